What follows belongs to an exercise in optimizing a design on an open flow for small area, a short achievable clock period and few clock cycles; a production flow would make more cautious choices. RTL that was checked went through simulation tests only; none was proved equivalent to the original. Order is by start time. A run may have started before the one above it ended, and the first run may already hold edits. Some runs may be left out. An edit can pass the tests and still lose a function that they never use. No functional check of the RTL was part of runs 5 to 7, 14 to 16, 26, 27, 29, 30, 32 and 39.

--- flow/design.v ---
module aes_sbox (
    input  logic [7:0] a,
    output logic [7:0] y
);
    function automatic logic [7:0] xtime(input logic [7:0] x);
        xtime = {x[6:0], 1'b0} ^ (x[7] ? 8'h1b : 8'h00);
    endfunction
    function automatic logic [7:0] gf_mul(input logic [7:0] x, input logic [7:0] v);
        logic [7:0] p;
        logic [7:0] m;
        p = 8'h00;
        m = x;
        for (int i = 0; i < 8; i++) begin
            if (v[i]) p = p ^ m;
            m = xtime(m);
        end
        gf_mul = p;
    endfunction
    logic [7:0] x2, x3, x6, x12, x15, x30, x60, x120, x240, x252, inv;
    always_comb begin
        x2   = gf_mul(a, a);
        x3   = gf_mul(x2, a);
        x6   = gf_mul(x3, x3);
        x12  = gf_mul(x6, x6);
        x15  = gf_mul(x12, x3);
        x30  = gf_mul(x15, x15);
        x60  = gf_mul(x30, x30);
        x120 = gf_mul(x60, x60);
        x240 = gf_mul(x120, x120);
        x252 = gf_mul(x240, x12);
        inv  = gf_mul(x252, x2);
    end
    assign y = inv
             ^ {inv[6:0], inv[7]}
             ^ {inv[5:0], inv[7:6]}
             ^ {inv[4:0], inv[7:5]}
             ^ {inv[3:0], inv[7:4]}
             ^ 8'h63;
endmodule
module aes_inv_key_sched #(
    parameter int SKIP_FWD = 0
) (
    input  logic         clk,
    input  logic         rst_n,
    input  logic         clear,
    input  logic [127:0] key_in,
    input  logic         key_valid,
    output logic         key_ready,
    output logic [127:0] rk_out,
    output logic [3:0]   rk_round,
    output logic         rk_valid,
    input  logic         rk_ready,
    output logic         rk_last,
    output logic         busy
);
    typedef enum logic [1:0] {
        S_IDLE = 2'd0,
        S_FWD  = 2'd1,
        S_EMIT = 2'd2
    } state_t;
    state_t       state, state_nxt;
    logic [127:0] key_reg;
    logic [3:0]   ctr;
    logic [31:0]  w0, w1, w2, w3;
    logic [31:0]  sbox_in, rot, sub, t;
    logic [7:0]   rcon;
    logic [127:0] fwd_key, inv_key;
    logic         handshake;
    assign w0 = key_reg[127:96];
    assign w1 = key_reg[95:64];
    assign w2 = key_reg[63:32];
    assign w3 = key_reg[31:0];
    assign sbox_in = (state == S_EMIT) ? (w3 ^ w2) : w3;
    assign rot     = {sbox_in[23:0], sbox_in[31:24]};
    for (genvar b = 0; b < 4; b++) begin : g_sbox
        aes_sbox u_sbox (
            .a (rot[8*b +: 8]),
            .y (sub[8*b +: 8])
        );
    end
    always_comb begin
        rcon = 8'h00;
        case (ctr)
            4'd1:    rcon = 8'h01;
            4'd2:    rcon = 8'h02;
            4'd3:    rcon = 8'h04;
            4'd4:    rcon = 8'h08;
            4'd5:    rcon = 8'h10;
            4'd6:    rcon = 8'h20;
            4'd7:    rcon = 8'h40;
            4'd8:    rcon = 8'h80;
            4'd9:    rcon = 8'h1b;
            4'd10:   rcon = 8'h36;
            default: rcon = 8'h00;
        endcase
    end
    assign t = sub ^ {rcon, 24'h000000};
    always_comb begin
        logic [31:0] f0, f1, f2, f3;
        f0 = w0 ^ t;
        f1 = w1 ^ f0;
        f2 = w2 ^ f1;
        f3 = w3 ^ f2;
        fwd_key = {f0, f1, f2, f3};
        inv_key = {w0 ^ t, w1 ^ w0, w2 ^ w1, w3 ^ w2};
    end
    assign handshake = (state == S_EMIT) && rk_ready;
    always_ff @(posedge clk or negedge rst_n) begin
        if (!rst_n) state <= S_IDLE;
        else        state <= state_nxt;
    end
    always_comb begin
        state_nxt = state;
        case (state)
            S_IDLE: if (key_valid) state_nxt = (SKIP_FWD != 0) ? S_EMIT : S_FWD;
            S_FWD:  if (ctr == 4'd10) state_nxt = S_EMIT;
            S_EMIT: if (handshake && ctr == 4'd0) state_nxt = S_IDLE;
            default: state_nxt = S_IDLE;
        endcase
        if (clear) state_nxt = S_IDLE;
    end
    always_comb begin
        key_ready = (state == S_IDLE);
        rk_valid  = (state == S_EMIT);
        rk_last   = (state == S_EMIT) && (ctr == 4'd0);
        busy      = (state == S_FWD) || (state == S_EMIT);
        rk_out    = key_reg;
        rk_round  = ctr;
    end
    always_ff @(posedge clk or negedge rst_n) begin
        if (!rst_n) begin
            key_reg <= '0;
            ctr     <= 4'd0;
        end else if (clear) begin
            ctr <= 4'd0;
        end else begin
            case (state)
                S_IDLE: if (key_valid) begin
                    key_reg <= key_in;
                    ctr     <= (SKIP_FWD != 0) ? 4'd10 : 4'd1;
                end
                S_FWD: begin
                    key_reg <= fwd_key;
                    if (ctr != 4'd10) ctr <= ctr + 4'd1;
                end
                S_EMIT: if (handshake && ctr != 4'd0) begin
                    key_reg <= inv_key;
                    ctr     <= ctr - 4'd1;
                end
                default: ;
            endcase
        end
    end
endmodule
--- flow/run.sh ---
#!/bin/bash
# synth_recipe.tcl (not shown) runs the flow's synth.tcl, then flattens the netlist and writes it again
# the make line also repeats each setting of config.mk as NAME=value (left out here)
make -C /OpenROAD-flow-scripts/flow DESIGN_CONFIG=/design/flow/config.mk WORK_HOME=/design/flow/orfs CLKGATE_MAP_FILE= SYNTH_SCRIPT=/design/flow/synth_recipe.tcl finish
--- flow/config.mk ---
export PLATFORM = sky130hd
export DESIGN_NAME = aes_inv_key_sched
export DESIGN_NICKNAME = aes_inv_key_sched
export VERILOG_FILES = /design/flow/design.v
export SDC_FILE = /design/flow/constraint.sdc
export NUM_CORES = 4
export LEC_CHECK = 0
export CAP_MARGIN = 20
export CORE_MARGIN = 2
export CORE_UTILIZATION = 40
export SLEW_MARGIN = 20
--- flow/constraint.sdc ---
create_clock -name core_clock -period 25.0 [get_ports {clk}]
set_input_delay 5.0000 -clock core_clock [delete_from_list [all_inputs] [get_ports {clk}]]
set_output_delay 5.0000 -clock core_clock [all_outputs]
set_load 0.01 [all_outputs]
==> impl_metrics.ini, run 1 <==
[critical_path]
worst-path-stages = 70
worstPathRequired_ns = 25.33
startpoint_type = register
worst_path_largest_cell_delay_ns = 0.67
crit_path_end = key_reg[37]
endpoint_kind = register
critPathKind = register to register
worst-path-buf-inv = 6
regToRegSetupSlack_ns = 1.77
cp.arrival_ns = 23.56
cp_top_family = XOR/XNOR gates
r2r-end = key_reg[37]
reg2reg_depth = 70
crit_slowest_cell = xor2_2
critPathMaxFanout = 38
crit_start = state[0]
worstReg2RegStart = state[0]

[yosys]
synth-async-reset-ratio_pct = 100
syn_area_per_cell_sq_um = 7.89
synth_nets = 7375
ys_seq_area_share_pct = 5.90
synth.top_cell.area_share_pct = 19.8
synth_cells = 7202
synth_edf_count = 0
synth_ff_type = dfrtp_1
syn-cell-area_sq_um = 56800
synth_cell_types = 124
post-synth-top-area-cell = xnor2_1
synthTopCellsByArea = xnor2_1 (20%), xnor3_1 (13%), xor2_1 (7.6%)
ys_ff_latch = 134
yosys_warnings = 2

[detailed_routing]
postRouteAntennaNets = 0
drc = 0
dr_total_vias = 53000
drt_iter0_drc = 4972
wl_per_cell_um = 21.3
drt_wl_total_um = 196000
first_pass_iters = 8
vias_per_cell = 5.78

[cts]
htree_levels = 4
cts_buffers = 17
cts_tree = built
path_clk_slew_ns = 0.07
cts_root_buf = clkbuf_16
cts_max_path_buffers = 2
worstSkewPairLatency_ns = 0.51
cts.sinks = 134

[finish]
area_delta_synth_final_pct = 10.3
final_common_cell = xnor2_1
final_cell_mix = xnor2_1 (1,274), nor2_1 (889), nand2_1 (628), xor2_1 (491), o21ai_0 (329)
multi_input_area_sq_um = 51000
nNetsFinal = 7446
largest_reg_flops = 128
n_fill_cell = 14200
layout-drive-gt1-share_pct = 9.11
seq_area_sq_um = 3350

[floorplan]
die_area_sq_um = 145000
die_w_um = 381
start_util_pct = 40.2
io_pins = 269
core_area_sq_um = 141000
rows = 138
die_h_um = 381

[timing]
skew_ns = 0.0161
tightest_slew_ns = 1.14
fmax_mhz = 43.0
finalCriticalPeriod_ns = 23.23
drv_slew = 0
period_share_pct = 92.9
rsz0062_at_grt = false
setup_viol = 0
setup_tns_ns = 0
hold_viol = 0
timing.slew.headroom_pct = 23.4

[global_route]
antenna_found_initial = 7
grt_pass1_vias = 49800
grt-ovfl-total = 0
grt_pass1_wl_um = 303000
grt_max_degree = 73
grt.total_usage_pct = 26.1

[hold_path]
holdPathStages = 2
hold_class = register to register

[place]
portBuffers = 268
routabilityCongestion = 0.940
hpwlAfterDp_um = 148000

[outcome]
run_status = timing/DRC/antenna clean

[run]
maxCapViolCount = 0
cell usage after synthesis, types with 40 or more instances:
library cell	n
a211oi_1	80
a21oi_1	308
a221oi_1	48
a22oi_1	58
and2_1	40
and3_1	45
buf_2	125
clkbuf_1	310
dfrtp_1	134
inv_1	89
mux2i_1	199
nand2_1	629
nand2b_1	97
nand3_1	135
nor2_1	892
nor2b_1	53
nor3_1	259
o21ai_0	330
o22ai_1	84
or3_1	46
xnor2_1	1287
xnor2_2	99
xnor3_1	329
xor2_1	496
xor2_2	40
xor3_1	47
per-stage QoR:
stage          instance area [sq um]  util [%]  std cells  hold slack [ns]  setup slack (ns)
2_1_floorplan                  56800         -       7202            0.495              3.51
3_3_place_gp                   62000      43.9       9143            0.545              1.25
3_5_place_dp                   62000      43.9       9143            0.553             0.978
4_1_cts                        62600      44.3       9174            0.572             0.902
5_1_grt                        62600      44.3       9177            0.607             0.112
6_report                       62600      44.3       9180            0.575              1.77
cell families after synthesis:
kind of cell / synth area share (%)
simple gates: 19.2
fa+ha+maj: 0.894
mux: 4.15
flops: 5.90
compound gates: 17.3
buf+inv: 4.69
xor+xnor: 47.8
how the worst min path moves through the flow:
stage	from	end
after floorplan	state[0]	state[0]
after global placement	key_reg[98]	key_reg[98]
after detailed placement	key_reg[98]	key_reg[98]
after CTS	key_reg[98]	key_reg[98]
after global routing	key_reg[98]	key_reg[98]
final	key_reg[98]	key_reg[98]
area by class of cell:
cell class,instances,area share (%)
repair buffers,558,7.76
clock buffers,17,0.679
multi-input cells,6448,81.5
clock inverters,14,0.242
well taps,1890,3.78
flip-flops and latches,134,5.35
inverters,114,0.685
diodes,5,0.0200
timing repair:
action / CTS / global route
setup endpoints to repair: 0 / 32
resized for setup: 0 / 5
hold buffers: 0 / 0
hold endpoints to repair: 0 / 0
setup buffers: 0 / 0
worst reg2reg max path: cells and delay by family, from the launching register on:
family,cells,cell delay (ns)
buffers and inverters,6,1.74
adders and majority gates,8,3.70
AOI/OAI and AO/OA,10,2.84
xor gates and xnor gates,34,12.38
muxes,1,0.30
DFF,1,0.44
and+or+nand+nor,11,1.67
routing by layer:
layer	GRT usage [%]	routed length [um]	part of all wire, %
met3	4.00	15400	7.9
met4	7.14	5020	2.6
met5	0	37	0.019
met1	37.6	89300	46
met2	40.2	85700	44
Testbench counts, summed over its fixed seeds: cycles 7,040.
Power of run 1 is left out: the tool's default activity adds up to more than one toggle a clock period on the data nets, which glitch-free logic cannot reach.
==> run 2: changes to the inputs <==
==> flow/design.v (replaced) <==
module aes_sbox (
    input  logic [7:0] a,
    output logic [7:0] y
);
    logic U0,U1,U2,U3,U4,U5,U6,U7;
    logic T1,T2,T3,T4,T5,T6,T7,T8,T9,T10,T11,T12,T13,T14,T15,T16,T17,T18,T19,T20,T21,T22,T23,T24,T25,T26,T27;
    logic M1,M2,M3,M4,M5,M6,M7,M8,M9,M10,M11,M12,M13,M14,M15,M16,M17,M18,M19,M20,M21,M22,M23,M24,M25,M26,M27,M28,M29,M30;
    logic M31,M32,M33,M34,M35,M36,M37,M38,M39,M40,M41,M42,M43,M44,M45,M46,M47,M48,M49,M50,M51,M52,M53,M54,M55,M56,M57,M58,M59,M60,M61,M62,M63;
    logic L0,L1,L2,L3,L4,L5,L6,L7,L8,L9,L10,L11,L12,L13,L14,L15,L16,L17,L18,L19,L20,L21,L22,L23,L24,L25,L26,L27,L28,L29;
    assign {U0,U1,U2,U3,U4,U5,U6,U7} = a;
    assign T1 = U0 ^ U3;
    assign T2 = U0 ^ U5;
    assign T3 = U0 ^ U6;
    assign T4 = U3 ^ U5;
    assign T5 = U4 ^ U6;
    assign T6 = T1 ^ T5;
    assign T7 = U1 ^ U2;
    assign T8 = U7 ^ T6;
    assign T9 = U7 ^ T7;
    assign T10 = T6 ^ T7;
    assign T11 = U1 ^ U5;
    assign T12 = U2 ^ U5;
    assign T13 = T3 ^ T4;
    assign T14 = T6 ^ T11;
    assign T15 = T5 ^ T11;
    assign T16 = T5 ^ T12;
    assign T17 = T9 ^ T16;
    assign T18 = U3 ^ U7;
    assign T19 = T7 ^ T18;
    assign T20 = T1 ^ T19;
    assign T21 = U6 ^ U7;
    assign T22 = T7 ^ T21;
    assign T23 = T2 ^ T22;
    assign T24 = T2 ^ T10;
    assign T25 = T20 ^ T17;
    assign T26 = T3 ^ T16;
    assign T27 = T1 ^ T12;
    assign M1 = T13 & T6;
    assign M2 = T23 & T8;
    assign M3 = T14 ^ M1;
    assign M4 = T19 & U7;
    assign M5 = M4 ^ M1;
    assign M6 = T3 & T16;
    assign M7 = T22 & T9;
    assign M8 = T26 ^ M6;
    assign M9 = T20 & T17;
    assign M10 = M9 ^ M6;
    assign M11 = T1 & T15;
    assign M12 = T4 & T27;
    assign M13 = M12 ^ M11;
    assign M14 = T2 & T10;
    assign M15 = M14 ^ M11;
    assign M16 = M3 ^ M2;
    assign M17 = M5 ^ T24;
    assign M18 = M8 ^ M7;
    assign M19 = M10 ^ M15;
    assign M20 = M16 ^ M13;
    assign M21 = M17 ^ M15;
    assign M22 = M18 ^ M13;
    assign M23 = M19 ^ T25;
    assign M24 = M22 ^ M23;
    assign M25 = M22 & M20;
    assign M26 = M21 ^ M25;
    assign M27 = M20 ^ M21;
    assign M28 = M23 ^ M25;
    assign M29 = M28 & M27;
    assign M30 = M26 & M24;
    assign M31 = M20 & M23;
    assign M32 = M27 & M31;
    assign M33 = M27 ^ M25;
    assign M34 = M21 & M22;
    assign M35 = M24 & M34;
    assign M36 = M24 ^ M25;
    assign M37 = M21 ^ M29;
    assign M38 = M32 ^ M33;
    assign M39 = M23 ^ M30;
    assign M40 = M35 ^ M36;
    assign M41 = M38 ^ M40;
    assign M42 = M37 ^ M39;
    assign M43 = M37 ^ M38;
    assign M44 = M39 ^ M40;
    assign M45 = M42 ^ M41;
    assign M46 = M44 & T6;
    assign M47 = M40 & T8;
    assign M48 = M39 & U7;
    assign M49 = M43 & T16;
    assign M50 = M38 & T9;
    assign M51 = M37 & T17;
    assign M52 = M42 & T15;
    assign M53 = M45 & T27;
    assign M54 = M41 & T10;
    assign M55 = M44 & T13;
    assign M56 = M40 & T23;
    assign M57 = M39 & T19;
    assign M58 = M43 & T3;
    assign M59 = M38 & T22;
    assign M60 = M37 & T20;
    assign M61 = M42 & T1;
    assign M62 = M45 & T4;
    assign M63 = M41 & T2;
    assign L0 = M61 ^ M62;
    assign L1 = M50 ^ M56;
    assign L2 = M46 ^ M48;
    assign L3 = M47 ^ M55;
    assign L4 = M54 ^ M58;
    assign L5 = M49 ^ M61;
    assign L6 = M62 ^ L5;
    assign L7 = M46 ^ L3;
    assign L8 = M51 ^ M59;
    assign L9 = M52 ^ M53;
    assign L10 = M53 ^ L4;
    assign L11 = M60 ^ L2;
    assign L12 = M48 ^ M51;
    assign L13 = M50 ^ L0;
    assign L14 = M52 ^ M61;
    assign L15 = M55 ^ L1;
    assign L16 = M56 ^ L0;
    assign L17 = M57 ^ L1;
    assign L18 = M58 ^ L8;
    assign L19 = M63 ^ L4;
    assign L20 = L0 ^ L1;
    assign L21 = L1 ^ L7;
    assign L22 = L3 ^ L12;
    assign L23 = L18 ^ L2;
    assign L24 = L15 ^ L9;
    assign L25 = L6 ^ L10;
    assign L26 = L7 ^ L9;
    assign L27 = L8 ^ L10;
    assign L28 = L11 ^ L14;
    assign L29 = L11 ^ L17;
    assign y[7] = L6 ^ L24;
    assign y[6] = ~(L16 ^ L26);
    assign y[5] = ~(L19 ^ L28);
    assign y[4] = L6 ^ L21;
    assign y[3] = L20 ^ L22;
    assign y[2] = L25 ^ L29;
    assign y[1] = ~(L13 ^ L27);
    assign y[0] = ~(L6 ^ L23);
endmodule
module aes_inv_key_sched (
    input  logic         clk,
    input  logic         rst_n,
    input  logic         clear,
    input  logic [127:0] key_in,
    input  logic         key_valid,
    output logic         key_ready,
    output logic [127:0] rk_out,
    output logic [3:0]   rk_round,
    output logic         rk_valid,
    input  logic         rk_ready,
    output logic         rk_last,
    output logic         busy
);
    logic [127:0] key_reg;
    logic [3:0]   ctr;
    logic         busy_q, ready_q, emit_q, last_q;
    logic [31:0]  w0, w1, w2, w3;
    logic [31:0]  a1, a2, a3;
    logic [31:0]  sbox_in, rot, sub, t;
    logic [7:0]   rcon;
    logic [127:0] fwd_key, inv_key, nxt_key;
    assign w0 = key_reg[127:96];
    assign w1 = key_reg[95:64];
    assign w2 = key_reg[63:32];
    assign w3 = key_reg[31:0];
    assign a1 = w1 ^ w0;
    assign a2 = w2 ^ w1;
    assign a3 = w3 ^ w2;
    assign sbox_in = emit_q ? a3 : w3;
    assign rot     = {sbox_in[23:0], sbox_in[31:24]};
    for (genvar b = 0; b < 4; b++) begin : g_sbox
        aes_sbox u_sbox (
            .a (rot[8*b +: 8]),
            .y (sub[8*b +: 8])
        );
    end
    always_comb begin
        case (ctr)
            4'd1:    rcon = 8'h01;
            4'd2:    rcon = 8'h02;
            4'd3:    rcon = 8'h04;
            4'd4:    rcon = 8'h08;
            4'd5:    rcon = 8'h10;
            4'd6:    rcon = 8'h20;
            4'd7:    rcon = 8'h40;
            4'd8:    rcon = 8'h80;
            4'd9:    rcon = 8'h1b;
            4'd10:   rcon = 8'h36;
            default: rcon = 8'h00;
        endcase
    end
    assign t = sub ^ {rcon, 24'h000000};
    always_comb begin
        logic [31:0] f0;
        f0 = w0 ^ t;
        fwd_key = {f0, a1 ^ t, a2 ^ f0, a3 ^ a1 ^ t};
        inv_key = {f0, a1, a2, a3};
    end
    logic step;
    assign step = !emit_q || rk_ready;
    always_comb begin
        if (!busy_q)   nxt_key = key_in;
        else if (!step) nxt_key = key_reg;
        else if (emit_q) nxt_key = inv_key;
        else            nxt_key = fwd_key;
    end
    always_ff @(posedge clk) key_reg <= nxt_key;
    always_ff @(posedge clk) begin
        if (!busy_q)                      ctr <= 4'd1;
        else if (!emit_q) begin
            if (ctr != 4'd10)             ctr <= ctr + 4'd1;
        end else if (rk_ready)            ctr <= ctr - 4'd1;
    end
    logic accept, fwd_done, rk_hs, done;
    assign accept   = !busy_q && key_valid;
    assign fwd_done = busy_q && !emit_q && (ctr == 4'd10);
    assign rk_hs    = emit_q && rk_ready;
    assign done     = rk_hs && (ctr == 4'd0);
    always_ff @(posedge clk or negedge rst_n) begin
        if (!rst_n) begin
            busy_q  <= 1'b0;
            ready_q <= 1'b1;
            emit_q  <= 1'b0;
            last_q  <= 1'b0;
        end else if (clear) begin
            busy_q  <= 1'b0;
            ready_q <= 1'b1;
            emit_q  <= 1'b0;
            last_q  <= 1'b0;
        end else begin
            if (accept) begin
                busy_q  <= 1'b1;
                ready_q <= 1'b0;
            end else if (done) begin
                busy_q  <= 1'b0;
                ready_q <= 1'b1;
            end
            if (fwd_done)  emit_q <= 1'b1;
            else if (done) emit_q <= 1'b0;
            if (rk_hs) last_q <= (ctr == 4'd1);
        end
    end
    assign key_ready = ready_q;
    assign busy      = busy_q;
    assign rk_valid  = emit_q;
    assign rk_last   = last_q;
    assign rk_out    = key_reg;
    assign rk_round  = ctr;
endmodule
==> impl_metrics.ini, run 2 <==
[detailed_routing]
dr_total_vias = 16200
postRouteAntennaNets = 0
drt_iter0_drc = 1281
first_pass_iters = 5
vias_per_cell = 5.76
wl_per_cell_um = 21.3
drc = 0
drt_wl_total_um = 60000

[finish]
final_common_cell = xnor2_1
area_delta_synth_final_pct = 19.4
antenna_cells = 0
final_cell_mix = xnor2_1 (306), clkdlybuf4s50_1 (268), nor2_1 (161), nand2_1 (157), xor2_1 (148)
nNetsFinal = 2360
largest_reg_flops = 128
layout-drive-gt1-share_pct = 11.0
n_fill_cell = 4344
multi_input_area_sq_um = 13500
seq_area_sq_um = 4190

[critical_path]
critPathKind = register to register
startpoint_type = register
worstPathRequired_ns = 25.25
regToRegSetupSlack_ns = 17.31
path_cells = inv_4 -> or3_1 -> a211o_1 -> and2_1 -> xnor2_1 -> inv_1 -> ha_1 -> xnor3_1 -> xnor2_2 -> xnor3_1 -> nand3_1 -> o211ai_1 -> a221oi_2 -> xor2_1 -> xor3_1 -> xor2_1 -> or3_1 -> a31o_1
crit_slowest_cell = dfrtp_4
cp_top_family = XOR/XNOR gates
endpoint_kind = register
worst_path_largest_cell_delay_ns = 0.78
worst-path-buf-inv = 2
cp.arrival_ns = 7.94
critPathMaxFanout = 70

[cts]
htree_levels = 4
cts_tree = built
path_clk_slew_ns = 0.07
cts.sinks = 144
cts_buffers = 17
worstSkewPairLatency_ns = 0.50
holdBufCountCts = 0
post_cts_buffers = 0
cts-resized-gates = 0
cts_root_buf = clkbuf_16
cts_max_path_buffers = 2

[global_route]
grt-ovfl-total = 0
grt_pass1_vias = 16000
grt.total_usage_pct = 25.3
antenna_found_initial = 0
grt_max_degree = 72
grt_pass1_wl_um = 93300

[yosys]
ys_ff_latch = 144
synthAdderAreaFrac_pct = 1.16
synth_nets = 2180
syn_area_per_cell_sq_um = 9.02
synth.top_cell.area_share_pct = 21.0
yosys.area_share.simple_pct = 16.1
post-synth-top-area-cell = edfxtp_1
synthTopCellsByArea = edfxtp_1 (21%), xnor2_1 (15%), xor2_1 (7.1%)
synth_comb_area_leader = XOR/XNOR gates
syn-cell-area_sq_um = 18300
yosysMostFrequentCell = xnor2_1
synth_cells = 2030
synth_ff_type = edfxtp_1
synth-async-reset-ratio_pct = 2.78
synthXorXnorAreaFrac_pct = 32.0
synth_cell_types = 107
synth_edf_count = 128
synth.area.mux_share_pct = 5.69
synthTopCellsByCount = xnor2_1 (310), nor2_1 (161), nand2_1 (157), xor2_1 (148), edfxtp_1 (128)
yosys_warnings = 1
synth_compound_area_share_pct = 18.4
ys_seq_area_share_pct = 22.9

[floorplan]
core_area_sq_um = 45300
start_util_pct = 40.4
die_area_sq_um = 47500
die_h_um = 218
io_pins = 269
die_w_um = 218
rows = 78

[outcome]
run_status = timing/DRC/antenna clean

[timing]
drv_slew = 0
holdWs_ns = 0.485
setup_tns_ns = 0
timing.slew.headroom_pct = 26.1
skew_ns = 0.0161
hold_viol = 0
setup_viol = 0
rsz0062_at_grt = false
finalCriticalPeriod_ns = 7.69
period_share_pct = 30.8
tightest_slew_ns = 1.10
fmax_mhz = 130

[place]
portBuffers = 268
routabilityCongestion = 0.896
hpwlAfterDp_um = 44500

[run]
maxCapViolCount = 0

[hold_path]
hold_class = register to register
==> run 2: cell types whose count changed after synthesis, moves of 197 or more <==
cell / delta
nor3_1: -207
a21oi_1: -197
xor2_1: -348
o21ai_0: -259
nand2_1: -472
nor2_1: -731
xnor2_1: -977
clkbuf_1: -242
xnor3_1: -285
==> run 2: layer usage <==
metal / global-route usage [%] / share of wire [%] / vias up / wire length [um]
li1: - / - / 7734 / -
met1: 34.1 / 45 / 7888 / 26900
met2: 40.4 / 46 / 560 / 27800
met3: 4.42 / 6.0 / 66 / 3590
met4: 9.21 / 2.8 / 0 / 1690
met5: 0 / 0 / - / 0
==> run 2: area by class of cell <==
cell class                 count  share of cell area [%]
tap                          600                    3.43
timing repair buffer         289                    13.0
inverter                      22                   0.395
sequential                   144                    19.2
clock buffer                  18                    1.96
multi-input combinational   1736                    61.6
clock inverter                14                   0.492
==> run 2: path summary, 6_finish.rpt <==
kind / from / end / depth (start not counted)
worst min register to register: ready_q / ready_q / 2
worst min-delay path: ready_q / ready_q / 2
min in group asynchronous: rst_n / emit_q / 1
worst max register to register: emit_q / key_reg[27] / 18
max in group asynchronous: rst_n / ready_q / 1
worst max-delay path: emit_q / key_reg[27] / 18
==> run 2: per-stage QoR <==
step / worst slack [ns] / util, % / instance area (sq um) / instances
after CTS: 17.39 / 48.3 / 21900 / 2823
after floorplan: 17.99 / - / 18300 / 2030
final: 17.31 / 48.3 / 21900 / 2823
after global routing: 16.91 / 48.3 / 21900 / 2823
after global placement: 17.35 / 47.1 / 21300 / 2791
after detailed placement: 17.31 / 47.1 / 21300 / 2791
==> run 2: kinds of logic after synthesis <==
family | Yosys count
xor gates and xnor gates | 546
AOI/OAI and AO/OA | 474
and+or+nand+nor | 604
muxes | 95
adders and majority gates | 17
DFF | 144
buffers and inverters | 150
==> run 2: worst min-delay path, delay by kind of cell (launching register included) <==
| family | cells | cell delay (ns) |
|---|---|---|
| flip-flops | 1 | 0.37 |
| buffers and inverters | 1 | 0.05 |
| AO/OA/AOI/OAI | 1 | 0.05 |
Testbench counts for the RTL of run 2, summed over its fixed seeds: cycles 7,040.
Power of run 2 is left out for the same reason.
==> run 3: changes to the inputs <==
==> flow/flow/run.sh (new file) <==
#!/bin/bash
# The standard layout (standard.sh), with two changes:
#  - synthesis maps logic with an area-oriented ABC script (flow/area.abc)
#    instead of ORFS's speed script; everything else in synthesis is as in
#    synth_recipe.tcl (same register mapping, flattening and renaming);
#  - the port buffers are buf_2 cells.
set -euo pipefail
D=$(pwd)
{ cat flow/my_abc.tcl; cat synth_recipe.tcl; } > my_synth.tcl
sed 's#/synth_recipe.tcl#/my_synth.tcl#' standard.sh > my_standard.sh
export MY_ABC_SCRIPT=$D/flow/area.abc
export BUFFER_PORTS_ARGS="-buffer_cell sky130_fd_sc_hd__buf_2"
bash my_standard.sh > standard.log 2>&1
==> flow/flow/area.abc (new file) <==
strash
dch
map -a
topo
stime -c
buffer -c
upsize -c
dnsize -c
==> flow/flow/my_abc.tcl (new file) <==
proc abc {args} {
  set i [lsearch -exact $args -script]
  if {$i >= 0 && [info exists ::env(MY_ABC_SCRIPT)]} { lset args [expr {$i+1}] $::env(MY_ABC_SCRIPT) }
  set j [lsearch -exact $args -D]
  if {$j >= 0 && [info exists ::env(MY_ABC_NO_D)]} { set args [lreplace $args $j [expr {$j+1}]] }
  yosys abc {*}$args
}
==> flow/standard.sh (new file) <==
#!/bin/bash
# synth_recipe.tcl (not shown) runs the flow's synth.tcl, then flattens the netlist and writes it again
# the make line also repeats each setting of config.mk as NAME=value (left out here)
make -C /OpenROAD-flow-scripts/flow DESIGN_CONFIG=/design/flow/config.mk WORK_HOME=/design/flow/orfs CLKGATE_MAP_FILE= SYNTH_SCRIPT=/design/flow/synth_recipe.tcl "${@:-finish}"
removed: flow/run.sh
==> impl_metrics.ini, run 3 <==
[outcome]
run_status = timing/DRC/antenna clean

[critical_path]
critPathKind = register to output port
r2r-end = key_reg[34]
critPathMaxFanout = 46
endpoint_kind = output port
crit_slowest_cell = dfrtp_4
worstPathRequired_ns = 20.00
reg2reg_depth = 31
cp.arrival_ns = 2.20
path_cells = buf_4 -> buf_2
worst_path_largest_cell_delay_ns = 0.79
crit_start = emit_q
crit_path_end = rk_valid
regToRegSetupSlack_ns = 18.06
worstReg2RegStart = emit_q
startpoint_type = register

[cts]
cts-resized-gates = 0
htree_levels = 4
worstSkewPairLatency_ns = 0.44
cts_tree = built
path_clk_slew_ns = 0.07
cts_max_path_buffers = 2
cts.sinks = 144
cts_buffers = 17
holdBufCountCts = 0
cts_root_buf = clkbuf_16
post_cts_buffers = 0

[global_route]
grt_pass1_vias = 11200
grt-ovfl-total = 0
grt_max_degree = 110
antenna_found_initial = 0
grt.total_usage_pct = 20.9
grt_pass1_wl_um = 57000

[yosys]
synthTopCellsByArea = edfxtp_1 (29%), xor2_1 (16%), xnor2_1 (13%)
yosysMostFrequentCell = nand2_1
synth_ff_type = edfxtp_1
synth.top_cell.area_share_pct = 29.0
syn-cell-area_sq_um = 13300
synth.area.mux_share_pct = 0
synth_edf_count = 128
synth_cells = 1672
synth_cell_types = 48
synth_compound_area_share_pct = 9.40
yosys.area_share.simple_pct = 20.8
syn_area_per_cell_sq_um = 7.93
post-synth-top-area-cell = edfxtp_1
synth_comb_area_leader = XOR/XNOR gates
ys_ff_latch = 144
ys_seq_area_share_pct = 31.6
synth_nets = 1822
synth-async-reset-ratio_pct = 2.78
yosys_warnings = 1
synthTopCellsByCount = nand2_1 (418), xor2_1 (242), xnor2_1 (194), edfxtp_1 (128), nor2_1 (121)
synthAdderAreaFrac_pct = 1.60
synthXorXnorAreaFrac_pct = 31.2

[finish]
layout-drive-gt1-share_pct = 21.5
antenna_cells = 0
area_delta_synth_final_pct = 17.5
nNetsFinal = 2065
final_common_cell = nand2_1
final_cell_mix = nand2_1 (417), buf_2 (268), xor2_1 (242), xnor2_1 (194), edfxtp_1 (128)
n_fill_cell = 3198
largest_reg_flops = 128

[floorplan]
start_util_pct = 40.7
die_w_um = 186
core_area_sq_um = 32600
io_pins = 269
die_area_sq_um = 34600
rows = 66
die_h_um = 186

[timing]
period_share_pct = 28.8
setup_tns_ns = 0
finalCriticalPeriod_ns = 7.20
timing.slew.headroom_pct = 26.0
skew_ns = 0.0118
fmax_mhz = 139
rsz0062_at_grt = false
hold_viol = 0
tightest_slew_ns = 1.11
setup_viol = 0
drv_slew = 0

[hold_path]
hold_path_startpoint = ready_q
hold_class = register to register

[detailed_routing]
wl_per_cell_um = 15.3
drt_iter0_drc = 612
drt_wl_total_um = 36200
dr_total_vias = 11500
postRouteAntennaNets = 0
drc = 0
first_pass_iters = 5
vias_per_cell = 4.84

[place]
hpwlAfterDp_um = 27400
portBuffers = 268
routabilityCongestion = 0.859

[run]
maxCapViolCount = 0
==> run 3: changes by cell type after synthesis, sizes merged, moves of 39 or more <==
| cell | before | now |
|---|---|---|
| xor2 | 153 | 255 |
| o21ai | 80 | 145 |
| nor3 | 58 | 6 |
| inv | 21 | 131 |
| xnor2 | 334 | 200 |
| nand2 | 159 | 432 |
| mux2 | 72 | 0 |
| a21oi | 116 | 34 |
| buf | 56 | 16 |
| clkbuf | 72 | 33 |
| xnor3 | 48 | 0 |
==> run 3: stage by stage <==
step,util (%),hold WS (ns),cell area (sq um),std cells,setup slack (ns)
floorplan,-,0.546,13300,1672,16.74
global placement,45.9,0.530,15000,2338,17.86
detailed placement,45.9,0.528,15000,2338,17.81
CTS,47.8,0.542,15600,2370,17.79
global route,47.8,0.568,15600,2370,17.38
finish,47.8,0.540,15600,2370,17.80
==> run 3: worst min path at each step <==
stage                     endpoint  slack, ns  cells after the start
final                      ready_q       0.54                      1
after global routing       ready_q       0.57                      1
after CTS                  ready_q       0.54                      1
after detailed placement   ready_q       0.53                      1
after global placement     ready_q       0.53                      1
after floorplan            ready_q       0.55                      1
==> run 3: layer usage <==
metal / up-vias / part of all wire (%) / GRT usage [%]
met2: 295 / 48 / 35.6
met5: - / 0 / 0
met4: 0 / 1.6 / 5.80
met1: 5328 / 46 / 27.8
met3: 38 / 4.3 / 2.74
li1: 5809 / - / -
==> run 3: final cells by class <==
cell class | count | area [sq um] | area share (%)
multi-input cells | 1347 | 8360 | 53.6
flip-flops and latches | 144 | 4190 | 26.9
repair buffers | 273 | 1380 | 8.84
well taps | 442 | 553 | 3.55
clock buffers | 24 | 547 | 3.51
inverters | 132 | 500 | 3.21
clock inverters | 8 | 61.3 | 0.393
==> run 3: critical path, delay by kind of cell, from the launching register on <==
family | cells | cell delay, ns
buffers and inverters | 2 | 0.88
flip-flops | 1 | 0.79
==> run 3: cell families (layout without fill, tap and decap cells) <==
logic type / count (synthesis) / in the layout
simple gates: 658 / 658
xor+xnor: 455 / 455
compound gates: 217 / 217
buf+inv: 181 / 437
flops: 144 / 144
fa+ha+maj: 17 / 17
Power of run 3 is left out for the same reason.
==> run 4: changes to the inputs <==
--- a/flow/flow/run.sh
+++ b/flow/flow/run.sh
@@ -10,4 +10,5 @@
 sed 's#/synth_recipe.tcl#/my_synth.tcl#' standard.sh > my_standard.sh
 export MY_ABC_SCRIPT=$D/flow/area.abc
 export BUFFER_PORTS_ARGS="-buffer_cell sky130_fd_sc_hd__buf_2"
+export SETUP_SLACK_MARGIN=19
 bash my_standard.sh > standard.log 2>&1
==> impl_metrics.ini, run 4 <==
[finish]
final_common_cell = nand2_1
final_cell_mix = nand2_1 (401), buf_2 (245), buf_4 (212), xor2_1 (204), xnor2_1 (174)
largest_reg_flops = 128
n_fill_cell = 2976
antenna_cells = 0
fin_cells = 2590
nNetsFinal = 2285
seq_area_sq_um = 4210
multi_input_area_sq_um = 9260
layout-drive-gt1-share_pct = 35.3
area_delta_synth_final_pct = 39.6

[floorplan]
die_w_um = 186
die_h_um = 186
core_area_sq_um = 32600
start_util_pct = 40.7
die_area_sq_um = 34600
rows = 66
io_pins = 269

[run]
maxCapViolCount = 0

[cts]
holdBufCountCts = 0
cts.sinks = 144
worstSkewPairLatency_ns = 0.45
cts_buffers = 17
path_clk_slew_ns = 0.07
cts_tree = built
cts_max_path_buffers = 2
cts_root_buf = clkbuf_16
htree_levels = 4

[timing]
tightest_slew_ns = 0.754
worst_slack_ns = 18.90
drv_slew = 0
rsz0062_at_grt = true
setup_viol = 0
fmax_mhz = 164
hold_viol = 0
skew_ns = 0.0137
period_share_pct = 24.4
setup_tns_ns = 0
finalCriticalPeriod_ns = 6.10
timing.slew.headroom_pct = 49.7

[detailed_routing]
vias_per_cell = 4.85
drc = 0
wl_per_cell_um = 15.9
drt_wl_total_um = 41200
drt_iter0_drc = 639
postRouteAntennaNets = 0
first_pass_iters = 5
dr_total_vias = 12600

[yosys]
synth_edf_count = 128
syn_area_per_cell_sq_um = 7.93
synth-async-reset-ratio_pct = 2.78
synth.top_cell.area_share_pct = 29.0
post-synth-top-area-cell = edfxtp_1
yosys_warnings = 1
synth_nets = 1822
synth_cells = 1672
syn-cell-area_sq_um = 13300
synth_ff_type = edfxtp_1
synthTopCellsByArea = edfxtp_1 (29%), xor2_1 (16%), xnor2_1 (13%)
ys_ff_latch = 144
synth_cell_types = 48
synthTopCellsByCount = nand2_1 (418), xor2_1 (242), xnor2_1 (194), edfxtp_1 (128), nor2_1 (121)
yosysMostFrequentCell = nand2_1
ys_seq_area_share_pct = 31.6

[place]
pre_cts_ws_ns = 18.03
portBuffers = 268
place_inst = 2340
routabilityCongestion = 0.879
hpwlAfterDp_um = 27300

[critical_path]
crit_slowest_cell = dfstp_2
endpoint_kind = output port
worst_path_largest_cell_delay_ns = 0.55
cp_top_family = flip-flops
critPathKind = register to output port
cp.arrival_ns = 1.10
critPathMaxFanout = 2
startpoint_type = register
worstPathRequired_ns = 20.00
worst-path-buf-inv = 1
path_cells = buf_6

[global_route]
grt_pass1_vias = 11900
grt.total_usage_pct = 22.1
grt_pass1_wl_um = 59600
antenna_found_initial = 0
grt_max_degree = 70
grt-ovfl-total = 0

[outcome]
run_status = timing/DRC/antenna clean

[hold_path]
hold_class = register to register
## run 4: cell counts after synthesis
Identical to the previous run, type by type.
## run 4: cell families (layout without fill, tap and decap cells)
group,Yosys count,in the layout,synth area share (%)
xor gates and xnor gates,455,455,31.2
and+or+nand+nor,658,658,20.8
adders and majority gates,17,17,1.60
DFF,144,144,31.6
AOI/OAI and AO/OA,217,217,9.40
buffers and inverters,181,657,5.47
## run 4: cell type report
| cell class | count | area share, % |
|---|---|---|
| repair inverters | 1 | 0.0608 |
| inverters | 132 | 2.91 |
| well taps | 442 | 2.99 |
| clock inverters | 11 | 0.466 |
| multi-input cells | 1347 | 50.0 |
| clock buffers | 21 | 2.78 |
| repair buffers | 492 | 18.1 |
| flip-flops and latches | 144 | 22.7 |
## run 4: routing by layer
metal	global-route usage (%)	wire length (um)	part of all wire [%]
met5	0	0	0
met4	5.67	703	1.7
met3	3.68	1990	4.8
met2	38.2	20300	49
met1	28.5	18200	44
## run 4: metrics by stage
stage | utilization (%) | hold slack [ns] | instance area (sq um)
final | 56.8 | 0.546 | 18500
after global routing | 56.8 | 0.567 | 18500
after detailed placement | 46.1 | 0.539 | 15000
after floorplan | - | 0.546 | 13300
after global placement | 46.1 | 0.529 | 15000
after CTS | 51.9 | 0.550 | 16900
## run 4: final timing paths
path	from	to	slack, ns	cells past startpoint
min in group asynchronous	rst_n	emit_q	4.34	1
worst max register to register	emit_q	key_reg[42]	19.22	30
worst min-delay path	last_q	last_q	0.55	2
max in group asynchronous	rst_n	ready_q	20.46	1
worst min register to register	last_q	last_q	0.55	2
worst max-delay path	ready_q	key_ready	18.90	1
## run 4: timing repair
item,CTS,global route
resized for setup,43,165
pin swaps,4,53
setup buffers,137,75
gates cloned,1,5
endpoints found under the setup margin,334,261
Power of run 4 is left out for the same reason.
==> run 5: changes to the inputs <==
--- a/flow/design.v
+++ b/flow/design.v
@@ -154,6 +154,7 @@
     logic [127:0] key_reg;
     logic [3:0]   ctr;
     logic         busy_q, ready_q, emit_q, last_q;
+    logic         dir_q;    
     logic [31:0]  w0, w1, w2, w3;
     logic [31:0]  a1, a2, a3;
     logic [31:0]  sbox_in, rot, sub, t;
@@ -166,7 +167,7 @@
     assign a1 = w1 ^ w0;
     assign a2 = w2 ^ w1;
     assign a3 = w3 ^ w2;
-    assign sbox_in = emit_q ? a3 : w3;
+    assign sbox_in = dir_q ? a3 : w3;
     assign rot     = {sbox_in[23:0], sbox_in[31:24]};
     for (genvar b = 0; b < 4; b++) begin : g_sbox
         aes_sbox u_sbox (
@@ -201,7 +202,7 @@
     always_comb begin
         if (!busy_q)   nxt_key = key_in;
         else if (!step) nxt_key = key_reg;
-        else if (emit_q) nxt_key = inv_key;
+        else if (dir_q) nxt_key = inv_key;
         else            nxt_key = fwd_key;
     end
     always_ff @(posedge clk) key_reg <= nxt_key;
@@ -216,6 +217,10 @@
     assign fwd_done = busy_q && !emit_q && (ctr == 4'd10);
     assign rk_hs    = emit_q && rk_ready;
     assign done     = rk_hs && (ctr == 4'd0);
+    always_ff @(posedge clk) begin
+        if (clear || !busy_q) dir_q <= 1'b0;
+        else if (fwd_done)    dir_q <= 1'b1;
+    end
     always_ff @(posedge clk or negedge rst_n) begin
         if (!rst_n) begin
             busy_q  <= 1'b0;
==> flow/flow/run.sh (replaced) <==
#!/bin/bash
# The standard layout (standard.sh), with these changes:
#  - synthesis maps logic with an area-oriented ABC script (flow/area.abc)
#    instead of ORFS's speed script; everything else in synthesis is as in
#    synth_recipe.tcl (same register mapping, flattening and renaming);
#  - the port buffers are buf_2 cells;
#  - repair_timing works to a setup margin of MARGIN ns (the SDC and its
#    clock period are unchanged).
set -euo pipefail
D=$(pwd)
MARGIN=$(cat flow/margin.txt)
{ cat flow/my_abc.tcl; cat synth_recipe.tcl; } > my_synth.tcl
sed 's#/synth_recipe.tcl#/my_synth.tcl#' standard.sh > my_standard.sh
export MY_ABC_SCRIPT=$D/flow/area.abc
export BUFFER_PORTS_ARGS="-buffer_cell sky130_fd_sc_hd__buf_2"
export SETUP_SLACK_MARGIN=$MARGIN
bash my_standard.sh > standard.log 2>&1
==> flow/flow/area.abc (replaced) <==
strash
&get -n
&st
&dch -f
&nf -a -R 1000
&put
topo
stime -c
buffer -c
upsize -c
dnsize -c
==> flow/flow/margin.txt (new file) <==
18.5
==> impl_metrics.ini, run 5 <==
[finish]
area_delta_synth_final_pct = 21.2
final_common_cell = xnor2_1
final_cell_mix = xnor2_1 (288), buf_2 (268), nor2_1 (236), xor2_1 (197), a21oi_1 (142)
layout-drive-gt1-share_pct = 22.8
nNetsFinal = 1791
largest_reg_flops = 128
n_fill_cell = 2972
finish.instance_area_sq_um = 15100

[critical_path]
crit_slowest_cell = dfrtp_4
cp.arrival_ns = 1.41
cp_top_family = flip-flops
worstPathRequired_ns = 20.00
path_cells = buf_2
worst_path_largest_cell_delay_ns = 0.75
worst-path-buf-inv = 1
endpoint_kind = output port
startpoint_type = register
critPathMaxFanout = 42
critPathKind = register to output port

[detailed_routing]
first_pass_iters = 5
drt_wl_total_um = 35300
dr_total_vias = 10200
wl_per_cell_um = 17.2
drt_iter0_drc = 558
drc = 0
vias_per_cell = 4.99
postRouteAntennaNets = 0

[yosys]
synth-async-reset-ratio_pct = 2.76
synthTopCellsByArea = edfxtp_1 (31%), xnor2_1 (21%), xor2_1 (15%)
yosys_warnings = 1
synth_edf_count = 128
post-synth-top-area-cell = edfxtp_1
syn-cell-area_sq_um = 12500
yosysMostFrequentCell = xnor2_1
synthTopCellsByCount = xnor2_1 (299), nor2_1 (236), xor2_1 (209), a21oi_1 (144), edfxtp_1 (128)
synth_cell_types = 51
synth.top_cell.area_share_pct = 30.8
ys_seq_area_share_pct = 33.7
ys_ff_latch = 145
synth_ff_type = edfxtp_1
synth_cells = 1391
synth_nets = 1541
syn_area_per_cell_sq_um = 8.97

[global_route]
grt_pass1_wl_um = 54100
grt_max_degree = 83
grt-ovfl-total = 0
antenna_found_initial = 2
grt_pass1_vias = 10200
grt.total_usage_pct = 20.6

[run]
maxCapViolCount = 0

[floorplan]
die_area_sq_um = 32600
rows = 64
die_h_um = 181
start_util_pct = 40.7
die_w_um = 181
core_area_sq_um = 30700
io_pins = 269

[timing]
hold_viol = 0
timing.slew.headroom_pct = 36.5
fmax_mhz = 156
drv_slew = 0
setup_viol = 0
skew_ns = 0.0107
finalCriticalPeriod_ns = 6.41
tightest_slew_ns = 0.942
setup_tns_ns = 0
period_share_pct = 25.6
rsz0062_at_grt = true

[place]
hpwlAfterDp_um = 25400
portBuffers = 268
dpl-instance-area_sq_um = 14200
routabilityCongestion = 0.829

[cts]
cts_max_path_buffers = 2
worstSkewPairLatency_ns = 0.44
cts_tree = built
htree_levels = 4
cts_root_buf = clkbuf_16
cts_buffers = 17
path_clk_slew_ns = 0.07
holdBufCountCts = 0
cts.sinks = 145

[outcome]
run_status = timing/DRC/antenna clean

[hold_path]
hold_class = register to register
-- run 5: cell count changes after synthesis, moves of 24 or more --
cell     change
a21oi_1    +112
inv_1       -92
nand2_1    -315
nand3_1     -34
nor2_1     +115
o21ai_0     -45
o21ai_1     -24
or2_1       -26
xnor2_1    +105
xor2_1      -33
-- run 5: area by class of cell --
| type | count | area, sq um | area share (%) |
|---|---|---|---|
| repair buffers | 277 | 1470 | 9.69 |
| well taps | 396 | 495 | 3.28 |
| multi-input cells | 1183 | 8230 | 54.4 |
| clock buffers | 19 | 443 | 2.93 |
| flip-flops and latches | 145 | 4210 | 27.9 |
| inverters | 17 | 66.3 | 0.439 |
| diodes | 2 | 5.00 | 0.0331 |
| clock inverters | 13 | 208 | 1.37 |
-- run 5: kinds of logic after synthesis --
group	Yosys count	share of synthesized area (%)
XOR/XNOR	525	38.0
buffers and inverters	64	2.24
adder cells (fa/ha/maj)	17	1.71
multiplexers	6	0.542
AND/OR/NAND/NOR	380	12.2
AO/OA/AOI/OAI	254	11.6
flip-flops	145	33.7
-- run 5: final timing paths --
kind / startpoint / to / slack [ns] / cells past startpoint
min in group asynchronous: rst_n / last_q / 4.36 / 1
worst min-delay path: ready_q / ready_q / 0.47 / 2
worst max-delay path: busy_q / busy / 18.59 / 1
max in group asynchronous: rst_n / ready_q / 20.44 / 1
worst max register to register: dir_q / key_reg[82] / 18.90 / 25
worst min register to register: ready_q / ready_q / 0.47 / 2
-- run 5: repair_timing --
item	in CTS	in global routing
cloned	0	1
pin swaps	0	1
setup endpoints to repair	175	169
resized for setup	7	31
setup buffers	2	1
-- run 5: metal layers --
metal  vias to the layer above  global-route usage [%]  share of wire [%]
li1                       5092                       -                  -
met1                      4854                    27.6                 46
met2                       264                    34.3                 47
met3                        27                    4.35                5.4
met4                         0                    4.61                1.2
met5                         -                       0                  0
-- run 5: stage by stage --
step                instances  utilization (%)  setup WS, ns  hold slack [ns]
floorplan                1391                -         18.59            0.467
global placement         2014             46.1         17.85            0.450
detailed placement       2014             46.1         17.84            0.461
CTS                      2048             48.5         18.45            0.472
global route             2051             49.3         18.37            0.499
finish                   2052             49.3         18.59            0.467
Power of run 5 is left out for the same reason.
==> run 6: changes to the inputs <==
==> flow/flow/margin.txt (replaced) <==
0
==> impl_metrics.ini, run 6 <==
[global_route]
grt-ovfl-total = 0
grt_max_degree = 95
grt.total_usage_pct = 20.1
grt_pass1_wl_um = 53300
antenna_found_initial = 0
grt_pass1_vias = 9941

[detailed_routing]
dr_total_vias = 10100
first_pass_iters = 4
vias_per_cell = 4.96
postRouteAntennaNets = 0
drc = 0
drt_wl_total_um = 33100
drt_iter0_drc = 560
wl_per_cell_um = 16.2

[cts]
worstSkewPairLatency_ns = 0.44
holdBufCountCts = 0
cts_tree = built
cts_root_buf = clkbuf_16
cts.sinks = 145
cts-resized-gates = 0
path_clk_slew_ns = 0.07
cts_buffers = 17
post_cts_buffers = 0
htree_levels = 4
cts_max_path_buffers = 2

[yosys]
synth_cells = 1391
synth_cell_types = 51
post-synth-top-area-cell = edfxtp_1
syn_area_per_cell_sq_um = 8.97
synth_edf_count = 128
yosysMostFrequentCell = xnor2_1
synthTopCellsByArea = edfxtp_1 (31%), xnor2_1 (21%), xor2_1 (15%)
synthTopCellsByCount = xnor2_1 (299), nor2_1 (236), xor2_1 (209), a21oi_1 (144), edfxtp_1 (128)
synth_nets = 1541
ys_seq_area_share_pct = 33.7
synth-async-reset-ratio_pct = 2.76
ys_ff_latch = 145
synth.top_cell.area_share_pct = 30.8
synth_ff_type = edfxtp_1
syn-cell-area_sq_um = 12500
yosys_warnings = 1

[place]
hpwlAfterDp_um = 25000
routabilityCongestion = 0.875
portBuffers = 268
place_inst = 2014

[floorplan]
die_w_um = 181
die_h_um = 181
start_util_pct = 40.7
die_area_sq_um = 32600
rows = 64
core_area_sq_um = 30700
io_pins = 269

[critical_path]
r2r-end = key_reg[26]
worst-path-buf-inv = 3
startpoint_type = register
reg2reg_depth = 25
critPathMaxFanout = 63
endpoint_kind = register
cpMostUsedCell = xnor2_1
worstPathRequired_ns = 25.14
cp_top_family = XOR/XNOR gates
cp.arrival_ns = 7.30
crit_slowest_cell = dfxtp_4
critPathKind = register to register
worst_path_largest_cell_delay_ns = 0.73
regToRegSetupSlack_ns = 17.85
worstReg2RegStart = dir_q

[timing]
finalCriticalPeriod_ns = 7.15
fmax_mhz = 140
rsz0062_at_grt = false
hold_viol = 0
tightest_slew_ns = 1.06
timing.slew.headroom_pct = 29.7
skew_ns = 0.0148
setup_tns_ns = 0
setup_viol = 0
drv_slew = 0
period_share_pct = 28.6

[finish]
postLayoutCoreUtil_pct = 48.1
antenna_cells = 0
final_common_cell = xnor2_1
area_delta_synth_final_pct = 18.3
nNetsFinal = 1787
layout-drive-gt1-share_pct = 21.0
largest_reg_flops = 128
fin_cells = 2046
final_cell_mix = xnor2_1 (299), buf_2 (268), nor2_1 (236), xor2_1 (209), a21oi_1 (144)

[hold_path]
hold_class = register to register
holdPathStages = 2
hold_end = ready_q
hold_path_startpoint = ready_q

[outcome]
run_status = timing/DRC/antenna clean

[run]
maxCapViolCount = 0
[run 6: cell counts after synthesis]
No cell type changed its count.
[run 6: logic make-up after synthesis]
logic type | Yosys count | share of synthesized area [%]
flip-flops | 145 | 33.7
XOR/XNOR | 525 | 38.0
multiplexers | 6 | 0.542
AO/OA/AOI/OAI | 254 | 11.6
adder cells (fa/ha/maj) | 17 | 1.71
buffers and inverters | 64 | 2.24
AND/OR/NAND/NOR | 380 | 12.2
[run 6: worst max-delay path by stage]
| stage | depth (start not counted) | slack, ns | start | to |
|---|---|---|---|---|
| floorplan | 1 | 16.74 | rk_ready | key_reg[0] |
| global placement | 3 | 17.88 | rk_ready | key_reg[18] |
| detailed placement | 3 | 17.87 | rk_ready | key_reg[50] |
| CTS | 25 | 17.92 | dir_q | key_reg[26] |
| global route | 25 | 17.31 | dir_q | key_reg[26] |
| finish | 25 | 17.85 | dir_q | key_reg[26] |
[run 6: metal layers]
layer	track usage (%)	vias to the layer above	routed length [um]	share of wire [%]
met2	32.5	245	15400	46
met3	3.86	23	1650	5.0
li1	-	5096	-	-
met1	28.0	4779	15800	48
met5	0	-	0	0
met4	4.00	0	353	1.1
[run 6: worst min-delay path: stages, from the launching register on]
cell	delay (ns)
dfstp_2	0.37
inv_1	0.04
a21oi_1	0.05
[run 6: metrics by stage]
| stage | setup slack, ns | instance area (sq um) | hold slack, ns |
|---|---|---|---|
| after floorplan | 16.74 | 12500 | 0.467 |
| after global placement | 17.88 | 14200 | 0.451 |
| after detailed placement | 17.87 | 14200 | 0.452 |
| after CTS | 17.92 | 14800 | 0.468 |
| after global routing | 17.31 | 14800 | 0.484 |
| final | 17.85 | 14800 | 0.466 |
[run 6: area by class of cell]
type                       instances  area [sq um]
timing repair buffer             274          1390
tap                              396           495
fill                            3049         15900
multi-input combinational       1182          7990
sequential                       145          4210
clock inverter                    13           150
clock buffer                      19           453
inverter                          17          63.8
Power of run 6 is left out for the same reason.
==> run 7: changes to the inputs <==
==> flow/flow/margin.txt (replaced) <==
19
==> impl_metrics.ini, run 7 <==
[cts]
cts_buffers = 17
path_clk_slew_ns = 0.07
worstSkewPairLatency_ns = 0.45
cts.sinks = 145
cts_root_buf = clkbuf_16
cts_tree = built
htree_levels = 4
cts_max_path_buffers = 2

[yosys]
synth_nets = 1541
synth_comb_area_leader = XOR/XNOR gates
yosys.area_share.simple_pct = 12.2
synth_cells = 1391
post-synth-top-area-cell = edfxtp_1
synthAdderAreaFrac_pct = 1.71
synth_compound_area_share_pct = 11.6
yosys_warnings = 1
synth-async-reset-ratio_pct = 2.76
synth_edf_count = 128
yosysMostFrequentCell = xnor2_1
synthTopCellsByArea = edfxtp_1 (31%), xnor2_1 (21%), xor2_1 (15%)
synth_ff_type = edfxtp_1
synth.top_cell.area_share_pct = 30.8
syn-cell-area_sq_um = 12500
synthXorXnorAreaFrac_pct = 38.0
ys_ff_latch = 145
synthTopCellsByCount = xnor2_1 (299), nor2_1 (236), xor2_1 (209), a21oi_1 (144), edfxtp_1 (128)
syn_area_per_cell_sq_um = 8.97
synth.area.mux_share_pct = 0.542
ys_seq_area_share_pct = 33.7
synth_cell_types = 51

[place]
hpwlAfterDp_um = 25100
portBuffers = 268
routabilityCongestion = 0.872

[critical_path]
startpoint_type = register
worstReg2RegStart = key_reg[26]
cp.arrival_ns = 1.08
endpoint_kind = output port
worstPathRequired_ns = 20.00
path_cells = buf_6
critPathKind = register to output port
critPathMaxFanout = 2
worst_path_largest_cell_delay_ns = 0.54
crit_start = ready_q
worst-path-buf-inv = 1
regToRegSetupSlack_ns = 19.29
crit_slowest_cell = dfstp_2
cp_top_family = flip-flops

[global_route]
grt-ovfl-total = 0
grt_pass1_wl_um = 57300
grt_max_degree = 99
grt_pass1_vias = 11000
grt.total_usage_pct = 21.9
antenna_found_initial = 1

[detailed_routing]
wl_per_cell_um = 16.6
postRouteAntennaNets = 0
drc = 0
vias_per_cell = 4.96
drt_iter0_drc = 591
first_pass_iters = 6
dr_total_vias = 11200
drt_wl_total_um = 37500

[run]
maxCapViolCount = 0

[timing]
finalCriticalPeriod_ns = 6.08
fmax_mhz = 164
tightest_slew_ns = 0.983
skew_ns = 0.0152
drv_slew = 0
rsz0062_at_grt = true
period_share_pct = 24.3
holdWs_ns = 0.475
setup_tns_ns = 0
timing.slew.headroom_pct = 34.4
setup_viol = 0
hold_viol = 0

[finish]
layout-drive-gt1-share_pct = 35.2
nNetsFinal = 1997
final_cell_mix = xnor2_1 (269), buf_2 (243), nor2_1 (232), buf_4 (206), xor2_1 (176)
n_fill_cell = 2779
largest_reg_flops = 128
final_common_cell = xnor2_1
antenna_cells = 0
postLayoutCoreUtil_pct = 57.1
area_delta_synth_final_pct = 40.3

[floorplan]
die_w_um = 181
io_pins = 269
start_util_pct = 40.7
die_h_um = 181
die_area_sq_um = 32600
core_area_sq_um = 30700
rows = 64

[outcome]
run_status = timing/DRC/antenna clean

[hold_path]
hold_class = register to register
hold_path_startpoint = ready_q
run 7: cells by family (layout without fill, tap and decap cells):
| logic type | Yosys count | count (layout) |
|---|---|---|
| AOI/OAI and AO/OA | 254 | 254 |
| xor gates and xnor gates | 525 | 525 |
| adders and majority gates | 17 | 17 |
| buffers and inverters | 64 | 532 |
| DFF | 145 | 145 |
| muxes | 6 | 6 |
| and+or+nand+nor | 380 | 381 |
run 7: stage by stage:
stage | instance area [sq um] | cells | setup WS (ns)
after CTS | 16200 | 2182 | 18.90
after floorplan | 12500 | 1391 | 18.66
after global routing | 17500 | 2256 | 18.85
after global placement | 14200 | 2014 | 17.82
final | 17500 | 2256 | 18.92
after detailed placement | 14200 | 2014 | 17.81
run 7: final timing paths:
check	to	depth (start not counted)
worst max-delay path	key_ready	1
worst min-delay path	ready_q	2
worst max register to register	key_reg[4]	24
worst min register to register	ready_q	2
max in group asynchronous	ready_q	1
min in group asynchronous	last_q	1
run 7: timing repair:
item                                    in CTS  in global routing
resized for setup                           72                102
setup buffers                              135                 73
endpoints found under the setup margin     341                329
pin swaps                                    5                 27
endpoints found under the hold margin        0                  0
cloned                                       1                  1
hold buffers                                 0                  0
run 7: final cells by class:
type / instances / area (sq um) / share of cell area (%)
multi-input combinational: 1183 / 8910 / 50.9
sequential: 145 / 4230 / 24.2
timing repair buffer: 482 / 3210 / 18.4
tap: 396 / 495 / 2.83
clock buffer: 20 / 437 / 2.49
clock inverter: 12 / 136 / 0.779
inverter: 17 / 76.3 / 0.436
timing repair inverter: 1 / 8.76 / 0.0500
run 7: metal layers:
metal,global-route usage (%),wire [um]
met1,28.7,16700
met2,37.4,18500
met3,4.37,1840
met4,4.65,432
met5,0,13
Power of run 7 is left out for the same reason.
==> run 8: changes to the inputs <==
--- a/flow/design.v
+++ b/flow/design.v
@@ -156,18 +156,15 @@
     logic         busy_q, ready_q, emit_q, last_q;
     logic         dir_q;    
     logic [31:0]  w0, w1, w2, w3;
-    logic [31:0]  a1, a2, a3;
     logic [31:0]  sbox_in, rot, sub, t;
     logic [7:0]   rcon;
-    logic [127:0] fwd_key, inv_key, nxt_key;
+    logic [31:0]  n0, n1, n2, n3, t_f;
+    logic         e, f;
     assign w0 = key_reg[127:96];
     assign w1 = key_reg[95:64];
     assign w2 = key_reg[63:32];
     assign w3 = key_reg[31:0];
-    assign a1 = w1 ^ w0;
-    assign a2 = w2 ^ w1;
-    assign a3 = w3 ^ w2;
-    assign sbox_in = dir_q ? a3 : w3;
+    assign sbox_in = w3 ^ ({32{dir_q}} & w2);
     assign rot     = {sbox_in[23:0], sbox_in[31:24]};
     for (genvar b = 0; b < 4; b++) begin : g_sbox
         aes_sbox u_sbox (
@@ -191,21 +188,14 @@
         endcase
     end
     assign t = sub ^ {rcon, 24'h000000};
-    always_comb begin
-        logic [31:0] f0;
-        f0 = w0 ^ t;
-        fwd_key = {f0, a1 ^ t, a2 ^ f0, a3 ^ a1 ^ t};
-        inv_key = {f0, a1, a2, a3};
-    end
-    logic step;
-    assign step = !emit_q || rk_ready;
-    always_comb begin
-        if (!busy_q)   nxt_key = key_in;
-        else if (!step) nxt_key = key_reg;
-        else if (dir_q) nxt_key = inv_key;
-        else            nxt_key = fwd_key;
-    end
-    always_ff @(posedge clk) key_reg <= nxt_key;
+    assign e   = !emit_q || rk_ready;
+    assign f   = e && !dir_q;
+    assign t_f = {32{f}} & t;
+    assign n0 = w0 ^ ({32{e}} & t);
+    assign n1 = w1 ^ ({32{e}} & w0) ^ t_f;
+    assign n2 = w2 ^ ({32{e}} & w1) ^ ({32{f}} & n0);
+    assign n3 = w3 ^ ({32{e}} & w2) ^ ({32{f}} & n1);
+    always_ff @(posedge clk) key_reg <= busy_q ? {n0, n1, n2, n3} : key_in;
     always_ff @(posedge clk) begin
         if (!busy_q)                      ctr <= 4'd1;
         else if (!emit_q) begin
==> flow/flow/margin.txt (replaced) <==
18.5
==> impl_metrics.ini, run 8 <==
[critical_path]
regToRegSetupSlack_ns = 19.07
startpoint_type = input pin
critPathKind = input pin to register
critPathMaxFanout = 7
worstPathRequired_ns = 25.33
endpoint_kind = register
cp.arrival_ns = 6.70

[global_route]
grt.total_usage_pct = 21.2
grt_pass1_wl_um = 55600
grt-ovfl-total = 0
grt_max_degree = 102
grt_pass1_vias = 10300
antenna_found_initial = 2

[floorplan]
die_h_um = 180
core_area_sq_um = 30600
die_area_sq_um = 32500
io_pins = 269
die_w_um = 180
start_util_pct = 40.7
rows = 64

[timing]
skew_ns = 0.0115
drv_slew = 0
holdWs_ns = 0.468
rsz0062_at_grt = true
period_share_pct = 25.5
setup_tns_ns = 0
timing.slew.headroom_pct = 32.5
setup_viol = 0
tightest_slew_ns = 1.01
finalCriticalPeriod_ns = 6.38
fmax_mhz = 157
hold_viol = 0

[yosys]
synth_cells = 1521
syn_area_per_cell_sq_um = 8.18
synth_edf_count = 0
post-synth-top-area-cell = dfxtp_1
yosys_warnings = 1
synthTopCellsByCount = xnor2_1 (309), nor2_1 (243), nand2_1 (214), xor2_1 (191), dfxtp_1 (141)
synth.top_cell.area_share_pct = 22.7
synth_cell_types = 53
yosysMostFrequentCell = xnor2_1
synth-async-reset-ratio_pct = 2.76
ys_seq_area_share_pct = 23.5
synth_ff_type = dfxtp_1
synthTopCellsByArea = dfxtp_1 (23%), xnor2_1 (22%), xor2_1 (13%)
synth_nets = 1671
ys_ff_latch = 145
syn-cell-area_sq_um = 12400

[run]
maxCapViolCount = 0

[outcome]
run_status = timing/DRC/antenna clean

[cts]
htree_levels = 4
cts_max_path_buffers = 2
worstSkewPairLatency_ns = 0.44
cts_tree = built
cts.sinks = 145
path_clk_slew_ns = 0.06
holdBufCountCts = 0
cts_buffers = 17
cts_root_buf = clkbuf_16

[place]
hpwlAfterDp_um = 25100
routabilityCongestion = 0.876
portBuffers = 268

[finish]
area_delta_synth_final_pct = 19.8
final_cell_mix = xnor2_1 (308), buf_2 (267), nor2_1 (241), nand2_1 (214), xor2_1 (188)
largest_reg_flops = 128
n_fill_cell = 3071
final_common_cell = xnor2_1
postLayoutCoreUtil_pct = 48.8
nNetsFinal = 1919
layout-drive-gt1-share_pct = 24.5

[hold_path]
hold_class = register to register

[detailed_routing]
drt_wl_total_um = 34900
wl_per_cell_um = 16.0
drt_iter0_drc = 450
vias_per_cell = 4.83
drc = 0
first_pass_iters = 5
dr_total_vias = 10500
postRouteAntennaNets = 0
[run 8: kinds of logic (layout without fill, tap and decap cells)]
logic type	count (synthesis)	in the layout	share of synthesized area, %
xor gates and xnor gates	562	562	45.0
buffers and inverters	76	332	2.53
muxes	17	17	1.54
AOI/OAI and AO/OA	177	177	8.32
and+or+nand+nor	527	531	17.4
other	0	1	0
DFF	145	145	23.5
adders and majority gates	17	17	1.71
[run 8: metal layers]
layer | wire (um) | part of all wire [%] | GRT usage, % | vias to the layer above
met3 | 2020 | 5.8 | 5.07 | 21
met1 | 16600 | 47 | 29.1 | 4925
li1 | - | - | - | 5301
met5 | 11 | 0.031 | 0 | -
met2 | 16100 | 46 | 34.0 | 270
met4 | 264 | 0.76 | 4.16 | 2
[run 8: worst max-delay path, cell delays in order]
cell,delay [ns]
clkbuf_4,0.17
nand2b_4,0.26
buf_4,0.18
buf_4,0.15
nand2_1,0.08
xor2_1,0.18
xor2_1,0.20
nor2_1,0.07
xnor2_1,0.13
mux2_2,0.26
[run 8: final timing paths]
path                               start     endpoint  cells after the start
worst min register to register   ready_q      ready_q                      2
worst min-delay path             ready_q      ready_q                      2
max in group asynchronous          rst_n      ready_q                      1
worst max register to register     dir_q  key_reg[26]                     25
min in group asynchronous          rst_n       last_q                      1
worst max-delay path            rk_ready   key_reg[2]                     10
[run 8: repair_timing]
| action | in CTS | in global routing |
|---|---|---|
| resized for setup | 9 | 12 |
| pin swaps | 0 | 1 |
| setup endpoints to repair | 76 | 38 |
| setup buffers | 6 | 3 |
| cloned | 4 | 1 |
[run 8: stage by stage]
step / instance area [sq um] / worst slack (ns) / instances
global route: 14900 / 18.48 / 2177
floorplan: 12500 / 18.50 / 1521
finish: 14900 / 18.62 / 2178
global placement: 14100 / 17.23 / 2132
CTS: 14800 / 18.53 / 2173
detailed placement: 14100 / 17.19 / 2132
[run 8: cell type report]
class / count / area (sq um) / share of cell area [%]
Multi-Input combinational cell: 1304 / 9320 / 62.5
Sequential cell: 145 / 2930 / 19.6
Timing Repair Buffer: 284 / 1530 / 10.3
Tap cell: 396 / 495 / 3.32
Clock buffer: 18 / 439 / 2.94
Clock inverter: 13 / 139 / 0.931
Inverter: 17 / 63.8 / 0.428
Antenna cell: 1 / 2.50 / 0.0168
Testbench counts for the RTL of run 8, summed over its fixed seeds: cycles 7,040.
Power of run 8 is left out for the same reason.
==> run 9: changes to the inputs <==
==> flow/flow/run.sh (replaced) <==
#!/bin/bash
# The standard layout (standard.sh), with these changes:
#  - synthesis maps logic with an area-oriented ABC script (flow/area.abc)
#    instead of ORFS's speed script; everything else in synthesis is as in
#    synth_recipe.tcl (same register mapping, flattening and renaming);
#  - the port buffers are buf_1 cells (repair_timing upsizes those on critical paths);
#  - repair_timing works to a setup margin of MARGIN ns (the SDC and its
#    clock period are unchanged).
set -euo pipefail
D=$(pwd)
MARGIN=$(cat flow/margin.txt)
{ cat flow/my_abc.tcl; cat synth_recipe.tcl; } > my_synth.tcl
sed 's#/synth_recipe.tcl#/my_synth.tcl#' standard.sh > my_standard.sh
export MY_ABC_SCRIPT=$D/flow/area.abc
export BUFFER_PORTS_ARGS="-buffer_cell sky130_fd_sc_hd__buf_1"
export SETUP_SLACK_MARGIN=$MARGIN
bash my_standard.sh > standard.log 2>&1
==> impl_metrics.ini, run 9 <==
[yosys]
yosysMostFrequentCell = xnor2_1
synth_cell_types = 53
synthTopCellsByCount = xnor2_1 (309), nor2_1 (243), nand2_1 (214), xor2_1 (191), dfxtp_1 (141)
ys_ff_latch = 145
synth_edf_count = 0
ys_seq_area_share_pct = 23.5
synth-async-reset-ratio_pct = 2.76
syn_area_per_cell_sq_um = 8.18
yosys_warnings = 1
synth_cells = 1521
synth_nets = 1671
synth.top_cell.area_share_pct = 22.7
syn-cell-area_sq_um = 12400
synth_ff_type = dfxtp_1
synthTopCellsByArea = dfxtp_1 (23%), xnor2_1 (22%), xor2_1 (13%)
post-synth-top-area-cell = dfxtp_1

[finish]
nNetsFinal = 1918
multi_input_area_sq_um = 9310
largest_reg_flops = 128
final_cell_mix = xnor2_1 (308), buf_1 (267), nor2_1 (241), nand2_1 (214), xor2_1 (189)
area_delta_synth_final_pct = 17.2
n_fill_cell = 3072
final_common_cell = xnor2_1
layout-drive-gt1-share_pct = 9.43
seq_area_sq_um = 2930

[timing]
finalCriticalPeriod_ns = 6.44
skew_ns = 0.0145
drv_slew = 0
setup_viol = 0
period_share_pct = 25.8
setup_tns_ns = 0
hold_viol = 0
tightest_slew_ns = 1.05
rsz0062_at_grt = true
timing.slew.headroom_pct = 30.1
fmax_mhz = 155

[outcome]
run_status = timing/DRC/antenna clean

[floorplan]
rows = 64
io_pins = 269
die_w_um = 180
die_h_um = 180
die_area_sq_um = 32500
start_util_pct = 40.7
core_area_sq_um = 30600

[detailed_routing]
drt_wl_total_um = 34600
first_pass_iters = 5
postRouteAntennaNets = 0
dr_total_vias = 10600
drt_iter0_drc = 397
vias_per_cell = 4.87
wl_per_cell_um = 15.9
drc = 0

[cts]
holdBufCountCts = 0
cts_root_buf = clkbuf_16
cts_max_path_buffers = 2
htree_levels = 4
worstSkewPairLatency_ns = 0.45
cts_tree = built
cts.sinks = 145
path_clk_slew_ns = 0.06
cts_buffers = 17

[critical_path]
startpoint_type = input pin
worstPathRequired_ns = 25.33
critPathKind = input pin to register
cp.arrival_ns = 6.77
critPathMaxFanout = 32
endpoint_kind = register

[hold_path]
hold_class = register to register

[global_route]
grt_pass1_vias = 10600
antenna_found_initial = 1
grt_max_degree = 108
grt_pass1_wl_um = 55000
grt.total_usage_pct = 20.9
grt-ovfl-total = 0

[place]
portBuffers = 268
hpwlAfterDp_um = 25000
routabilityCongestion = 0.851

[run]
maxCapViolCount = 0
[run 9: cell families after synthesis]
| kind of cell | count (synthesis) | synth area share (%) |
|---|---|---|
| muxes | 17 | 1.54 |
| buffers and inverters | 76 | 2.53 |
| xor gates and xnor gates | 562 | 45.0 |
| DFF | 145 | 23.5 |
| AOI/OAI and AO/OA | 177 | 8.32 |
| adders and majority gates | 17 | 1.71 |
| and+or+nand+nor | 527 | 17.4 |
[run 9: final timing paths]
check | start | endpoint | slack, ns | cells past startpoint
min in group asynchronous | rst_n | last_q | 4.38 | 1
max in group asynchronous | rst_n | ready_q | 20.36 | 1
min | ready_q | ready_q | 0.49 | 2
min reg2reg | ready_q | ready_q | 0.49 | 2
max reg2reg | dir_q | key_reg[26] | 18.87 | 25
max | rk_ready | key_reg[26] | 18.56 | 10
[run 9: routing by layer]
metal / vias to the layer above / routed length, um / global-route usage, %
li1: 5288 / - / -
met1: 4956 / 16300 / 27.7
met2: 309 / 15500 / 33.8
met3: 49 / 2210 / 5.23
met4: 0 / 647 / 5.97
met5: - / 0 / 0
[run 9: final cells by class]
class | instances | area share [%]
Multi-Input combinational cell | 1304 | 63.8
Sequential cell | 145 | 20.1
Timing Repair Buffer | 283 | 8.39
Tap cell | 396 | 3.40
Clock buffer | 19 | 3.11
Clock inverter | 13 | 0.763
Inverter | 17 | 0.437
Antenna cell | 1 | 0.0172
[run 9: through the flow]
step	hold slack [ns]	cells	instance area [sq um]	utilization, %	setup WS, ns
finish	0.487	2178	14600	47.7	18.56
detailed placement	0.487	2132	13800	45.0	17.08
global route	0.515	2177	14600	47.7	18.45
global placement	0.465	2132	13800	45.0	17.15
floorplan	0.476	1521	12500	-	18.50
CTS	0.495	2169	14400	47.2	18.48
[run 9: worst max-delay path, stage by stage]
cell and delay (ns):
clkbuf_4 0.20, nand2b_4 0.25, buf_12 0.14, nand2b_4 0.11
buf_16 0.19, nor2_1 0.16, xor2_1 0.25, nor2_2 0.06
xnor2_1 0.12, mux2_2 0.26
[run 9: what timing repair did]
action / 4_1_cts / 5_1_grt
gates resized for setup: 13 / 10
pin swaps: 0 / 1
gates cloned: 4 / 1
endpoints found under the setup margin: 83 / 36
setup buffers: 1 / 7
Power of run 9 is left out for the same reason.
==> run 10: changes to the inputs <==
==> flow/flow/margin.txt (replaced) <==
18.8
==> impl_metrics.ini, run 10 <==
[outcome]
run_status = timing/DRC/antenna clean

[critical_path]
reg2reg_depth = 23
path_cells = buf_12 -> nand2b_4 -> buf_12 -> buf_16 -> nand2_4 -> xor2_1 -> xor2_1 -> nor2_1 -> xnor2_1 -> mux2_4
cp.arrival_ns = 6.57
worstPathRequired_ns = 25.33
crit_slowest_cell = mux2_4
worst-path-buf-inv = 3
worst_path_largest_cell_delay_ns = 0.26
cp_top_family = XOR/XNOR gates
worst-path-stages = 10
critPathKind = input pin to register
endpoint_kind = register
critPathMaxFanout = 8
startpoint_type = input pin

[yosys]
synth_cells = 1521
synth.top_cell.area_share_pct = 22.7
yosys_warnings = 1
synthTopCellsByCount = xnor2_1 (309), nor2_1 (243), nand2_1 (214), xor2_1 (191), dfxtp_1 (141)
synth_cell_types = 53
syn-cell-area_sq_um = 12400
syn_area_per_cell_sq_um = 8.18
yosysMostFrequentCell = xnor2_1
synthTopCellsByArea = dfxtp_1 (23%), xnor2_1 (22%), xor2_1 (13%)
ys_ff_latch = 145
synth-async-reset-ratio_pct = 2.76
ys_seq_area_share_pct = 23.5
synth_ff_type = dfxtp_1
synth_edf_count = 0
synth_nets = 1671
post-synth-top-area-cell = dfxtp_1

[timing]
hold_viol = 0
setup_viol = 0
fmax_mhz = 160
period_share_pct = 25.0
setup_tns_ns = 0
tightest_slew_ns = 0.965
skew_ns = 0.0138
drv_slew = 0
finalCriticalPeriod_ns = 6.24
rsz0062_at_grt = true
timing.slew.headroom_pct = 35.7

[floorplan]
die_w_um = 180
die_area_sq_um = 32500
io_pins = 269
rows = 64
start_util_pct = 40.7
die_h_um = 180
core_area_sq_um = 30600

[cts]
cts_root_buf = clkbuf_16
worstSkewPairLatency_ns = 0.45
cts_buffers = 17
htree_levels = 4
path_clk_slew_ns = 0.07
holdBufCountCts = 0
cts_max_path_buffers = 2
cts_tree = built
cts.sinks = 145

[hold_path]
hold_class = register to register
holdPathStages = 2

[global_route]
grt_pass1_vias = 10900
antenna_found_initial = 1
grt.total_usage_pct = 21.9
grt-ovfl-total = 0
grt_max_degree = 97
grt_pass1_wl_um = 57200

[run]
maxCapViolCount = 0

[place]
portBuffers = 268
hpwlAfterDp_um = 24700
routabilityCongestion = 0.851

[detailed_routing]
dr_total_vias = 10800
drc = 0
vias_per_cell = 4.88
wl_per_cell_um = 16.5
postRouteAntennaNets = 0
drt_iter0_drc = 569
drt_wl_total_um = 36700
first_pass_iters = 5

[finish]
final_common_cell = xnor2_1
layout-drive-gt1-share_pct = 15.2
nNetsFinal = 1956
n_fill_cell = 2998
largest_reg_flops = 128
final_cell_mix = xnor2_1 (290), buf_1 (265), nor2_1 (231), nand2_1 (196), xor2_1 (171)
area_delta_synth_final_pct = 24.7
run 10: cell counts after synthesis:
No cell type changed its count.
run 10: what timing repair did:
item | CTS | global route
setup buffers | 25 | 16
gates cloned | 8 | 3
setup endpoints to repair | 121 | 86
pin swaps | 8 | 33
resized for setup | 23 | 73
run 10: cells by family after synthesis:
kind of cell	share of synthesized area, %
xor gates and xnor gates	45.0
and+or+nand+nor	17.4
AOI/OAI and AO/OA	8.32
DFF	23.5
buffers and inverters	2.53
muxes	1.54
adders and majority gates	1.71
run 10: cell type report:
cell class | instances | area [sq um] | share of cell area (%)
Clock inverter | 13 | 116 | 0.750
Clock buffer | 19 | 464 | 2.99
Multi-Input combinational cell | 1305 | 9810 | 63.2
Tap cell | 396 | 495 | 3.19
Inverter | 17 | 63.8 | 0.411
Antenna cell | 1 | 2.50 | 0.0161
Sequential cell | 145 | 2940 | 18.9
Timing Repair Buffer | 320 | 1630 | 10.5
run 10: worst min-delay path, stage by stage, from the launching register on:
cell and delay, ns:
dfstp_2 0.37, inv_1 0.05, a22oi_1 0.07
run 10: path summary, 6_finish.rpt:
check | slack (ns) | from | end
min in group asynchronous | 4.37 | rst_n | last_q
worst min register to register | 0.50 | ready_q | ready_q
worst max register to register | 19.07 | dir_q | key_reg[10]
worst min-delay path | 0.50 | ready_q | ready_q
max in group asynchronous | 20.38 | rst_n | ready_q
worst max-delay path | 18.76 | rk_ready | key_reg[2]
run 10: through the flow:
stage	area, sq um	utilization [%]	setup WS (ns)	hold WS (ns)	std cells
2_1_floorplan	12700	-	18.73	0.476	1521
3_3_place_gp	13900	45.3	17.20	0.464	2131
3_5_place_dp	13900	45.3	17.15	0.490	2131
4_1_cts	14900	48.7	18.76	0.501	2196
5_1_grt	15500	50.7	18.72	0.534	2216
6_report	15500	50.7	18.76	0.498	2216
run 10: layer usage:
metal,vias to the layer above,wire length [um],global-route usage [%]
met2,266,17700,36.9
li1,5370,-,-
met4,0,799,7.42
met3,39,1730,4.35
met1,5143,16500,28.1
met5,-,0,0
Power of run 10 is left out for the same reason.
==> run 11: changes to the inputs <==
--- a/flow/design.v
+++ b/flow/design.v
@@ -188,8 +188,8 @@
         endcase
     end
     assign t = sub ^ {rcon, 24'h000000};
-    assign e   = !emit_q || rk_ready;
-    assign f   = e && !dir_q;
+    assign e   = !dir_q || rk_ready;
+    assign f   = !dir_q;    
     assign t_f = {32{f}} & t;
     assign n0 = w0 ^ ({32{e}} & t);
     assign n1 = w1 ^ ({32{e}} & w0) ^ t_f;
==> flow/flow/margin.txt (replaced) <==
18.0
==> impl_metrics.ini, run 11 <==
[outcome]
run_status = timing/DRC/antenna clean

[critical_path]
cpMostUsedCell = xnor2_1
critPathKind = input pin to register
worstPathRequired_ns = 25.27
crit_path_end = key_reg[8]
regToRegSetupSlack_ns = 18.58
cp.arrival_ns = 6.98
worst_path_largest_cell_delay_ns = 0.40
r2r-end = key_reg[18]
startpoint_type = input pin
critPathMaxFanout = 57
reg2reg_depth = 24
worstReg2RegStart = dir_q
crit_start = rk_ready
crit_slowest_cell = nand2b_4
path_cells = buf_1 -> nand2b_4 -> buf_8 -> nand2_1 -> xnor2_1 -> xnor2_1 -> nor2_1 -> xnor2_1 -> a21oi_1
endpoint_kind = register

[detailed_routing]
wl_per_cell_um = 14.9
dr_total_vias = 10300
drt_wl_total_um = 32400
postRouteAntennaNets = 0
first_pass_iters = 4
drt_iter0_drc = 447
drc = 0
vias_per_cell = 4.76

[timing]
tightest_slew_ns = 0.966
worst_slack_ns = 18.29
timing.slew.headroom_pct = 35.6
finalCriticalPeriod_ns = 6.71
drv_slew = 0
setup_tns_ns = 0
rsz0062_at_grt = false
fmax_mhz = 149
holdWs_ns = 0.464
hold_viol = 0
period_share_pct = 26.8
skew_ns = 0.0133
setup_viol = 0

[yosys]
post-synth-top-area-cell = xnor2_1
synth_cell_types = 49
synth_nets = 1679
synth_cells = 1529
yosysMostFrequentCell = xnor2_1
synthTopCellsByArea = xnor2_1 (29%), dfxtp_1 (23%), xor2_1 (10%)
ys_seq_area_share_pct = 24.3
synth-async-reset-ratio_pct = 2.76
syn_area_per_cell_sq_um = 7.86
ys_ff_latch = 145
yosys_warnings = 1
synthTopCellsByCount = xnor2_1 (391), nor2_1 (272), nand2_1 (208), a21oi_1 (145), xor2_1 (144)
syn-cell-area_sq_um = 12000
synth_ff_type = dfxtp_1
synth_edf_count = 0
synth.top_cell.area_share_pct = 28.5

[floorplan]
die_w_um = 177
rows = 63
die_area_sq_um = 31400
io_pins = 269
start_util_pct = 40.5
die_h_um = 177
core_area_sq_um = 29600

[hold_path]
hold_class = register to register

[finish]
n_fill_cell = 3071
antenna_cells = 0
finish.instance_area_sq_um = 14000
final_common_cell = xnor2_1
multi_input_area_sq_um = 8840
final_cell_mix = xnor2_1 (390), nor2_1 (272), buf_1 (268), nand2_1 (208), a21oi_1 (145)
nNetsFinal = 1916
layout-drive-gt1-share_pct = 5.73
seq_area_sq_um = 2930
area_delta_synth_final_pct = 16.3
largest_reg_flops = 128

[global_route]
grt_max_degree = 99
antenna_found_initial = 0
grt_pass1_vias = 10300
grt.total_usage_pct = 20.1
grt_pass1_wl_um = 51000
grt-ovfl-total = 0

[cts]
cts_buffers = 17
path_clk_slew_ns = 0.07
cts_max_path_buffers = 2
htree_levels = 4
cts.sinks = 145
worstSkewPairLatency_ns = 0.44
cts_root_buf = clkbuf_16
cts_tree = built

[run]
maxCapViolCount = 0

[place]
pre_cts_ws_ns = 17.44
routabilityCongestion = 0.887
hpwlAfterDp_um = 23800
portBuffers = 268
dpl-instance-area_sq_um = 13300
run 11: changes by cell type in the layout (fill, tap and decap cells not counted), moves of 14 or more:
cell,previous run,this run
xnor2_1,290,390
nand2_2,21,3
xor2_2,36,19
nand2b_1,10,26
xnor2_2,39,21
xor2_1,171,143
o21ai_1,18,2
nor3_1,20,2
nor2_1,231,272
a21oi_1,109,145
o22a_1,17,1
buf_4,36,3
xor2_4,15,1
run 11: logic make-up after synthesis:
| logic type | after synthesis | share of synthesized area (%) |
|---|---|---|
| fa+ha+maj | 17 | 1.77 |
| flops | 145 | 24.3 |
| xor+xnor | 578 | 45.3 |
| simple gates | 547 | 18.6 |
| compound gates | 169 | 7.53 |
| mux | 1 | 0.0833 |
| buf+inv | 72 | 2.42 |
run 11: worst min-delay path by stage:
stage            start       to  slack [ns]  cells after the start
5_1_grt        ready_q  ready_q        0.49                      2
4_1_cts        ready_q  ready_q        0.47                      2
2_1_floorplan  ready_q  ready_q        0.47                      2
6_report       ready_q  ready_q        0.46                      2
3_5_place_dp   ready_q  ready_q        0.46                      2
3_3_place_gp   ready_q  ready_q        0.45                      2
run 11: stage by stage:
stage | utilization (%) | instances
floorplan | - | 1529
global placement | 45.0 | 2134
detailed placement | 45.0 | 2134
CTS | 46.9 | 2166
global route | 47.1 | 2169
finish | 47.1 | 2169
run 11: cell type report:
type                       count  area share [%]
tap                          390            3.49
clock buffer                  18            3.22
multi-input combinational   1314            63.3
clock inverter                14           0.869
inverter                      14           0.376
sequential                   145            21.0
timing repair buffer         274            7.76
run 11: layer usage:
| layer | global-route usage [%] | share of wire [%] |
|---|---|---|
| met1 | 26.3 | 47 |
| met2 | 34.3 | 47 |
| met3 | 3.34 | 4.6 |
| met4 | 5.12 | 1.4 |
| met5 | 0 | 0 |
run 11: worst max-delay path, delay by kind of cell:
family | cells | cell delay (ns)
buffers and inverters | 2 | 0.74
and+or+nand+nor | 3 | 0.60
AOI/OAI and AO/OA | 1 | 0.08
xor gates and xnor gates | 3 | 0.54
run 11: timing repair:
| action | CTS | global route |
|---|---|---|
| resized for setup | 2 | 7 |
| endpoints found under the setup margin | 23 | 70 |
| cloned | 0 | 2 |
| hold buffers | 0 | 0 |
| setup buffers | 0 | 1 |
| hold endpoints to repair | 0 | 0 |
Testbench counts for the RTL of run 11, summed over its fixed seeds: cycles 7,040.
Power of run 11 is left out for the same reason.
==> run 12: changes to the inputs <==
==> flow/flow/margin.txt (replaced) <==
18.5
--- a/flow/config.mk
+++ b/flow/config.mk
@@ -8,4 +8,5 @@
 export CAP_MARGIN = 20
 export CORE_MARGIN = 2
 export CORE_UTILIZATION = 40
+export CTS_BUF_LIST = sky130_fd_sc_hd__clkbuf_4 sky130_fd_sc_hd__clkbuf_8
 export SLEW_MARGIN = 20
==> impl_metrics.ini, run 12 <==
[place]
portBuffers = 268
routabilityCongestion = 0.867
hpwlAfterDp_um = 23700
pre_cts_ws_ns = 17.43

[floorplan]
rows = 63
start_util_pct = 40.5
die_h_um = 177
die_area_sq_um = 31400
die_w_um = 177
io_pins = 269
core_area_sq_um = 29600

[finish]
antenna_cells = 0
area_delta_synth_final_pct = 16.4
largest_reg_flops = 128
layout-drive-gt1-share_pct = 6.51
nNetsFinal = 1918
final_common_cell = xnor2_1
final_cell_mix = xnor2_1 (386), nor2_1 (272), buf_1 (267), nand2_1 (208), a21oi_1 (145)

[timing]
tightest_slew_ns = 1.02
rsz0062_at_grt = true
period_share_pct = 25.7
hold_viol = 0
timing.slew.headroom_pct = 32.2
finalCriticalPeriod_ns = 6.43
drv_slew = 0
fmax_mhz = 156
skew_ns = 0.0180
setup_tns_ns = 0
worst_slack_ns = 18.57
setup_viol = 0

[critical_path]
critPathKind = input pin to register
startpoint_type = input pin
worst-path-stages = 9
crit_start = rk_ready
r2r-end = key_reg[42]
endpoint_kind = register
crit_slowest_cell = nand2b_4
cpMostUsedCell = xnor2_1
worst_path_largest_cell_delay_ns = 0.34
cp_top_family = XOR/XNOR gates
regToRegSetupSlack_ns = 19.05
worstReg2RegStart = dir_q
path_cells = buf_2 -> nand2b_4 -> buf_12 -> nand2_1 -> xnor2_1 -> xnor2_1 -> nor2_1 -> xnor2_1 -> a21oi_1
reg2reg_depth = 24
worst-path-buf-inv = 2
cp.arrival_ns = 6.76
critPathMaxFanout = 58
crit_path_end = key_reg[14]
worstPathRequired_ns = 25.32

[yosys]
synth-async-reset-ratio_pct = 2.76
synth_cells = 1529
synth.top_cell.area_share_pct = 28.5
synthTopCellsByArea = xnor2_1 (29%), dfxtp_1 (23%), xor2_1 (10%)
ys_seq_area_share_pct = 24.3
ys_ff_latch = 145
post-synth-top-area-cell = xnor2_1
synth_cell_types = 49
synth_ff_type = dfxtp_1
yosysMostFrequentCell = xnor2_1
syn_area_per_cell_sq_um = 7.86
yosys_warnings = 1
synthTopCellsByCount = xnor2_1 (391), nor2_1 (272), nand2_1 (208), a21oi_1 (145), xor2_1 (144)
synth_nets = 1679
syn-cell-area_sq_um = 12000
synth_edf_count = 0

[cts]
worstSkewPairLatency_ns = 0.48
cts_buffers = 17
cts_root_buf = clkbuf_8
cts_max_path_buffers = 2
path_clk_slew_ns = 0.10
cts_tree = built
cts.sinks = 145
htree_levels = 4

[global_route]
use_met2_pct = 33.6
grt_max_degree = 106
grt_pass1_wl_um = 50700
antenna_found_initial = 0
grt-ovfl-total = 0
busiest_layer = met2
grt.total_usage_pct = 20.1
grt_pass1_vias = 10100
grtUsageMet3_pct = 3.49
grt_util_met1_pct = 26.6

[outcome]
run_status = timing/DRC/antenna clean

[detailed_routing]
postRouteAntennaNets = 0
drt_iter0_drc = 376
first_pass_iters = 4
wl_per_cell_um = 14.7
drc = 0
vias_per_cell = 4.74
drt_wl_total_um = 32000
dr_total_vias = 10300

[run]
maxCapViolCount = 0

[hold_path]
hold_class = register to register
[run 12: worst min path at each step]
stage | start | endpoint | slack (ns) | cells after the start
2_1_floorplan | ready_q | ready_q | 0.47 | 2
3_3_place_gp | ready_q | ready_q | 0.45 | 2
3_5_place_dp | ready_q | ready_q | 0.46 | 2
4_1_cts | ready_q | ready_q | 0.48 | 2
5_1_grt | ready_q | ready_q | 0.50 | 2
6_report | ready_q | ready_q | 0.47 | 2
[run 12: repair_timing]
action | 4_1_cts | 5_1_grt
hold endpoints to repair | 0 | 0
resized for setup | 5 | 23
cloned | 2 | 0
setup buffers | 1 | 1
hold buffers | 0 | 0
endpoints found under the setup margin | 72 | 95
[run 12: cell families (layout without fill, tap and decap cells)]
group	after synthesis	after routing	synth area share (%)
flip-flops	145	145	24.3
multiplexers	1	1	0.0833
XOR/XNOR	578	578	45.3
adder cells (fa/ha/maj)	17	17	1.77
AND/OR/NAND/NOR	547	549	18.6
AO/OA/AOI/OAI	169	169	7.53
buffers and inverters	72	322	2.42
[run 12: area by class of cell]
class / instances / area, sq um
Fill cell: 3042 / 15700
Multi-Input combinational cell: 1314 / 8970
Sequential cell: 145 / 2930
Timing Repair Buffer: 276 / 1120
Tap cell: 390 / 488
Clock buffer: 18 / 248
Clock inverter: 14 / 179
Inverter: 14 / 52.6
[run 12: tightest hold or removal path: stages, from the launching register on]
cell	delay, ns
dfstp_2	0.38
inv_1	0.05
a21oi_1	0.05
[run 12: stage by stage]
| stage | utilization [%] | instances | instance area [sq um] | hold slack [ns] |
|---|---|---|---|---|
| 6_report | 47.2 | 2171 | 14000 | 0.473 |
| 5_1_grt | 47.2 | 2171 | 14000 | 0.495 |
| 4_1_cts | 46.6 | 2170 | 13800 | 0.475 |
| 3_5_place_dp | 45.0 | 2135 | 13300 | 0.460 |
| 3_3_place_gp | 45.0 | 2135 | 13300 | 0.452 |
| 2_1_floorplan | - | 1529 | 12000 | 0.467 |
[run 12: layer usage]
metal | vias up | wire length, um
li1 | 5232 | -
met1 | 4774 | 14900
met2 | 241 | 15100
met3 | 35 | 1440
met4 | 0 | 535
met5 | - | 0
Power of run 12 is left out for the same reason.
==> run 13: changes to the inputs <==
--- a/flow/config.mk
+++ b/flow/config.mk
@@ -7,6 +7,6 @@
 export LEC_CHECK = 0
 export CAP_MARGIN = 20
 export CORE_MARGIN = 2
-export CORE_UTILIZATION = 40
-export CTS_BUF_LIST = sky130_fd_sc_hd__clkbuf_4 sky130_fd_sc_hd__clkbuf_8
+export CORE_UTILIZATION = 65
+export PLACE_DENSITY = 0.75
 export SLEW_MARGIN = 20
==> impl_metrics.ini, run 13 <==
[cts]
path_clk_slew_ns = 0.07
cts_root_buf = clkbuf_16
cts_tree = built
cts_max_path_buffers = 2
htree_levels = 4
holdBufCountCts = 0
worstSkewPairLatency_ns = 0.43
cts_buffers = 17
cts.sinks = 145

[critical_path]
worst-path-buf-inv = 1
startpoint_type = register
regToRegSetupSlack_ns = 18.93
worstPathRequired_ns = 20.00
critPathMaxFanout = 43
crit_start = busy_q
r2r-end = key_reg[22]
reg2reg_depth = 23
worstReg2RegStart = dir_q
cp.arrival_ns = 1.37
worst_path_largest_cell_delay_ns = 0.73
endpoint_kind = output port
path_cells = buf_1
critPathKind = register to output port
crit_slowest_cell = dfrtp_4
cp_top_family = flip-flops

[finish]
nNetsFinal = 1921
antenna_cells = 0
final_common_cell = xnor2_1
area_delta_synth_final_pct = 16.4
layout-drive-gt1-share_pct = 6.73
fin_cells = 2012
largest_reg_flops = 128
final_cell_mix = xnor2_1 (384), nor2_1 (272), buf_1 (267), nand2_1 (208), a21oi_1 (144)

[run]
maxCapViolCount = 0

[yosys]
post-synth-top-area-cell = xnor2_1
synthAdderAreaFrac_pct = 1.77
yosys_warnings = 1
synth-async-reset-ratio_pct = 2.76
synth_edf_count = 0
synth_comb_area_leader = XOR/XNOR gates
synthTopCellsByArea = xnor2_1 (29%), dfxtp_1 (23%), xor2_1 (10%)
synth.top_cell.area_share_pct = 28.5
synthTopCellsByCount = xnor2_1 (391), nor2_1 (272), nand2_1 (208), a21oi_1 (145), xor2_1 (144)
synth_nets = 1679
syn-cell-area_sq_um = 12000
synth_cells = 1529
synth_ff_type = dfxtp_1
synth_compound_area_share_pct = 7.53
ys_ff_latch = 145
ys_seq_area_share_pct = 24.3
syn_area_per_cell_sq_um = 7.86
yosysMostFrequentCell = xnor2_1
yosys.area_share.simple_pct = 18.6
synth_cell_types = 49
synth.area.mux_share_pct = 0.0833
synthXorXnorAreaFrac_pct = 45.3

[detailed_routing]
drt_iter0_drc = 682
dr_total_vias = 10600
vias_per_cell = 5.25
drt_wl_total_um = 31300
first_pass_iters = 5
m1WireLength_um = 13700
highest_layer = met4
met3WireLength_um = 1720
drc = 0
wl_per_cell_um = 15.5
wl_met2_um = 15300
postRouteAntennaNets = 0

[place]
hpwlAfterDp_um = 22500
portBuffers = 268
place_inst = 1974
routabilityCongestion = 0.885

[global_route]
antenna_found_initial = 0
grt-ovfl-total = 0
grt.total_usage_pct = 30.9
grt_pass1_vias = 10200
grt_pass1_wl_um = 49700
grt_max_degree = 105

[outcome]
run_status = timing/DRC/antenna clean

[timing]
period_share_pct = 25.5
tightest_slew_ns = 0.960
finalCriticalPeriod_ns = 6.37
skew_ns = 0.00989
timing.slew.headroom_pct = 36.0
setup_tns_ns = 0
hold_viol = 0
rsz0062_at_grt = false
setup_viol = 0
drv_slew = 0
fmax_mhz = 157

[floorplan]
start_util_pct = 66.7
core_area_sq_um = 18000
die_h_um = 140
io_pins = 269
die_area_sq_um = 19600
die_w_um = 140
rows = 49

[hold_path]
hold_class = register to register
hold_end = ready_q
holdPathStages = 2
hold_path_startpoint = ready_q
## run 13: cells by family (layout without fill, tap and decap cells)
| logic type | after synthesis | count (layout) |
|---|---|---|
| buf+inv | 72 | 324 |
| fa+ha+maj | 17 | 17 |
| compound gates | 169 | 169 |
| xor+xnor | 578 | 578 |
| simple gates | 547 | 549 |
| mux | 1 | 1 |
| flops | 145 | 145 |
## run 13: through the flow
stage | area [sq um] | utilization [%] | setup slack (ns) | hold slack, ns
after floorplan | 12000 | - | 18.52 | 0.467
after global routing | 14000 | 77.6 | 18.52 | 0.503
final | 14000 | 77.6 | 18.63 | 0.472
after global placement | 13100 | 72.9 | 17.69 | 0.448
after detailed placement | 13100 | 72.9 | 17.55 | 0.462
after CTS | 13800 | 76.4 | 18.50 | 0.469
## run 13: metal layers
layer,vias to the layer above,GRT usage (%)
met5,-,0
met4,0,9.11
met3,42,5.23
met2,327,53.7
met1,4947,39.4
li1,5239,-
## run 13: worst max path at each step
stage	cells past startpoint	endpoint	slack, ns
global route	23	key_reg[22]	18.52
CTS	23	key_reg[22]	18.50
global placement	9	key_reg[9]	17.69
finish	1	busy	18.63
floorplan	9	key_reg[10]	18.52
detailed placement	9	key_reg[12]	17.55
## run 13: timing repair
action                                  in CTS  in global routing
pin swaps                                    0                  1
setup buffers                                2                  2
resized for setup                            5                 24
endpoints found under the setup margin      69                 94
gates cloned                                 2                  1
## run 13: final cells by class
cell class              instances  area, sq um
flip-flops and latches        145         2930
clock buffers                  20          447
clock inverters                11          131
well taps                     229          287
inverters                      14         52.6
multi-input cells            1314         8960
fillers                      1381         4050
repair buffers                279         1170
Power of run 13 is left out for the same reason.
==> run 14: changes to the inputs <==
--- a/flow/design.v
+++ b/flow/design.v
@@ -157,7 +157,7 @@
     logic         dir_q;    
     logic [31:0]  w0, w1, w2, w3;
     logic [31:0]  sbox_in, rot, sub, t;
-    logic [7:0]   rcon;
+    logic [7:0]   rcon;     
     logic [31:0]  n0, n1, n2, n3, t_f;
     logic         e, f;
     assign w0 = key_reg[127:96];
@@ -172,21 +172,6 @@
             .y (sub[8*b +: 8])
         );
     end
-    always_comb begin
-        case (ctr)
-            4'd1:    rcon = 8'h01;
-            4'd2:    rcon = 8'h02;
-            4'd3:    rcon = 8'h04;
-            4'd4:    rcon = 8'h08;
-            4'd5:    rcon = 8'h10;
-            4'd6:    rcon = 8'h20;
-            4'd7:    rcon = 8'h40;
-            4'd8:    rcon = 8'h80;
-            4'd9:    rcon = 8'h1b;
-            4'd10:   rcon = 8'h36;
-            default: rcon = 8'h00;
-        endcase
-    end
     assign t = sub ^ {rcon, 24'h000000};
     assign e   = !dir_q || rk_ready;
     assign f   = !dir_q;    
@@ -197,8 +182,14 @@
     assign n3 = w3 ^ ({32{e}} & w2) ^ ({32{f}} & n1);
     always_ff @(posedge clk) key_reg <= busy_q ? {n0, n1, n2, n3} : key_in;
     always_ff @(posedge clk) begin
+        if (!busy_q)                      rcon <= 8'h01;
+        else if (!dir_q) begin
+            if (ctr != 4'd10)             rcon <= {rcon[6:0], 1'b0} ^ (rcon[7] ? 8'h1b : 8'h00);
+        end else if (rk_ready)            rcon <= rcon[0] ? ({1'b1, rcon[7:1]} ^ 8'h0d) : {1'b0, rcon[7:1]};
+    end
+    always_ff @(posedge clk) begin
         if (!busy_q)                      ctr <= 4'd1;
-        else if (!emit_q) begin
+        else if (!dir_q) begin
             if (ctr != 4'd10)             ctr <= ctr + 4'd1;
         end else if (rk_ready)            ctr <= ctr - 4'd1;
     end
--- a/flow/config.mk
+++ b/flow/config.mk
@@ -7,6 +7,5 @@
 export LEC_CHECK = 0
 export CAP_MARGIN = 20
 export CORE_MARGIN = 2
-export CORE_UTILIZATION = 65
-export PLACE_DENSITY = 0.75
+export CORE_UTILIZATION = 40
 export SLEW_MARGIN = 20
==> impl_metrics.ini, run 14 <==
[finish]
final_cell_mix = xnor2_1 (374), nor2_1 (279), buf_1 (267), nand2_1 (194), a21oi_1 (152)
nNetsFinal = 1927
postLayoutCoreUtil_pct = 48.1
area_delta_synth_final_pct = 18.1
largest_reg_flops = 128
layout-drive-gt1-share_pct = 7.13
antenna_cells = 0
final_common_cell = xnor2_1

[detailed_routing]
drc = 0
wl_per_cell_um = 14.7
drt_iter0_drc = 530
first_pass_iters = 5
postRouteAntennaNets = 0
dr_total_vias = 10300
drt_wl_total_um = 32100
vias_per_cell = 4.73

[yosys]
synth_cell_types = 46
yosys_warnings = 1
synth.top_cell.area_share_pct = 27.9
synth.area.mux_share_pct = 0.702
yosys.area_share.simple_pct = 18.0
synthTopCellsByArea = xnor2_1 (28%), dfxtp_1 (23%), xor2_1 (12%)
post-synth-top-area-cell = xnor2_1
synth_compound_area_share_pct = 7.80
synthAdderAreaFrac_pct = 1.34
synthTopCellsByCount = xnor2_1 (386), nor2_1 (279), nand2_1 (194), xor2_1 (160), a21oi_1 (152)
ys_ff_latch = 145
synth_edf_count = 0
syn-cell-area_sq_um = 12100
ys_seq_area_share_pct = 24.1
synthXorXnorAreaFrac_pct = 45.1
synth_comb_area_leader = XOR/XNOR gates
yosysMostFrequentCell = xnor2_1
synth-async-reset-ratio_pct = 2.76
syn_area_per_cell_sq_um = 7.83
synth_nets = 1693
synth_ff_type = dfxtp_1
synth_cells = 1547

[timing]
fmax_mhz = 157
rsz0062_at_grt = false
skew_ns = 0.0113
drv_slew = 0
setup_viol = 0
timing.slew.headroom_pct = 32.4
tightest_slew_ns = 1.01
holdWs_ns = 0.511
finalCriticalPeriod_ns = 6.38
period_share_pct = 25.5
setup_tns_ns = 0
hold_viol = 0

[cts]
cts_root_buf = clkbuf_16
holdBufCountCts = 0
worstSkewPairLatency_ns = 0.45
cts_buffers = 17
path_clk_slew_ns = 0.07
cts_max_path_buffers = 2
htree_levels = 4
cts_tree = built
cts.sinks = 145

[critical_path]
worst_path_largest_cell_delay_ns = 0.74
startpoint_type = register
path_cells = buf_1
cp_top_family = flip-flops
endpoint_kind = output port
worst-path-buf-inv = 1
regToRegSetupSlack_ns = 18.98
critPathKind = register to output port
critPathMaxFanout = 42
worstPathRequired_ns = 20.00
worstReg2RegStart = dir_q
crit_slowest_cell = dfrtp_4
crit_start = busy_q
cp.arrival_ns = 1.38

[run]
maxCapViolCount = 0

[global_route]
grtUsageMet3_pct = 4.26
grt_pass1_wl_um = 51200
use_met2_pct = 33.5
grt-ovfl-total = 0
grt_pass1_vias = 10100
grt_util_met1_pct = 26.9
antenna_found_initial = 0
grt.total_usage_pct = 20.2
grt_max_degree = 104
busiest_layer = met2

[floorplan]
die_w_um = 178
core_area_sq_um = 29700
rows = 63
die_h_um = 178
start_util_pct = 40.8
die_area_sq_um = 31700
io_pins = 269

[hold_path]
hold_class = register to register
hold_path_startpoint = ctr[3]

[outcome]
run_status = timing/DRC/antenna clean

[place]
hpwlAfterDp_um = 23500
routabilityCongestion = 0.835
portBuffers = 268
==> run 14: cell count changes in the layout (fill, tap and decap cells not counted), sizes merged, moves of 6 or more <==
| cell | delta |
|---|---|
| o21ai | +9 |
| nor2 | +7 |
| nand2 | -11 |
| xnor2 | -8 |
| xor2 | +16 |
| a21oi | +7 |
| mux2i | +6 |
==> run 14: kinds of logic (layout without fill, tap and decap cells) <==
kind of cell | after synthesis | count (layout)
AO/OA/AOI/OAI | 181 | 181
XOR/XNOR | 586 | 586
adder cells (fa/ha/maj) | 13 | 13
buffers and inverters | 78 | 323
flip-flops | 145 | 145
multiplexers | 8 | 8
AND/OR/NAND/NOR | 536 | 538
==> run 14: path summary, 6_finish.rpt <==
kind | endpoint | cells after the start
max in group asynchronous | ready_q | 1
worst min-delay path | ctr[3] | 1
worst min register to register | ctr[3] | 1
min in group asynchronous | emit_q | 1
worst max-delay path | busy | 1
worst max register to register | key_reg[2] | 24
==> run 14: metrics by stage <==
step           std cells  setup slack, ns  cell area (sq um)
6_report            2184            18.62              14300
5_1_grt             2184            18.44              14300
4_1_cts             2182            18.54              14100
3_5_place_dp        2146            17.54              13400
3_3_place_gp        2146            17.61              13400
2_1_floorplan       1547            18.51              12100
==> run 14: cell type report <==
type | count | area [sq um]
clock inverters | 12 | 145
multi-input cells | 1326 | 9090
repair buffers | 277 | 1130
inverters | 14 | 52.6
clock buffers | 20 | 468
flip-flops and latches | 145 | 2930
fillers | 3020 | 15400
well taps | 390 | 488
==> run 14: per-layer routing <==
metal | part of all wire, % | wire (um)
met3 | 5.2 | 1670
met1 | 46 | 14900
met5 | 0 | 0
met4 | 1.1 | 351
met2 | 47 | 15200
==> run 14: timing repair <==
action                                  4_1_cts  5_1_grt
setup buffers                                 2        2
gates resized for setup                      12       26
endpoints found under the setup margin      100      102
gates cloned                                  2        0
pin swaps                                     0        3
Power of run 14 is left out for the same reason.
==> run 15: changes to the inputs <==
--- a/flow/design.v
+++ b/flow/design.v
@@ -181,21 +181,21 @@
     assign n2 = w2 ^ ({32{e}} & w1) ^ ({32{f}} & n0);
     assign n3 = w3 ^ ({32{e}} & w2) ^ ({32{f}} & n1);
     always_ff @(posedge clk) key_reg <= busy_q ? {n0, n1, n2, n3} : key_in;
+    logic rcon_last;
+    assign rcon_last = rcon[5] && rcon[2];    
     always_ff @(posedge clk) begin
         if (!busy_q)                      rcon <= 8'h01;
         else if (!dir_q) begin
-            if (ctr != 4'd10)             rcon <= {rcon[6:0], 1'b0} ^ (rcon[7] ? 8'h1b : 8'h00);
+            if (!rcon_last)               rcon <= {rcon[6:0], 1'b0} ^ (rcon[7] ? 8'h1b : 8'h00);
         end else if (rk_ready)            rcon <= rcon[0] ? ({1'b1, rcon[7:1]} ^ 8'h0d) : {1'b0, rcon[7:1]};
     end
     always_ff @(posedge clk) begin
-        if (!busy_q)                      ctr <= 4'd1;
-        else if (!dir_q) begin
-            if (ctr != 4'd10)             ctr <= ctr + 4'd1;
-        end else if (rk_ready)            ctr <= ctr - 4'd1;
+        if (!busy_q)                      ctr <= 4'd10;
+        else if (dir_q && rk_ready)       ctr <= ctr - 4'd1;
     end
     logic accept, fwd_done, rk_hs, done;
     assign accept   = !busy_q && key_valid;
-    assign fwd_done = busy_q && !emit_q && (ctr == 4'd10);
+    assign fwd_done = busy_q && !dir_q && rcon_last;
     assign rk_hs    = emit_q && rk_ready;
     assign done     = rk_hs && (ctr == 4'd0);
     always_ff @(posedge clk) begin
==> impl_metrics.ini, run 15 <==
[critical_path]
r2r-end = key_reg[18]
startpoint_type = register
crit_start = busy_q
critPathMaxFanout = 23
worst_path_largest_cell_delay_ns = 0.67
cp.arrival_ns = 1.33
cp_top_family = flip-flops
crit_path_end = busy
crit_slowest_cell = dfrtp_4
worst-path-stages = 1
worstPathRequired_ns = 20.00
endpoint_kind = output port
reg2reg_depth = 25
path_cells = buf_1
worst-path-buf-inv = 1
critPathKind = register to output port
regToRegSetupSlack_ns = 18.89
worstReg2RegStart = dir_q

[detailed_routing]
postRouteAntennaNets = 0
drt_iter0_drc = 452
first_pass_iters = 4
drc = 0
drt_wl_total_um = 33500
vias_per_cell = 4.83
dr_total_vias = 10500
wl_per_cell_um = 15.4

[finish]
n_fill_cell = 2974
largest_reg_flops = 128
antenna_cells = 0
final_common_cell = xnor2_1
area_delta_synth_final_pct = 19.6
nNetsFinal = 1921
layout-drive-gt1-share_pct = 7.37
final_cell_mix = xnor2_1 (391), nor2_1 (272), buf_1 (267), nand2_1 (198), a21oi_1 (151)

[timing]
hold_viol = 0
timing.slew.headroom_pct = 35.8
fmax_mhz = 158
setup_tns_ns = 0
tightest_slew_ns = 0.964
period_share_pct = 25.3
setup_viol = 0
finalCriticalPeriod_ns = 6.33
skew_ns = 0.0166
drv_slew = 0
rsz0062_at_grt = false

[floorplan]
die_w_um = 178
io_pins = 269
rows = 63
start_util_pct = 40.7
core_area_sq_um = 29600
die_h_um = 178
die_area_sq_um = 31500

[yosys]
synth_edf_count = 0
synth_cell_types = 46
synthTopCellsByArea = xnor2_1 (29%), dfxtp_1 (23%), xor2_1 (11%)
synth_ff_type = dfxtp_1
yosysMostFrequentCell = xnor2_1
synth-async-reset-ratio_pct = 2.76
synth_nets = 1681
ys_ff_latch = 145
yosys_warnings = 1
synth.top_cell.area_share_pct = 29.3
ys_seq_area_share_pct = 24.3
synthTopCellsByCount = xnor2_1 (403), nor2_1 (272), nand2_1 (198), a21oi_1 (151), xor2_1 (147)
syn_area_per_cell_sq_um = 7.84
syn-cell-area_sq_um = 12100
synth_cells = 1537
post-synth-top-area-cell = xnor2_1

[cts]
cts_max_path_buffers = 2
path_clk_slew_ns = 0.08
holdBufCountCts = 0
cts.sinks = 145
cts_buffers = 17
cts_root_buf = clkbuf_16
cts_tree = built
htree_levels = 4
worstSkewPairLatency_ns = 0.46

[global_route]
antenna_found_initial = 0
grt_max_degree = 101
grt_pass1_vias = 10300
grt-ovfl-total = 0
grt_pass1_wl_um = 52400
grt.total_usage_pct = 20.7

[hold_path]
hold_class = register to register

[outcome]
run_status = timing/DRC/antenna clean

[run]
maxCapViolCount = 0

[place]
portBuffers = 268
hpwlAfterDp_um = 24200
routabilityCongestion = 0.835
[run 15: changes by cell type in the layout (fill, tap and decap cells not counted), sizes merged, moves of 2 or more]
cell | previous run | this run
nor2 | 282 | 273
mux2i | 7 | 5
inv | 18 | 22
nand2 | 201 | 203
ha | 13 | 11
xor2 | 179 | 165
and2 | 0 | 3
a21oi | 153 | 151
clkbuf | 20 | 18
o21ai | 19 | 16
nor3 | 3 | 0
xnor2 | 407 | 421
buf | 277 | 281
[run 15: final cells by class]
type	instances	area [sq um]	share of cell area [%]
Clock inverter	15	189	1.31
Sequential cell	145	2930	20.3
Timing Repair Buffer	282	1210	8.43
Tap cell	390	488	3.39
Clock buffer	17	425	2.95
Inverter	13	48.8	0.339
Multi-Input combinational cell	1318	9120	63.2
[run 15: cell families after synthesis]
kind of cell,count (synthesis),synth area share [%]
muxes,6,0.540
and+or+nand+nor,531,17.9
buffers and inverters,76,2.56
xor gates and xnor gates,587,45.6
DFF,145,24.3
AOI/OAI and AO/OA,181,7.99
adders and majority gates,11,1.14
[run 15: worst min path at each step]
stage / depth (start not counted) / from / end
after detailed placement: 2 / ready_q / ready_q
after floorplan: 2 / ready_q / ready_q
after global placement: 2 / ready_q / ready_q
after global routing: 2 / ready_q / ready_q
after CTS: 2 / ready_q / ready_q
final: 2 / ready_q / ready_q
[run 15: metrics by stage]
stage               area (sq um)  utilization, %  hold WS (ns)  instances  worst slack (ns)
floorplan                  12100               -         0.467       1537             18.63
global placement           13300            45.0         0.453       2138             17.49
detailed placement         13300            45.0         0.473       2138             17.45
CTS                        14100            47.6         0.485       2174             18.53
global route               14400            48.6         0.511       2180             18.49
finish                     14400            48.6         0.485       2180             18.67
[run 15: metal layers]
layer	GRT usage [%]	up-vias	wire length [um]
li1	-	5275	-
met5	0	-	0
met2	35.7	228	16300
met4	5.77	0	500
met3	3.75	28	1500
met1	26.5	4996	15200
[run 15: worst min-delay path: cells and delay by family (launching register included)]
family                 cells  cell delay, ns
flip-flops                 1            0.38
AO/OA/AOI/OAI              1            0.06
buffers and inverters      1            0.04
[run 15: what timing repair did]
action	CTS	global route
pin swaps	0	3
setup buffers	2	5
gates cloned	2	1
resized for setup	14	33
setup endpoints to repair	95	83
Power of run 15 is left out for the same reason.
==> run 16: changes to the inputs <==
--- a/flow/config.mk
+++ b/flow/config.mk
@@ -8,4 +8,5 @@
 export CAP_MARGIN = 20
 export CORE_MARGIN = 2
 export CORE_UTILIZATION = 40
+export CTS_BUF_LIST = sky130_fd_sc_hd__clkbuf_4 sky130_fd_sc_hd__clkbuf_8
 export SLEW_MARGIN = 20
==> impl_metrics.ini, run 16 <==
[outcome]
run_status = timing/DRC/antenna clean

[timing]
hold_viol = 0
finalCriticalPeriod_ns = 6.40
setup_tns_ns = 0
rsz0062_at_grt = true
timing.slew.headroom_pct = 35.4
setup_viol = 0
fmax_mhz = 156
drv_slew = 0
tightest_slew_ns = 0.969
holdWs_ns = 0.489
skew_ns = 0.0224
period_share_pct = 25.6

[detailed_routing]
drc = 0
first_pass_iters = 5
vias_per_cell = 4.82
dr_total_vias = 10500
postRouteAntennaNets = 0
drt_iter0_drc = 389
drt_wl_total_um = 33100
wl_per_cell_um = 15.2

[global_route]
grt_max_degree = 101
busiest_layer = met2
use_met2_pct = 35.3
grt_pass1_wl_um = 52800
grt-ovfl-total = 0
grt_util_met1_pct = 27.0
grt.total_usage_pct = 21.0
antenna_found_initial = 0
grt_pass1_vias = 10300
grtUsageMet3_pct = 3.71

[finish]
n_fill_cell = 3011
seq_area_sq_um = 2930
final_common_cell = xnor2_1
final_cell_mix = xnor2_1 (391), nor2_1 (272), buf_1 (267), nand2_1 (198), a21oi_1 (151)
antenna_cells = 0
multi_input_area_sq_um = 9060
nNetsFinal = 1919
area_delta_synth_final_pct = 17.2
layout-drive-gt1-share_pct = 7.10
largest_reg_flops = 128

[critical_path]
path_cells = buf_1
startpoint_type = register
worst-path-stages = 1
crit_start = busy_q
critPathMaxFanout = 23
reg2reg_depth = 26
cp_top_family = flip-flops
cp.arrival_ns = 1.40
endpoint_kind = output port
worst_path_largest_cell_delay_ns = 0.69
worstReg2RegStart = dir_q
r2r-end = key_reg[26]
regToRegSetupSlack_ns = 18.89
worst-path-buf-inv = 1
critPathKind = register to output port
crit_path_end = busy
crit_slowest_cell = dfrtp_4
worstPathRequired_ns = 20.00

[yosys]
yosysMostFrequentCell = xnor2_1
synth-async-reset-ratio_pct = 2.76
synth_cell_types = 46
syn-cell-area_sq_um = 12100
post-synth-top-area-cell = xnor2_1
ys_seq_area_share_pct = 24.3
synth.top_cell.area_share_pct = 29.3
synth_cells = 1537
yosys_warnings = 1
synth_nets = 1681
syn_area_per_cell_sq_um = 7.84
synthTopCellsByArea = xnor2_1 (29%), dfxtp_1 (23%), xor2_1 (11%)
synth_ff_type = dfxtp_1
ys_ff_latch = 145
synth_edf_count = 0
synthTopCellsByCount = xnor2_1 (403), nor2_1 (272), nand2_1 (198), a21oi_1 (151), xor2_1 (147)

[cts]
worstSkewPairLatency_ns = 0.51
path_clk_slew_ns = 0.11
cts_max_path_buffers = 2
cts_buffers = 17
holdBufCountCts = 0
cts.sinks = 145
cts_root_buf = clkbuf_8
cts_tree = built
htree_levels = 4

[floorplan]
io_pins = 269
core_area_sq_um = 29600
die_area_sq_um = 31500
die_h_um = 178
rows = 63
start_util_pct = 40.7
die_w_um = 178

[hold_path]
hold_class = register to register

[run]
maxCapViolCount = 0

[place]
portBuffers = 268
hpwlAfterDp_um = 24200
routabilityCongestion = 0.835
[run 16: cell counts after synthesis]
Identical to the previous run, type by type.
[run 16: routing by layer]
layer  share of wire (%)  vias up
met2                  48      229
met5                   0        -
met3                 4.3       36
met1                  46     4956
li1                    -     5270
met4                 2.0        0
[run 16: logic make-up after synthesis]
logic type | synth area share [%]
and+or+nand+nor | 17.9
xor gates and xnor gates | 45.6
muxes | 0.540
AOI/OAI and AO/OA | 7.99
buffers and inverters | 2.56
adders and majority gates | 1.14
DFF | 24.3
[run 16: how the worst min path moves through the flow]
stage	slack (ns)	startpoint	cells after the start	endpoint
after global placement	0.45	ready_q	2	ready_q
after global routing	0.52	ready_q	2	ready_q
final	0.49	ready_q	2	ready_q
after floorplan	0.47	ready_q	2	ready_q
after detailed placement	0.47	ready_q	2	ready_q
after CTS	0.49	ready_q	2	ready_q
[run 16: timing repair]
| action | CTS | global route |
|---|---|---|
| resized for setup | 11 | 29 |
| gates cloned | 2 | 0 |
| endpoints found under the setup margin | 95 | 88 |
| setup buffers | 3 | 3 |
| pin swaps | 0 | 1 |
[run 16: area by class of cell]
class / instances / share of cell area (%)
multi-input combinational: 1318 / 64.1
sequential: 145 / 20.7
timing repair buffer: 280 / 8.33
tap: 390 / 3.45
clock buffer: 17 / 1.66
clock inverter: 15 / 1.34
inverter: 13 / 0.345
[run 16: through the flow]
step	worst slack, ns	utilization, %	cells	cell area, sq um
after floorplan	18.63	-	1537	12100
after global placement	17.49	45.0	2138	13300
after detailed placement	17.45	45.0	2138	13300
after CTS	18.56	46.9	2175	13900
after global routing	18.44	47.7	2178	14100
final	18.60	47.7	2178	14100
Power of run 16 is left out for the same reason.
==> run 17: changes to the inputs <==
--- a/flow/design.v
+++ b/flow/design.v
@@ -157,7 +157,7 @@
     logic         dir_q;    
     logic [31:0]  w0, w1, w2, w3;
     logic [31:0]  sbox_in, rot, sub, t;
-    logic [7:0]   rcon;     
+    logic [7:0]   rcon;
     logic [31:0]  n0, n1, n2, n3, t_f;
     logic         e, f;
     assign w0 = key_reg[127:96];
@@ -172,6 +172,21 @@
             .y (sub[8*b +: 8])
         );
     end
+    always_comb begin
+        case (ctr)
+            4'd1:    rcon = 8'h01;
+            4'd2:    rcon = 8'h02;
+            4'd3:    rcon = 8'h04;
+            4'd4:    rcon = 8'h08;
+            4'd5:    rcon = 8'h10;
+            4'd6:    rcon = 8'h20;
+            4'd7:    rcon = 8'h40;
+            4'd8:    rcon = 8'h80;
+            4'd9:    rcon = 8'h1b;
+            4'd10:   rcon = 8'h36;
+            default: rcon = 8'h00;
+        endcase
+    end
     assign t = sub ^ {rcon, 24'h000000};
     assign e   = !dir_q || rk_ready;
     assign f   = !dir_q;    
@@ -181,21 +196,15 @@
     assign n2 = w2 ^ ({32{e}} & w1) ^ ({32{f}} & n0);
     assign n3 = w3 ^ ({32{e}} & w2) ^ ({32{f}} & n1);
     always_ff @(posedge clk) key_reg <= busy_q ? {n0, n1, n2, n3} : key_in;
-    logic rcon_last;
-    assign rcon_last = rcon[5] && rcon[2];    
     always_ff @(posedge clk) begin
-        if (!busy_q)                      rcon <= 8'h01;
-        else if (!dir_q) begin
-            if (!rcon_last)               rcon <= {rcon[6:0], 1'b0} ^ (rcon[7] ? 8'h1b : 8'h00);
-        end else if (rk_ready)            rcon <= rcon[0] ? ({1'b1, rcon[7:1]} ^ 8'h0d) : {1'b0, rcon[7:1]};
-    end
-    always_ff @(posedge clk) begin
-        if (!busy_q)                      ctr <= 4'd10;
-        else if (dir_q && rk_ready)       ctr <= ctr - 4'd1;
+        if (!busy_q)                      ctr <= 4'd1;
+        else if (!emit_q) begin
+            if (ctr != 4'd10)             ctr <= ctr + 4'd1;
+        end else if (rk_ready)            ctr <= ctr - 4'd1;
     end
     logic accept, fwd_done, rk_hs, done;
     assign accept   = !busy_q && key_valid;
-    assign fwd_done = busy_q && !dir_q && rcon_last;
+    assign fwd_done = busy_q && !emit_q && (ctr == 4'd10);
     assign rk_hs    = emit_q && rk_ready;
     assign done     = rk_hs && (ctr == 4'd0);
     always_ff @(posedge clk) begin
--- a/flow/config.mk
+++ b/flow/config.mk
@@ -8,5 +8,4 @@
 export CAP_MARGIN = 20
 export CORE_MARGIN = 2
 export CORE_UTILIZATION = 40
-export CTS_BUF_LIST = sky130_fd_sc_hd__clkbuf_4 sky130_fd_sc_hd__clkbuf_8
 export SLEW_MARGIN = 20
==> impl_metrics.ini, run 17 <==
[outcome]
run_status = timing/DRC/antenna clean

[yosys]
synth-async-reset-ratio_pct = 2.76
synth_cells = 1529
synthTopCellsByCount = xnor2_1 (391), nor2_1 (272), nand2_1 (208), a21oi_1 (145), xor2_1 (144)
synth_edf_count = 0
synth_nets = 1679
synth.top_cell.area_share_pct = 28.5
syn_area_per_cell_sq_um = 7.86
post-synth-top-area-cell = xnor2_1
yosys_warnings = 1
synthTopCellsByArea = xnor2_1 (29%), dfxtp_1 (23%), xor2_1 (10%)
synth_ff_type = dfxtp_1
ys_seq_area_share_pct = 24.3
yosysMostFrequentCell = xnor2_1
synth_cell_types = 49
ys_ff_latch = 145
syn-cell-area_sq_um = 12000

[cts]
cts_tree = built
cts_root_buf = clkbuf_16
htree_levels = 4
cts.sinks = 145
path_clk_slew_ns = 0.07
cts_max_path_buffers = 2
holdBufCountCts = 0
worstSkewPairLatency_ns = 0.44
cts_buffers = 17

[timing]
finalCriticalPeriod_ns = 6.34
drv_slew = 0
timing.slew.headroom_pct = 32.8
period_share_pct = 25.4
setup_tns_ns = 0
fmax_mhz = 158
skew_ns = 0.0124
setup_viol = 0
tightest_slew_ns = 1.01
rsz0062_at_grt = true
hold_viol = 0

[detailed_routing]
wl_met2_um = 15200
m1WireLength_um = 15200
met3WireLength_um = 1330
first_pass_iters = 4
drt_wl_total_um = 32300
postRouteAntennaNets = 0
drt_iter0_drc = 339
dr_total_vias = 10300
vias_per_cell = 4.72
drc = 0
wl_per_cell_um = 14.9
highest_layer = met4

[finish]
n_fill_cell = 3011
seq_area_sq_um = 2930
final_common_cell = xnor2_1
multi_input_area_sq_um = 8970
nNetsFinal = 1919
final_cell_mix = xnor2_1 (386), nor2_1 (272), buf_1 (267), nand2_1 (208), a21oi_1 (144)
layout-drive-gt1-share_pct = 6.62
antenna_cells = 0
largest_reg_flops = 128
area_delta_synth_final_pct = 18.1

[hold_path]
hold_class = register to register

[critical_path]
path_cells = buf_1
worst_path_largest_cell_delay_ns = 0.70
endpoint_kind = output port
cp_top_family = flip-flops
crit_slowest_cell = dfrtp_4
startpoint_type = register
worst-path-buf-inv = 1
worstPathRequired_ns = 20.00
cp.arrival_ns = 1.34
critPathKind = register to output port
critPathMaxFanout = 35

[place]
routabilityCongestion = 0.867
hpwlAfterDp_um = 23700
portBuffers = 268

[global_route]
grt-ovfl-total = 0
antenna_found_initial = 0
grt_pass1_vias = 10100
grt_pass1_wl_um = 51100
grt.total_usage_pct = 20.2
grt_max_degree = 106

[run]
maxCapViolCount = 0

[floorplan]
die_area_sq_um = 31400
die_w_um = 177
start_util_pct = 40.5
die_h_um = 177
io_pins = 269
core_area_sq_um = 29600
rows = 63
run 17: cell count changes after synthesis, moves of 6 or more:
cell     change
nand2_1     +10
a21oi_1      -6
xnor2_1     -12
ha_1         +6
o21ai_0      -6
run 17: worst paths after layout:
path	to	slack, ns	start	depth (start not counted)
min reg2reg	ready_q	0.47	ready_q	2
max reg2reg	key_reg[18]	18.97	dir_q	24
min	ready_q	0.47	ready_q	2
max in group asynchronous	ready_q	20.36	rst_n	1
max	busy	18.66	busy_q	1
min in group asynchronous	emit_q	4.38	rst_n	1
run 17: area by class of cell:
cell class	count	share of cell area, %
clock inverters	14	1.26
flip-flops and latches	145	20.7
well taps	390	3.44
clock buffers	18	3.09
multi-input cells	1314	63.2
inverters	14	0.370
repair buffers	277	7.94
run 17: metal layers:
layer | vias up | GRT usage, %
met3 | 31 | 3.38
met2 | 234 | 34.0
li1 | 5231 | -
met5 | - | 0
met4 | 0 | 4.78
met1 | 4766 | 27.0
run 17: kinds of logic (layout without fill, tap and decap cells):
family / after synthesis / after routing / share of synthesized area (%)
AO/OA/AOI/OAI: 169 / 169 / 7.53
buffers and inverters: 72 / 323 / 2.42
flip-flops: 145 / 145 / 24.3
adder cells (fa/ha/maj): 17 / 17 / 1.77
XOR/XNOR: 578 / 578 / 45.3
AND/OR/NAND/NOR: 547 / 549 / 18.6
multiplexers: 1 / 1 / 0.0833
run 17: repair_timing:
action,4_1_cts,5_1_grt
gates resized for setup,5,24
setup endpoints to repair,75,99
cloned,2,0
setup buffers,1,2
run 17: through the flow:
stage	setup slack, ns	instances	utilization [%]	instance area, sq um	hold slack [ns]
after CTS	18.48	2170	47.3	14000	0.471
final	18.66	2172	47.9	14200	0.469
after detailed placement	17.43	2135	45.0	13300	0.460
after global placement	17.59	2135	45.0	13300	0.452
after floorplan	18.52	1529	-	12000	0.467
after global routing	18.44	2172	47.9	14200	0.491
Testbench counts for the RTL of run 17, summed over its fixed seeds: cycles 7,040.
Power of run 17 is left out for the same reason.
==> run 18: changes to the inputs <==
--- a/flow/design.v
+++ b/flow/design.v
@@ -154,10 +154,11 @@
     logic [127:0] key_reg;
     logic [3:0]   ctr;
     logic         busy_q, ready_q, emit_q, last_q;
+    logic         run_q;    
     logic         dir_q;    
     logic [31:0]  w0, w1, w2, w3;
     logic [31:0]  sbox_in, rot, sub, t;
-    logic [7:0]   rcon;
+    logic [7:0]   rcon;     
     logic [31:0]  n0, n1, n2, n3, t_f;
     logic         e, f;
     assign w0 = key_reg[127:96];
@@ -172,21 +173,6 @@
             .y (sub[8*b +: 8])
         );
     end
-    always_comb begin
-        case (ctr)
-            4'd1:    rcon = 8'h01;
-            4'd2:    rcon = 8'h02;
-            4'd3:    rcon = 8'h04;
-            4'd4:    rcon = 8'h08;
-            4'd5:    rcon = 8'h10;
-            4'd6:    rcon = 8'h20;
-            4'd7:    rcon = 8'h40;
-            4'd8:    rcon = 8'h80;
-            4'd9:    rcon = 8'h1b;
-            4'd10:   rcon = 8'h36;
-            default: rcon = 8'h00;
-        endcase
-    end
     assign t = sub ^ {rcon, 24'h000000};
     assign e   = !dir_q || rk_ready;
     assign f   = !dir_q;    
@@ -195,21 +181,33 @@
     assign n1 = w1 ^ ({32{e}} & w0) ^ t_f;
     assign n2 = w2 ^ ({32{e}} & w1) ^ ({32{f}} & n0);
     assign n3 = w3 ^ ({32{e}} & w2) ^ ({32{f}} & n1);
-    always_ff @(posedge clk) key_reg <= busy_q ? {n0, n1, n2, n3} : key_in;
+    always_ff @(posedge clk) key_reg <= run_q ? {n0, n1, n2, n3} : key_in;
+    logic rcon_last;
+    assign rcon_last = rcon[5] && rcon[2];    
     always_ff @(posedge clk) begin
-        if (!busy_q)                      ctr <= 4'd1;
-        else if (!emit_q) begin
-            if (ctr != 4'd10)             ctr <= ctr + 4'd1;
-        end else if (rk_ready)            ctr <= ctr - 4'd1;
+        if (!run_q)                       rcon <= 8'h01;
+        else if (!dir_q) begin
+            if (!rcon_last)               rcon <= {rcon[6:0], 1'b0} ^ (rcon[7] ? 8'h1b : 8'h00);
+        end else if (rk_ready)            rcon <= rcon[0] ? ({1'b1, rcon[7:1]} ^ 8'h0d) : {1'b0, rcon[7:1]};
+    end
+    always_ff @(posedge clk) begin
+        if (!run_q)                       ctr <= 4'd10;
+        else if (dir_q && rk_ready)       ctr <= ctr - 4'd1;
     end
     logic accept, fwd_done, rk_hs, done;
-    assign accept   = !busy_q && key_valid;
-    assign fwd_done = busy_q && !emit_q && (ctr == 4'd10);
+    assign accept   = !busy_q && key_valid;    
+    assign fwd_done = run_q && !dir_q && rcon_last;
     assign rk_hs    = emit_q && rk_ready;
     assign done     = rk_hs && (ctr == 4'd0);
     always_ff @(posedge clk) begin
-        if (clear || !busy_q) dir_q <= 1'b0;
+        if (clear || !run_q) dir_q <= 1'b0;
         else if (fwd_done)    dir_q <= 1'b1;
+    end
+    always_ff @(posedge clk or negedge rst_n) begin
+        if (!rst_n)              run_q <= 1'b0;
+        else if (clear)          run_q <= 1'b0;
+        else if (!run_q)         run_q <= key_valid;
+        else if (done)           run_q <= 1'b0;
     end
     always_ff @(posedge clk or negedge rst_n) begin
         if (!rst_n) begin
==> impl_metrics.ini, run 18 <==
[yosys]
synth_cells = 1547
synthXorXnorAreaFrac_pct = 45.6
synth_cell_types = 51
yosysMostFrequentCell = xnor2_1
yosys.area_share.simple_pct = 17.8
yosys_warnings = 1
synthTopCellsByArea = xnor2_1 (28%), dfxtp_1 (23%), xor2_1 (10%)
syn-cell-area_sq_um = 12200
synth.area.mux_share_pct = 0.256
synth.top_cell.area_share_pct = 27.8
ys_seq_area_share_pct = 24.1
synthAdderAreaFrac_pct = 1.13
synth_nets = 1691
post-synth-top-area-cell = xnor2_1
syn_area_per_cell_sq_um = 7.90
synthTopCellsByCount = xnor2_1 (388), nor2_1 (275), nand2_1 (199), a21oi_1 (151), dfxtp_1 (141)
ys_ff_latch = 146
synth_edf_count = 0
synth_comb_area_leader = XOR/XNOR gates
synth-async-reset-ratio_pct = 3.42
synth_ff_type = dfxtp_1
synth_compound_area_share_pct = 8.50

[detailed_routing]
postRouteAntennaNets = 0
drc = 0
dr_total_vias = 10400
first_pass_iters = 5
drt_iter0_drc = 494
wl_per_cell_um = 14.5
drt_wl_total_um = 31900
vias_per_cell = 4.74

[timing]
period_share_pct = 25.4
finalCriticalPeriod_ns = 6.36
skew_ns = 0.0123
setup_viol = 0
tightest_slew_ns = 0.996
rsz0062_at_grt = true
timing.slew.headroom_pct = 33.6
fmax_mhz = 157
setup_tns_ns = 0
drv_slew = 0
hold_viol = 0

[finish]
nNetsFinal = 1927
final_cell_mix = xnor2_1 (381), nor2_1 (275), buf_1 (267), nand2_1 (199), a21oi_1 (151)
seq_area_sq_um = 2960
area_delta_synth_final_pct = 17.8
largest_reg_flops = 128
multi_input_area_sq_um = 9170
final_common_cell = xnor2_1
layout-drive-gt1-share_pct = 7.68
n_fill_cell = 3102

[global_route]
antenna_found_initial = 1
grt_pass1_vias = 10100
grt_max_degree = 101
grt.total_usage_pct = 20.0
grt_pass1_wl_um = 50800
grt-ovfl-total = 0

[cts]
cts_max_path_buffers = 2
worstSkewPairLatency_ns = 0.45
cts.sinks = 146
path_clk_slew_ns = 0.06
cts_buffers = 17
cts_tree = built
cts_root_buf = clkbuf_16
holdBufCountCts = 0
htree_levels = 4

[floorplan]
io_pins = 269
die_area_sq_um = 32000
die_w_um = 179
core_area_sq_um = 30300
start_util_pct = 40.3
rows = 64
die_h_um = 179

[critical_path]
critPathKind = input pin to register
endpoint_kind = register
cp.arrival_ns = 6.65
regToRegSetupSlack_ns = 18.92
path_cells = buf_2 -> nand2b_4 -> buf_4 -> nand2_1 -> xor2_1 -> xnor2_1 -> nor2_1 -> xnor2_1 -> a21oi_1
cpMostUsedCell = xnor2_1
critPathMaxFanout = 10
worst_path_largest_cell_delay_ns = 0.27
worstPathRequired_ns = 25.29
crit_slowest_cell = nand2b_4
startpoint_type = input pin

[place]
hpwlAfterDp_um = 23800
routabilityCongestion = 0.886
portBuffers = 268

[outcome]
run_status = timing/DRC/antenna clean

[hold_path]
hold_class = register to register

[run]
maxCapViolCount = 0
-- run 18: cell types whose count changed after synthesis, moves of 5 or more --
cell | before | now
nor2b_1 | 21 | 9
ha_1 | 17 | 11
o21ai_0 | 8 | 13
xor2_1 | 144 | 139
a21oi_1 | 145 | 151
xor2_2 | 18 | 25
nand2_1 | 208 | 199
buf_1 | 12 | 17
-- run 18: worst max-delay path, delay by kind of cell --
kind | cells | cell delay (ns)
buffers and inverters | 2 | 0.47
AO/OA/AOI/OAI | 1 | 0.09
XOR/XNOR | 3 | 0.63
AND/OR/NAND/NOR | 3 | 0.45
-- run 18: layout make-up --
| type | instances | area share (%) |
|---|---|---|
| multi-input cells | 1324 | 63.6 |
| inverters | 16 | 0.417 |
| clock inverters | 12 | 0.842 |
| well taps | 396 | 3.44 |
| flip-flops and latches | 146 | 20.5 |
| repair buffers | 278 | 7.89 |
| clock buffers | 20 | 3.25 |
| diodes | 1 | 0.0174 |
-- run 18: cells by family (layout without fill, tap and decap cells) --
group | count (synthesis) | in the layout
xor gates and xnor gates | 582 | 582
buffers and inverters | 79 | 326
DFF | 146 | 146
and+or+nand+nor | 536 | 538
adders and majority gates | 11 | 11
other | 0 | 1
muxes | 3 | 3
AOI/OAI and AO/OA | 190 | 190
-- run 18: final timing paths --
| path | start | depth (start not counted) | end |
|---|---|---|---|
| worst max-delay path | rk_ready | 9 | key_reg[18] |
| worst min-delay path | ready_q | 2 | ready_q |
| worst max register to register | dir_q | 26 | key_reg[18] |
| worst min register to register | ready_q | 2 | ready_q |
| max in group asynchronous | rst_n | 1 | ready_q |
| min in group asynchronous | rst_n | 1 | busy_q |
-- run 18: repair_timing --
item | CTS | global route
setup buffers | 0 | 4
cloned | 2 | 0
pin swaps | 0 | 2
endpoints found under the setup margin | 75 | 86
resized for setup | 9 | 23
-- run 18: routing by layer --
| metal | vias up | wire [um] | GRT usage [%] |
|---|---|---|---|
| li1 | 5304 | - | - |
| met1 | 4844 | 14700 | 25.7 |
| met2 | 217 | 15200 | 33.6 |
| met3 | 30 | 1490 | 4.37 |
| met4 | 0 | 521 | 5.42 |
| met5 | - | 0 | 0 |
-- run 18: through the flow --
stage | hold WS, ns | utilization [%] | worst slack, ns | area [sq um] | std cells
2_1_floorplan | 0.467 | - | 18.52 | 12200 | 1547
3_3_place_gp | 0.450 | 44.6 | 17.41 | 13500 | 2154
3_5_place_dp | 0.465 | 44.6 | 17.37 | 13500 | 2154
4_1_cts | 0.475 | 46.7 | 18.53 | 14200 | 2188
5_1_grt | 0.507 | 47.5 | 18.44 | 14400 | 2192
6_report | 0.472 | 47.5 | 18.64 | 14400 | 2193
Testbench counts for the RTL of run 18, summed over its fixed seeds: cycles 7,040.
Power of run 18 is left out for the same reason.
==> run 19: changes to the inputs <==
==> flow/flow/margin.txt (replaced) <==
18.7
==> impl_metrics.ini, run 19 <==
[floorplan]
rows = 64
die_h_um = 179
start_util_pct = 40.3
die_area_sq_um = 32000
core_area_sq_um = 30300
die_w_um = 179
io_pins = 269

[detailed_routing]
drt_wl_total_um = 33300
postRouteAntennaNets = 0
vias_per_cell = 4.81
first_pass_iters = 5
drc = 0
drt_iter0_drc = 472
dr_total_vias = 10600
wl_per_cell_um = 15.1

[timing]
setup_tns_ns = 0
setup_viol = 0
rsz0062_at_grt = true
hold_viol = 0
skew_ns = 0.0101
drv_slew = 0
timing.slew.headroom_pct = 34.1
finalCriticalPeriod_ns = 6.20
holdWs_ns = 0.481
fmax_mhz = 161
period_share_pct = 24.8
tightest_slew_ns = 0.989

[critical_path]
endpoint_kind = register
worst_path_largest_cell_delay_ns = 0.20
worstPathRequired_ns = 25.29
crit_slowest_cell = clkbuf_4
worstReg2RegStart = dir_q
crit_path_end = key_reg[21]
cpMostUsedCell = xnor2_2
r2r-end = key_reg[2]
regToRegSetupSlack_ns = 19.13
path_cells = clkbuf_4 -> nand2b_4 -> buf_12 -> buf_16 -> nand2_1 -> xnor2_2 -> xnor2_2 -> nor2_1 -> xnor2_1 -> a21oi_1
crit_start = rk_ready
critPathKind = input pin to register
startpoint_type = input pin
reg2reg_depth = 25
critPathMaxFanout = 30
cp.arrival_ns = 6.49

[yosys]
post-synth-top-area-cell = xnor2_1
synth.area.mux_share_pct = 0.256
synth_comb_area_leader = XOR/XNOR gates
ys_seq_area_share_pct = 24.1
synth_ff_type = dfxtp_1
synth.top_cell.area_share_pct = 27.8
synth_cells = 1547
synth_compound_area_share_pct = 8.50
synth_nets = 1691
yosys_warnings = 1
synthAdderAreaFrac_pct = 1.13
synthTopCellsByCount = xnor2_1 (388), nor2_1 (275), nand2_1 (199), a21oi_1 (151), dfxtp_1 (141)
syn_area_per_cell_sq_um = 7.90
synthTopCellsByArea = xnor2_1 (28%), dfxtp_1 (23%), xor2_1 (10%)
synth_cell_types = 51
synth_edf_count = 0
synth-async-reset-ratio_pct = 3.42
synthXorXnorAreaFrac_pct = 45.6
syn-cell-area_sq_um = 12200
yosys.area_share.simple_pct = 17.8
yosysMostFrequentCell = xnor2_1
ys_ff_latch = 146

[finish]
final_common_cell = xnor2_1
nNetsFinal = 1941
seq_area_sq_um = 2960
n_fill_cell = 3042
largest_reg_flops = 128
area_delta_synth_final_pct = 19.9
layout-drive-gt1-share_pct = 8.91
final_cell_mix = xnor2_1 (374), nor2_1 (275), buf_1 (267), nand2_1 (199), a21oi_1 (151)
finish.instance_area_sq_um = 14700
multi_input_area_sq_um = 9290
postLayoutCoreUtil_pct = 48.3

[global_route]
grt_pass1_vias = 10100
grt-ovfl-total = 0
grt_pass1_wl_um = 51300
antenna_found_initial = 2
grt.total_usage_pct = 20.1
grt_max_degree = 101

[place]
routabilityCongestion = 0.867
dpl-instance-area_sq_um = 13500
hpwlAfterDp_um = 24100
portBuffers = 268

[cts]
cts_buffers = 17
htree_levels = 4
cts.sinks = 146
cts_root_buf = clkbuf_16
cts_max_path_buffers = 2
worstSkewPairLatency_ns = 0.44
cts_tree = built
path_clk_slew_ns = 0.06

[run]
maxCapViolCount = 0

[outcome]
run_status = timing/DRC/antenna clean

[hold_path]
hold_class = register to register
holdPathStages = 2
-- run 19: cell types whose count changed in the layout (fill, tap and decap cells not counted), sizes merged --
cell,delta
clkinv,-3
inv,-2
buf,+11
clkbuf,+4
clkinvlp,+1
-- run 19: logic make-up (layout without fill, tap and decap cells) --
kind of cell | count (synthesis) | count (layout)
simple gates | 536 | 538
compound gates | 190 | 190
xor+xnor | 582 | 582
fa+ha+maj | 11 | 11
flops | 146 | 146
mux | 3 | 3
buf+inv | 79 | 337
other cells | 0 | 1
-- run 19: worst min-delay path by stage --
stage                        from      end
after global placement    ready_q  ready_q
after CTS                 ready_q  ready_q
after detailed placement  ready_q  ready_q
final                     ready_q  ready_q
after global routing      ready_q  ready_q
after floorplan           ready_q  ready_q
-- run 19: area by class of cell --
type                    count  share of cell area [%]
diodes                      1                  0.0171
clock buffers              21                    3.21
clock inverters             8                   0.555
inverters                  16                   0.409
multi-input cells        1324                    63.3
flip-flops and latches    146                    20.2
well taps                 396                    3.38
repair buffers            292                    8.93
-- run 19: worst max-delay path, delay by kind of cell --
family / cells / cell delay, ns
compound gates: 1 / 0.08
xor+xnor: 3 / 0.50
buf+inv: 3 / 0.50
simple gates: 3 / 0.38
-- run 19: per-layer routing --
metal	global-route usage [%]	wire, um	up-vias
met5	0	16	-
met4	5.18	433	2
met3	3.77	1450	24
met2	34.0	16100	214
met1	26.2	15300	5038
li1	-	-	5313
-- run 19: repair_timing --
item | CTS | global route
pin swaps | 0 | 9
gates resized for setup | 12 | 37
hold buffers | 0 | 0
setup endpoints to repair | 91 | 73
endpoints found under the hold margin | 0 | 0
setup buffers | 3 | 13
gates cloned | 2 | 2
-- run 19: per-stage QoR --
step / cells / setup WS [ns]
3_5_place_dp: 2154 / 17.36
2_1_floorplan: 1547 / 18.73
3_3_place_gp: 2154 / 17.49
6_report: 2204 / 18.80
4_1_cts: 2188 / 18.71
5_1_grt: 2203 / 18.66
Power of run 19 is left out for the same reason.
==> run 20: changes to the inputs <==
==> flow/flow/area.abc (replaced) <==
strash
&get -n
&st
&dch -f
&nf -a -R 1000
&put
==> impl_metrics.ini, run 20 <==
[cts]
cts.sinks = 146
cts_tree = built
worstSkewPairLatency_ns = 0.45
holdBufCountCts = 0
cts_root_buf = clkbuf_16
cts_max_path_buffers = 2
cts_buffers = 17
htree_levels = 4
path_clk_slew_ns = 0.08

[timing]
setup_tns_ns = 0
drv_slew = 0
period_share_pct = 24.9
setup_viol = 0
rsz0062_at_grt = true
tightest_slew_ns = 0.992
skew_ns = 0.0171
fmax_mhz = 161
finalCriticalPeriod_ns = 6.21
hold_viol = 0
timing.slew.headroom_pct = 33.9
holdWs_ns = 0.454

[floorplan]
rows = 61
io_pins = 269
die_area_sq_um = 29900
core_area_sq_um = 27900
die_w_um = 173
start_util_pct = 40.9
die_h_um = 173

[critical_path]
cp.arrival_ns = 6.49
endpoint_kind = register
cpMostUsedCell = xnor2_1
critPathMaxFanout = 60
worstPathRequired_ns = 25.28
worst_path_largest_cell_delay_ns = 0.23
critPathKind = input pin to register
startpoint_type = input pin
crit_slowest_cell = buf_16
path_cells = clkbuf_4 -> nand2b_4 -> buf_16 -> nand2_1 -> xor2_1 -> xnor2_1 -> nor2_1 -> xnor2_1 -> a21oi_1

[global_route]
grt.total_usage_pct = 20.3
grt_util_met1_pct = 26.5
grtUsageMet3_pct = 4.18
grt_pass1_vias = 9884
antenna_found_initial = 2
busiest_layer = met2
grt-ovfl-total = 0
grt_max_degree = 102
use_met2_pct = 34.1
grt_pass1_wl_um = 50000

[hold_path]
hold_class = register to register

[finish]
nNetsFinal = 1946
multi_input_area_sq_um = 9010
largest_reg_flops = 128
final_common_cell = xnor2_1
postLayoutCoreUtil_pct = 51.5
layout-drive-gt1-share_pct = 6.94
seq_area_sq_um = 2960
n_fill_cell = 2800
area_delta_synth_final_pct = 26.0
final_cell_mix = xnor2_1 (391), nor2_1 (281), buf_1 (267), nand2_1 (206), a21oi_1 (153)

[detailed_routing]
vias_per_cell = 4.76
wl_per_cell_um = 14.3
drc = 0
first_pass_iters = 5
postRouteAntennaNets = 0
drt_iter0_drc = 542
drt_wl_total_um = 31300
dr_total_vias = 10400

[yosys]
yosys_warnings = 1
synthTopCellsByCount = xnor2_1 (415), nor2_1 (281), nand2_1 (206), xor2_1 (166), a21oi_1 (153)
synth_cell_types = 31
synth_cells = 1484
ys_ff_latch = 146
syn-cell-area_sq_um = 11400
syn_area_per_cell_sq_um = 7.70
synth_edf_count = 0
synth_nets = 1628
synth.top_cell.area_share_pct = 31.8
ys_seq_area_share_pct = 25.8
post-synth-top-area-cell = xnor2_1
yosysMostFrequentCell = xnor2_1
synth-async-reset-ratio_pct = 3.42
synth_ff_type = dfxtp_1
synthTopCellsByArea = xnor2_1 (32%), dfxtp_1 (25%), xor2_1 (13%)

[place]
portBuffers = 268
routabilityCongestion = 0.866
hpwlAfterDp_um = 22400

[outcome]
run_status = timing/DRC/antenna clean

[run]
maxCapViolCount = 0
[run 20: cell count changes after synthesis, sizes merged]
cell    change
clkbuf     -42
buf        -21
clkinv     +16
inv        -16
and2b       -1
nor2b       +1
[run 20: metal layers]
| layer | wire length (um) | vias to the layer above |
|---|---|---|
| li1 | - | 5347 |
| met1 | 14400 | 4840 |
| met2 | 15100 | 230 |
| met3 | 1440 | 24 |
| met4 | 403 | 0 |
| met5 | 0 | - |
[run 20: repair_timing]
item,in CTS,in global routing
endpoints found under the hold margin,0,0
pin swaps,1,7
setup buffers,2,20
setup endpoints to repair,124,92
gates resized for setup,36,52
gates cloned,2,1
[run 20: critical path: cells and delay by family]
kind	cells	cell delay, ns
xor+xnor	3	0.53
buf+inv	2	0.44
simple gates	3	0.37
compound gates	1	0.09
[run 20: logic make-up (layout without fill, tap and decap cells)]
logic type	after synthesis	count (layout)	share of synthesized area (%)
multiplexers	3	3	0.274
XOR/XNOR	582	582	44.7
adder cells (fa/ha/maj)	11	11	1.20
AND/OR/NAND/NOR	536	538	18.7
buffers and inverters	16	345	0.526
other	0	1	0
AO/OA/AOI/OAI	190	190	8.79
flip-flops	146	146	25.8
[run 20: area by class of cell]
cell class | instances | area share [%]
multi-input combinational | 1324 | 62.6
sequential | 146 | 20.5
timing repair buffer | 297 | 9.09
tap | 378 | 3.28
clock buffer | 17 | 2.95
clock inverter | 15 | 1.10
inverter | 16 | 0.417
antenna | 1 | 0.0174
[run 20: worst paths after layout]
path / to / cells past startpoint / startpoint / slack (ns)
max reg2reg: key_reg[52] / 25 / dir_q / 19.03
min reg2reg: ready_q / 2 / ready_q / 0.45
min in group asynchronous: busy_q / 1 / rst_n / 4.38
max: key_reg[10] / 9 / rk_ready / 18.79
min: ready_q / 2 / ready_q / 0.45
max in group asynchronous: ready_q / 1 / rst_n / 20.36
[run 20: stage by stage]
stage | area, sq um | std cells | setup slack, ns
6_report | 14400 | 2194 | 18.79
5_1_grt | 14400 | 2193 | 18.61
4_1_cts | 13800 | 2172 | 18.71
3_5_place_dp | 13000 | 2136 | 17.39
3_3_place_gp | 13000 | 2136 | 17.50
2_1_floorplan | 11400 | 1484 | 16.86
Power of run 20 is left out for the same reason.
==> run 21: changes to the inputs <==
==> flow/flow/margin.txt (replaced) <==
18.5
==> impl_metrics.ini, run 21 <==
[critical_path]
worst_path_largest_cell_delay_ns = 0.32
cpMostUsedCell = xnor2_1
worst-path-buf-inv = 2
cp.arrival_ns = 6.56
cp_top_family = XOR/XNOR gates
worstPathRequired_ns = 25.30
endpoint_kind = register
path_cells = buf_2 -> nand2b_4 -> buf_4 -> nand2_1 -> xnor2_1 -> xnor2_1 -> nor2_1 -> xnor2_1 -> a21oi_1
critPathKind = input pin to register
startpoint_type = input pin
crit_slowest_cell = xnor2_1
critPathMaxFanout = 12

[timing]
holdWs_ns = 0.456
setup_viol = 0
rsz0062_at_grt = false
hold_viol = 0
period_share_pct = 25.0
fmax_mhz = 160
tightest_slew_ns = 0.833
drv_slew = 0
timing.slew.headroom_pct = 44.5
skew_ns = 0.0134
setup_tns_ns = 0
finalCriticalPeriod_ns = 6.26

[finish]
nNetsFinal = 1942
area_delta_synth_final_pct = 23.3
largest_reg_flops = 128
final_common_cell = xnor2_1
antenna_cells = 0
layout-drive-gt1-share_pct = 5.69
final_cell_mix = xnor2_1 (395), nor2_1 (281), buf_1 (267), nand2_1 (206), a21oi_1 (153)

[global_route]
grt-ovfl-total = 0
antenna_found_initial = 0
grt_pass1_vias = 10200
grt_max_degree = 107
grt.total_usage_pct = 20.6
grt_pass1_wl_um = 51300

[cts]
cts_buffers = 17
cts.sinks = 146
path_clk_slew_ns = 0.07
holdBufCountCts = 0
cts_tree = built
worstSkewPairLatency_ns = 0.43
htree_levels = 4
cts_max_path_buffers = 2
cts_root_buf = clkbuf_16

[detailed_routing]
drt_iter0_drc = 513
wl_per_cell_um = 14.5
vias_per_cell = 4.76
postRouteAntennaNets = 0
drt_wl_total_um = 31700
drc = 0
first_pass_iters = 4
dr_total_vias = 10400

[floorplan]
start_util_pct = 40.9
io_pins = 269
rows = 61
die_area_sq_um = 29900
die_w_um = 173
core_area_sq_um = 27900
die_h_um = 173

[yosys]
yosys_warnings = 1
synth_edf_count = 0
synth_cell_types = 31
synth_comb_area_leader = XOR/XNOR gates
synth_compound_area_share_pct = 8.79
yosysMostFrequentCell = xnor2_1
synthXorXnorAreaFrac_pct = 44.7
ys_ff_latch = 146
synth_cells = 1484
synth-async-reset-ratio_pct = 3.42
synth_nets = 1628
synthAdderAreaFrac_pct = 1.20
synth.top_cell.area_share_pct = 31.8
synth_ff_type = dfxtp_1
syn-cell-area_sq_um = 11400
synthTopCellsByArea = xnor2_1 (32%), dfxtp_1 (25%), xor2_1 (13%)
syn_area_per_cell_sq_um = 7.70
yosys.area_share.simple_pct = 18.7
post-synth-top-area-cell = xnor2_1
ys_seq_area_share_pct = 25.8
synth.area.mux_share_pct = 0.274
synthTopCellsByCount = xnor2_1 (415), nor2_1 (281), nand2_1 (206), xor2_1 (166), a21oi_1 (153)

[hold_path]
hold_class = register to register

[place]
portBuffers = 268
hpwlAfterDp_um = 22700
routabilityCongestion = 0.895

[run]
maxCapViolCount = 0

[outcome]
run_status = timing/DRC/antenna clean
==> run 21: worst min-delay path, stage by stage, from the launching register on <==
cell	delay, ns
dfstp_2	0.37
clkinv_1	0.03
a21oi_1	0.05
==> run 21: worst paths after layout <==
| kind | from | end | slack (ns) | depth (start not counted) |
|---|---|---|---|---|
| max | rk_ready | key_reg[6] | 18.74 | 9 |
| min | ready_q | ready_q | 0.46 | 2 |
| max reg2reg | dir_q | key_reg[6] | 19.04 | 25 |
| min reg2reg | ready_q | ready_q | 0.46 | 2 |
| max in group asynchronous | rst_n | ready_q | 20.31 | 1 |
| min in group asynchronous | rst_n | last_q | 4.40 | 1 |
==> run 21: per-stage QoR <==
step	utilization (%)	cells	setup slack, ns	cell area, sq um
finish	50.4	2189	18.74	14100
global route	50.4	2189	18.55	14100
CTS	49.3	2171	18.47	13800
detailed placement	46.4	2136	17.39	13000
global placement	46.4	2136	17.45	13000
floorplan	-	1484	16.86	11400
==> run 21: logic make-up (layout without fill, tap and decap cells) <==
family | Yosys count | after routing
buffers and inverters | 16 | 341
and+or+nand+nor | 536 | 538
adders and majority gates | 11 | 11
AOI/OAI and AO/OA | 190 | 190
muxes | 3 | 3
DFF | 146 | 146
xor gates and xnor gates | 582 | 582
==> run 21: cell type report <==
type / count / area, sq um
clock buffers: 17 / 425
clock inverters: 15 / 161
fillers: 2850 / 13800
inverters: 16 / 60.1
multi-input cells: 1324 / 8720
flip-flops and latches: 146 / 2960
well taps: 378 / 473
repair buffers: 293 / 1280
==> run 21: what timing repair did <==
| item | in CTS | in global routing |
|---|---|---|
| setup buffers | 1 | 17 |
| pin swaps | 0 | 8 |
| resized for setup | 29 | 22 |
| setup endpoints to repair | 112 | 92 |
| cloned | 2 | 0 |
==> run 21: metal layers <==
layer | part of all wire [%] | vias to the layer above | GRT usage [%]
met5 | 0 | - | 0
met4 | 1.2 | 0 | 4.91
met3 | 4.2 | 22 | 2.95
met2 | 47 | 236 | 34.7
met1 | 48 | 4809 | 27.9
li1 | - | 5349 | -
Power of run 21 is left out for the same reason.
==> run 22: changes to the inputs <==
--- a/flow/config.mk
+++ b/flow/config.mk
@@ -8,4 +8,5 @@
 export CAP_MARGIN = 20
 export CORE_MARGIN = 2
 export CORE_UTILIZATION = 40
+export CTS_BUF_LIST = sky130_fd_sc_hd__clkbuf_4 sky130_fd_sc_hd__clkbuf_8
 export SLEW_MARGIN = 20
==> impl_metrics.ini, run 22 <==
[timing]
hold_viol = 0
fmax_mhz = 160
finalCriticalPeriod_ns = 6.23
skew_ns = 0.0214
setup_tns_ns = 0
rsz0062_at_grt = false
timing.slew.headroom_pct = 45.1
setup_viol = 0
period_share_pct = 24.9
tightest_slew_ns = 0.823
drv_slew = 0

[detailed_routing]
postRouteAntennaNets = 0
first_pass_iters = 5
drc = 0
wl_per_cell_um = 14.4
vias_per_cell = 4.76
drt_iter0_drc = 501
drt_wl_total_um = 31600
dr_total_vias = 10400

[global_route]
grtUsageMet3_pct = 3.61
grt_pass1_vias = 10200
antenna_found_initial = 1
grt.total_usage_pct = 20.6
grt_max_degree = 107
busiest_layer = met2
use_met2_pct = 34.6
grt_pass1_wl_um = 51300
grt_util_met1_pct = 27.7
grt-ovfl-total = 0

[cts]
htree_levels = 4
holdBufCountCts = 0
worstSkewPairLatency_ns = 0.47
cts_buffers = 17
path_clk_slew_ns = 0.10
cts_max_path_buffers = 2
cts_tree = built
cts_root_buf = clkbuf_8
cts.sinks = 146

[finish]
n_fill_cell = 2878
final_common_cell = xnor2_1
final_cell_mix = xnor2_1 (396), nor2_1 (281), buf_1 (267), nand2_1 (206), a21oi_1 (153)
antenna_cells = 0
layout-drive-gt1-share_pct = 5.42
nNetsFinal = 1939
multi_input_area_sq_um = 8710
finish.instance_area_sq_um = 13900
postLayoutCoreUtil_pct = 49.6
largest_reg_flops = 128
seq_area_sq_um = 2960
area_delta_synth_final_pct = 21.3

[critical_path]
endpoint_kind = register
regToRegSetupSlack_ns = 19.00
r2r-end = key_reg[63]
crit_slowest_cell = xnor2_1
cp.arrival_ns = 6.57
crit_start = rk_ready
worstReg2RegStart = dir_q
worstPathRequired_ns = 25.33
reg2reg_depth = 23
critPathKind = input pin to register
worst_path_largest_cell_delay_ns = 0.32
critPathMaxFanout = 12
path_cells = buf_2 -> nand2b_4 -> buf_4 -> nand2_1 -> xnor2_1 -> xnor2_1 -> nor2_1 -> xnor2_1 -> a21oi_1
cpMostUsedCell = xnor2_1
startpoint_type = input pin

[floorplan]
die_area_sq_um = 29900
die_h_um = 173
io_pins = 269
start_util_pct = 40.9
core_area_sq_um = 27900
die_w_um = 173
rows = 61

[yosys]
synth-async-reset-ratio_pct = 3.42
synth.top_cell.area_share_pct = 31.8
yosysMostFrequentCell = xnor2_1
synth_cell_types = 31
synthTopCellsByArea = xnor2_1 (32%), dfxtp_1 (25%), xor2_1 (13%)
ys_ff_latch = 146
synth_nets = 1628
synthTopCellsByCount = xnor2_1 (415), nor2_1 (281), nand2_1 (206), xor2_1 (166), a21oi_1 (153)
post-synth-top-area-cell = xnor2_1
syn_area_per_cell_sq_um = 7.70
synth_cells = 1484
synth_ff_type = dfxtp_1
yosys_warnings = 1
synth_edf_count = 0
ys_seq_area_share_pct = 25.8
syn-cell-area_sq_um = 11400

[place]
dpl-instance-area_sq_um = 13000
routabilityCongestion = 0.895
portBuffers = 268
hpwlAfterDp_um = 22700

[run]
maxCapViolCount = 0

[hold_path]
hold_class = register to register
hold_path_startpoint = ready_q
hold_end = ready_q
holdPathStages = 2

[outcome]
run_status = timing/DRC/antenna clean
[run 22: area by class of cell]
type / instances / area share [%]
clock buffers: 17 / 1.69
clock inverters: 15 / 1.16
inverters: 16 / 0.433
multi-input cells: 1324 / 62.9
flip-flops and latches: 146 / 21.3
well taps: 378 / 3.41
repair buffers: 290 / 9.09
[run 22: metrics by stage]
| step | instances | hold slack (ns) | setup slack, ns |
|---|---|---|---|
| floorplan | 1484 | 0.460 | 16.86 |
| global placement | 2136 | 0.448 | 17.45 |
| detailed placement | 2136 | 0.446 | 17.39 |
| CTS | 2171 | 0.465 | 18.47 |
| global route | 2186 | 0.490 | 18.53 |
| finish | 2186 | 0.461 | 18.77 |
[run 22: per-layer routing]
metal / part of all wire [%] / vias to the layer above
met3: 4.5 / 29
met4: 1.4 / 0
met2: 46 / 240
met5: 0 / -
li1: - / 5337
met1: 48 / 4804
[run 22: worst max path at each step]
stage	slack (ns)	end	cells past startpoint
after floorplan	16.86	key_reg[10]	7
after global placement	17.45	key_reg[26]	9
after detailed placement	17.39	key_reg[10]	9
after CTS	18.47	key_reg[2]	25
after global routing	18.53	key_reg[18]	26
final	18.77	key_reg[6]	9
[run 22: repair_timing]
item                       in CTS  in global routing
resized for setup              28                 21
cloned                          2                  0
setup buffers                   1                 14
setup endpoints to repair     113                 93
pin swaps                       0                  8
[run 22: cells by family after synthesis]
family / Yosys count / synth area share (%)
buffers and inverters: 16 / 0.526
xor gates and xnor gates: 582 / 44.7
adders and majority gates: 11 / 1.20
AOI/OAI and AO/OA: 190 / 8.79
and+or+nand+nor: 536 / 18.7
DFF: 146 / 25.8
muxes: 3 / 0.274
[run 22: critical path, delay by kind of cell]
family                    cells  cell delay [ns]
xor gates and xnor gates      3             0.61
buffers and inverters         2             0.47
and+or+nand+nor               3             0.41
AOI/OAI and AO/OA             1             0.07
Power of run 22 is left out for the same reason.
==> run 23: changes to the inputs <==
--- a/flow/config.mk
+++ b/flow/config.mk
@@ -8,5 +8,5 @@
 export CAP_MARGIN = 20
 export CORE_MARGIN = 2
 export CORE_UTILIZATION = 40
-export CTS_BUF_LIST = sky130_fd_sc_hd__clkbuf_4 sky130_fd_sc_hd__clkbuf_8
+export CTS_BUF_LIST = sky130_fd_sc_hd__clkbuf_8 sky130_fd_sc_hd__clkbuf_16
 export SLEW_MARGIN = 20
==> impl_metrics.ini, run 23 <==
[yosys]
synth.top_cell.area_share_pct = 31.8
synth_ff_type = dfxtp_1
syn_area_per_cell_sq_um = 7.70
ys_seq_area_share_pct = 25.8
synth-async-reset-ratio_pct = 3.42
yosys_warnings = 1
synthTopCellsByArea = xnor2_1 (32%), dfxtp_1 (25%), xor2_1 (13%)
yosysMostFrequentCell = xnor2_1
ys_ff_latch = 146
synthTopCellsByCount = xnor2_1 (415), nor2_1 (281), nand2_1 (206), xor2_1 (166), a21oi_1 (153)
synth_nets = 1628
synth_edf_count = 0
synth_cells = 1484
syn-cell-area_sq_um = 11400
synth_cell_types = 31
post-synth-top-area-cell = xnor2_1

[run]
maxCapViolCount = 0

[finish]
final_common_cell = xnor2_1
nNetsFinal = 1942
area_delta_synth_final_pct = 23.3
layout-drive-gt1-share_pct = 5.69
antenna_cells = 0
final_cell_mix = xnor2_1 (395), nor2_1 (281), buf_1 (267), nand2_1 (206), a21oi_1 (153)
largest_reg_flops = 128

[timing]
rsz0062_at_grt = false
finalCriticalPeriod_ns = 6.26
fmax_mhz = 160
hold_viol = 0
skew_ns = 0.0134
holdWs_ns = 0.456
period_share_pct = 25.0
timing.slew.headroom_pct = 44.5
tightest_slew_ns = 0.833
setup_tns_ns = 0
setup_viol = 0
drv_slew = 0

[cts]
cts_tree = built
cts_buffers = 17
worstSkewPairLatency_ns = 0.43
cts.sinks = 146
path_clk_slew_ns = 0.07
cts_max_path_buffers = 2
htree_levels = 4
holdBufCountCts = 0
cts_root_buf = clkbuf_16

[critical_path]
crit_start = rk_ready
worstPathRequired_ns = 25.30
endpoint_kind = register
cp.arrival_ns = 6.56
regToRegSetupSlack_ns = 19.04
startpoint_type = input pin
r2r-end = key_reg[6]
reg2reg_depth = 25
crit_path_end = key_reg[6]
critPathMaxFanout = 12
critPathKind = input pin to register
worstReg2RegStart = dir_q

[detailed_routing]
dr_total_vias = 10400
drt_wl_total_um = 31700
wl_per_cell_um = 14.5
drt_iter0_drc = 513
vias_per_cell = 4.76
drc = 0
postRouteAntennaNets = 0
first_pass_iters = 4

[floorplan]
die_w_um = 173
start_util_pct = 40.9
core_area_sq_um = 27900
io_pins = 269
die_h_um = 173
rows = 61
die_area_sq_um = 29900

[global_route]
grt_max_degree = 107
grt-ovfl-total = 0
grt.total_usage_pct = 20.6
grt_pass1_vias = 10200
antenna_found_initial = 0
grt_pass1_wl_um = 51300

[place]
routabilityCongestion = 0.895
hpwlAfterDp_um = 22700
portBuffers = 268

[hold_path]
hold_class = register to register

[outcome]
run_status = timing/DRC/antenna clean
-- run 23: cell types whose count changed in the layout (fill, tap and decap cells not counted), sizes merged --
cell	change
buf	+4
clkbuf	-1
-- run 23: worst min path at each step --
stage / from / depth (start not counted) / endpoint
finish: ready_q / 2 / ready_q
global route: ready_q / 2 / ready_q
CTS: ready_q / 2 / ready_q
detailed placement: ready_q / 2 / ready_q
global placement: ready_q / 2 / ready_q
floorplan: ready_q / 2 / ready_q
-- run 23: cell families after synthesis --
family	after synthesis	share of synthesized area, %
AOI/OAI and AO/OA	190	8.79
xor gates and xnor gates	582	44.7
adders and majority gates	11	1.20
buffers and inverters	16	0.526
DFF	146	25.8
muxes	3	0.274
and+or+nand+nor	536	18.7
-- run 23: per-layer routing --
| layer | vias up | share of wire, % | global-route usage (%) |
|---|---|---|---|
| met5 | - | 0 | 0 |
| met4 | 0 | 1.2 | 4.91 |
| met3 | 22 | 4.2 | 2.95 |
| met2 | 236 | 47 | 34.7 |
| met1 | 4809 | 48 | 27.9 |
| li1 | 5349 | - | - |
-- run 23: what timing repair did --
item                                    CTS  global route
gates resized for setup                  29            22
endpoints found under the setup margin  112            92
setup buffers                             1            17
pin swaps                                 0             8
hold endpoints to repair                  0             0
gates cloned                              2             0
-- run 23: critical path, cell delays in order --
cell      delay, ns
buf_2          0.21
nand2b_4       0.20
buf_4          0.24
nand2_1        0.10
xnor2_1        0.14
xnor2_1        0.32
nor2_1         0.11
xnor2_1        0.15
a21oi_1        0.07
-- run 23: layout make-up --
| cell class | instances | area (sq um) |
|---|---|---|
| sequential | 146 | 2960 |
| clock buffer | 17 | 425 |
| clock inverter | 15 | 161 |
| fill | 2850 | 13800 |
| tap | 378 | 473 |
| multi-input combinational | 1324 | 8720 |
| timing repair buffer | 293 | 1280 |
| inverter | 16 | 60.1 |
-- run 23: per-stage QoR --
| stage | util, % | instances | instance area [sq um] | setup slack [ns] |
|---|---|---|---|---|
| detailed placement | 46.4 | 2136 | 13000 | 17.39 |
| finish | 50.4 | 2189 | 14100 | 18.74 |
| floorplan | - | 1484 | 11400 | 16.86 |
| CTS | 49.3 | 2171 | 13800 | 18.47 |
| global route | 50.4 | 2189 | 14100 | 18.55 |
| global placement | 46.4 | 2136 | 13000 | 17.45 |
Power of run 23 is left out for the same reason.
==> run 24: changes to the inputs <==
--- a/flow/config.mk
+++ b/flow/config.mk
@@ -8,5 +8,6 @@
 export CAP_MARGIN = 20
 export CORE_MARGIN = 2
 export CORE_UTILIZATION = 40
-export CTS_BUF_LIST = sky130_fd_sc_hd__clkbuf_8 sky130_fd_sc_hd__clkbuf_16
+export CTS_BUF_LIST = sky130_fd_sc_hd__clkbuf_8
+export CTS_CLUSTER_SIZE = 12
 export SLEW_MARGIN = 20
==> impl_metrics.ini, run 24 <==
[outcome]
run_status = timing/DRC/antenna clean

[global_route]
use_met2_pct = 34.6
antenna_found_initial = 1
grt_pass1_vias = 10200
grt-ovfl-total = 0
grtUsageMet3_pct = 3.61
grt_max_degree = 107
grt_util_met1_pct = 27.7
grt_pass1_wl_um = 51300
busiest_layer = met2
grt.total_usage_pct = 20.6

[yosys]
synth_nets = 1628
syn-cell-area_sq_um = 11400
synth_cell_types = 31
post-synth-top-area-cell = xnor2_1
synth_ff_type = dfxtp_1
synth-async-reset-ratio_pct = 3.42
yosysMostFrequentCell = xnor2_1
ys_seq_area_share_pct = 25.8
synth_cells = 1484
synth.top_cell.area_share_pct = 31.8
synthTopCellsByCount = xnor2_1 (415), nor2_1 (281), nand2_1 (206), xor2_1 (166), a21oi_1 (153)
ys_ff_latch = 146
yosys_warnings = 1
synthTopCellsByArea = xnor2_1 (32%), dfxtp_1 (25%), xor2_1 (13%)
syn_area_per_cell_sq_um = 7.70
synth_edf_count = 0

[floorplan]
io_pins = 269
die_w_um = 173
start_util_pct = 40.9
die_area_sq_um = 29900
rows = 61
die_h_um = 173
core_area_sq_um = 27900

[place]
hpwlAfterDp_um = 22700
routabilityCongestion = 0.895
portBuffers = 268
pre_cts_ws_ns = 17.39

[detailed_routing]
wl_per_cell_um = 14.4
drc = 0
drt_wl_total_um = 31600
dr_total_vias = 10400
postRouteAntennaNets = 0
vias_per_cell = 4.76
first_pass_iters = 5
drt_iter0_drc = 501

[cts]
cts_root_buf = clkbuf_8
htree_levels = 4
cts_tree = built
holdBufCountCts = 0
cts.sinks = 146
cts_max_path_buffers = 2
path_clk_slew_ns = 0.10
worstSkewPairLatency_ns = 0.47
cts_buffers = 17

[finish]
final_cell_mix = xnor2_1 (396), nor2_1 (281), buf_1 (267), nand2_1 (206), a21oi_1 (153)
antenna_cells = 0
layout-drive-gt1-share_pct = 5.42
largest_reg_flops = 128
nNetsFinal = 1939
final_common_cell = xnor2_1
area_delta_synth_final_pct = 21.3

[critical_path]
critPathMaxFanout = 12
critPathKind = input pin to register
crit_path_end = key_reg[6]
crit_slowest_cell = xnor2_1
r2r-end = key_reg[63]
worstPathRequired_ns = 25.33
cpMostUsedCell = xnor2_1
reg2reg_depth = 23
endpoint_kind = register
cp.arrival_ns = 6.57
worst-path-buf-inv = 2
worst-path-stages = 9
cp_top_family = XOR/XNOR gates
worstReg2RegStart = dir_q
regToRegSetupSlack_ns = 19.00
worst_path_largest_cell_delay_ns = 0.32
crit_start = rk_ready
path_cells = buf_2 -> nand2b_4 -> buf_4 -> nand2_1 -> xnor2_1 -> xnor2_1 -> nor2_1 -> xnor2_1 -> a21oi_1
startpoint_type = input pin

[timing]
tightest_slew_ns = 0.823
period_share_pct = 24.9
skew_ns = 0.0214
fmax_mhz = 160
setup_viol = 0
setup_tns_ns = 0
hold_viol = 0
timing.slew.headroom_pct = 45.1
rsz0062_at_grt = false
drv_slew = 0
finalCriticalPeriod_ns = 6.23
worst_slack_ns = 18.77

[run]
maxCapViolCount = 0

[hold_path]
hold_class = register to register
==> run 24: how the worst min path moves through the flow <==
stage,cells past startpoint,slack (ns),to,start
CTS,2,0.46,ready_q,ready_q
global route,2,0.49,ready_q,ready_q
detailed placement,2,0.45,ready_q,ready_q
floorplan,2,0.46,ready_q,ready_q
global placement,2,0.45,ready_q,ready_q
finish,2,0.46,ready_q,ready_q
==> run 24: cell families (layout without fill, tap and decap cells) <==
kind of cell / Yosys count / after routing / synth area share (%)
compound gates: 190 / 190 / 8.79
xor+xnor: 582 / 582 / 44.7
fa+ha+maj: 11 / 11 / 1.20
buf+inv: 16 / 338 / 0.526
flops: 146 / 146 / 25.8
mux: 3 / 3 / 0.274
simple gates: 536 / 538 / 18.7
==> run 24: cell type report <==
type                            instances  area (sq um)
Clock buffer                           17           234
Clock inverter                         15           161
Fill cell                            2878         14100
Inverter                               16          60.1
Multi-Input combinational cell       1324          8710
Sequential cell                       146          2960
Tap cell                              378           473
Timing Repair Buffer                  290          1260
==> run 24: what timing repair did <==
| action | in CTS | in global routing |
|---|---|---|
| endpoints found under the setup margin | 113 | 93 |
| pin swaps | 0 | 8 |
| cloned | 2 | 0 |
| setup buffers | 1 | 14 |
| gates resized for setup | 28 | 21 |
==> run 24: worst register-to-register path, cell delays in order, from the launching register on <==
cell	delay, ns
dfxtp_4	0.44
buf_12	0.24
nand2_1	0.16
xor2_2	0.21
xnor2_1	0.48
xor2_1	0.41
xnor2_1	0.22
ha_1	0.29
xor2_1	0.18
xnor2_1	0.14
xnor2_1	0.45
a21oi_1	0.17
o21ai_1	0.39
xor2_1	0.27
nand2_1	0.13
xor2_2	0.22
xnor2_1	0.40
xor2_1	0.29
xnor2_1	0.20
nor2_1	0.09
xnor2_1	0.20
nor2_1	0.07
xnor2_1	0.14
a21oi_1	0.07
==> run 24: per-layer routing <==
metal  vias to the layer above  wire [um]
li1                       5337          -
met1                      4804      15000
met2                       240      14700
met3                        29       1420
met4                         0        442
met5                         -          0
==> run 24: stage by stage <==
stage	cell area, sq um	instances	hold WS, ns	util [%]
floorplan	11400	1484	0.460	-
finish	13900	2186	0.461	49.6
global route	13900	2186	0.490	49.6
CTS	13600	2171	0.465	48.6
detailed placement	13000	2136	0.446	46.4
global placement	13000	2136	0.448	46.4
Power of run 24 is left out for the same reason.
==> run 25: changes to the inputs <==
--- a/flow/config.mk
+++ b/flow/config.mk
@@ -9,5 +9,4 @@
 export CORE_MARGIN = 2
 export CORE_UTILIZATION = 40
 export CTS_BUF_LIST = sky130_fd_sc_hd__clkbuf_8
-export CTS_CLUSTER_SIZE = 12
 export SLEW_MARGIN = 20
==> impl_metrics.ini, run 25 <==
[critical_path]
cp.arrival_ns = 6.57
cpMostUsedCell = xnor2_1
cp_top_family = XOR/XNOR gates
path_cells = buf_2 -> nand2b_4 -> buf_4 -> nand2_1 -> xnor2_1 -> xnor2_1 -> nor2_1 -> xnor2_1 -> a21oi_1
reg2reg_depth = 23
worst-path-stages = 9
worstPathRequired_ns = 25.33
worst_path_largest_cell_delay_ns = 0.32
worst-path-buf-inv = 2
endpoint_kind = register
startpoint_type = input pin
critPathKind = input pin to register
crit_slowest_cell = xnor2_1
critPathMaxFanout = 12

[yosys]
synthTopCellsByCount = xnor2_1 (415), nor2_1 (281), nand2_1 (206), xor2_1 (166), a21oi_1 (153)
yosysMostFrequentCell = xnor2_1
synth_cell_types = 31
synthTopCellsByArea = xnor2_1 (32%), dfxtp_1 (25%), xor2_1 (13%)
post-synth-top-area-cell = xnor2_1
syn-cell-area_sq_um = 11400
synth_nets = 1628
synth_cells = 1484
synth_edf_count = 0
synth.top_cell.area_share_pct = 31.8
ys_seq_area_share_pct = 25.8
synth-async-reset-ratio_pct = 3.42
synth_ff_type = dfxtp_1
yosys_warnings = 1
syn_area_per_cell_sq_um = 7.70
ys_ff_latch = 146

[run]
maxCapViolCount = 0

[cts]
cts_max_path_buffers = 2
cts_buffers = 17
worstSkewPairLatency_ns = 0.47
htree_levels = 4
cts_tree = built
cts.sinks = 146
holdBufCountCts = 0
cts_root_buf = clkbuf_8
path_clk_slew_ns = 0.10

[detailed_routing]
postRouteAntennaNets = 0
drc = 0
first_pass_iters = 5
drt_iter0_drc = 501
wl_per_cell_um = 14.4
vias_per_cell = 4.76
drt_wl_total_um = 31600
dr_total_vias = 10400

[global_route]
grt_pass1_wl_um = 51300
grt-ovfl-total = 0
grt_max_degree = 107
grt_pass1_vias = 10200
grt.total_usage_pct = 20.6
antenna_found_initial = 1

[timing]
timing.slew.headroom_pct = 45.1
tightest_slew_ns = 0.823
hold_viol = 0
finalCriticalPeriod_ns = 6.23
fmax_mhz = 160
period_share_pct = 24.9
setup_tns_ns = 0
setup_viol = 0
drv_slew = 0
rsz0062_at_grt = false
skew_ns = 0.0214

[floorplan]
io_pins = 269
die_w_um = 173
start_util_pct = 40.9
rows = 61
die_area_sq_um = 29900
core_area_sq_um = 27900
die_h_um = 173

[place]
dpl-instance-area_sq_um = 13000
place_inst = 2136
portBuffers = 268
hpwlAfterDp_um = 22700
routabilityCongestion = 0.895

[hold_path]
holdPathStages = 2
hold_class = register to register

[outcome]
run_status = timing/DRC/antenna clean

[finish]
fin_cells = 2186
final_cell_mix = xnor2_1 (396), nor2_1 (281), buf_1 (267), nand2_1 (206), a21oi_1 (153)
nNetsFinal = 1939
largest_reg_flops = 128
area_delta_synth_final_pct = 21.3
antenna_cells = 0
final_common_cell = xnor2_1
postLayoutCoreUtil_pct = 49.6
finish.instance_area_sq_um = 13900
layout-drive-gt1-share_pct = 5.42
## run 25: cell counts after synthesis
No cell type changed its count.
## run 25: layer usage
layer | track usage (%) | vias to the layer above | wire length, um
li1 | - | 5337 | -
met1 | 27.7 | 4804 | 15000
met2 | 34.6 | 240 | 14700
met3 | 3.61 | 29 | 1420
met4 | 4.56 | 0 | 442
met5 | 0 | - | 0
## run 25: timing repair
action | in CTS | in global routing
cloned | 2 | 0
endpoints found under the hold margin | 0 | 0
setup buffers | 1 | 14
gates resized for setup | 28 | 21
pin swaps | 0 | 8
setup endpoints to repair | 113 | 93
## run 25: worst paths after layout
check / startpoint / to / slack (ns)
min in group asynchronous: rst_n / last_q / 4.36
min: ready_q / ready_q / 0.46
max: rk_ready / key_reg[6] / 18.77
min reg2reg: ready_q / ready_q / 0.46
max in group asynchronous: rst_n / ready_q / 20.35
max reg2reg: dir_q / key_reg[63] / 19.00
## run 25: logic make-up (layout without fill, tap and decap cells)
| family | count (synthesis) | count (layout) | synth area share [%] |
|---|---|---|---|
| fa+ha+maj | 11 | 11 | 1.20 |
| xor+xnor | 582 | 582 | 44.7 |
| mux | 3 | 3 | 0.274 |
| compound gates | 190 | 190 | 8.79 |
| buf+inv | 16 | 338 | 0.526 |
| flops | 146 | 146 | 25.8 |
| simple gates | 536 | 538 | 18.7 |
## run 25: metrics by stage
stage | hold WS (ns) | setup WS, ns
after floorplan | 0.460 | 16.86
after global placement | 0.448 | 17.45
after detailed placement | 0.446 | 17.39
after CTS | 0.465 | 18.47
after global routing | 0.490 | 18.53
final | 0.461 | 18.77
## run 25: area by class of cell
cell class	instances	area (sq um)
multi-input combinational	1324	8710
inverter	16	60.1
tap	378	473
sequential	146	2960
timing repair buffer	290	1260
clock inverter	15	161
fill	2878	14100
clock buffer	17	234
## run 25: worst register-to-register path, stage by stage, from the launching register on
cell     delay, ns
dfxtp_4       0.44
buf_12        0.24
nand2_1       0.16
xor2_2        0.21
xnor2_1       0.48
xor2_1        0.41
xnor2_1       0.22
ha_1          0.29
xor2_1        0.18
xnor2_1       0.14
xnor2_1       0.45
a21oi_1       0.17
o21ai_1       0.39
xor2_1        0.27
nand2_1       0.13
xor2_2        0.22
xnor2_1       0.40
xor2_1        0.29
xnor2_1       0.20
nor2_1        0.09
xnor2_1       0.20
nor2_1        0.07
xnor2_1       0.14
a21oi_1       0.07
Power of run 25 is left out for the same reason.
==> run 26: changes to the inputs <==
--- a/flow/design.v
+++ b/flow/design.v
@@ -159,7 +159,7 @@
     logic [31:0]  w0, w1, w2, w3;
     logic [31:0]  sbox_in, rot, sub, t;
     logic [7:0]   rcon;     
-    logic [31:0]  n0, n1, n2, n3, t_f;
+    logic [31:0]  n0, n1, n2, n3;
     logic         e, f;
     assign w0 = key_reg[127:96];
     assign w1 = key_reg[95:64];
@@ -176,11 +176,10 @@
     assign t = sub ^ {rcon, 24'h000000};
     assign e   = !dir_q || rk_ready;
     assign f   = !dir_q;    
-    assign t_f = {32{f}} & t;
     assign n0 = w0 ^ ({32{e}} & t);
-    assign n1 = w1 ^ ({32{e}} & w0) ^ t_f;
-    assign n2 = w2 ^ ({32{e}} & w1) ^ ({32{f}} & n0);
-    assign n3 = w3 ^ ({32{e}} & w2) ^ ({32{f}} & n1);
+    assign n1 = w1 ^ (f ? n0 : ({32{e}} & w0));
+    assign n2 = w2 ^ (f ? n1 : ({32{e}} & w1));
+    assign n3 = w3 ^ (f ? n2 : ({32{e}} & w2));
     always_ff @(posedge clk) key_reg <= run_q ? {n0, n1, n2, n3} : key_in;
     logic rcon_last;
     assign rcon_last = rcon[5] && rcon[2];    
==> impl_metrics.ini, run 26 <==
[floorplan]
start_util_pct = 40.8
rows = 59
die_h_um = 167
core_area_sq_um = 26100
io_pins = 269
die_area_sq_um = 27900
die_w_um = 167

[finish]
antenna_cells = 0
final_cell_mix = xnor2_1 (279), buf_1 (267), nor2_1 (220), nand2_1 (197), a21oi_1 (158)
layout-drive-gt1-share_pct = 16.3
nNetsFinal = 1937
area_delta_synth_final_pct = 39.5
largest_reg_flops = 128
final_common_cell = xnor2_1

[critical_path]
critPathMaxFanout = 8
path_cells = buf_12 -> nor2b_4 -> clkbuf_16 -> a211oi_1 -> xnor2_1 -> o21ai_1 -> xnor2_1 -> o21ai_1 -> xnor2_1 -> o21ai_1 -> xnor2_1 -> a21oi_1
crit_slowest_cell = xnor2_1
worstPathRequired_ns = 25.35
cp.arrival_ns = 6.86
critPathKind = input pin to register
worst_path_largest_cell_delay_ns = 0.23
regToRegSetupSlack_ns = 18.70
worstReg2RegStart = dir_q
crit_start = rk_ready
startpoint_type = input pin
endpoint_kind = register
cpMostUsedCell = xnor2_1

[place]
routabilityCongestion = 0.894
hpwlAfterDp_um = 21700
portBuffers = 268

[timing]
timing.slew.headroom_pct = 46.9
setup_tns_ns = 0
period_share_pct = 26.0
drv_slew = 0
setup_viol = 0
tightest_slew_ns = 0.797
rsz0062_at_grt = true
finalCriticalPeriod_ns = 6.51
skew_ns = 0.0177
holdWs_ns = 0.465
hold_viol = 0
fmax_mhz = 154

[hold_path]
hold_path_startpoint = ready_q
hold_class = register to register

[global_route]
antenna_found_initial = 0
grt-ovfl-total = 0
grt_pass1_vias = 9720
grt.total_usage_pct = 21.5
grt_max_degree = 82
grt_pass1_wl_um = 49100

[detailed_routing]
drt_wl_total_um = 33700
first_pass_iters = 7
vias_per_cell = 4.96
wl_per_cell_um = 15.8
drc = 0
drt_iter0_drc = 617
dr_total_vias = 10600
postRouteAntennaNets = 0

[yosys]
synthTopCellsByArea = xnor2_1 (28%), dfxtp_1 (27%), xor2_1 (11%)
synth-async-reset-ratio_pct = 3.42
yosysMostFrequentCell = xnor2_1
synth_edf_count = 0
synth_ff_type = dfxtp_1
synth_nets = 1541
synth_cells = 1397
synthTopCellsByCount = xnor2_1 (338), nor2_1 (224), nand2_1 (197), a21oi_1 (158), dfxtp_1 (141)
yosys_warnings = 1
synth_cell_types = 28
syn-cell-area_sq_um = 10600
post-synth-top-area-cell = xnor2_1
ys_ff_latch = 146
synth.top_cell.area_share_pct = 27.8
syn_area_per_cell_sq_um = 7.61
ys_seq_area_share_pct = 27.7

[cts]
holdBufCountCts = 0
cts_tree = built
worstSkewPairLatency_ns = 0.48
cts_buffers = 17
cts_root_buf = clkbuf_8
path_clk_slew_ns = 0.10
cts_max_path_buffers = 2
cts.sinks = 146
htree_levels = 4

[outcome]
run_status = timing/DRC/antenna clean

[run]
maxCapViolCount = 0
[run 26: cell count changes after synthesis, moves of 2 or more]
cell,before,now
o21ai_0,20,114
xnor2_1,415,338
nor2_1,281,224
xor2_1,166,136
nand2b_1,26,4
a211oi_1,1,14
nand2_1,206,197
a21oi_1,153,158
o211ai_1,4,0
o211a_1,3,0
and3_1,0,2
o22ai_1,0,2
[run 26: timing repair]
action,in CTS,in global routing
pin swaps,7,97
gates resized for setup,74,150
setup buffers,15,82
endpoints found under the setup margin,100,62
gates cloned,3,3
[run 26: routing by layer]
metal  track usage [%]  routed length (um)  up-vias
li1                  -                   -     5342
met1              29.1               15200     4956
met2              35.7               16300      287
met3              4.52                1670       42
met4              3.71                 565        0
met5                 0                   0        -
[run 26: metrics by stage]
stage	setup slack, ns	instance area [sq um]	std cells	util, %
finish	18.49	14800	2141	56.9
global placement	17.21	12100	2006	46.5
global route	18.30	14800	2141	56.9
detailed placement	17.20	12100	2006	46.5
floorplan	18.01	10600	1397	-
CTS	18.46	13200	2056	50.6
[run 26: final timing paths]
path / to / cells past startpoint
worst min register to register: ready_q / 2
max in group asynchronous: ready_q / 1
worst max-delay path: key_reg[17] / 12
worst min-delay path: ready_q / 2
worst max register to register: key_reg[1] / 30
min in group asynchronous: last_q / 1
[run 26: cell type report]
class	count	area, sq um
Sequential cell	146	2960
Tap cell	335	419
Inverter	17	63.8
Timing Repair Buffer	374	2000
Fill cell	2437	11200
Clock buffer	17	234
Clock inverter	15	185
Multi-Input combinational cell	1237	8970
[run 26: logic make-up (layout without fill, tap and decap cells)]
family / after synthesis / after routing / share of synthesized area (%)
xor+xnor: 474 / 474 / 39.0
mux: 3 / 3 / 0.294
flops: 146 / 146 / 27.7
compound gates: 296 / 296 / 14.5
simple gates: 450 / 453 / 16.5
fa+ha+maj: 11 / 11 / 1.29
buf+inv: 17 / 423 / 0.600
[run 26: critical path: cells and delay by family]
kind / cells / cell delay (ns)
xor gates and xnor gates: 4 / 0.81
AOI/OAI and AO/OA: 5 / 0.50
and+or+nand+nor: 1 / 0.20
buffers and inverters: 2 / 0.34
Power of run 26 is left out for the same reason.
==> run 27: changes to the inputs <==
==> flow/flow/margin.txt (replaced) <==
18.2
==> impl_metrics.ini, run 27 <==
[floorplan]
die_w_um = 167
rows = 59
die_area_sq_um = 27900
die_h_um = 167
core_area_sq_um = 26100
start_util_pct = 40.8
io_pins = 269

[timing]
tightest_slew_ns = 0.874
setup_viol = 0
fmax_mhz = 151
rsz0062_at_grt = true
holdWs_ns = 0.464
setup_tns_ns = 0
hold_viol = 0
skew_ns = 0.0176
drv_slew = 0
period_share_pct = 26.5
timing.slew.headroom_pct = 41.7
finalCriticalPeriod_ns = 6.61

[finish]
seq_area_sq_um = 2960
finish.instance_area_sq_um = 13800
antenna_cells = 0
area_delta_synth_final_pct = 29.6
layout-drive-gt1-share_pct = 9.55
largest_reg_flops = 128
n_fill_cell = 2561
fin_cells = 2074
nNetsFinal = 1870
final_cell_mix = xnor2_1 (302), buf_1 (267), nor2_1 (224), nand2_1 (197), a21oi_1 (158)
final_common_cell = xnor2_1
multi_input_area_sq_um = 8520

[cts]
path_clk_slew_ns = 0.09
cts_max_path_buffers = 2
cts_root_buf = clkbuf_8
cts_buffers = 17
holdBufCountCts = 0
worstSkewPairLatency_ns = 0.48
cts_tree = built
cts.sinks = 146
htree_levels = 4

[yosys]
synth_edf_count = 0
synth_cells = 1397
synth_ff_type = dfxtp_1
post-synth-top-area-cell = xnor2_1
syn_area_per_cell_sq_um = 7.61
yosys_warnings = 1
syn-cell-area_sq_um = 10600
synth_nets = 1541
synth-async-reset-ratio_pct = 3.42
synth.top_cell.area_share_pct = 27.8
synthTopCellsByCount = xnor2_1 (338), nor2_1 (224), nand2_1 (197), a21oi_1 (158), dfxtp_1 (141)
synth_cell_types = 28
ys_ff_latch = 146
yosysMostFrequentCell = xnor2_1
ys_seq_area_share_pct = 27.7
synthTopCellsByArea = xnor2_1 (28%), dfxtp_1 (27%), xor2_1 (11%)

[place]
routabilityCongestion = 0.910
dpl-instance-area_sq_um = 12100
portBuffers = 268
hpwlAfterDp_um = 21800
place_inst = 2006

[critical_path]
cp.arrival_ns = 6.93
regToRegSetupSlack_ns = 18.66
r2r-end = key_reg[10]
startpoint_type = input pin
worstReg2RegStart = dir_q
reg2reg_depth = 29
critPathKind = input pin to register
endpoint_kind = register
critPathMaxFanout = 54
worstPathRequired_ns = 25.32

[hold_path]
hold_path_startpoint = ready_q
hold_class = register to register
holdPathStages = 2
hold_end = ready_q

[detailed_routing]
dr_total_vias = 10300
wl_per_cell_um = 15.5
drt_iter0_drc = 626
drc = 0
vias_per_cell = 4.95
drt_wl_total_um = 32000
first_pass_iters = 4
postRouteAntennaNets = 0

[global_route]
antenna_found_initial = 0
grt_max_degree = 92
grt-ovfl-total = 0
grt_pass1_vias = 9608
grt.total_usage_pct = 21.4
grt_pass1_wl_um = 49100

[run]
maxCapViolCount = 0

[outcome]
run_status = timing/DRC/antenna clean
-- run 27: cell count changes in the layout (fill, tap and decap cells not counted), sizes merged --
cell and delta:
clkbuf +1, buf -67, clkinvlp +2, inv -3
-- run 27: how the worst max path moves through the flow --
stage | cells past startpoint | end | start
final | 11 | key_reg[15] | rk_ready
after global routing | 29 | key_reg[10] | dir_q
after CTS | 11 | key_reg[20] | rk_ready
after detailed placement | 11 | key_reg[20] | rk_ready
after global placement | 11 | key_reg[20] | rk_ready
after floorplan | 10 | key_reg[1] | rk_ready
-- run 27: metrics by stage --
| step | setup WS, ns | utilization (%) |
|---|---|---|
| final | 18.39 | 52.9 |
| after global routing | 18.12 | 52.9 |
| after CTS | 18.19 | 49.4 |
| after detailed placement | 17.20 | 46.5 |
| after global placement | 17.26 | 46.5 |
| after floorplan | 18.01 | - |
-- run 27: cell families after synthesis --
family,count (synthesis),share of synthesized area [%]
multiplexers,3,0.294
flip-flops,146,27.7
buffers and inverters,17,0.600
XOR/XNOR,474,39.0
adder cells (fa/ha/maj),11,1.29
AND/OR/NAND/NOR,450,16.5
AO/OA/AOI/OAI,296,14.5
-- run 27: what timing repair did --
action,4_1_cts,5_1_grt
cloned,3,2
endpoints found under the setup margin,67,60
setup buffers,4,27
pin swaps,0,17
gates resized for setup,45,82
-- run 27: critical path, cell delays in order --
cell      delay [ns]
clkbuf_4        0.20
and2_4          0.33
buf_12          0.29
nand2_1         0.08
o21ai_0         0.09
xnor2_1         0.18
o21ai_1         0.13
xnor2_1         0.24
o21ai_1         0.11
xnor2_1         0.15
a21oi_1         0.09
-- run 27: final cells by class --
type,instances,share of cell area [%]
sequential,146,21.5
clock inverter,14,1.05
timing repair buffer,307,10.4
tap,335,3.04
multi-input combinational,1237,61.8
inverter,17,0.463
clock buffer,18,1.80
-- run 27: layer usage --
layer | routed length (um) | part of all wire (%) | track usage (%) | vias up
met2 | 14900 | 47 | 34.4 | 250
li1 | - | - | - | 5214
met3 | 1720 | 5.4 | 4.18 | 27
met1 | 15100 | 47 | 29.7 | 4766
met4 | 355 | 1.1 | 4.95 | 0
met5 | 0 | 0 | 0 | -
Power of run 27 is left out for the same reason.
==> run 28: changes to the inputs <==
--- a/flow/design.v
+++ b/flow/design.v
@@ -159,7 +159,7 @@
     logic [31:0]  w0, w1, w2, w3;
     logic [31:0]  sbox_in, rot, sub, t;
     logic [7:0]   rcon;     
-    logic [31:0]  n0, n1, n2, n3;
+    logic [31:0]  n0, n1, n2, n3, t_f;
     logic         e, f;
     assign w0 = key_reg[127:96];
     assign w1 = key_reg[95:64];
@@ -176,10 +176,11 @@
     assign t = sub ^ {rcon, 24'h000000};
     assign e   = !dir_q || rk_ready;
     assign f   = !dir_q;    
+    assign t_f = {32{f}} & t;
     assign n0 = w0 ^ ({32{e}} & t);
-    assign n1 = w1 ^ (f ? n0 : ({32{e}} & w0));
-    assign n2 = w2 ^ (f ? n1 : ({32{e}} & w1));
-    assign n3 = w3 ^ (f ? n2 : ({32{e}} & w2));
+    assign n1 = w1 ^ ({32{e}} & w0) ^ t_f;
+    assign n2 = w2 ^ (f ? n1 : ({32{e}} & w1));    
+    assign n3 = w3 ^ ({32{e}} & w2) ^ ({32{f}} & n1);
     always_ff @(posedge clk) key_reg <= run_q ? {n0, n1, n2, n3} : key_in;
     logic rcon_last;
     assign rcon_last = rcon[5] && rcon[2];    
==> flow/flow/margin.txt (replaced) <==
18.5
==> impl_metrics.ini, run 28 <==
[cts]
worstSkewPairLatency_ns = 0.47
cts.sinks = 146
cts_tree = built
path_clk_slew_ns = 0.09
htree_levels = 4
cts_buffers = 17
cts_max_path_buffers = 2
cts_root_buf = clkbuf_8

[finish]
final_cell_mix = xnor2_1 (317), buf_1 (267), nor2_1 (248), a21oi_1 (187), xor2_1 (180)
n_fill_cell = 2742
antenna_cells = 0
final_common_cell = xnor2_1
seq_area_sq_um = 2960
nNetsFinal = 1882
largest_reg_flops = 128
layout-drive-gt1-share_pct = 6.74
area_delta_synth_final_pct = 23.7
multi_input_area_sq_um = 8570

[global_route]
grt.total_usage_pct = 21.8
antenna_found_initial = 0
grt_pass1_wl_um = 50400
grt_pass1_vias = 9770
grt-ovfl-total = 0
grt_max_degree = 106

[floorplan]
io_pins = 269
die_area_sq_um = 29000
start_util_pct = 40.9
core_area_sq_um = 27000
die_w_um = 170
rows = 60
die_h_um = 170

[detailed_routing]
postRouteAntennaNets = 0
first_pass_iters = 5
dr_total_vias = 10200
wl_per_cell_um = 15.7
drc = 0
drt_wl_total_um = 32900
drt_iter0_drc = 578
vias_per_cell = 4.90

[yosys]
syn-cell-area_sq_um = 11100
post-synth-top-area-cell = xnor2_1
synth_edf_count = 0
yosysMostFrequentCell = xnor2_1
syn_area_per_cell_sq_um = 7.76
synth.top_cell.area_share_pct = 27.2
synth_cell_types = 30
yosys_warnings = 1
ys_seq_area_share_pct = 26.7
synth-async-reset-ratio_pct = 3.42
ys_ff_latch = 146
synth_nets = 1570
synth_ff_type = dfxtp_1
synthTopCellsByCount = xnor2_1 (344), nor2_1 (248), xor2_1 (204), a21oi_1 (187), nand2_1 (177)
synthTopCellsByArea = xnor2_1 (27%), dfxtp_1 (26%), xor2_1 (16%)
synth_cells = 1426

[timing]
setup_tns_ns = 0
hold_viol = 0
timing.slew.headroom_pct = 31.2
setup_viol = 0
rsz0062_at_grt = true
finalCriticalPeriod_ns = 6.33
skew_ns = 0.0272
fmax_mhz = 158
drv_slew = 0
period_share_pct = 25.3
tightest_slew_ns = 1.03

[place]
hpwlAfterDp_um = 22400
routabilityCongestion = 0.893
portBuffers = 268

[critical_path]
regToRegSetupSlack_ns = 18.86
critPathKind = input pin to register
cp.arrival_ns = 6.64
critPathMaxFanout = 11
path_cells = clkbuf_2 -> nand2b_4 -> nand2_1 -> xnor2_1 -> xnor2_1 -> nor2_1 -> a21oi_1 -> xor2_1 -> a21oi_1
crit_slowest_cell = nand2b_4
endpoint_kind = register
startpoint_type = input pin
worstPathRequired_ns = 25.31
worst_path_largest_cell_delay_ns = 0.35

[outcome]
run_status = timing/DRC/antenna clean

[hold_path]
hold_class = register to register

[run]
maxCapViolCount = 0
## run 28: routing by layer
metal  vias to the layer above  global-route usage (%)  routed length [um]
met3                        12                    4.12                1520
met5                         -                       0                   0
met2                       236                    36.6               15500
met4                         0                    3.53                 254
li1                       5187                       -                   -
met1                      4812                    29.4               15600
## run 28: final timing paths
check                          from     endpoint  depth (start not counted)
min reg2reg                  ctr[3]       ctr[3]                          1
max in group asynchronous     rst_n      ready_q                          1
max reg2reg                   dir_q  key_reg[36]                         27
max                        rk_ready  key_reg[53]                          9
min                          ctr[3]       ctr[3]                          1
min in group asynchronous     rst_n       busy_q                          1
## run 28: final cells by class
cell class	instances	share of cell area, %
inverters	17	0.466
clock inverters	15	1.53
well taps	341	3.12
clock buffers	17	1.71
repair buffers	289	8.93
multi-input cells	1267	62.6
flip-flops and latches	146	21.6
## run 28: cell families after synthesis
| kind of cell | count (synthesis) | share of synthesized area [%] |
|---|---|---|
| compound gates | 225 | 10.6 |
| simple gates | 477 | 17.3 |
| buf+inv | 17 | 0.577 |
| fa+ha+maj | 11 | 1.24 |
| mux | 2 | 0.181 |
| xor+xnor | 548 | 43.4 |
| flops | 146 | 26.7 |
## run 28: repair_timing
action | 4_1_cts | 5_1_grt
hold endpoints to repair | 0 | 0
hold buffers | 0 | 0
cloned | 2 | 3
resized for setup | 20 | 54
pin swaps | 0 | 5
setup buffers | 2 | 14
setup endpoints to repair | 111 | 91
## run 28: metrics by stage
stage	util [%]	cells	hold slack, ns	cell area (sq um)	worst slack, ns
floorplan	-	1426	0.502	11100	18.04
global placement	46.4	2039	0.486	12500	17.58
detailed placement	46.4	2039	0.492	12500	17.36
CTS	48.7	2075	0.519	13200	18.43
global route	50.6	2092	0.537	13700	18.42
finish	50.6	2092	0.515	13700	18.67
## run 28: critical path, delay by kind of cell
family                    cells  cell delay [ns]
and+or+nand+nor               3             0.72
xor gates and xnor gates      3             0.48
buffers and inverters         1             0.25
AOI/OAI and AO/OA             2             0.18
Testbench counts for the RTL of run 28, summed over its fixed seeds: cycles 7,040.
Power of run 28 is left out for the same reason.
==> run 29: changes to the inputs <==
--- a/flow/design.v
+++ b/flow/design.v
@@ -177,10 +177,16 @@
     assign e   = !dir_q || rk_ready;
     assign f   = !dir_q;    
     assign t_f = {32{f}} & t;
+    logic [31:0] x0, x1, d1, d2, d3;
+    assign x0 = w0 ^ t;
+    assign x1 = w1 ^ x0;
+    assign d1 = w0 ^ t_f;
+    assign d2 = w1 ^ ({32{f}} & x0);
+    assign d3 = w2 ^ ({32{f}} & x1);
     assign n0 = w0 ^ ({32{e}} & t);
-    assign n1 = w1 ^ ({32{e}} & w0) ^ t_f;
-    assign n2 = w2 ^ (f ? n1 : ({32{e}} & w1));    
-    assign n3 = w3 ^ ({32{e}} & w2) ^ ({32{f}} & n1);
+    assign n1 = w1 ^ ({32{e}} & d1);
+    assign n2 = w2 ^ ({32{e}} & d2);
+    assign n3 = w3 ^ ({32{e}} & d3);
     always_ff @(posedge clk) key_reg <= run_q ? {n0, n1, n2, n3} : key_in;
     logic rcon_last;
     assign rcon_last = rcon[5] && rcon[2];    
==> impl_metrics.ini, run 29 <==
[yosys]
yosysMostFrequentCell = xnor2_1
synth_cell_types = 29
synth.top_cell.area_share_pct = 25.1
synth_edf_count = 0
ys_ff_latch = 146
synth_nets = 1597
synth_ff_type = dfxtp_1
synthTopCellsByCount = xnor2_1 (317), a21oi_1 (221), xor2_1 (219), nor2_1 (218), nand2_1 (149)
ys_seq_area_share_pct = 26.2
synth-async-reset-ratio_pct = 3.42
synth_cells = 1453
post-synth-top-area-cell = dfxtp_1
synthTopCellsByArea = dfxtp_1 (25%), xnor2_1 (25%), xor2_1 (17%)
yosys_warnings = 1
syn_area_per_cell_sq_um = 7.74
syn-cell-area_sq_um = 11200

[timing]
setup_viol = 0
timing.slew.headroom_pct = 30.4
drv_slew = 0
rsz0062_at_grt = false
fmax_mhz = 157
period_share_pct = 25.4
skew_ns = 0.0167
finalCriticalPeriod_ns = 6.36
hold_viol = 0
tightest_slew_ns = 1.04
setup_tns_ns = 0

[critical_path]
cp.arrival_ns = 6.69
critPathKind = input pin to register
worstPathRequired_ns = 25.34
cpMostUsedCell = a21oi_1
crit_start = rk_ready
r2r-end = key_reg[18]
worst_path_largest_cell_delay_ns = 0.92
crit_path_end = key_reg[63]
endpoint_kind = register
crit_slowest_cell = and2_2
regToRegSetupSlack_ns = 18.82
reg2reg_depth = 28
worstReg2RegStart = dir_q
startpoint_type = input pin
critPathMaxFanout = 36
path_cells = buf_1 -> and2_2 -> a21oi_1 -> xor2_1 -> a21oi_1

[global_route]
grt_pass1_vias = 9979
antenna_found_initial = 0
grt.total_usage_pct = 21.1
grt_pass1_wl_um = 49900
grt-ovfl-total = 0
grt_max_degree = 89

[place]
routabilityCongestion = 0.890
portBuffers = 268
hpwlAfterDp_um = 23200

[cts]
htree_levels = 4
cts_tree = built
cts.sinks = 146
path_clk_slew_ns = 0.10
cts_root_buf = clkbuf_8
holdBufCountCts = 0
cts_buffers = 17
cts_max_path_buffers = 2
worstSkewPairLatency_ns = 0.48

[detailed_routing]
dr_total_vias = 10600
drc = 0
first_pass_iters = 5
wl_per_cell_um = 15.3
vias_per_cell = 4.91
drt_wl_total_um = 33100
postRouteAntennaNets = 0
drt_iter0_drc = 489

[run]
maxCapViolCount = 0

[finish]
final_common_cell = xnor2_1
n_fill_cell = 2823
nNetsFinal = 1909
antenna_cells = 0
layout-drive-gt1-share_pct = 7.65
largest_reg_flops = 128
postLayoutCoreUtil_pct = 50.5
area_delta_synth_final_pct = 24.5
final_cell_mix = xnor2_1 (281), buf_1 (268), a21oi_1 (220), nor2_1 (217), xor2_1 (186)

[outcome]
run_status = timing/DRC/antenna clean

[floorplan]
die_w_um = 172
rows = 61
core_area_sq_um = 27700
io_pins = 269
die_h_um = 172
die_area_sq_um = 29500
start_util_pct = 40.6

[hold_path]
hold_class = register to register
==> run 29: cell count changes after synthesis, sizes merged, moves of 15 or more <==
cell / previous run / this run
xnor2: 344 / 317
a21oi: 187 / 221
nand2b: 30 / 13
xor2: 204 / 219
nor2: 248 / 218
nand2: 177 / 149
o21ai: 24 / 80
==> run 29: timing repair <==
item / 4_1_cts / 5_1_grt
pin swaps: 1 / 8
setup buffers: 2 / 16
cloned: 0 / 2
endpoints found under the setup margin: 100 / 77
gates resized for setup: 31 / 64
==> run 29: critical path: cells and delay by family <==
kind | cells | cell delay [ns]
buffers and inverters | 1 | 0.27
AOI/OAI and AO/OA | 2 | 0.29
xor gates and xnor gates | 1 | 0.20
and+or+nand+nor | 1 | 0.92
==> run 29: worst min-delay path by stage <==
stage	from	end	slack, ns	cells past startpoint
2_1_floorplan	ready_q	ready_q	0.46	2
3_3_place_gp	ready_q	ready_q	0.45	2
3_5_place_dp	ready_q	ready_q	0.45	2
4_1_cts	ready_q	ready_q	0.47	2
5_1_grt	ready_q	ready_q	0.49	2
6_report	ready_q	ready_q	0.46	2
==> run 29: layout make-up <==
cell class / count / area, sq um / area share, %
flip-flops and latches: 146 / 2960 / 21.1
inverters: 21 / 78.8 / 0.563
well taps: 378 / 473 / 3.38
repair buffers: 292 / 1230 / 8.82
multi-input cells: 1287 / 8900 / 63.6
clock inverters: 15 / 124 / 0.884
clock buffers: 17 / 234 / 1.67
==> run 29: through the flow <==
stage          cell area (sq um)  hold slack [ns]  worst slack (ns)  instances
2_1_floorplan              11300            0.460             18.59       1453
3_3_place_gp               12800            0.447             17.43       2104
3_5_place_dp               12800            0.452             17.32       2104
4_1_cts                    13400            0.468             18.48       2138
5_1_grt                    14000            0.493             18.44       2156
6_report                   14000            0.461             18.64       2156
==> run 29: layer usage <==
layer | wire length [um] | global-route usage, % | up-vias
li1 | - | - | 5397
met1 | 15700 | 28.1 | 4928
met2 | 15500 | 35.8 | 231
met3 | 1510 | 3.68 | 27
met4 | 374 | 4.50 | 0
met5 | 0 | 0 | -
==> run 29: cell families after synthesis <==
| logic type | share of synthesized area, % |
|---|---|
| XOR/XNOR | 41.7 |
| AND/OR/NAND/NOR | 14.1 |
| AO/OA/AOI/OAI | 15.8 |
| flip-flops | 26.2 |
| buffers and inverters | 0.701 |
| adder cells (fa/ha/maj) | 1.22 |
| multiplexers | 0.178 |
Power of run 29 is left out for the same reason.
==> run 30: changes to the inputs <==
==> flow/flow/margin.txt (replaced) <==
18.7
==> impl_metrics.ini, run 30 <==
[outcome]
run_status = timing/DRC/antenna clean

[yosys]
ys_ff_latch = 146
synth_nets = 1597
post-synth-top-area-cell = dfxtp_1
synth-async-reset-ratio_pct = 3.42
yosys_warnings = 1
synth.top_cell.area_share_pct = 25.1
synth_cell_types = 29
synth_ff_type = dfxtp_1
synthTopCellsByArea = dfxtp_1 (25%), xnor2_1 (25%), xor2_1 (17%)
synth_edf_count = 0
ys_seq_area_share_pct = 26.2
yosysMostFrequentCell = xnor2_1
synth_cells = 1453
synthTopCellsByCount = xnor2_1 (317), a21oi_1 (221), xor2_1 (219), nor2_1 (218), nand2_1 (149)
syn_area_per_cell_sq_um = 7.74
syn-cell-area_sq_um = 11200

[floorplan]
die_area_sq_um = 29500
start_util_pct = 40.6
die_w_um = 172
io_pins = 269
die_h_um = 172
rows = 61
core_area_sq_um = 27700

[detailed_routing]
vias_per_cell = 4.92
first_pass_iters = 5
postRouteAntennaNets = 0
dr_total_vias = 10700
drt_iter0_drc = 544
drt_wl_total_um = 33700
drc = 0
wl_per_cell_um = 15.6

[finish]
layout-drive-gt1-share_pct = 9.17
area_delta_synth_final_pct = 27.3
fin_cells = 2166
nNetsFinal = 1919
final_common_cell = xnor2_1
n_fill_cell = 2829
final_cell_mix = xnor2_1 (279), buf_1 (268), a21oi_1 (219), nor2_1 (217), xor2_1 (175)
antenna_cells = 0
finish.instance_area_sq_um = 14300
largest_reg_flops = 128

[critical_path]
worst-path-buf-inv = 1
crit_slowest_cell = dfxtp_1
path_cells = buf_1
cp.arrival_ns = 1.19
startpoint_type = register
cp_top_family = flip-flops
critPathKind = register to output port
worstPathRequired_ns = 20.00
critPathMaxFanout = 3
worst_path_largest_cell_delay_ns = 0.55
endpoint_kind = output port

[place]
place_inst = 2104
portBuffers = 268
dpl-instance-area_sq_um = 12800
hpwlAfterDp_um = 22800
pre_cts_ws_ns = 17.60
routabilityCongestion = 0.910

[timing]
tightest_slew_ns = 1.05
period_share_pct = 24.8
drv_slew = 0
setup_viol = 0
rsz0062_at_grt = true
fmax_mhz = 161
worst_slack_ns = 18.81
finalCriticalPeriod_ns = 6.19
skew_ns = 0.0239
setup_tns_ns = 0
timing.slew.headroom_pct = 29.9
hold_viol = 0

[global_route]
grt.total_usage_pct = 21.6
grt-ovfl-total = 0
grt_pass1_vias = 9976
antenna_found_initial = 0
grt_pass1_wl_um = 50800
grt_max_degree = 110

[cts]
htree_levels = 4
path_clk_slew_ns = 0.11
cts_root_buf = clkbuf_8
cts_buffers = 17
worstSkewPairLatency_ns = 0.47
cts_max_path_buffers = 2
cts_tree = built
cts.sinks = 146

[hold_path]
hold_class = register to register

[run]
maxCapViolCount = 0
[run 30: cell counts after synthesis]
Identical to the previous run, type by type.
[run 30: kinds of logic after synthesis]
kind of cell / after synthesis / share of synthesized area [%]
flip-flops: 146 / 26.2
adder cells (fa/ha/maj): 11 / 1.22
AND/OR/NAND/NOR: 401 / 14.1
AO/OA/AOI/OAI: 336 / 15.8
buffers and inverters: 21 / 0.701
multiplexers: 2 / 0.178
XOR/XNOR: 536 / 41.7
[run 30: layer usage]
layer,up-vias,track usage (%),share of wire [%]
met5,-,0,0
met4,0,4.38,1.2
met3,25,3.80,5.2
met2,252,35.9,47
met1,4979,29.4,46
li1,5395,-,-
[run 30: timing repair]
action / 4_1_cts / 5_1_grt
pin swaps: 3 / 21
endpoints found under the setup margin: 115 / 83
resized for setup: 39 / 79
cloned: 1 / 2
setup buffers: 3 / 24
hold buffers: 0 / 0
[run 30: through the flow]
step,hold WS [ns],util (%)
3_3_place_gp,0.444,46.1
3_5_place_dp,0.444,46.1
5_1_grt,0.487,51.7
2_1_floorplan,0.460,-
6_report,0.458,51.7
4_1_cts,0.461,48.7
[run 30: path summary, 6_finish.rpt]
check	end	depth (start not counted)	start	slack [ns]
max in group asynchronous	ready_q	1	rst_n	20.37
min in group asynchronous	run_q	1	rst_n	4.36
setup / recovery	rk_out[23]	1	key_reg[23]	18.81
setup reg to reg	key_reg[8]	27	dir_q	19.07
hold reg to reg	ready_q	2	ready_q	0.46
hold / removal	ready_q	2	ready_q	0.46
[run 30: area by class of cell]
cell class                 instances  area (sq um)  share of cell area [%]
multi-input combinational       1288          9070                    63.4
timing repair buffer             301          1330                    9.30
inverter                          21          78.8                   0.551
tap                              378           473                    3.30
clock buffer                      17           234                    1.63
sequential                       146          2960                    20.7
clock inverter                    15           164                    1.15
Power of run 30 is left out for the same reason.
==> run 31: changes to the inputs <==
--- a/flow/design.v
+++ b/flow/design.v
@@ -177,16 +177,10 @@
     assign e   = !dir_q || rk_ready;
     assign f   = !dir_q;    
     assign t_f = {32{f}} & t;
-    logic [31:0] x0, x1, d1, d2, d3;
-    assign x0 = w0 ^ t;
-    assign x1 = w1 ^ x0;
-    assign d1 = w0 ^ t_f;
-    assign d2 = w1 ^ ({32{f}} & x0);
-    assign d3 = w2 ^ ({32{f}} & x1);
     assign n0 = w0 ^ ({32{e}} & t);
-    assign n1 = w1 ^ ({32{e}} & d1);
-    assign n2 = w2 ^ ({32{e}} & d2);
-    assign n3 = w3 ^ ({32{e}} & d3);
+    assign n1 = w1 ^ ({32{e}} & w0) ^ t_f;
+    assign n2 = w2 ^ ({32{e}} & w1) ^ ({32{f}} & n0);
+    assign n3 = w3 ^ ({32{e}} & w2) ^ ({32{f}} & n1);
     always_ff @(posedge clk) key_reg <= run_q ? {n0, n1, n2, n3} : key_in;
     logic rcon_last;
     assign rcon_last = rcon[5] && rcon[2];    
--- a/flow/flow/run.sh
+++ b/flow/flow/run.sh
@@ -4,6 +4,8 @@
 #    instead of ORFS's speed script; everything else in synthesis is as in
 #    synth_recipe.tcl (same register mapping, flattening and renaming);
 #  - the port buffers are buf_1 cells (repair_timing upsizes those on critical paths);
+#  - before the placement-stage repair_design, a fanout limit of 16 is set
+#    (flow/pre_resize.tcl) so that high-fanout nets get buffer trees;
 #  - repair_timing works to a setup margin of MARGIN ns (the SDC and its
 #    clock period are unchanged).
 set -euo pipefail
@@ -14,4 +16,5 @@
 export MY_ABC_SCRIPT=$D/flow/area.abc
 export BUFFER_PORTS_ARGS="-buffer_cell sky130_fd_sc_hd__buf_1"
 export SETUP_SLACK_MARGIN=$MARGIN
+export PRE_RESIZE_TCL=$D/flow/pre_resize.tcl
 bash my_standard.sh > standard.log 2>&1
==> flow/flow/margin.txt (replaced) <==
18.5
==> flow/flow/pre_resize.tcl (new file) <==
set_max_fanout 16 [current_design]
==> impl_metrics.ini, run 31 <==
[outcome]
run_status = timing/DRC/antenna clean

[timing]
rsz0062_at_grt = true
setup_tns_ns = 0
finalCriticalPeriod_ns = 6.39
hold_viol = 0
fmax_mhz = 156
tightest_slew_ns = 0.700
skew_ns = 0.0204
drv_slew = 0
period_share_pct = 25.6
worst_slack_ns = 18.61
timing.slew.headroom_pct = 53.2
setup_viol = 0

[yosys]
yosysMostFrequentCell = xnor2_1
ys_seq_area_share_pct = 25.8
syn-cell-area_sq_um = 11400
synthTopCellsByArea = xnor2_1 (32%), dfxtp_1 (25%), xor2_1 (13%)
synth_nets = 1628
synth_cell_types = 31
synth_cells = 1484
post-synth-top-area-cell = xnor2_1
synth_edf_count = 0
ys_ff_latch = 146
syn_area_per_cell_sq_um = 7.70
yosys_warnings = 1
synth_ff_type = dfxtp_1
synth-async-reset-ratio_pct = 3.42
synthTopCellsByCount = xnor2_1 (415), nor2_1 (281), nand2_1 (206), xor2_1 (166), a21oi_1 (153)
synth.top_cell.area_share_pct = 31.8

[global_route]
grt_pass1_vias = 10400
grt_util_met1_pct = 29.4
grtUsageMet3_pct = 3.19
grt_pass1_wl_um = 53300
busiest_layer = met2
grt_max_degree = 17
use_met2_pct = 36.3
antenna_found_initial = 0
grt.total_usage_pct = 21.6
grt-ovfl-total = 0

[floorplan]
die_w_um = 173
io_pins = 269
die_h_um = 173
die_area_sq_um = 29900
start_util_pct = 40.9
core_area_sq_um = 27900
rows = 61

[detailed_routing]
postRouteAntennaNets = 0
wl_per_cell_um = 14.6
dr_total_vias = 10600
vias_per_cell = 4.75
drt_wl_total_um = 32800
drt_iter0_drc = 505
first_pass_iters = 5
drc = 0

[critical_path]
critPathKind = input pin to register
worstPathRequired_ns = 25.34
critPathMaxFanout = 16
endpoint_kind = register
cp.arrival_ns = 6.74
startpoint_type = input pin

[cts]
cts_buffers = 17
cts_root_buf = clkbuf_8
cts_max_path_buffers = 2
worstSkewPairLatency_ns = 0.48
htree_levels = 4
path_clk_slew_ns = 0.10
cts.sinks = 146
cts_tree = built

[finish]
nNetsFinal = 1994
final_common_cell = xnor2_1
layout-drive-gt1-share_pct = 9.02
largest_reg_flops = 128
area_delta_synth_final_pct = 29.7
antenna_cells = 0
final_cell_mix = xnor2_1 (384), nor2_1 (281), buf_1 (267), nand2_1 (206), a21oi_1 (153)

[run]
maxCapViolCount = 0

[place]
hpwlAfterDp_um = 25500
routabilityCongestion = 0.895
pre_cts_ws_ns = 14.85
portBuffers = 268

[hold_path]
hold_class = register to register
==> run 31: through the flow <==
step | util, % | cells | hold WS [ns] | instance area (sq um)
after floorplan | - | 1484 | 0.460 | 11400
after global placement | 46.4 | 2136 | 0.448 | 13000
final | 53.0 | 2241 | 0.460 | 14800
after global routing | 53.0 | 2241 | 0.490 | 14800
after CTS | 50.7 | 2212 | 0.463 | 14200
after detailed placement | 48.0 | 2179 | 0.445 | 13400
==> run 31: kinds of logic after synthesis <==
group | Yosys count | synth area share [%]
buf+inv | 16 | 0.526
xor+xnor | 582 | 44.7
simple gates | 536 | 18.7
fa+ha+maj | 11 | 1.20
compound gates | 190 | 8.79
flops | 146 | 25.8
mux | 3 | 0.274
==> run 31: metal layers <==
layer	routed length (um)	vias up
li1	-	5443
met1	15500	4955
met2	15700	228
met3	1370	20
met4	337	0
met5	0	-
==> run 31: worst paths after layout <==
check                           startpoint         end  slack (ns)  depth (start not counted)
worst max-delay path              rk_ready  key_reg[6]       18.61                         10
worst min-delay path               ready_q     ready_q        0.46                          2
worst max register to register       dir_q  key_reg[3]       18.84                         29
worst min register to register     ready_q     ready_q        0.46                          2
max in group asynchronous            rst_n     ready_q       20.35                          1
min in group asynchronous            rst_n      last_q        4.36                          1
==> run 31: critical path, cell delays in order <==
cell,delay [ns]
buf_4,0.14
nand2b_4,0.17
buf_12,0.12
clkdlybuf4s15_2,0.40
nand2_1,0.12
xnor2_1,0.30
xnor2_2,0.20
nor2_1,0.08
xnor2_1,0.13
a21oi_1,0.08
==> run 31: timing repair <==
| item | in CTS | in global routing |
|---|---|---|
| resized for setup | 143 | 82 |
| pin swaps | 7 | 19 |
| hold buffers | 0 | 0 |
| setup endpoints to repair | 128 | 117 |
| setup buffers | 1 | 29 |
==> run 31: layout make-up <==
cell class	count	area [sq um]
tap	378	473
timing repair buffer	347	1750
fill	2868	13100
multi-input combinational	1322	9180
clock buffer	17	234
clock inverter	15	160
inverter	16	60.1
sequential	146	2960
Testbench counts for the RTL of run 31, summed over its fixed seeds: cycles 7,040.
Power of run 31 is left out for the same reason.
==> run 32: changes to the inputs <==
--- a/flow/design.v
+++ b/flow/design.v
@@ -177,10 +177,16 @@
     assign e   = !dir_q || rk_ready;
     assign f   = !dir_q;    
     assign t_f = {32{f}} & t;
+    logic [31:0] x0, x1, d1, d2, d3;
+    assign x0 = w0 ^ t;
+    assign x1 = w1 ^ x0;
+    assign d1 = w0 ^ t_f;
+    assign d2 = w1 ^ ({32{f}} & x0);
+    assign d3 = w2 ^ ({32{f}} & x1);
     assign n0 = w0 ^ ({32{e}} & t);
-    assign n1 = w1 ^ ({32{e}} & w0) ^ t_f;
-    assign n2 = w2 ^ ({32{e}} & w1) ^ ({32{f}} & n0);
-    assign n3 = w3 ^ ({32{e}} & w2) ^ ({32{f}} & n1);
+    assign n1 = w1 ^ ({32{e}} & d1);
+    assign n2 = w2 ^ ({32{e}} & d2);
+    assign n3 = w3 ^ ({32{e}} & d3);
     always_ff @(posedge clk) key_reg <= run_q ? {n0, n1, n2, n3} : key_in;
     logic rcon_last;
     assign rcon_last = rcon[5] && rcon[2];    
==> impl_metrics.ini, run 32 <==
[critical_path]
startpoint_type = input pin
critPathMaxFanout = 16
critPathKind = input pin to register
worstPathRequired_ns = 25.32
cp.arrival_ns = 6.68
crit_start = rk_ready
endpoint_kind = register
worstReg2RegStart = dir_q
regToRegSetupSlack_ns = 18.69

[yosys]
synth.area.mux_share_pct = 0.178
synthTopCellsByCount = xnor2_1 (317), a21oi_1 (221), xor2_1 (219), nor2_1 (218), nand2_1 (149)
synth.top_cell.area_share_pct = 25.1
synth_cells = 1453
syn_area_per_cell_sq_um = 7.74
synth_cell_types = 29
synthTopCellsByArea = dfxtp_1 (25%), xnor2_1 (25%), xor2_1 (17%)
syn-cell-area_sq_um = 11200
ys_seq_area_share_pct = 26.2
synth_compound_area_share_pct = 15.8
yosys_warnings = 1
post-synth-top-area-cell = dfxtp_1
yosysMostFrequentCell = xnor2_1
synth_ff_type = dfxtp_1
yosys.area_share.simple_pct = 14.1
synthXorXnorAreaFrac_pct = 41.7
synthAdderAreaFrac_pct = 1.22
synth_nets = 1597
synth_comb_area_leader = XOR/XNOR gates
synth_edf_count = 0
synth-async-reset-ratio_pct = 3.42
ys_ff_latch = 146

[finish]
final_common_cell = buf_1
fin_cells = 2227
final_cell_mix = buf_1 (268), xnor2_1 (248), a21oi_1 (218), nor2_1 (210), xor2_1 (163)
largest_reg_flops = 128
layout-drive-gt1-share_pct = 14.1
area_delta_synth_final_pct = 35.6
nNetsFinal = 1979

[cts]
holdBufCountCts = 0
cts_max_path_buffers = 2
path_clk_slew_ns = 0.09
htree_levels = 4
cts_buffers = 17
cts_root_buf = clkbuf_8
cts.sinks = 146
cts_tree = built
worstSkewPairLatency_ns = 0.47

[timing]
drv_slew = 0
holdWs_ns = 0.461
period_share_pct = 25.4
worst_slack_ns = 18.64
fmax_mhz = 157
skew_ns = 0.0200
tightest_slew_ns = 0.740
setup_viol = 0
timing.slew.headroom_pct = 50.3
hold_viol = 0
finalCriticalPeriod_ns = 6.36
setup_tns_ns = 0
rsz0062_at_grt = true

[global_route]
antenna_found_initial = 1
grt-ovfl-total = 0
grt.total_usage_pct = 22.3
grt_max_degree = 17
grt_pass1_vias = 10300
grt_pass1_wl_um = 52200

[detailed_routing]
drt_wl_total_um = 34900
first_pass_iters = 4
vias_per_cell = 4.93
wl_per_cell_um = 15.7
drt_iter0_drc = 463
postRouteAntennaNets = 0
dr_total_vias = 11000
drc = 0

[place]
pre_cts_ws_ns = 14.16
place_inst = 2141
routabilityCongestion = 0.890
hpwlAfterDp_um = 25500
portBuffers = 268

[floorplan]
io_pins = 269
die_h_um = 172
rows = 61
die_area_sq_um = 29500
die_w_um = 172
core_area_sq_um = 27700
start_util_pct = 40.6

[hold_path]
hold_class = register to register
hold_path_startpoint = ready_q

[outcome]
run_status = timing/DRC/antenna clean

[run]
maxCapViolCount = 0
[run 32: final timing paths]
| path | cells after the start | to |
|---|---|---|
| worst min register to register | 2 | ready_q |
| worst max-delay path | 8 | key_reg[84] |
| min in group asynchronous | 1 | run_q |
| worst max register to register | 34 | key_reg[7] |
| worst min-delay path | 2 | ready_q |
| max in group asynchronous | 1 | ready_q |
[run 32: cells by family (layout without fill, tap and decap cells)]
logic type | Yosys count | count (layout)
buffers and inverters | 21 | 416
other | 0 | 1
muxes | 2 | 2
and+or+nand+nor | 401 | 401
DFF | 146 | 146
adders and majority gates | 11 | 11
xor gates and xnor gates | 536 | 536
AOI/OAI and AO/OA | 336 | 336
[run 32: metal layers]
| layer | GRT usage [%] | vias up | part of all wire (%) |
|---|---|---|---|
| li1 | - | 5512 | - |
| met1 | 29.0 | 5143 | 44 |
| met2 | 38.1 | 294 | 49 |
| met3 | 3.20 | 36 | 4.9 |
| met4 | 6.96 | 0 | 1.7 |
| met5 | 0 | - | 0 |
[run 32: layout make-up]
class / count / area [sq um]
fill: 2688 / 12500
multi-input combinational: 1286 / 9550
clock buffer: 17 / 234
clock inverter: 15 / 145
antenna: 1 / 2.50
inverter: 21 / 78.8
sequential: 146 / 2960
timing repair buffer: 363 / 1810
tap: 378 / 473
[run 32: through the flow]
stage	instance area, sq um	utilization [%]
finish	15200	55.0
global route	15200	55.0
CTS	14300	51.7
detailed placement	13200	47.5
global placement	12800	46.1
floorplan	11300	-
[run 32: what timing repair did]
item,in CTS,in global routing
pin swaps,16,37
endpoints found under the setup margin,140,102
resized for setup,171,119
setup buffers,21,32
[run 32: critical path, stage by stage]
cell,delay [ns]
buf_1,0.24
and2_4,0.29
clkdlybuf4s15_2,0.40
clkbuf_4,0.34
nand2_1,0.08
o21ai_0,0.10
xnor2_1,0.15
a21oi_1,0.08
Power of run 32 is left out for the same reason.
==> run 33: changes to the inputs <==
--- a/flow/design.v
+++ b/flow/design.v
@@ -177,16 +177,10 @@
     assign e   = !dir_q || rk_ready;
     assign f   = !dir_q;    
     assign t_f = {32{f}} & t;
-    logic [31:0] x0, x1, d1, d2, d3;
-    assign x0 = w0 ^ t;
-    assign x1 = w1 ^ x0;
-    assign d1 = w0 ^ t_f;
-    assign d2 = w1 ^ ({32{f}} & x0);
-    assign d3 = w2 ^ ({32{f}} & x1);
     assign n0 = w0 ^ ({32{e}} & t);
-    assign n1 = w1 ^ ({32{e}} & d1);
-    assign n2 = w2 ^ ({32{e}} & d2);
-    assign n3 = w3 ^ ({32{e}} & d3);
+    assign n1 = w1 ^ ({32{e}} & w0) ^ t_f;
+    assign n2 = w2 ^ (f ? n1 : ({32{e}} & w1));    
+    assign n3 = w3 ^ ({32{e}} & w2) ^ ({32{f}} & n1);
     always_ff @(posedge clk) key_reg <= run_q ? {n0, n1, n2, n3} : key_in;
     logic rcon_last;
     assign rcon_last = rcon[5] && rcon[2];    
--- a/flow/flow/run.sh
+++ b/flow/flow/run.sh
@@ -4,8 +4,6 @@
 #    instead of ORFS's speed script; everything else in synthesis is as in
 #    synth_recipe.tcl (same register mapping, flattening and renaming);
 #  - the port buffers are buf_1 cells (repair_timing upsizes those on critical paths);
-#  - before the placement-stage repair_design, a fanout limit of 16 is set
-#    (flow/pre_resize.tcl) so that high-fanout nets get buffer trees;
 #  - repair_timing works to a setup margin of MARGIN ns (the SDC and its
 #    clock period are unchanged).
 set -euo pipefail
@@ -16,5 +14,4 @@
 export MY_ABC_SCRIPT=$D/flow/area.abc
 export BUFFER_PORTS_ARGS="-buffer_cell sky130_fd_sc_hd__buf_1"
 export SETUP_SLACK_MARGIN=$MARGIN
-export PRE_RESIZE_TCL=$D/flow/pre_resize.tcl
 bash my_standard.sh > standard.log 2>&1
==> flow/flow/margin.txt (replaced) <==
18.6
removed: flow/flow/pre_resize.tcl
==> impl_metrics.ini, run 33 <==
[outcome]
run_status = timing/DRC/antenna clean

[timing]
holdWs_ns = 0.524
skew_ns = 0.0167
rsz0062_at_grt = true
period_share_pct = 25.2
setup_viol = 0
finalCriticalPeriod_ns = 6.29
tightest_slew_ns = 1.13
hold_viol = 0
setup_tns_ns = 0
fmax_mhz = 159
timing.slew.headroom_pct = 24.2
drv_slew = 0

[yosys]
synth_edf_count = 0
synth_nets = 1570
synthTopCellsByCount = xnor2_1 (344), nor2_1 (248), xor2_1 (204), a21oi_1 (187), nand2_1 (177)
post-synth-top-area-cell = xnor2_1
synthTopCellsByArea = xnor2_1 (27%), dfxtp_1 (26%), xor2_1 (16%)
synth-async-reset-ratio_pct = 3.42
synth_cell_types = 30
syn-cell-area_sq_um = 11100
synth_cells = 1426
syn_area_per_cell_sq_um = 7.76
ys_seq_area_share_pct = 26.7
synth.top_cell.area_share_pct = 27.2
yosys_warnings = 1
ys_ff_latch = 146
yosysMostFrequentCell = xnor2_1
synth_ff_type = dfxtp_1

[detailed_routing]
drc = 0
wl_per_cell_um = 15.3
vias_per_cell = 4.85
drt_wl_total_um = 31900
drt_iter0_drc = 445
postRouteAntennaNets = 0
dr_total_vias = 10100
first_pass_iters = 5

[finish]
postLayoutCoreUtil_pct = 50.5
final_cell_mix = xnor2_1 (324), buf_1 (267), nor2_1 (248), a21oi_1 (187), nand2_1 (177)
largest_reg_flops = 128
area_delta_synth_final_pct = 23.4
final_common_cell = xnor2_1
nNetsFinal = 1881
layout-drive-gt1-share_pct = 6.46
n_fill_cell = 2781
antenna_cells = 0

[global_route]
grt_pass1_vias = 9625
grt.total_usage_pct = 21.4
grt_pass1_wl_um = 49400
grt-ovfl-total = 0
antenna_found_initial = 0
grt_max_degree = 102

[cts]
htree_levels = 4
path_clk_slew_ns = 0.09
cts_tree = built
cts_max_path_buffers = 2
cts_root_buf = clkbuf_8
cts.sinks = 146
worstSkewPairLatency_ns = 0.46
cts_buffers = 17

[floorplan]
io_pins = 269
core_area_sq_um = 27000
start_util_pct = 40.9
die_w_um = 170
rows = 60
die_h_um = 170
die_area_sq_um = 29000

[critical_path]
endpoint_kind = register
worst_path_largest_cell_delay_ns = 0.33
critPathMaxFanout = 11
crit_slowest_cell = nand2b_4
cp.arrival_ns = 6.60
startpoint_type = input pin
critPathKind = input pin to register
path_cells = buf_2 -> nand2b_4 -> nand2_1 -> xnor2_1 -> xnor2_1 -> nor2_1 -> a21oi_1 -> xor2_1 -> a21oi_1
worstPathRequired_ns = 25.31

[place]
hpwlAfterDp_um = 22000
portBuffers = 268
routabilityCongestion = 0.890

[hold_path]
hold_class = register to register

[run]
maxCapViolCount = 0
==> run 33: changes by cell type after synthesis, sizes merged, moves of 2 or more <==
cell and delta:
o21ai -56, a21oi -34, nor2 +30, nand2 +28, xnor2 +27, nand2b +17
xor2 -15, o21a -10, a22oi -4, clkinv -4, o211ai -3, o22a -3
and2 +2, o31a +2
==> run 33: cell type report <==
cell class                      instances  area, sq um  area share [%]
Inverter                               17         63.8           0.467
Clock inverter                         14          144            1.05
Sequential cell                       146         2960            21.7
Multi-Input combinational cell       1267         8590            62.9
Tap cell                              341          427            3.12
Clock buffer                           18          248            1.81
Timing Repair Buffer                  288         1220            8.95
==> run 33: logic make-up (layout without fill, tap and decap cells) <==
kind of cell | Yosys count | in the layout | synth area share (%)
XOR/XNOR | 548 | 548 | 43.4
adder cells (fa/ha/maj) | 11 | 11 | 1.24
buffers and inverters | 17 | 337 | 0.577
flip-flops | 146 | 146 | 26.7
AND/OR/NAND/NOR | 477 | 481 | 17.3
AO/OA/AOI/OAI | 225 | 225 | 10.6
multiplexers | 2 | 2 | 0.181
==> run 33: path summary, 6_finish.rpt <==
| kind | startpoint | end | slack, ns | depth (start not counted) |
|---|---|---|---|---|
| setup / recovery | rk_ready | key_reg[37] | 18.71 | 9 |
| hold / removal | busy_q | busy_q | 0.52 | 2 |
| setup reg to reg | dir_q | key_reg[34] | 18.96 | 29 |
| hold reg to reg | busy_q | busy_q | 0.52 | 2 |
| max in group asynchronous | rst_n | run_q | 20.25 | 1 |
| min in group asynchronous | rst_n | busy_q | 4.43 | 1 |
==> run 33: per-layer routing <==
metal	share of wire [%]	global-route usage, %
met5	0	0
met4	1.0	4.57
met3	4.9	3.77
met2	47	36.4
met1	47	28.2
==> run 33: worst max-delay path, delay by kind of cell <==
kind | cells | cell delay (ns)
xor+xnor | 3 | 0.57
simple gates | 3 | 0.55
compound gates | 2 | 0.24
buf+inv | 1 | 0.23
==> run 33: timing repair <==
item | CTS | global route
gates cloned | 3 | 1
hold buffers | 0 | 0
gates resized for setup | 24 | 49
setup buffers | 2 | 14
endpoints found under the setup margin | 106 | 77
pin swaps | 0 | 5
==> run 33: through the flow <==
| step | area, sq um | instances | setup WS [ns] |
|---|---|---|---|
| floorplan | 11100 | 1426 | 18.24 |
| CTS | 13200 | 2076 | 18.52 |
| finish | 13700 | 2091 | 18.71 |
| global route | 13700 | 2091 | 18.51 |
| global placement | 12500 | 2039 | 17.76 |
| detailed placement | 12500 | 2039 | 17.71 |
Testbench counts for the RTL of run 33, summed over its fixed seeds: cycles 7,040.
Power of run 33 is left out for the same reason.
==> run 34: changes to the inputs <==
==> flow/flow/run.sh (replaced) <==
#!/bin/bash
# The standard layout (standard.sh), with these changes:
#  - synthesis maps logic with an area-oriented ABC script (flow/area.abc)
#    instead of ORFS's speed script; everything else in synthesis is as in
#    synth_recipe.tcl (same register mapping, flattening and renaming);
#  - the port buffers are buf_2 cells;
#  - repair_timing works to a setup margin of MARGIN ns (the SDC and its
#    clock period are unchanged).
set -euo pipefail
D=$(pwd)
MARGIN=$(cat flow/margin.txt)
{ cat flow/my_abc.tcl; cat synth_recipe.tcl; } > my_synth.tcl
sed 's#/synth_recipe.tcl#/my_synth.tcl#' standard.sh > my_standard.sh
export MY_ABC_SCRIPT=$D/flow/area.abc
export BUFFER_PORTS_ARGS="-buffer_cell sky130_fd_sc_hd__buf_2"
export SETUP_SLACK_MARGIN=$MARGIN
bash my_standard.sh > standard.log 2>&1
==> impl_metrics.ini, run 34 <==
[outcome]
run_status = timing/DRC/antenna clean

[finish]
largest_reg_flops = 128
n_fill_cell = 2719
nNetsFinal = 1881
final_common_cell = xnor2_1
area_delta_synth_final_pct = 27.2
final_cell_mix = xnor2_1 (319), buf_2 (268), nor2_1 (248), a21oi_1 (187)
antenna_cells = 0
layout-drive-gt1-share_pct = 21.9

[yosys]
ys_seq_area_share_pct = 26.7
synthTopCellsByArea = xnor2_1 (27%), dfxtp_1 (26%), xor2_1 (16%)
yosys.area_share.simple_pct = 17.3
synth_cell_types = 30
synthXorXnorAreaFrac_pct = 43.4
synth_comb_area_leader = XOR/XNOR gates
synth_ff_type = dfxtp_1
synth_cells = 1426
yosys_warnings = 1
synthTopCellsByCount = xnor2_1 (344), nor2_1 (248), xor2_1 (204), a21oi_1 (187), nand2_1 (177)
synthAdderAreaFrac_pct = 1.24
synth.area.mux_share_pct = 0.181
synth_compound_area_share_pct = 10.6
post-synth-top-area-cell = xnor2_1
synth_nets = 1570
ys_ff_latch = 146
syn-cell-area_sq_um = 11100
synth.top_cell.area_share_pct = 27.2
synth_edf_count = 0
synth-async-reset-ratio_pct = 3.42
yosysMostFrequentCell = xnor2_1
syn_area_per_cell_sq_um = 7.76

[run]
maxCapViolCount = 0

[detailed_routing]
drt_wl_total_um = 32600
drc = 0
dr_total_vias = 10200
wl_per_cell_um = 15.6
first_pass_iters = 5
vias_per_cell = 4.89
drt_iter0_drc = 503
postRouteAntennaNets = 0

[global_route]
grt-ovfl-total = 0
grt_pass1_wl_um = 49700
grt_pass1_vias = 9850
grt.total_usage_pct = 21.2
antenna_found_initial = 0
grt_max_degree = 84

[critical_path]
startpoint_type = input pin
cp_top_family = XOR/XNOR gates
worstPathRequired_ns = 25.34
path_cells = buf_2 -> nand2b_4 -> clkbuf_16 -> nand2_1 -> xnor2_1 -> xnor2_1 -> nor2_1 -> a21oi_1 -> xor2_1 -> a21oi_1
cp.arrival_ns = 6.59
critPathKind = input pin to register
worst_path_largest_cell_delay_ns = 0.25
crit_slowest_cell = clkbuf_16
endpoint_kind = register
worst-path-buf-inv = 2
critPathMaxFanout = 21

[timing]
fmax_mhz = 160
drv_slew = 0
finalCriticalPeriod_ns = 6.25
rsz0062_at_grt = true
skew_ns = 0.0191
tightest_slew_ns = 1.06
hold_viol = 0
period_share_pct = 25.0
holdWs_ns = 0.509
timing.slew.headroom_pct = 29.2
setup_viol = 0
setup_tns_ns = 0

[place]
routabilityCongestion = 0.943
hpwlAfterDp_um = 22600
portBuffers = 268

[cts]
path_clk_slew_ns = 0.10
worstSkewPairLatency_ns = 0.47
cts_max_path_buffers = 2
holdBufCountCts = 0
cts_root_buf = clkbuf_8
cts_tree = built
htree_levels = 4
cts.sinks = 146
cts_buffers = 17

[floorplan]
start_util_pct = 40.9
core_area_sq_um = 27000
die_h_um = 170
io_pins = 269
die_w_um = 170
die_area_sq_um = 29000
rows = 60

[hold_path]
hold_class = register to register
## run 34: cell count changes in the layout (fill, tap and decap cells not counted), moves of 2 or more
cell       previous run  this run
buf_2                 1       268
inv_8                 3         6
clkbuf_16             0         2
xnor2_1             324       319
xnor2_2              18        22
clkinv_4              4         2
buf_1               267         0
nand2b_4              4         1
## run 34: final timing paths
check,startpoint,end,slack [ns],cells after the start
max,rk_ready,key_reg[63],18.75,10
min,ctr[3],ctr[3],0.51,1
max reg2reg,dir_q,key_reg[56],19.06,24
max in group asynchronous,rst_n,ready_q,20.42,1
min reg2reg,ctr[3],ctr[3],0.51,1
min in group asynchronous,rst_n,busy_q,4.35,1
## run 34: timing repair
item	CTS	global route
pin swaps	0	9
setup endpoints to repair	118	75
cloned	0	2
resized for setup	20	56
setup buffers	2	14
## run 34: logic make-up after synthesis
family	Yosys count
multiplexers	2
buffers and inverters	17
AO/OA/AOI/OAI	225
adder cells (fa/ha/maj)	11
AND/OR/NAND/NOR	477
XOR/XNOR	548
flip-flops	146
## run 34: per-stage QoR
| stage | instances | util, % | setup slack (ns) | area [sq um] |
|---|---|---|---|---|
| final | 2091 | 52.1 | 18.75 | 14100 |
| after global routing | 2091 | 52.1 | 18.48 | 14100 |
| after CTS | 2075 | 49.8 | 18.60 | 13500 |
| after detailed placement | 2041 | 47.7 | 17.73 | 12900 |
| after global placement | 2041 | 47.7 | 17.78 | 12900 |
| after floorplan | 1426 | - | 18.24 | 11100 |
## run 34: worst reg2reg max path: cells and delay by family, from the launching register on
kind            cells  cell delay, ns
simple gates        3            0.40
xor+xnor           15            3.76
compound gates      4            0.67
buf+inv             1            0.27
fa+ha+maj           1            0.21
flops               1            0.49
## run 34: per-layer routing
metal  part of all wire (%)  global-route usage [%]  up-vias  wire length (um)
met5                      0                       0        -                 0
met4                   0.96                    4.57        0               312
met3                    5.5                    4.16       22              1800
met2                     48                    35.7      248             15600
met1                     46                    28.2     4779             14900
li1                       -                       -     5186                 -
## run 34: layout make-up
| type | instances | area [sq um] | share of cell area (%) |
|---|---|---|---|
| repair buffers | 292 | 1620 | 11.5 |
| inverters | 17 | 63.8 | 0.453 |
| clock buffers | 17 | 234 | 1.66 |
| well taps | 341 | 427 | 3.03 |
| multi-input cells | 1263 | 8580 | 61.0 |
| clock inverters | 15 | 185 | 1.32 |
| flip-flops and latches | 146 | 2960 | 21.0 |
Power of run 34 is left out for the same reason.
==> run 35: changes to the inputs <==
==> flow/flow/run.sh (replaced) <==
#!/bin/bash
# The standard layout (standard.sh), with these changes:
#  - synthesis maps logic with an area-oriented ABC script (flow/area.abc)
#    instead of ORFS's speed script; everything else in synthesis is as in
#    synth_recipe.tcl (same register mapping, flattening and renaming);
#  - the port buffers are buf_1 cells (repair_timing upsizes those on critical paths);
#  - repair_timing works to a setup margin of MARGIN ns (the SDC and its
#    clock period are unchanged).
set -euo pipefail
D=$(pwd)
MARGIN=$(cat flow/margin.txt)
{ cat flow/my_abc.tcl; cat synth_recipe.tcl; } > my_synth.tcl
sed 's#/synth_recipe.tcl#/my_synth.tcl#' standard.sh > my_standard.sh
export MY_ABC_SCRIPT=$D/flow/area.abc
export BUFFER_PORTS_ARGS="-buffer_cell sky130_fd_sc_hd__buf_1"
export SETUP_SLACK_MARGIN=$MARGIN
bash my_standard.sh > standard.log 2>&1
--- a/flow/config.mk
+++ b/flow/config.mk
@@ -10,3 +10,4 @@
 export CORE_UTILIZATION = 40
 export CTS_BUF_LIST = sky130_fd_sc_hd__clkbuf_8
 export SLEW_MARGIN = 20
+export TNS_END_PERCENT = 0
==> impl_metrics.ini, run 35 <==
[cts]
htree_levels = 4
cts_max_path_buffers = 2
holdBufCountCts = 0
cts_buffers = 17
cts_tree = built
cts.sinks = 146
cts_root_buf = clkbuf_8
worstSkewPairLatency_ns = 0.45
path_clk_slew_ns = 0.10

[yosys]
synth_ff_type = dfxtp_1
synth_cell_types = 30
synth-async-reset-ratio_pct = 3.42
syn_area_per_cell_sq_um = 7.76
synth_cells = 1426
yosysMostFrequentCell = xnor2_1
ys_seq_area_share_pct = 26.7
post-synth-top-area-cell = xnor2_1
syn-cell-area_sq_um = 11100
synth_edf_count = 0
synth.top_cell.area_share_pct = 27.2
synthTopCellsByArea = xnor2_1 (27%), dfxtp_1 (26%), xor2_1 (16%)
ys_ff_latch = 146
synth_nets = 1570
yosys_warnings = 1
synthTopCellsByCount = xnor2_1 (344), nor2_1 (248), xor2_1 (204), a21oi_1 (187), nand2_1 (177)

[global_route]
grtUsageMet3_pct = 3.60
antenna_found_initial = 1
grt_pass1_vias = 9737
grt.total_usage_pct = 21.2
grt-ovfl-total = 0
grt_pass1_wl_um = 49400
use_met2_pct = 34.9
grt_util_met1_pct = 29.2
grt_max_degree = 106
busiest_layer = met2

[detailed_routing]
dr_total_vias = 10200
postRouteAntennaNets = 0
first_pass_iters = 5
drt_wl_total_um = 31400
drc = 0
drt_iter0_drc = 451
vias_per_cell = 4.88
wl_per_cell_um = 15.0

[timing]
setup_viol = 0
fmax_mhz = 156
tightest_slew_ns = 1.04
skew_ns = 0.0203
finalCriticalPeriod_ns = 6.39
hold_viol = 0
drv_slew = 0
timing.slew.headroom_pct = 30.2
rsz0062_at_grt = true
setup_tns_ns = 0
period_share_pct = 25.6

[place]
portBuffers = 268
routabilityCongestion = 0.891
hpwlAfterDp_um = 22400

[outcome]
run_status = timing/DRC/antenna clean

[critical_path]
critPathMaxFanout = 18
cp.arrival_ns = 6.69
critPathKind = input pin to register
worstPathRequired_ns = 25.30
endpoint_kind = register
startpoint_type = input pin

[finish]
nNetsFinal = 1876
multi_input_area_sq_um = 8440
n_fill_cell = 2757
postLayoutCoreUtil_pct = 49.9
seq_area_sq_um = 2960
final_cell_mix = xnor2_1 (326), buf_1 (267), nor2_1 (248), a21oi_1 (186), xor2_1 (180)
largest_reg_flops = 128
layout-drive-gt1-share_pct = 6.02
area_delta_synth_final_pct = 21.9
final_common_cell = xnor2_1

[floorplan]
die_area_sq_um = 29000
die_w_um = 170
core_area_sq_um = 27000
start_util_pct = 40.9
io_pins = 269
die_h_um = 170
rows = 60

[hold_path]
hold_class = register to register

[run]
maxCapViolCount = 0
-- run 35: layer usage --
layer  vias to the layer above  wire (um)
met1                      4747      15000
met4                         0        290
li1                       5179          -
met2                       246      14600
met5                         -          0
met3                        14       1520
-- run 35: area by class of cell --
cell class	count	share of cell area, %
inverters	17	0.473
repair buffers	286	9.02
clock buffers	17	1.73
multi-input cells	1264	62.6
diodes	1	0.0186
well taps	341	3.16
flip-flops and latches	146	21.9
clock inverters	15	1.08
-- run 35: cells by family (layout without fill, tap and decap cells) --
family                   Yosys count  after routing  share of synthesized area, %
multiplexers                       2              2                         0.181
buffers and inverters             17            335                         0.577
other                              0              1                             0
AND/OR/NAND/NOR                  477            478                          17.3
adder cells (fa/ha/maj)           11             11                          1.24
flip-flops                       146            146                          26.7
AO/OA/AOI/OAI                    225            225                          10.6
XOR/XNOR                         548            548                          43.4
-- run 35: through the flow --
stage	worst slack, ns	area (sq um)	hold WS (ns)	cells
3_3_place_gp	17.51	12600	0.480	2040
2_1_floorplan	17.11	11100	0.502	1426
3_5_place_dp	17.42	12600	0.489	2040
6_report	18.61	13500	0.510	2087
4_1_cts	18.55	13200	0.516	2080
5_1_grt	18.50	13500	0.568	2086
-- run 35: worst paths after layout --
check,cells past startpoint,from,slack [ns],end
worst max-delay path,10,rk_ready,18.61,key_reg[51]
worst min-delay path,2,busy_q,0.51,busy_q
worst max register to register,26,dir_q,18.88,key_reg[34]
worst min register to register,2,busy_q,0.51,busy_q
max in group asynchronous,1,rst_n,20.35,ready_q
min in group asynchronous,1,rst_n,4.38,run_q
-- run 35: critical path, stage by stage --
cell,delay [ns]
buf_2,0.20
nand2b_4,0.24
buf_6,0.23
nand2_1,0.09
xnor2_1,0.14
xnor2_1,0.25
nor2_1,0.12
a21oi_1,0.17
xor2_1,0.15
a21oi_1,0.07
-- run 35: timing repair --
item                       4_1_cts  5_1_grt
setup buffers                    7        5
resized for setup               26       40
setup endpoints to repair      120       66
hold endpoints to repair         0        0
pin swaps                        0        6
gates cloned                     1        1
Power of run 35 is left out for the same reason.
==> run 36: changes to the inputs <==
--- a/flow/flow/run.sh
+++ b/flow/flow/run.sh
@@ -4,6 +4,7 @@
 #    instead of ORFS's speed script; everything else in synthesis is as in
 #    synth_recipe.tcl (same register mapping, flattening and renaming);
 #  - the port buffers are buf_1 cells (repair_timing upsizes those on critical paths);
+#  - repair_timing does not clone gates;
 #  - repair_timing works to a setup margin of MARGIN ns (the SDC and its
 #    clock period are unchanged).
 set -euo pipefail
@@ -14,4 +15,5 @@
 export MY_ABC_SCRIPT=$D/flow/area.abc
 export BUFFER_PORTS_ARGS="-buffer_cell sky130_fd_sc_hd__buf_1"
 export SETUP_SLACK_MARGIN=$MARGIN
+export SKIP_GATE_CLONING=1
 bash my_standard.sh > standard.log 2>&1
==> flow/flow/margin.txt (replaced) <==
18.8
==> impl_metrics.ini, run 36 <==
[hold_path]
holdPathStages = 2
hold_class = register to register

[detailed_routing]
vias_per_cell = 4.89
wl_met2_um = 14700
highest_layer = met4
m1WireLength_um = 15100
drc = 0
met3WireLength_um = 1520
dr_total_vias = 10200
drt_wl_total_um = 31500
postRouteAntennaNets = 0
first_pass_iters = 4
drt_iter0_drc = 510
wl_per_cell_um = 15.0

[floorplan]
core_area_sq_um = 27000
start_util_pct = 40.9
rows = 60
die_w_um = 170
io_pins = 269
die_h_um = 170
die_area_sq_um = 29000

[run]
maxCapViolCount = 0

[critical_path]
startpoint_type = input pin
critPathKind = input pin to register
worstPathRequired_ns = 25.30
critPathMaxFanout = 9
endpoint_kind = register
reg2reg_depth = 24
cp.arrival_ns = 6.56

[global_route]
grt.total_usage_pct = 21.4
grt-ovfl-total = 0
grt_max_degree = 106
grt_pass1_vias = 9784
grt_pass1_wl_um = 50000
antenna_found_initial = 1

[timing]
skew_ns = 0.0189
drv_slew = 0
setup_viol = 0
setup_tns_ns = 0
hold_viol = 0
rsz0062_at_grt = true
fmax_mhz = 160
tightest_slew_ns = 1.04
timing.slew.headroom_pct = 30.8
period_share_pct = 25.0
finalCriticalPeriod_ns = 6.26

[finish]
final_cell_mix = xnor2_1 (321), buf_1 (267), nor2_1 (248), a21oi_1 (187), xor2_1 (180)
n_fill_cell = 2742
area_delta_synth_final_pct = 22.8
nNetsFinal = 1881
final_common_cell = xnor2_1
largest_reg_flops = 128
layout-drive-gt1-share_pct = 6.51

[yosys]
yosysMostFrequentCell = xnor2_1
synth_cells = 1426
synth_ff_type = dfxtp_1
synth_nets = 1570
synthTopCellsByArea = xnor2_1 (27%), dfxtp_1 (26%), xor2_1 (16%)
post-synth-top-area-cell = xnor2_1
synth-async-reset-ratio_pct = 3.42
ys_seq_area_share_pct = 26.7
yosys_warnings = 1
ys_ff_latch = 146
syn_area_per_cell_sq_um = 7.76
syn-cell-area_sq_um = 11100
synth.top_cell.area_share_pct = 27.2
synth_cell_types = 30
synth_edf_count = 0
synthTopCellsByCount = xnor2_1 (344), nor2_1 (248), xor2_1 (204), a21oi_1 (187), nand2_1 (177)

[cts]
holdBufCountCts = 0
worstSkewPairLatency_ns = 0.46
cts_max_path_buffers = 2
htree_levels = 4
cts_root_buf = clkbuf_8
cts.sinks = 146
cts_buffers = 17
path_clk_slew_ns = 0.10
cts_tree = built

[place]
hpwlAfterDp_um = 22400
portBuffers = 268
routabilityCongestion = 0.891

[outcome]
run_status = timing/DRC/antenna clean
==> run 36: cell counts after synthesis <==
No cell type changed its count.
==> run 36: final cells by class <==
class                      count  area [sq um]  area share [%]
multi-input combinational   1263          8490            62.5
sequential                   146          2960            21.8
timing repair buffer         292          1260            9.30
clock inverter                15           145            1.07
tap                          341           427            3.14
clock buffer                  17           234            1.72
antenna                        1          2.50          0.0184
inverter                      17          63.8           0.470
==> run 36: timing repair <==
| action | 4_1_cts | 5_1_grt |
|---|---|---|
| gates cloned | 0 | 0 |
| setup buffers | 13 | 6 |
| setup endpoints to repair | 128 | 90 |
| gates resized for setup | 34 | 35 |
| pin swaps | 2 | 6 |
==> run 36: logic make-up after synthesis <==
group / after synthesis / synth area share, %
muxes: 2 / 0.181
buffers and inverters: 17 / 0.577
and+or+nand+nor: 477 / 17.3
xor gates and xnor gates: 548 / 43.4
adders and majority gates: 11 / 1.24
DFF: 146 / 26.7
AOI/OAI and AO/OA: 225 / 10.6
==> run 36: worst paths after layout <==
| kind | endpoint | startpoint | slack, ns |
|---|---|---|---|
| worst max-delay path | key_reg[51] | rk_ready | 18.74 |
| worst min-delay path | busy_q | busy_q | 0.51 |
| worst max register to register | key_reg[39] | dir_q | 18.90 |
| worst min register to register | busy_q | busy_q | 0.51 |
| max in group asynchronous | ready_q | rst_n | 20.35 |
| min in group asynchronous | last_q | rst_n | 4.38 |
==> run 36: per-stage QoR <==
stage	utilization, %	hold slack [ns]	area (sq um)	setup slack (ns)	cells
after CTS	49.1	0.516	13300	18.76	2085
after floorplan	-	0.502	11100	17.11	1426
after global placement	46.4	0.480	12600	17.51	2040
after detailed placement	46.4	0.489	12600	17.42	2040
final	50.3	0.509	13600	18.74	2092
after global routing	50.2	0.569	13600	18.59	2091
==> run 36: critical path: stages <==
cell and delay [ns]:
buf_2 0.14, nand2b_4 0.20, buf_4 0.22, nand2_1 0.09, xnor2_1 0.14, xnor2_1 0.25
nor2_1 0.12, a21oi_1 0.17, xor2_1 0.15, a21oi_1 0.07
==> run 36: metal layers <==
metal  global-route usage [%]  vias to the layer above
met5                        0                        -
met4                     3.53                        0
met3                     3.53                       12
met2                     35.4                      250
met1                     29.8                     4786
li1                         -                     5182
Power of run 36 is left out for the same reason.
==> run 37: changes to the inputs <==
--- a/flow/config.mk
+++ b/flow/config.mk
@@ -10,4 +10,3 @@
 export CORE_UTILIZATION = 40
 export CTS_BUF_LIST = sky130_fd_sc_hd__clkbuf_8
 export SLEW_MARGIN = 20
-export TNS_END_PERCENT = 0
==> impl_metrics.ini, run 37 <==
[yosys]
synthTopCellsByCount = xnor2_1 (344), nor2_1 (248), xor2_1 (204), a21oi_1 (187), nand2_1 (177)
ys_seq_area_share_pct = 26.7
syn-cell-area_sq_um = 11100
synth.top_cell.area_share_pct = 27.2
synth_nets = 1570
syn_area_per_cell_sq_um = 7.76
synth_cell_types = 30
post-synth-top-area-cell = xnor2_1
ys_ff_latch = 146
synth_edf_count = 0
synth_ff_type = dfxtp_1
synth_cells = 1426
yosys_warnings = 1
synth-async-reset-ratio_pct = 3.42
synthTopCellsByArea = xnor2_1 (27%), dfxtp_1 (26%), xor2_1 (16%)
yosysMostFrequentCell = xnor2_1

[critical_path]
startpoint_type = input pin
endpoint_kind = register
cp.arrival_ns = 6.60
worstPathRequired_ns = 25.32
critPathKind = input pin to register
critPathMaxFanout = 7
reg2reg_depth = 29

[finish]
area_delta_synth_final_pct = 29.9
multi_input_area_sq_um = 8910
largest_reg_flops = 128
final_common_cell = xnor2_1
antenna_cells = 0
final_cell_mix = xnor2_1 (305), buf_1 (266), nor2_1 (238), a21oi_1 (180), nand2_1 (169)
nNetsFinal = 1910
n_fill_cell = 2642
layout-drive-gt1-share_pct = 11.1
postLayoutCoreUtil_pct = 53.2
seq_area_sq_um = 2960

[global_route]
grt_pass1_wl_um = 49200
antenna_found_initial = 0
grt-ovfl-total = 0
grt_max_degree = 106
grt.total_usage_pct = 21.2
grt_pass1_vias = 9724

[detailed_routing]
drt_wl_total_um = 33700
postRouteAntennaNets = 0
drc = 0
wl_per_cell_um = 15.9
dr_total_vias = 10400
vias_per_cell = 4.92
drt_iter0_drc = 463
first_pass_iters = 5

[timing]
setup_viol = 0
holdWs_ns = 0.513
timing.slew.headroom_pct = 31.0
drv_slew = 0
period_share_pct = 25.1
skew_ns = 0.0254
finalCriticalPeriod_ns = 6.29
hold_viol = 0
rsz0062_at_grt = true
fmax_mhz = 159
tightest_slew_ns = 1.03
setup_tns_ns = 0

[cts]
htree_levels = 4
cts_root_buf = clkbuf_8
cts_buffers = 17
path_clk_slew_ns = 0.09
cts_tree = built
cts.sinks = 146
worstSkewPairLatency_ns = 0.47
cts_max_path_buffers = 2

[floorplan]
start_util_pct = 40.9
die_h_um = 170
rows = 60
die_area_sq_um = 29000
io_pins = 269
die_w_um = 170
core_area_sq_um = 27000

[outcome]
run_status = timing/DRC/antenna clean

[hold_path]
holdPathStages = 2
hold_class = register to register

[run]
maxCapViolCount = 0

[place]
routabilityCongestion = 0.935
hpwlAfterDp_um = 22000
portBuffers = 268
run 37: cell counts after synthesis:
Identical to the previous run, type by type.
run 37: cell type report:
type | count | area share, %
Inverter | 17 | 0.444
Clock inverter | 15 | 1.03
Sequential cell | 146 | 20.6
Timing Repair Buffer | 321 | 11.3
Clock buffer | 17 | 1.63
Multi-Input combinational cell | 1263 | 62.0
Tap cell | 341 | 2.97
run 37: path summary, 6_finish.rpt:
| check | from | to | slack [ns] |
|---|---|---|---|
| max in group asynchronous | rst_n | ready_q | 20.29 |
| min in group asynchronous | rst_n | busy_q | 4.41 |
| max | rk_ready | key_reg[39] | 18.72 |
| min | busy_q | busy_q | 0.51 |
| min reg2reg | busy_q | busy_q | 0.51 |
| max reg2reg | dir_q | key_reg[34] | 19.15 |
run 37: through the flow:
stage	setup slack [ns]	area [sq um]	std cells
2_1_floorplan	18.24	11100	1426
3_3_place_gp	17.51	12500	2039
3_5_place_dp	17.33	12500	2039
4_1_cts	18.73	13300	2079
5_1_grt	18.68	14400	2120
6_report	18.72	14400	2120
run 37: timing repair:
item | in CTS | in global routing
setup endpoints to repair | 128 | 83
setup buffers | 8 | 41
pin swaps | 0 | 61
gates resized for setup | 35 | 115
hold buffers | 0 | 0
run 37: worst max-delay path: stages:
cell	delay (ns)
buf_8	0.11
nand2b_4	0.15
buf_16	0.14
buf_16	0.15
buf_12	0.16
nand2_4	0.07
xor2_2	0.19
xnor2_2	0.16
nor2_2	0.09
a21oi_2	0.12
xor2_1	0.16
a21oi_1	0.08
run 37: logic make-up after synthesis:
family | synth area share [%]
AND/OR/NAND/NOR | 17.3
adder cells (fa/ha/maj) | 1.24
buffers and inverters | 0.577
XOR/XNOR | 43.4
AO/OA/AOI/OAI | 10.6
multiplexers | 0.181
flip-flops | 26.7
run 37: per-layer routing:
metal  vias up  routed length [um]  track usage (%)
li1       5233                   -                -
met1      4881               15700             29.0
met2       292               15700             34.7
met3        31                1690             2.93
met4         0                 586             6.17
met5         -                   0                0
Power of run 37 is left out for the same reason.
==> run 38: changes to the inputs <==
==> flow/flow/margin.txt (replaced) <==
18.6
==> impl_metrics.ini, run 38 <==
[finish]
final_cell_mix = xnor2_1 (324), buf_1 (267), nor2_1 (248), a21oi_1 (187)
fin_cells = 2088
postLayoutCoreUtil_pct = 50.4
nNetsFinal = 1878
antenna_cells = 0
largest_reg_flops = 128
n_fill_cell = 2782
area_delta_synth_final_pct = 23.2
layout-drive-gt1-share_pct = 6.18
final_common_cell = xnor2_1

[place]
hpwlAfterDp_um = 22000
routabilityCongestion = 0.890
portBuffers = 268
place_inst = 2039

[detailed_routing]
vias_per_cell = 4.83
drc = 0
postRouteAntennaNets = 0
first_pass_iters = 5
wl_per_cell_um = 15.0
dr_total_vias = 10100
drt_wl_total_um = 31400
drt_iter0_drc = 437

[critical_path]
endpoint_kind = register
worstPathRequired_ns = 25.31
critPathMaxFanout = 11
cp.arrival_ns = 6.48
critPathKind = input pin to register
startpoint_type = input pin

[timing]
fmax_mhz = 162
timing.slew.headroom_pct = 22.6
drv_slew = 0
rsz0062_at_grt = true
finalCriticalPeriod_ns = 6.17
setup_tns_ns = 0
tightest_slew_ns = 1.16
skew_ns = 0.0162
period_share_pct = 24.7
setup_viol = 0
hold_viol = 0

[cts]
worstSkewPairLatency_ns = 0.46
htree_levels = 4
cts_root_buf = clkbuf_8
cts_tree = built
holdBufCountCts = 0
cts_buffers = 17
path_clk_slew_ns = 0.09
cts.sinks = 146
cts_max_path_buffers = 2

[yosys]
syn-cell-area_sq_um = 11100
post-synth-top-area-cell = xnor2_1
synth_nets = 1570
synthTopCellsByArea = xnor2_1 (27%), dfxtp_1 (26%), xor2_1 (16%)
synth.top_cell.area_share_pct = 27.2
synth_cells = 1426
synthTopCellsByCount = xnor2_1 (344), nor2_1 (248), xor2_1 (204), a21oi_1 (187), nand2_1 (177)
synth_edf_count = 0
ys_seq_area_share_pct = 26.7
syn_area_per_cell_sq_um = 7.76
yosysMostFrequentCell = xnor2_1
yosys_warnings = 1
synth_ff_type = dfxtp_1
ys_ff_latch = 146
synth_cell_types = 30
synth-async-reset-ratio_pct = 3.42

[floorplan]
die_h_um = 170
start_util_pct = 40.9
die_w_um = 170
core_area_sq_um = 27000
die_area_sq_um = 29000
rows = 60
io_pins = 269

[hold_path]
hold_class = register to register

[global_route]
antenna_found_initial = 0
grt_max_degree = 102
grt_pass1_vias = 9577
grt-ovfl-total = 0
grt_pass1_wl_um = 49000
grt.total_usage_pct = 21.1

[run]
maxCapViolCount = 0

[outcome]
run_status = timing/DRC/antenna clean
run 38: final timing paths:
check | slack (ns) | cells past startpoint | start | endpoint
max in group asynchronous | 20.25 | 1 | rst_n | run_q
min in group asynchronous | 4.44 | 1 | rst_n | busy_q
setup / recovery | 18.83 | 10 | rk_ready | key_reg[37]
setup reg to reg | 19.00 | 28 | dir_q | key_reg[34]
hold / removal | 0.52 | 2 | busy_q | busy_q
hold reg to reg | 0.52 | 2 | busy_q | busy_q
run 38: final cells by class:
| cell class | count | area [sq um] | share of cell area (%) |
|---|---|---|---|
| flip-flops and latches | 146 | 2960 | 21.7 |
| well taps | 341 | 427 | 3.13 |
| repair buffers | 289 | 1270 | 9.36 |
| clock buffers | 18 | 248 | 1.82 |
| multi-input cells | 1263 | 8510 | 62.5 |
| clock inverters | 14 | 144 | 1.06 |
| inverters | 17 | 63.8 | 0.468 |
run 38: timing repair:
item / 4_1_cts / 5_1_grt
setup buffers: 5 / 12
endpoints found under the hold margin: 0 / 0
gates resized for setup: 20 / 46
setup endpoints to repair: 106 / 75
pin swaps: 0 / 5
run 38: per-layer routing:
metal	track usage [%]	part of all wire, %	vias to the layer above
met5	0	0	-
li1	-	-	5171
met2	36.1	48	210
met4	3.68	0.72	0
met1	28.1	47	4690
met3	3.84	5.0	14
run 38: critical path, stage by stage:
cell	delay (ns)
clkbuf_2	0.14
nand2b_4	0.19
buf_12	0.16
nand2_1	0.07
xnor2_1	0.14
xnor2_1	0.26
nor2_1	0.11
a21oi_1	0.16
xor2_1	0.15
a21oi_1	0.08
run 38: per-stage QoR:
| step | area, sq um | setup slack [ns] | hold WS [ns] |
|---|---|---|---|
| 6_report | 13600 | 18.83 | 0.523 |
| 5_1_grt | 13600 | 18.55 | 0.555 |
| 4_1_cts | 13200 | 18.54 | 0.513 |
| 3_5_place_dp | 12500 | 17.71 | 0.488 |
| 3_3_place_gp | 12500 | 17.76 | 0.480 |
| 2_1_floorplan | 11100 | 18.24 | 0.502 |
run 38: cell families (layout without fill, tap and decap cells):
kind of cell / count (synthesis) / count (layout) / share of synthesized area, %
flip-flops: 146 / 146 / 26.7
AND/OR/NAND/NOR: 477 / 477 / 17.3
adder cells (fa/ha/maj): 11 / 11 / 1.24
multiplexers: 2 / 2 / 0.181
buffers and inverters: 17 / 338 / 0.577
AO/OA/AOI/OAI: 225 / 225 / 10.6
XOR/XNOR: 548 / 548 / 43.4
Power of run 38 is left out for the same reason.
==> run 39: changes to the inputs <==
--- a/flow/design.v
+++ b/flow/design.v
@@ -177,10 +177,16 @@
     assign e   = !dir_q || rk_ready;
     assign f   = !dir_q;    
     assign t_f = {32{f}} & t;
+    logic [31:0] x0, x1, d1, d2, d3;
+    assign x0 = w0 ^ t;
+    assign x1 = w1 ^ x0;
+    assign d1 = w0 ^ t_f;
+    assign d2 = w1 ^ ({32{f}} & x0);
+    assign d3 = w2 ^ ({32{f}} & x1);
     assign n0 = w0 ^ ({32{e}} & t);
-    assign n1 = w1 ^ ({32{e}} & w0) ^ t_f;
-    assign n2 = w2 ^ (f ? n1 : ({32{e}} & w1));    
-    assign n3 = w3 ^ ({32{e}} & w2) ^ ({32{f}} & n1);
+    assign n1 = w1 ^ ({32{e}} & d1);
+    assign n2 = w2 ^ ({32{e}} & d2);
+    assign n3 = w3 ^ ({32{e}} & d3);
     always_ff @(posedge clk) key_reg <= run_q ? {n0, n1, n2, n3} : key_in;
     logic rcon_last;
     assign rcon_last = rcon[5] && rcon[2];    
==> impl_metrics.ini, run 39 <==
[outcome]
run_status = timing/DRC/antenna clean

[timing]
tightest_slew_ns = 1.03
finalCriticalPeriod_ns = 6.24
setup_viol = 0
timing.slew.headroom_pct = 31.0
fmax_mhz = 160
setup_tns_ns = 0
rsz0062_at_grt = true
period_share_pct = 24.9
skew_ns = 0.0239
drv_slew = 0
hold_viol = 0

[critical_path]
crit_slowest_cell = dfxtp_1
endpoint_kind = output port
startpoint_type = register
worstPathRequired_ns = 20.00
reg2reg_depth = 26
worstReg2RegStart = dir_q
worst-path-buf-inv = 1
cp.arrival_ns = 1.24
critPathKind = register to output port
worst_path_largest_cell_delay_ns = 0.51
path_cells = buf_1
r2r-end = key_reg[12]
cp_top_family = flip-flops
critPathMaxFanout = 3
regToRegSetupSlack_ns = 19.01

[place]
portBuffers = 268
routabilityCongestion = 0.910
hpwlAfterDp_um = 22800

[global_route]
grt.total_usage_pct = 21.2
grt_max_degree = 110
grt_util_met1_pct = 28.9
grt-ovfl-total = 0
antenna_found_initial = 0
grtUsageMet3_pct = 3.77
grt_pass1_wl_um = 50200
grt_pass1_vias = 9934
busiest_layer = met2
use_met2_pct = 35.1

[yosys]
ys_ff_latch = 146
yosysMostFrequentCell = xnor2_1
synth_edf_count = 0
synth_cell_types = 29
synth.top_cell.area_share_pct = 25.1
ys_seq_area_share_pct = 26.2
synthTopCellsByCount = xnor2_1 (317), a21oi_1 (221), xor2_1 (219), nor2_1 (218), nand2_1 (149)
synth_nets = 1597
synth_ff_type = dfxtp_1
synthTopCellsByArea = dfxtp_1 (25%), xnor2_1 (25%), xor2_1 (17%)
synth_cells = 1453
syn-cell-area_sq_um = 11200
yosys_warnings = 1
syn_area_per_cell_sq_um = 7.74
post-synth-top-area-cell = dfxtp_1
synth-async-reset-ratio_pct = 3.42

[run]
maxCapViolCount = 0

[finish]
n_fill_cell = 2843
antenna_cells = 0
final_cell_mix = xnor2_1 (284), buf_1 (268), a21oi_1 (219), nor2_1 (217), xor2_1 (179)
final_common_cell = xnor2_1
nNetsFinal = 1910
area_delta_synth_final_pct = 25.7
layout-drive-gt1-share_pct = 8.09
largest_reg_flops = 128

[detailed_routing]
drt_iter0_drc = 550
vias_per_cell = 4.90
drt_wl_total_um = 32900
postRouteAntennaNets = 0
dr_total_vias = 10600
first_pass_iters = 5
wl_per_cell_um = 15.2
drc = 0

[hold_path]
hold_end = ready_q
holdPathStages = 2
hold_class = register to register
hold_path_startpoint = ready_q

[cts]
path_clk_slew_ns = 0.11
holdBufCountCts = 0
cts_root_buf = clkbuf_8
cts_buffers = 17
worstSkewPairLatency_ns = 0.47
cts.sinks = 146
cts_max_path_buffers = 2
htree_levels = 4
cts_tree = built

[floorplan]
die_h_um = 172
start_util_pct = 40.6
die_w_um = 172
core_area_sq_um = 27700
die_area_sq_um = 29500
io_pins = 269
rows = 61
-- run 39: changes by cell type in the layout (fill, tap and decap cells not counted), moves of 4 or more --
cell,change
nand2b_1,-17
o21a_1,+10
inv_8,+5
nand2_1,-28
nor2_1,-31
xor2_2,+10
o21ai_0,+56
buf_12,-4
xnor2_1,-40
a21oi_1,+32
clkinv_1,+4
a22oi_1,+4
buf_4,+8
xnor2_2,+11
-- run 39: final cells by class --
class                      instances  area (sq um)  area share [%]
clock inverter                    15           164            1.16
timing repair buffer             294          1280            9.04
tap                              378           473            3.35
sequential                       146          2960            20.9
inverter                          21          78.8           0.558
clock buffer                      17           234            1.65
multi-input combinational       1286          8950            63.3
-- run 39: worst max path at each step --
stage | start | end | slack, ns | cells after the start
floorplan | rk_ready | rcon[1] | 18.71 | 4
global placement | dir_q | key_reg[18] | 17.61 | 26
detailed placement | dir_q | key_reg[18] | 17.60 | 26
CTS | dir_q | key_reg[18] | 18.52 | 27
global route | dir_q | key_reg[2] | 18.52 | 28
finish | key_reg[15] | rk_out[15] | 18.76 | 1
-- run 39: metal layers --
layer / vias to the layer above / routed length, um
met1: 4909 / 15300
met3: 23 / 1660
met5: - / 0
met4: 0 / 361
li1: 5380 / -
met2: 249 / 15600
-- run 39: metrics by stage --
stage / area, sq um / utilization [%] / hold slack, ns / worst slack [ns] / std cells
6_report: 14100 / 51.0 / 0.457 / 18.76 / 2157
3_5_place_dp: 12800 / 46.1 / 0.444 / 17.60 / 2104
5_1_grt: 14100 / 51.0 / 0.487 / 18.52 / 2157
3_3_place_gp: 12800 / 46.1 / 0.444 / 17.61 / 2104
4_1_cts: 13500 / 48.6 / 0.461 / 18.52 / 2139
2_1_floorplan: 11300 / - / 0.460 / 18.71 / 1453
-- run 39: logic make-up (layout without fill, tap and decap cells) --
family | Yosys count | count (layout) | synth area share (%)
adder cells (fa/ha/maj) | 11 | 11 | 1.22
AND/OR/NAND/NOR | 401 | 401 | 14.1
AO/OA/AOI/OAI | 336 | 336 | 15.8
flip-flops | 146 | 146 | 26.2
XOR/XNOR | 536 | 536 | 41.7
buffers and inverters | 21 | 347 | 0.701
multiplexers | 2 | 2 | 0.178
-- run 39: timing repair --
action / 4_1_cts / 5_1_grt
cloned: 0 / 0
setup buffers: 3 / 18
gates resized for setup: 35 / 66
pin swaps: 3 / 15
endpoints found under the setup margin: 100 / 79
Power of run 39 is left out for the same reason.

[re-timing with driven ports]
How much do the figures lean on ideal ports? The routed layouts below were timed once more, with nothing changed but the port constraints. Step 1 sets driving cells, clkbuf_16 on the clock port and buf_2 on the other inputs (assumed; they add their load-dependent delay and slew). Step 2 adds t to the input delays and takes it off the output delays; t is the mean of the earliest and latest rising clock arrival at the registers after step 1. Input paths then give back, and output paths get back, about the clock's delay inside the block. Slacks: ideal / step 1 / step 2; pairs: ideal / step 1.
run | t (ns) | slack for setup (ns) | hold slack, ns | cell pins on the clock port's net
run 1 | 0.567 | 1.766 / 1.766 / 1.766 | 0.575 / 0.575 / 0.575 | 1
run 2 | 0.548 | 17.309 / 17.309 / 17.309 | 0.485 / 0.485 / 0.485 | 1
run 3 | 0.482 | 17.803 / 17.756 / 17.836 | 0.540 / 0.540 / 0.540 | 1
run 4 | 0.493 | 18.902 / 18.855 / 18.553 | 0.546 / 0.546 / 0.546 | 1
run 5 | 0.477 | 18.591 / 18.544 / 18.257 | 0.467 / 0.467 / 0.467 | 1
run 6 | 0.479 | 17.846 / 17.846 / 17.846 | 0.466 / 0.466 / 0.466 | 1
run 7 | 0.493 | 18.916 / 18.865 / 18.546 | 0.475 / 0.475 / 0.475 | 1
run 8 | 0.486 | 18.621 / 18.622 / 18.162 | 0.468 / 0.468 / 0.468 | 1
run 9 | 0.492 | 18.562 / 18.587 / 18.094 | 0.487 / 0.487 / 0.487 | 1
run 10 | 0.496 | 18.762 / 18.764 / 18.268 | 0.498 / 0.498 / 0.498 | 1
run 11 | 0.479 | 18.289 / 18.309 / 17.830 | 0.464 / 0.464 / 0.464 | 1
run 12 | 0.511 | 18.569 / 18.568 / 18.080 | 0.473 / 0.473 / 0.473 | 1
run 13 | 0.475 | 18.631 / 18.581 / 18.235 | 0.472 / 0.472 / 0.472 | 1
run 14 | 0.485 | 18.616 / 18.571 / 18.203 | 0.511 / 0.511 / 0.511 | 1
run 15 | 0.495 | 18.671 / 18.624 / 18.337 | 0.485 / 0.485 / 0.485 | 1
run 16 | 0.544 | 18.600 / 18.557 / 18.238 | 0.489 / 0.489 / 0.489 | 1
run 17 | 0.480 | 18.659 / 18.612 / 18.257 | 0.469 / 0.469 / 0.469 | 1
run 18 | 0.491 | 18.640 / 18.663 / 18.172 | 0.472 / 0.472 / 0.472 | 1
run 19 | 0.484 | 18.800 / 18.779 / 18.334 | 0.481 / 0.481 / 0.481 | 1
run 20 | 0.491 | 18.785 / 18.761 / 18.319 | 0.454 / 0.454 / 0.454 | 1
run 21 | 0.475 | 18.742 / 18.767 / 18.292 | 0.456 / 0.456 / 0.456 | 1
run 22 | 0.504 | 18.765 / 18.788 / 18.284 | 0.461 / 0.461 / 0.461 | 1
run 23 | 0.475 | 18.742 / 18.767 / 18.292 | 0.456 / 0.456 / 0.456 | 1
run 24 | 0.504 | 18.765 / 18.788 / 18.284 | 0.461 / 0.461 / 0.461 | 1
run 25 | 0.504 | 18.765 / 18.788 / 18.284 | 0.461 / 0.461 / 0.461 | 1
run 26 | 0.510 | 18.493 / 18.487 / 17.977 | 0.465 / 0.465 / 0.465 | 1
run 27 | 0.514 | 18.386 / 18.402 / 17.889 | 0.464 / 0.464 / 0.464 | 1
run 28 | 0.506 | 18.673 / 18.694 / 18.189 | 0.515 / 0.515 / 0.515 | 1
run 29 | 0.518 | 18.643 / 18.664 / 18.146 | 0.461 / 0.461 / 0.461 | 1
run 30 | 0.504 | 18.807 / 18.760 / 18.335 | 0.458 / 0.458 / 0.458 | 1
run 31 | 0.508 | 18.606 / 18.624 / 18.116 | 0.460 / 0.460 / 0.460 | 1
run 32 | 0.502 | 18.643 / 18.664 / 18.161 | 0.461 / 0.461 / 0.461 | 1
run 33 | 0.495 | 18.708 / 18.725 / 18.230 | 0.524 / 0.524 / 0.524 | 1
run 34 | 0.500 | 18.751 / 18.757 / 18.257 | 0.509 / 0.509 / 0.509 | 1
run 35 | 0.487 | 18.609 / 18.623 / 18.136 | 0.510 / 0.510 / 0.510 | 1
run 36 | 0.493 | 18.745 / 18.751 / 18.270 | 0.509 / 0.509 / 0.509 | 1
run 37 | 0.505 | 18.715 / 18.716 / 18.211 | 0.513 / 0.513 / 0.513 | 1
run 38 | 0.492 | 18.829 / 18.795 / 18.355 | 0.523 / 0.523 / 0.523 | 1
run 39 | 0.502 | 18.763 / 18.718 / 18.295 | 0.457 / 0.457 / 0.457 | 1
After both steps setup and hold are still met in every run listed. For run 26, which loses most, drivers alone change the setup slack by -0.006 ns; drivers and shift together by -0.516 ns.
